Source: an optimization exercise on an open RTL-to-GDS flow (aim: small area and a short achievable clock period). Production flows keep margins and buffers that such runs may drop.
Function was checked by simulation only, so behaviour that the tests miss may differ from the original.
Runs are listed by start time; runs that overlapped did not see each other's results, and the first one shown may already differ from the original design.
The series may have gaps, and a smaller design here may also do less where the tests do not look.

[flow/run.sh]
#!/bin/bash
# synth_recipe.tcl (not shown) runs the flow's synth.tcl, then flattens the netlist and writes it again
# the make line also repeats each setting of config.mk as NAME=value (left out here)
make -C /OpenROAD-flow-scripts/flow DESIGN_CONFIG=/design/flow/config.mk WORK_HOME=/design/flow/orfs CLKGATE_MAP_FILE= SYNTH_SCRIPT=/design/flow/synth_recipe.tcl finish
[flow/config.mk]
export PLATFORM = sky130hd
export DESIGN_NAME = coreTop
export DESIGN_NICKNAME = coreTop
export VERILOG_FILES = /design/flow/design.v
export SDC_FILE = /design/flow/constraint.sdc
export NUM_CORES = 4
export LEC_CHECK = 0
export CAP_MARGIN = 20
export CORE_MARGIN = 2
export CORE_UTILIZATION = 40
export SLEW_MARGIN = 20
[flow/constraint.sdc]
create_clock -name core_clock -period 12.0 [get_ports {clk}]
set_input_delay 2.4000 -clock core_clock [delete_from_list [all_inputs] [get_ports {clk}]]
set_output_delay 2.4000 -clock core_clock [all_outputs]
set_load 0.01 [all_outputs]
[flow/design.v]
package corePkg;
	localparam int wordWidth = 32;
	localparam int regIndexWidth = 4;
	localparam int opcodeWidth = 9;
	localparam int formWidth = 3;
	localparam int immWidth = 12;
	localparam int aluOpWidth = 4;
	localparam int pcSelWidth = 2;
	localparam int shiftWidth = 5;  
	typedef logic [wordWidth-1:0] wordT;
	typedef logic [regIndexWidth-1:0] regIndexT;
	typedef logic [opcodeWidth-1:0] opcodeT;
	typedef logic [formWidth-1:0] formT;
	typedef logic [aluOpWidth-1:0] aluOpT;
	typedef logic [pcSelWidth-1:0] pcSelT;
	typedef logic [immWidth-1:0] immT;
	localparam int opcodeMsb = 31;
	localparam int opcodeLsb = 23;
	localparam int destMsb = 22;
	localparam int destLsb = 19;
	localparam int formMsb = 18;
	localparam int formLsb = 16;
	localparam int immMsb = 15;
	localparam int immLsb = 4;
	localparam int srcBMsb = 7;  
	localparam int srcBLsb = 4;
	localparam int srcAMsb = 3;
	localparam int srcALsb = 0;
	localparam int jumpTargetMsb = 22;  
	localparam opcodeT opAdd = 9'h1B6;
	localparam opcodeT opRsub = 9'h1B8;
	localparam opcodeT opAnd = 9'h106;
	localparam opcodeT opSll = 9'h08C;
	localparam opcodeT opSrl = 9'h08D;
	localparam opcodeT opJ = 9'h1FF;
	localparam opcodeT opJal = 9'h1FE;
	localparam opcodeT opJalr = 9'h1DD;
	localparam opcodeT opJr = 9'h1ED;
	localparam formT formImmediate = 3'b000;  
	localparam aluOpT aluAdd = 4'b0000;
	localparam aluOpT aluRsub = 4'b0001;  
	localparam aluOpT aluAnd = 4'b0010;
	localparam aluOpT aluSll = 4'b0011;
	localparam aluOpT aluSrl = 4'b0100;
	localparam pcSelT pcNext = 2'b00;
	localparam pcSelT pcJump = 2'b01;
	localparam pcSelT pcRegister = 2'b10;
	localparam regIndexT linkRegister = 4'd0;
	localparam int regCount = 16;
endpackage
`timescale 1ns/1ps
module instructionDecoder (
	input corePkg::wordT instr,
	output logic regWriteEnable,
	output logic linkToZero,
	output logic useImmediate,
	output corePkg::aluOpT aluOp,
	output logic writeLink,
	output corePkg::pcSelT pcSel,
	output corePkg::wordT immediate
);
	corePkg::opcodeT opcode;
	corePkg::formT form;
	corePkg::immT immField;
	logic isImmForm;
	logic signExtend;
	assign opcode = instr[corePkg::opcodeMsb:corePkg::opcodeLsb];
	assign form = instr[corePkg::formMsb:corePkg::formLsb];
	assign immField = instr[corePkg::immMsb:corePkg::immLsb];
	assign isImmForm = (form == corePkg::formImmediate);
	always_comb begin
		regWriteEnable = 1'b0;  
		linkToZero = 1'b0;
		useImmediate = 1'b0;
		aluOp = corePkg::aluAdd;
		writeLink = 1'b0;
		pcSel = corePkg::pcNext;
		signExtend = 1'b0;
		case (opcode)
			corePkg::opAdd: begin
				regWriteEnable = 1'b1;
				useImmediate = isImmForm;
				signExtend = 1'b1;  
				aluOp = corePkg::aluAdd;
			end
			corePkg::opRsub: begin
				regWriteEnable = 1'b1;
				useImmediate = isImmForm;
				signExtend = 1'b1;
				aluOp = corePkg::aluRsub;
			end
			corePkg::opAnd: begin
				regWriteEnable = 1'b1;
				useImmediate = isImmForm;
				aluOp = corePkg::aluAnd;
			end
			corePkg::opSll: begin
				regWriteEnable = 1'b1;
				useImmediate = isImmForm;
				aluOp = corePkg::aluSll;
			end
			corePkg::opSrl: begin
				regWriteEnable = 1'b1;
				useImmediate = isImmForm;
				aluOp = corePkg::aluSrl;
			end
			corePkg::opJ: begin
				pcSel = corePkg::pcJump;
			end
			corePkg::opJal: begin
				regWriteEnable = 1'b1;
				linkToZero = 1'b1;  
				writeLink = 1'b1;
				pcSel = corePkg::pcJump;
			end
			corePkg::opJalr: begin
				regWriteEnable = 1'b1;
				writeLink = 1'b1;
				pcSel = corePkg::pcRegister;
			end
			corePkg::opJr: begin
				pcSel = corePkg::pcRegister;
			end
			default: begin
				regWriteEnable = 1'b0;
				pcSel = corePkg::pcNext;
			end
		endcase
	end
	assign immediate = signExtend ? {{(corePkg::wordWidth-corePkg::immWidth){immField[corePkg::immWidth-1]}}, immField}
		: {{(corePkg::wordWidth-corePkg::immWidth){1'b0}}, immField};
endmodule
`timescale 1ns/1ps
module registerFile (
	input logic clk,
	input logic reset,
	input corePkg::regIndexT srcA,
	input corePkg::regIndexT srcB,
	input corePkg::regIndexT writeReg,
	input logic regWriteEnable,
	input corePkg::wordT writeData,
	output corePkg::wordT operandA,
	output corePkg::wordT operandB
);
	corePkg::wordT regs [corePkg::regCount];
	always_ff @(posedge clk) begin
		if (reset) begin
			for (int i = 0; i < corePkg::regCount; i++) begin
				regs[i] <= '0;  
			end
		end else if (regWriteEnable) begin
			regs[writeReg] <= writeData;
		end
	end
	assign operandA = regs[srcA];  
	assign operandB = regs[srcB];
endmodule
`timescale 1ns/1ps
module executeUnit (
	input corePkg::wordT operandA,
	input corePkg::wordT operandB,
	input corePkg::wordT immediate,
	input logic useImmediate,
	input corePkg::aluOpT aluOp,
	input logic writeLink,
	input corePkg::wordT pcPlusOne,
	output corePkg::wordT aluResult,
	output corePkg::wordT writeData
);
	corePkg::wordT secondOperand;
	logic shiftTooWide;
	assign secondOperand = useImmediate ? immediate : operandB;
	assign shiftTooWide = (secondOperand >= corePkg::wordT'(corePkg::wordWidth));
	always_comb begin
		case (aluOp)
			corePkg::aluAdd: aluResult = operandA + secondOperand;
			corePkg::aluRsub: aluResult = secondOperand - operandA;  
			corePkg::aluAnd: aluResult = operandA & secondOperand;
			corePkg::aluSll: begin
				if (shiftTooWide)
					aluResult = '0;
				else
					aluResult = operandA << secondOperand[corePkg::shiftWidth-1:0];
			end
			corePkg::aluSrl: begin
				if (shiftTooWide)
					aluResult = '0;
				else
					aluResult = operandA >> secondOperand[corePkg::shiftWidth-1:0];
			end
			default: aluResult = '0;
		endcase
	end
	assign writeData = writeLink ? pcPlusOne : aluResult;  
endmodule
`timescale 1ns/1ps
module programCounter #(
	parameter corePkg::wordT resetAddress = '0
) (
	input logic clk,
	input logic reset,
	input corePkg::pcSelT pcSel,
	input logic [corePkg::jumpTargetMsb:0] jumpField,
	input corePkg::wordT operandA,
	output corePkg::wordT pc,
	output corePkg::wordT pcPlusOne
);
	corePkg::wordT jumpTarget;
	corePkg::wordT nextPc;
	assign pcPlusOne = pc + corePkg::wordT'(1);  
	assign jumpTarget = {pcPlusOne[corePkg::wordWidth-1:corePkg::jumpTargetMsb+1], jumpField};
	always_comb begin
		case (pcSel)
			corePkg::pcJump: nextPc = jumpTarget;
			corePkg::pcRegister: nextPc = operandA;  
			default: nextPc = pcPlusOne;
		endcase
	end
	always_ff @(posedge clk) begin
		if (reset)
			pc <= resetAddress;
		else
			pc <= nextPc;
	end
endmodule
`timescale 1ns/1ps
module coreTop #(
	parameter corePkg::wordT resetAddress = '0
) (
	input logic clk,
	input logic reset,
	input corePkg::wordT instr,
	output corePkg::wordT pc,
	output logic regWriteEnable,
	output corePkg::regIndexT writeReg,
	output corePkg::wordT writeData
);
	logic linkToZero;
	logic useImmediate;
	logic writeLink;
	corePkg::aluOpT aluOp;
	corePkg::pcSelT pcSel;
	corePkg::wordT immediate;
	corePkg::wordT operandA;
	corePkg::wordT operandB;
	corePkg::wordT pcPlusOne;
	assign writeReg = linkToZero ? corePkg::linkRegister : instr[corePkg::destMsb:corePkg::destLsb];
	instructionDecoder decoder (
		.instr(instr),
		.regWriteEnable(regWriteEnable),
		.linkToZero(linkToZero),
		.useImmediate(useImmediate),
		.aluOp(aluOp),
		.writeLink(writeLink),
		.pcSel(pcSel),
		.immediate(immediate)
	);
	registerFile regFile (
		.clk(clk),
		.reset(reset),
		.srcA(instr[corePkg::srcAMsb:corePkg::srcALsb]),
		.srcB(instr[corePkg::srcBMsb:corePkg::srcBLsb]),
		.writeReg(writeReg),
		.regWriteEnable(regWriteEnable),
		.writeData(writeData),
		.operandA(operandA),
		.operandB(operandB)
	);
	executeUnit execute (
		.operandA(operandA),
		.operandB(operandB),
		.immediate(immediate),
		.useImmediate(useImmediate),
		.aluOp(aluOp),
		.writeLink(writeLink),
		.pcPlusOne(pcPlusOne),
		.aluResult(),  
		.writeData(writeData)
	);
	programCounter #(
		.resetAddress(resetAddress)
	) pcUnit (
		.clk(clk),
		.reset(reset),
		.pcSel(pcSel),
		.jumpField(instr[corePkg::jumpTargetMsb:0]),
		.operandA(operandA),
		.pc(pc),
		.pcPlusOne(pcPlusOne)
	);
endmodule
==> flow_summary.yaml, run 1 <==
floorplan:
  fp.dieArea_sq_um: 94230
  die_width_um: 307.0
  die_h_um: 307.0
  initial_cell_density_of_the_core: 0.4024
  core-area_sq_um: 91250
  floorplan.rows: 111
  io_pins: 103
logic_synthesis:
  ys_seq_area_frac: 0.4362
  synth.area.top_cells: "sky130_fd_sc_hd__edfxtp_1 (42%), sky130_fd_sc_hd__mux4_2 (16%), sky130_fd_sc_hd__mux2i_1 (4.9%), sky130_fd_sc_hd__nor2_1 (4.7%), sky130_fd_sc_hd__a211oi_1 (2.2%)"
  post-synth-top-area-cell: "sky130_fd_sc_hd__edfxtp_1"
  synth-edff-count: 512
  synth.distinct_cells: 96
  synth_async_sr_flop_share: 0
  yosysTopAreaCellShare: 0.4188
  synthesis.yosys.warnings: 4
  synth.cell_area_sq_um: 36720
  ys_seq_elements: 544
  post_synthesis_area_per_instance_sq_um: 11.36
  synthFlopType: "sky130_fd_sc_hd__edfxtp_1"
  netlist_instances: 3233
route:
  drt_pre_antenna_iters: 6
  dr.first_iter.drc_count: 5363
  wirelength_mm: 163.3
  dr_wl_met2_mm: 71.90
  dr_total_vias: 31880
  routed_via_density: 7.052
  drtAntennaViolNets: 0
  routed-wl-met3_mm: 21.83
  detailed_route_wire_length_on_metal_1_mm: 60.36
  route.top_layer_used: "met5"
  drt_drc_violations_left: 0
  wire_length_per_cell_um: 36.12
sta:
  rsz0062_at_grt: "no"
  max_clock_freq_ghz: 0.08594
  setup_total_negative_slack_ps: 0
  report.final.hold_viol_count: 0
  fin_crit_ps: 11640
  final.hold.worst_slack_ps: 651.1
  report.final.slew_viol_count: 0
  worst_slew_margin_relative_to_its_limit: 0.1771
  tightestPinTransition_ps: 1225
  finalSetupViolations: 0
  post-route-period-util: 0.9696
  clock-skew-final_ps: 60.98
cts:
  root_cell_of_the_clock_tree: "sky130_fd_sc_hd__clkbuf_16"
  worstSkewPairLatency_ps: 670
  h-tree-depth: 2
  tritoncts: "built"
  path_clk_slew_ps: 60
  tritoncts.num_buffers: 60
  cts-root-to-sink-buffers: 3
  hold_fix_buffer_count_after_cts: 0
  clock-sinks: 544
setup_path:
  critical_path.endpoint_type: "output pin"
  worstSetupPathType: "in -> out"
  r2r_cells: 19
  r2r_start: "regFile.regs[3][6]"
  worst_path_most_repeated_cell: "sky130_fd_sc_hd__inv_1"
  max_stage_delay_cell_worst_path: "sky130_fd_sc_hd__o311ai_0"
  critical-path-max-stage-delay_ps: 960
  reg2reg_to: "regFile.regs[4][24]"
  timing.critical_path.cells: "clkdlybuf4s50_1 -> buf_4 -> nor2b_1 -> a22oi_1 -> nand2_1 -> a222oi_1 -> inv_1 -> ha_1 -> nand4_1 -> nand2_1 -> xnor2_1 -> ha_1 -> a2111oi_0 -> buf_4 -> inv_1 -> o21ai_0 -> a21boi_0 -> o311ai_0 -> a22oi_2 -> inv_1 -> clkdlybuf4s50_1"
  rrSetupSlack_ps: 5660
  worst_setup_path_start_kind: "primary input"
  crit_required_ps: 9600
  crit_path_max_fanout: 7
  critPathArrivalTime_ps: 9240
global_route:
  first_global_vias: 30540
  grt_start_max_net_pins: 69
  grt_use_total: 0.3401
  grt-ovfl-total: 0
  grt_first_pass_wirelength_mm: 228.7
  antenna_found_initial: 4
hold_path:
  timing.hold.worst_endpoint: "pcUnit.pc[6]"
  worstHoldPathType: "reg -> reg"
  min_delay_path_depth: 3
  hold_crit_start: "pcUnit.pc[6]"
layout:
  ff_latch_area_sq_um: 16020
  layout.cells.most_common: "sky130_fd_sc_hd__edfxtp_1"
  mostFrequentLayoutCells: "sky130_fd_sc_hd__edfxtp_1 (512), sky130_fd_sc_hd__nor2_1 (456), sky130_fd_sc_hd__mux4_2 (258)"
  multiInputGateArea_sq_um: 19140
  share_of_cells_above_drive_strength_1: 0.2001
  final_cell_area_sq_um: 41400
  flow.area_growth_from_synthesis_pct: 12.77
  nNetsFinal: 3354
  utilization: 0.4538
  filler_cell_count: 8414
outcome:
  status: "finished clean"
placed_design:
  port_buffers: 102
  gpl.final_weighted_congestion: 1.035
  hpwl_mm: 109.7
  placed_area_sq_um: 39420
run:
  timing.max_cap.violations: 0
Yosys cell counts (all sizes together), types with 19 or more instances:
cell / number
nand2: 163
nand3: 74
a311oi: 43
a21oi: 141
a21o: 43
mux4: 258
dfxtp: 32
nor3: 142
clkbuf: 185
nor2: 460
inv: 54
o21ai: 56
a221oi: 57
buf: 129
a22oi: 95
and3: 22
a211oi: 113
edfxtp: 512
xnor2: 47
a31oi: 32
and2: 19
o22ai: 25
mux2i: 180
ha: 36
xor2: 26
nand2b: 27
how the worst max path moves through the flow:
stage	startpoint	end	depth (start not counted)
after CTS	instr[2]	writeData[15]	24
after global routing	instr[2]	writeData[15]	24
final	instr[2]	writeData[13]	21
after detailed placement	instr[2]	writeData[15]	24
after global placement	instr[2]	writeData[15]	24
after floorplan	instr[4]	writeData[20]	26
routing by layer:
metal,global-route usage,up-vias
met5,0,-
met4,0.1624,6
li1,-,12890
met3,0.08463,470
met2,0.5173,2545
met1,0.4559,15980
timing repair:
action,in CTS,in global routing
setup buffers,0,0
endpoints found under the setup margin,0,1
resized for setup,0,2
worst max-delay path: cells and delay by family:
family	cells	cell delay [ps]
XOR/XNOR	1	260
AND/OR/NAND/NOR	4	450
buffers and inverters	7	2050
adder cells (fa/ha/maj)	2	580
AO/OA/AOI/OAI	7	3470
flip-flops by register name, summed over array words and instances, names as in the netlist:
register	cells
pcUnit.pc	32
regFile.regs	512
metrics by stage:
step	instances	setup slack, ps
2_1_floorplan	3233	1572
3_3_place_gp	4406	230.8
3_5_place_dp	4406	287.4
4_1_cts	4518	262.9
5_1_grt	4519	76.99
6_report	4521	364.5
area by class of cell:
class	instances	area share
Antenna cell	2	0.0001209
Timing Repair Buffer	302	0.06222
Clock inverter	37	0.009942
Clock buffer	75	0.03762
Inverter	56	0.005077
Multi-Input combinational cell	2319	0.4624
Tap cell	1186	0.03584
Sequential cell	544	0.3868
cells by family (layout without fill, tap and decap cells):
logic type                 count (synthesis)  count (layout)  share of synthesized area
xor gates and xnor gates                  73              73                    0.01741
DFF                                      544             544                     0.4362
muxes                                    453             453                     0.2124
buffers and inverters                    370             470                    0.04734
other                                      0               2                          0
and+or+nand+nor                          993             993                     0.1216
adders and majority gates                 37              37                    0.01281
AOI/OAI and AO/OA                        763             763                     0.1522
Power of run 1 is not shown: the default activity estimate is doubtful for this run.
==> run 2, diff against run 1 <==
==> flow/design.v (replaced) <==
package corePkg;
	localparam int wordWidth = 32;
	localparam int regIndexWidth = 4;
	localparam int regCount = 16;
	typedef logic [wordWidth-1:0] wordT;
	typedef logic [regIndexWidth-1:0] regIndexT;
	localparam logic [8:0] opAdd = 9'h1B6;
	localparam logic [8:0] opRsub = 9'h1B8;
	localparam logic [8:0] opAnd = 9'h106;
	localparam logic [8:0] opSll = 9'h08C;
	localparam logic [8:0] opSrl = 9'h08D;
	localparam logic [8:0] opJ = 9'h1FF;
	localparam logic [8:0] opJal = 9'h1FE;
	localparam logic [8:0] opJalr = 9'h1DD;
	localparam logic [8:0] opJr = 9'h1ED;
endpackage
`timescale 1ns/1ps
module instructionDecoder (
	input logic [8:0] opcode,
	output logic isAdd,
	output logic isRsub,
	output logic isAnd,
	output logic isSll,
	output logic isSrl,
	output logic isJ,
	output logic isJal,
	output logic isJalr,
	output logic isJr
);
	assign isAdd = (opcode == corePkg::opAdd);
	assign isRsub = (opcode == corePkg::opRsub);
	assign isAnd = (opcode == corePkg::opAnd);
	assign isSll = (opcode == corePkg::opSll);
	assign isSrl = (opcode == corePkg::opSrl);
	assign isJ = (opcode == corePkg::opJ);
	assign isJal = (opcode == corePkg::opJal);
	assign isJalr = (opcode == corePkg::opJalr);
	assign isJr = (opcode == corePkg::opJr);
endmodule
`timescale 1ns/1ps
module registerFile (
	input logic clk,
	input logic reset,
	input corePkg::regIndexT srcA,
	input corePkg::regIndexT srcB,
	input corePkg::regIndexT writeReg,
	input logic regWriteEnable,
	input corePkg::wordT writeData,
	output corePkg::wordT operandA,
	output corePkg::wordT operandB
);
	corePkg::wordT regs [corePkg::regCount];
	logic [corePkg::regCount-1:0] valid;
	logic [corePkg::regCount-1:0] writeSel;
	logic [corePkg::regCount-1:0] selA;
	logic [corePkg::regCount-1:0] selB;
	always_comb begin
		for (int i = 0; i < corePkg::regCount; i++) begin
			writeSel[i] = regWriteEnable && (writeReg == corePkg::regIndexT'(i));
			selA[i] = valid[i] && (srcA == corePkg::regIndexT'(i));
			selB[i] = valid[i] && (srcB == corePkg::regIndexT'(i));
		end
	end
	always_ff @(posedge clk) begin
		for (int i = 0; i < corePkg::regCount; i++) begin
			if (writeSel[i])
				regs[i] <= writeData;
		end
	end
	always_ff @(posedge clk) begin
		if (reset)
			valid <= '0;
		else
			valid <= valid | writeSel;
	end
	always_comb begin
		operandA = '0;
		operandB = '0;
		for (int i = 0; i < corePkg::regCount; i++) begin
			operandA = operandA | (regs[i] & {corePkg::wordWidth{selA[i]}});
			operandB = operandB | (regs[i] & {corePkg::wordWidth{selB[i]}});
		end
	end
endmodule
`timescale 1ns/1ps
module executeUnit (
	input corePkg::wordT operandA,
	input corePkg::wordT operandB,
	input logic [11:0] immField,
	input logic isImmForm,
	input logic isAdd,
	input logic isRsub,
	input logic isAnd,
	input logic isSll,
	input logic isSrl,
	input logic isLink,
	input corePkg::wordT pcPlusOne,
	output corePkg::wordT writeData
);
	corePkg::wordT immediate;
	corePkg::wordT second;
	corePkg::wordT addend;
	corePkg::wordT sum;
	corePkg::wordT shiftIn;
	corePkg::wordT shifted;
	corePkg::wordT shiftedRev;
	corePkg::wordT shiftInRev;
	logic shiftTooWide;
	logic selSll;
	logic selSrl;
	assign immediate = {{20{immField[11] & (isAdd | isRsub)}}, immField};
	assign second = isImmForm ? immediate : operandB;
	assign addend = operandA ^ {corePkg::wordWidth{isRsub}};
	assign sum = second + addend + corePkg::wordT'(isRsub);
	always_comb begin
		for (int i = 0; i < corePkg::wordWidth; i++) begin
			shiftInRev[i] = operandA[corePkg::wordWidth-1-i];
			shiftedRev[i] = shifted[corePkg::wordWidth-1-i];
		end
	end
	assign shiftIn = isSrl ? shiftInRev : operandA;
	assign shifted = shiftIn << second[4:0];
	assign shiftTooWide = |second[31:5];
	assign selSll = isSll & ~shiftTooWide;
	assign selSrl = isSrl & ~shiftTooWide;
	assign writeData = ({corePkg::wordWidth{isAdd | isRsub}} & sum)
		| ({corePkg::wordWidth{isAnd}} & (operandA & second))
		| ({corePkg::wordWidth{selSll}} & shifted)
		| ({corePkg::wordWidth{selSrl}} & shiftedRev)
		| ({corePkg::wordWidth{isLink}} & pcPlusOne);
endmodule
`timescale 1ns/1ps
module programCounter #(
	parameter logic [31:0] resetAddress = '0
) (
	input logic clk,
	input logic reset,
	input logic jump,
	input logic jumpReg,
	input logic [22:0] jumpField,
	input corePkg::wordT operandA,
	output corePkg::wordT pc,
	output corePkg::wordT pcPlusOne
);
	corePkg::wordT nextPc;
	assign pcPlusOne = pc + corePkg::wordT'(1);
	always_comb begin
		if (jumpReg)
			nextPc = operandA;
		else if (jump)
			nextPc = {pcPlusOne[31:23], jumpField};
		else
			nextPc = pcPlusOne;
	end
	always_ff @(posedge clk) begin
		if (reset)
			pc <= resetAddress;
		else
			pc <= nextPc;
	end
endmodule
`timescale 1ns/1ps
module coreTop #(
	parameter logic [31:0] resetAddress = '0
) (
	input logic clk,
	input logic reset,
	input corePkg::wordT instr,
	output corePkg::wordT pc,
	output logic regWriteEnable,
	output corePkg::regIndexT writeReg,
	output corePkg::wordT writeData
);
	logic isAdd, isRsub, isAnd, isSll, isSrl, isJ, isJal, isJalr, isJr;
	corePkg::wordT operandA;
	corePkg::wordT operandB;
	corePkg::wordT pcPlusOne;
	instructionDecoder decoder (
		.opcode(instr[31:23]),
		.isAdd(isAdd),
		.isRsub(isRsub),
		.isAnd(isAnd),
		.isSll(isSll),
		.isSrl(isSrl),
		.isJ(isJ),
		.isJal(isJal),
		.isJalr(isJalr),
		.isJr(isJr)
	);
	assign regWriteEnable = isAdd | isRsub | isAnd | isSll | isSrl | isJal | isJalr;
	assign writeReg = isJal ? 4'd0 : instr[22:19];
	registerFile regFile (
		.clk(clk),
		.reset(reset),
		.srcA(instr[3:0]),
		.srcB(instr[7:4]),
		.writeReg(writeReg),
		.regWriteEnable(regWriteEnable),
		.writeData(writeData),
		.operandA(operandA),
		.operandB(operandB)
	);
	executeUnit execute (
		.operandA(operandA),
		.operandB(operandB),
		.immField(instr[15:4]),
		.isImmForm(instr[18:16] == 3'b000),
		.isAdd(isAdd),
		.isRsub(isRsub),
		.isAnd(isAnd),
		.isSll(isSll),
		.isSrl(isSrl),
		.isLink(isJal | isJalr),
		.pcPlusOne(pcPlusOne),
		.writeData(writeData)
	);
	programCounter #(
		.resetAddress(resetAddress)
	) pcUnit (
		.clk(clk),
		.reset(reset),
		.jump(isJ | isJal),
		.jumpReg(isJalr | isJr),
		.jumpField(instr[22:0]),
		.operandA(operandA),
		.pc(pc),
		.pcPlusOne(pcPlusOne)
	);
endmodule
==> flow_summary.yaml, run 2 <==
setup_path:
  worst_setup_path_start_kind: "primary input"
  critical_path.endpoint_type: "output pin"
  crit_path_max_fanout: 25
  critPathArrivalTime_ps: 9620
  crit_required_ps: 9600
  worstSetupPathType: "in -> out"
sta:
  max_clock_freq_ghz: 0.08317
  worst_slew_margin_relative_to_its_limit: 0.1254
  finalSetupViolations: 1
  clock-skew-final_ps: 64.47
  postLayoutSetupSlackWorst_ps: -23.53
  final.hold.worst_slack_ps: 497.9
  setup_total_negative_slack_ps: -23.53
  post-route-period-util: 1.002
  rsz0062_at_grt: "no"
  report.final.hold_viol_count: 0
  fin_crit_ps: 12020
  tightestPinTransition_ps: 1306
  report.final.slew_viol_count: 0
layout:
  reg_top3: "regFile.regs: 512 flops, pcUnit.pc: 32 flops, regFile.valid: 16 flops"
  mostFrequentLayoutCells: "sky130_fd_sc_hd__edfxtp_1 (512), sky130_fd_sc_hd__nand2_1 (413), sky130_fd_sc_hd__buf_4 (287)"
  share_of_cells_above_drive_strength_1: 0.1534
  flow.area_growth_from_synthesis_pct: 19.29
  register_bank_with_the_most_flops: "regFile.regs"
  layout.cells.most_common: "sky130_fd_sc_hd__edfxtp_1"
  filler_cell_count: 7212
  nNetsFinal: 3295
  largest_reg_flops: 512
floorplan:
  die_width_um: 283.1
  io_pins: 103
  die_h_um: 283.1
  fp.dieArea_sq_um: 80130
  core-area_sq_um: 77340
  floorplan.rows: 102
  initial_cell_density_of_the_core: 0.4028
run:
  timing.max_cap.violations: 0
logic_synthesis:
  synth.distinct_cells: 105
  ys_seq_elements: 560
  netlist_instances: 2995
  synth_async_sr_flop_share: 0
  ys_seq_area_frac: 0.5244
  yosys.cell_count.top_type: "sky130_fd_sc_hd__edfxtp_1"
  post_synthesis_area_per_instance_sq_um: 10.40
  post-synth-top-area-cell: "sky130_fd_sc_hd__edfxtp_1"
  synth-edff-count: 512
  synthFlopType: "sky130_fd_sc_hd__edfxtp_1"
  netlist_top_cells_count: "sky130_fd_sc_hd__edfxtp_1 (512), sky130_fd_sc_hd__nand2_1 (413), sky130_fd_sc_hd__o22ai_1 (278), sky130_fd_sc_hd__nor2_1 (240), sky130_fd_sc_hd__clkbuf_1 (131)"
  synth.area.top_cells: "sky130_fd_sc_hd__edfxtp_1 (49%), sky130_fd_sc_hd__o22ai_1 (5.6%), sky130_fd_sc_hd__nand2_1 (5.0%), sky130_fd_sc_hd__dfxtp_1 (3.1%), sky130_fd_sc_hd__nor2_1 (2.9%)"
  synth.cell_area_sq_um: 31150
  yosysTopAreaCellShare: 0.4935
  synthesis.yosys.warnings: 4
cts:
  h-tree-depth: 2
  cts-root-to-sink-buffers: 3
  worstSkewPairLatency_ps: 690
  root_cell_of_the_clock_tree: "sky130_fd_sc_hd__clkbuf_16"
  tritoncts: "built"
  clock-sinks: 560
  hold_fix_buffer_count_after_cts: 0
  post_cts.resized_instances: 0
  post-cts-setup-buffers: 0
  tritoncts.num_buffers: 61
  path_clk_slew_ps: 60
global_route:
  grt_start_max_net_pins: 49
  antenna_found_initial: 8
  grt-ovfl-total: 0
  grt_use_total: 0.4379
  first_global_vias: 29160
  grt_first_pass_wirelength_mm: 244.8
placed_design:
  hpwl_mm: 126.0
  gpl.final_weighted_congestion: 1.038
  port_buffers: 102
hold_path:
  worstHoldPathType: "reg -> reg"
route:
  drt_drc_violations_left: 0
  routed_via_density: 7.242
  drtAntennaViolNets: 0
  wire_length_per_cell_um: 41.96
  drt_pre_antenna_iters: 7
  dr.first_iter.drc_count: 6098
  wirelength_mm: 181.4
  dr_total_vias: 31310
outcome:
  failed_layout_checks: "negative setup slack"
  status: "failed layout checks"
==> run 2: cell types whose count changed in the layout (fill, tap and decap cells not counted), sizes merged, moves of 66 or more <==
cell	before	now
o22ai	25	278
nand2	163	415
and3	22	97
nor3	142	37
a211oi	113	47
mux2i	180	46
nor2	460	241
buf	207	308
mux4	258	3
==> run 2: stage by stage <==
stage,setup WS (ps),instance area [sq um],utilization,std cells
4_1_cts,475.9,37150,0.4804,4319
5_1_grt,136.0,37150,0.4804,4319
3_5_place_dp,520.9,35020,0.4528,4206
3_3_place_gp,435.0,35000,0.4526,4205
6_report,-23.53,37160,0.4805,4323
2_1_floorplan,2395,31150,-,2995
==> run 2: path summary, 6_finish.rpt <==
path	from	to	slack, ps	cells after the start
max	instr[2]	writeData[30]	-20	22
max reg2reg	regFile.valid[13]	regFile.regs[15][30]	5450	21
min	regFile.valid[14]	regFile.valid[14]	500	2
min reg2reg	regFile.valid[14]	regFile.valid[14]	500	2
==> run 2: area by class of cell <==
type	instances	area (sq um)	share of cell area
timing repair buffer	406	3481	0.09366
multi-input combinational	2174	13800	0.3713
clock buffer	66	1545	0.04158
clock inverter	47	590.6	0.01589
tap	1040	1301	0.03501
antenna	4	10.01	0.0002693
inverter	26	97.59	0.002626
sequential	560	16340	0.4396
==> run 2: critical path, stage by stage <==
cell and delay [ps]:
sky130_fd_sc_hd__clkdlybuf4s50_1 780, sky130_fd_sc_hd__buf_12 240, sky130_fd_sc_hd__nand4b_1 800, sky130_fd_sc_hd__o22ai_1 460, sky130_fd_sc_hd__and4b_1 270, sky130_fd_sc_hd__nand4_4 110, sky130_fd_sc_hd__mux2i_1 320, sky130_fd_sc_hd__fa_1 290
sky130_fd_sc_hd__a21o_1 160, sky130_fd_sc_hd__a21o_1 210, sky130_fd_sc_hd__a211oi_1 120, sky130_fd_sc_hd__o21ai_0 480, sky130_fd_sc_hd__a31oi_1 220, sky130_fd_sc_hd__buf_4 210, sky130_fd_sc_hd__o21ai_0 260, sky130_fd_sc_hd__nand4_1 130
sky130_fd_sc_hd__a31oi_1 330, sky130_fd_sc_hd__a311oi_1 170, sky130_fd_sc_hd__xnor2_1 550, sky130_fd_sc_hd__a221o_1 350, sky130_fd_sc_hd__buf_12 170, sky130_fd_sc_hd__clkdlybuf4s50_1 550
==> run 2: metal layers <==
layer	global-route usage	vias up	routed length, um
li1	-	12250	-
met1	0.5621	15140	65060
met2	0.6279	3156	73850
met3	0.1589	758	28060
met4	0.2687	6	14400
met5	0	-	51
==> run 2: cells by family after synthesis <==
family / synth area share
adders and majority gates: 0.01309
muxes: 0.02201
AOI/OAI and AO/OA: 0.1945
buffers and inverters: 0.03900
and+or+nand+nor: 0.1809
xor gates and xnor gates: 0.02615
DFF: 0.5244
Power of run 2 is not shown: the default activity estimate is doubtful for this run.
==> run 3, diff against run 2 <==
--- a/flow/design.v
+++ b/flow/design.v
@@ -111,7 +111,12 @@
 	assign immediate = {{20{immField[11] & (isAdd | isRsub)}}, immField};
 	assign second = isImmForm ? immediate : operandB;
 	assign addend = operandA ^ {corePkg::wordWidth{isRsub}};
-	assign sum = second + addend + corePkg::wordT'(isRsub);
+	prefixAdder adder (
+		.a(second),
+		.b(addend),
+		.carryIn(isRsub),
+		.sum(sum)
+	);
 	always_comb begin
 		for (int i = 0; i < corePkg::wordWidth; i++) begin
 			shiftInRev[i] = operandA[corePkg::wordWidth-1-i];
@@ -128,6 +133,36 @@
 		| ({corePkg::wordWidth{selSll}} & shifted)
 		| ({corePkg::wordWidth{selSrl}} & shiftedRev)
 		| ({corePkg::wordWidth{isLink}} & pcPlusOne);
+endmodule
+module prefixAdder (
+	input corePkg::wordT a,
+	input corePkg::wordT b,
+	input logic carryIn,
+	output corePkg::wordT sum
+);
+	corePkg::wordT prop;
+	corePkg::wordT gen [6];
+	corePkg::wordT grp [6];
+	assign prop = a ^ b;
+	always_comb begin
+		gen[0] = a & b;
+		grp[0] = prop;
+		gen[0][0] = (a[0] & b[0]) | (carryIn & prop[0]);
+		for (int l = 0; l < 5; l++) begin
+			for (int i = 0; i < 32; i++) begin
+				if (((i >> l) & 1) == 1) begin
+					gen[l+1][i] = gen[l][i] | (grp[l][i] & gen[l][((i >> l) << l) - 1]);
+					grp[l+1][i] = grp[l][i] & grp[l][((i >> l) << l) - 1];
+				end else begin
+					gen[l+1][i] = gen[l][i];
+					grp[l+1][i] = grp[l][i];
+				end
+			end
+		end
+		sum[0] = prop[0] ^ carryIn;
+		for (int i = 1; i < 32; i++)
+			sum[i] = prop[i] ^ gen[5][i-1];
+	end
 endmodule
 `timescale 1ns/1ps
 module programCounter #(
--- a/flow/config.mk
+++ b/flow/config.mk
@@ -7,5 +7,6 @@
 export LEC_CHECK = 0
 export CAP_MARGIN = 20
 export CORE_MARGIN = 2
-export CORE_UTILIZATION = 40
+export CORE_UTILIZATION = 45
+export SETUP_SLACK_MARGIN = 2
 export SLEW_MARGIN = 20
==> flow_summary.yaml, run 3 <==
route:
  dr_total_vias: 29070
  routed_via_density: 7.607
  dr.first_iter.drc_count: 5282
  wirelength_mm: 156.4
  drtAntennaViolNets: 0
  drt_pre_antenna_iters: 7
  drt_drc_violations_left: 0
  wire_length_per_cell_um: 40.93
floorplan:
  io_pins: 103
  initial_cell_density_of_the_core: 0.4543
  fp.dieArea_sq_um: 69890
  core-area_sq_um: 67160
  floorplan.rows: 95
  die_width_um: 264.4
  die_h_um: 264.4
logic_synthesis:
  ys_seq_elements: 560
  synth-edff-count: 512
  synth.cell_area_sq_um: 30510
  yosys.cell_count.top_type: "sky130_fd_sc_hd__edfxtp_1"
  netlist_instances: 2649
  post-synth-top-area-cell: "sky130_fd_sc_hd__edfxtp_1"
  synthesis.yosys.warnings: 7
  yosysTopAreaCellShare: 0.5040
  synth_async_sr_flop_share: 0
  netlist_top_cells_count: "sky130_fd_sc_hd__edfxtp_1 (512), sky130_fd_sc_hd__and3_1 (415), sky130_fd_sc_hd__a22oi_1 (127), sky130_fd_sc_hd__nand2_1 (121), sky130_fd_sc_hd__clkbuf_1 (117)"
  synth.area.top_cells: "sky130_fd_sc_hd__edfxtp_1 (50%), sky130_fd_sc_hd__and3_1 (8.5%), sky130_fd_sc_hd__a2111oi_0 (3.2%), sky130_fd_sc_hd__dfxtp_1 (3.1%), sky130_fd_sc_hd__a22oi_1 (3.1%)"
  post_synthesis_area_per_instance_sq_um: 11.52
  ys_seq_area_frac: 0.5355
  synthFlopType: "sky130_fd_sc_hd__edfxtp_1"
  synth.distinct_cells: 99
setup_path:
  timing.critical_path.buf_inv: 5
  worstSetupPathType: "in -> out"
  timing.critical_path.cells: "clkbuf_4 -> buf_4 -> nor3b_2 -> buf_12 -> and2_2 -> a2111oi_0 -> nand4_1 -> buf_4 -> mux2i_1 -> mux2i_1 -> mux2i_1 -> o22ai_1 -> nor3_1 -> o21ai_1 -> a221o_1 -> clkdlybuf4s50_1"
  worst_path_most_repeated_cell: "sky130_fd_sc_hd__mux2i_1"
  critPathArrivalTime_ps: 7580
  crit_required_ps: 9600
  max_stage_delay_cell_worst_path: "sky130_fd_sc_hd__a2111oi_0"
  crit_path_max_fanout: 38
  rrSetupSlack_ps: 6290
  critical-path-max-stage-delay_ps: 680
  critical_path.endpoint_type: "output pin"
  cpLargestDelayFamily: "buffers and inverters"
  worst_setup_path_start_kind: "primary input"
cts:
  root_cell_of_the_clock_tree: "sky130_fd_sc_hd__clkbuf_16"
  clock-sinks: 560
  tritoncts: "built"
  worstSkewPairLatency_ps: 700
  path_clk_slew_ps: 60
  h-tree-depth: 2
  cts-root-to-sink-buffers: 3
  hold_fix_buffer_count_after_cts: 0
  tritoncts.num_buffers: 61
placed_design:
  gpl.final_weighted_congestion: 1.044
  hpwl_mm: 99.73
  port_buffers: 102
sta:
  fin_crit_ps: 9981
  report.final.hold_viol_count: 0
  max_clock_freq_ghz: 0.1002
  post-route-period-util: 0.8317
  finalSetupViolations: 0
  rsz0062_at_grt: "yes"
  final.hold.worst_slack_ps: 562.5
  tightestPinTransition_ps: 1119
  report.final.slew_viol_count: 0
  setup_total_negative_slack_ps: 0
  clock-skew-final_ps: 63.65
  worst_slew_margin_relative_to_its_limit: 0.2538
layout:
  mostFrequentLayoutCells: "sky130_fd_sc_hd__edfxtp_1 (512), sky130_fd_sc_hd__and3_1 (413), sky130_fd_sc_hd__buf_4 (260)"
  share_of_cells_above_drive_strength_1: 0.1876
  reg_top3: "regFile.regs: 512 flops, pcUnit.pc: 32 flops, regFile.valid: 16 flops"
  largest_reg_flops: 512
  flow.area_growth_from_synthesis_pct: 20.17
  utilization: 0.5459
  nNetsFinal: 2954
  layout.cells.most_common: "sky130_fd_sc_hd__edfxtp_1"
  register_bank_with_the_most_flops: "regFile.regs"
run:
  timing.max_cap.violations: 0
global_route:
  first_global_vias: 27170
  antenna_found_initial: 13
  grt_use_total: 0.4337
  grt_start_max_net_pins: 49
  grt_first_pass_wirelength_mm: 212.4
  grt-ovfl-total: 0
hold_path:
  worstHoldPathType: "reg -> reg"
outcome:
  status: "finished clean"
run 3: cell count changes after synthesis, sizes merged, moves of 33 or more:
cell,delta
a211oi,-39
a22o,+41
o22ai,-266
nor4,-33
mux2i,+48
and3,+318
nor2,-132
a2111oi,+95
nand2,-293
a22oi,+66
run 3: worst paths after layout:
kind / from / end / cells after the start
setup / recovery: instr[3] / writeData[2] / 16
hold / removal: regFile.valid[0] / regFile.valid[0] / 2
setup reg to reg: regFile.valid[8] / regFile.regs[14][22] / 19
hold reg to reg: regFile.valid[0] / regFile.valid[0] / 2
run 3: through the flow:
step | std cells | setup slack [ps] | instance area [sq um]
floorplan | 2649 | 2442 | 30510
global placement | 3637 | 279.6 | 33570
detailed placement | 3637 | 265.8 | 33580
CTS | 3800 | 1995 | 36430
global route | 3810 | 1984 | 36630
finish | 3821 | 2019 | 36660
run 3: cell type report:
type                    instances  area (sq um)
fillers                      5729         30500
inverters                      24         92.59
flip-flops and latches        560         16340
diodes                         11         27.53
clock inverters                44         560.5
multi-input cells            1851         13650
well taps                     873          1092
clock buffers                  71          1564
repair buffers                387          3338
run 3: logic make-up (layout without fill, tap and decap cells):
kind of cell | after synthesis | after routing | synth area share
flops | 560 | 560 | 0.5355
mux | 109 | 109 | 0.03728
xor+xnor | 89 | 89 | 0.02555
buf+inv | 240 | 526 | 0.03749
other cells | 0 | 11 | 0
fa+ha+maj | 35 | 35 | 0.01558
simple gates | 955 | 957 | 0.1807
compound gates | 661 | 661 | 0.1679
run 3: tightest hold or removal path: cells and delay by family (launching register included):
family,cells,cell delay (ps)
flip-flops,1,350
AND/OR/NAND/NOR,2,160
run 3: repair_timing:
action / in CTS / in global routing
setup buffers: 45 / 9
pin swaps: 36 / 12
resized for setup: 157 / 48
cloned: 3 / 1
setup endpoints to repair: 32 / 28
run 3: per-layer routing:
| metal | global-route usage | vias up | share of wire |
|---|---|---|---|
| li1 | - | 11170 | - |
| met2 | 0.6398 | 3006 | 0.42 |
| met1 | 0.5524 | 14110 | 0.35 |
| met5 | 0 | - | 0.00044 |
| met4 | 0.2763 | 8 | 0.076 |
| met3 | 0.1377 | 776 | 0.15 |
Power of run 3 is not shown: the default activity estimate is doubtful for this run.
==> run 4, diff against run 3 <==
--- a/flow/design.v
+++ b/flow/design.v
@@ -46,8 +46,10 @@
 	input corePkg::regIndexT writeReg,
 	input logic regWriteEnable,
 	input corePkg::wordT writeData,
+	input logic useImmediate,
+	input corePkg::wordT immediate,
 	output corePkg::wordT operandA,
-	output corePkg::wordT operandB
+	output corePkg::wordT second
 );
 	corePkg::wordT regs [corePkg::regCount];
 	logic [corePkg::regCount-1:0] valid;
@@ -58,7 +60,7 @@
 		for (int i = 0; i < corePkg::regCount; i++) begin
 			writeSel[i] = regWriteEnable && (writeReg == corePkg::regIndexT'(i));
 			selA[i] = valid[i] && (srcA == corePkg::regIndexT'(i));
-			selB[i] = valid[i] && (srcB == corePkg::regIndexT'(i));
+			selB[i] = valid[i] && !useImmediate && (srcB == corePkg::regIndexT'(i));
 		end
 	end
 	always_ff @(posedge clk) begin
@@ -75,19 +77,17 @@
 	end
 	always_comb begin
 		operandA = '0;
-		operandB = '0;
+		second = immediate & {corePkg::wordWidth{useImmediate}};
 		for (int i = 0; i < corePkg::regCount; i++) begin
 			operandA = operandA | (regs[i] & {corePkg::wordWidth{selA[i]}});
-			operandB = operandB | (regs[i] & {corePkg::wordWidth{selB[i]}});
+			second = second | (regs[i] & {corePkg::wordWidth{selB[i]}});
 		end
 	end
 endmodule
 `timescale 1ns/1ps
 module executeUnit (
 	input corePkg::wordT operandA,
-	input corePkg::wordT operandB,
-	input logic [11:0] immField,
-	input logic isImmForm,
+	input corePkg::wordT second,
 	input logic isAdd,
 	input logic isRsub,
 	input logic isAnd,
@@ -97,8 +97,6 @@
 	input corePkg::wordT pcPlusOne,
 	output corePkg::wordT writeData
 );
-	corePkg::wordT immediate;
-	corePkg::wordT second;
 	corePkg::wordT addend;
 	corePkg::wordT sum;
 	corePkg::wordT shiftIn;
@@ -108,8 +106,6 @@
 	logic shiftTooWide;
 	logic selSll;
 	logic selSrl;
-	assign immediate = {{20{immField[11] & (isAdd | isRsub)}}, immField};
-	assign second = isImmForm ? immediate : operandB;
 	assign addend = operandA ^ {corePkg::wordWidth{isRsub}};
 	prefixAdder adder (
 		.a(second),
@@ -135,34 +131,469 @@
 		| ({corePkg::wordWidth{isLink}} & pcPlusOne);
 endmodule
 module prefixAdder (
-	input corePkg::wordT a,
-	input corePkg::wordT b,
+	input logic [31:0] a,
+	input logic [31:0] b,
 	input logic carryIn,
-	output corePkg::wordT sum
+	output logic [31:0] sum
 );
-	corePkg::wordT prop;
-	corePkg::wordT gen [6];
-	corePkg::wordT grp [6];
-	assign prop = a ^ b;
-	always_comb begin
-		gen[0] = a & b;
-		grp[0] = prop;
-		gen[0][0] = (a[0] & b[0]) | (carryIn & prop[0]);
-		for (int l = 0; l < 5; l++) begin
-			for (int i = 0; i < 32; i++) begin
-				if (((i >> l) & 1) == 1) begin
-					gen[l+1][i] = gen[l][i] | (grp[l][i] & gen[l][((i >> l) << l) - 1]);
-					grp[l+1][i] = grp[l][i] & grp[l][((i >> l) << l) - 1];
-				end else begin
-					gen[l+1][i] = gen[l][i];
-					grp[l+1][i] = grp[l][i];
-				end
-			end
-		end
-		sum[0] = prop[0] ^ carryIn;
-		for (int i = 1; i < 32; i++)
-			sum[i] = prop[i] ^ gen[5][i-1];
+	logic [31:0] prop;
+	logic [31:0] gen0;
+	logic g0c;
+	logic G1_31;
+	logic P1_31;
+	logic G1_30;
+	logic P1_30;
+	logic G1_29;
+	logic P1_29;
+	logic G1_28;
+	logic P1_28;
+	logic G1_27;
+	logic P1_27;
+	logic G1_26;
+	logic P1_26;
+	logic G1_25;
+	logic P1_25;
+	logic G1_24;
+	logic P1_24;
+	logic G1_23;
+	logic P1_23;
+	logic G1_22;
+	logic P1_22;
+	logic G1_21;
+	logic P1_21;
+	logic G1_20;
+	logic P1_20;
+	logic G1_19;
+	logic P1_19;
+	logic G1_18;
+	logic P1_18;
+	logic G1_17;
+	logic P1_17;
+	logic G1_16;
+	logic P1_16;
+	logic G1_15;
+	logic P1_15;
+	logic G1_14;
+	logic P1_14;
+	logic G1_13;
+	logic P1_13;
+	logic G1_12;
+	logic P1_12;
+	logic G1_11;
+	logic P1_11;
+	logic G1_10;
+	logic P1_10;
+	logic G1_9;
+	logic P1_9;
+	logic G1_8;
+	logic P1_8;
+	logic G1_7;
+	logic P1_7;
+	logic G1_6;
+	logic P1_6;
+	logic G1_5;
+	logic P1_5;
+	logic G1_4;
+	logic P1_4;
+	logic G1_3;
+	logic P1_3;
+	logic G1_2;
+	logic P1_2;
+	logic G1_1;
+	logic G2_31;
+	logic P2_31;
+	logic G2_30;
+	logic P2_30;
+	logic G2_29;
+	logic P2_29;
+	logic G2_28;
+	logic P2_28;
+	logic G2_27;
+	logic P2_27;
+	logic G2_26;
+	logic P2_26;
+	logic G2_25;
+	logic P2_25;
+	logic G2_24;
+	logic P2_24;
+	logic G2_23;
+	logic P2_23;
+	logic G2_22;
+	logic P2_22;
+	logic G2_21;
+	logic P2_21;
+	logic G2_20;
+	logic P2_20;
+	logic G2_19;
+	logic P2_19;
+	logic G2_18;
+	logic P2_18;
+	logic G2_17;
+	logic P2_17;
+	logic G2_16;
+	logic P2_16;
+	logic G2_15;
+	logic P2_15;
+	logic G2_14;
+	logic P2_14;
+	logic G2_13;
+	logic P2_13;
+	logic G2_12;
+	logic P2_12;
+	logic G2_11;
+	logic P2_11;
+	logic G2_10;
+	logic P2_10;
+	logic G2_9;
+	logic P2_9;
+	logic G2_8;
+	logic P2_8;
+	logic G2_7;
+	logic P2_7;
+	logic G2_6;
+	logic P2_6;
+	logic G2_5;
+	logic P2_5;
+	logic G2_4;
+	logic P2_4;
+	logic G2_3;
+	logic g0_nx0;
+	logic G2_2;
+	logic G3_31;
+	logic P3_31;
+	logic G3_30;
+	logic P3_30;
+	logic G3_29;
+	logic P3_29;
+	logic G3_28;
+	logic P3_28;
+	logic G3_27;
+	logic P3_27;
+	logic G3_26;
+	logic P3_26;
+	logic G3_25;
+	logic P3_25;
+	logic G3_24;
+	logic P3_24;
+	logic G3_23;
+	logic P3_23;
+	logic G3_22;
+	logic P3_22;
+	logic G3_21;
+	logic P3_21;
+	logic G3_20;
+	logic P3_20;
+	logic G3_19;
+	logic P3_19;
+	logic G3_18;
+	logic P3_18;
+	logic G3_17;
+	logic P3_17;
+	logic G3_16;
+	logic P3_16;
+	logic G3_15;
+	logic P3_15;
+	logic G3_14;
+	logic P3_14;
+	logic G3_13;
+	logic P3_13;
+	logic G3_12;
+	logic P3_12;
+	logic G3_11;
+	logic P3_11;
+	logic G3_10;
+	logic P3_10;
+	logic G3_9;
+	logic P3_9;
+	logic G3_8;
+	logic P3_8;
+	logic G3_7;
+	logic G3_6;
+	logic g1_tx1;
+	logic G3_5;
+	logic G3_4;
+	logic G4_31;
+	logic P4_31;
+	logic G4_30;
+	logic P4_30;
+	logic G4_29;
+	logic P4_29;
+	logic G4_28;
+	logic P4_28;
+	logic G4_27;
+	logic P4_27;
+	logic G4_26;
+	logic P4_26;
+	logic G4_25;
+	logic P4_25;
+	logic G4_24;
+	logic P4_24;
+	logic G4_23;
+	logic P4_23;
+	logic G4_22;
+	logic P4_22;
+	logic G4_21;
+	logic P4_21;
+	logic G4_20;
+	logic P4_20;
+	logic G4_19;
+	logic P4_19;
+	logic G4_18;
+	logic P4_18;
+	logic G4_17;
+	logic P4_17;
+	logic G4_16;
+	logic P4_16;
+	logic G4_15;
+	logic G4_14;
+	logic G4_13;
+	logic G4_12;
+	logic g3_nx2;
+	logic G4_11;
+	logic g2_nx3;
+	logic G4_10;
+	logic G4_9;
+	logic G4_8;
+	logic G5_31;
+	logic G5_30;
+	logic G5_29;
+	logic G5_28;
+	logic G5_27;
+	logic G5_26;
+	logic G5_25;
+	logic G5_24;
+	logic g7_tx4;
+	logic G5_23;
+	logic g6_tx5;
+	logic G5_22;
+	logic g5_tx6;
+	logic G5_21;
+	logic g4_tx7;
+	logic G5_20;
+	logic G5_19;
+	logic G5_18;
+	logic G5_17;
+	logic G5_16;
+	for (genvar k = 0; k < 32; k++) begin : pgBits
+		pgGen pg (.a(a[k]), .b(b[k]), .g(gen0[k]), .p(prop[k]));
 	end
+	assign g0c = gen0[0] | (prop[0] & carryIn);
+	blackCellT bc0_31 (.gHi(gen0[31]), .pHi(prop[31]), .gLo(gen0[30]), .pLo(prop[30]), .g(G1_31), .p(P1_31));
+	blackCellT bc0_30 (.gHi(gen0[30]), .pHi(prop[30]), .gLo(gen0[29]), .pLo(prop[29]), .g(G1_30), .p(P1_30));
+	blackCellT bc0_29 (.gHi(gen0[29]), .pHi(prop[29]), .gLo(gen0[28]), .pLo(prop[28]), .g(G1_29), .p(P1_29));
+	blackCellT bc0_28 (.gHi(gen0[28]), .pHi(prop[28]), .gLo(gen0[27]), .pLo(prop[27]), .g(G1_28), .p(P1_28));
+	blackCellT bc0_27 (.gHi(gen0[27]), .pHi(prop[27]), .gLo(gen0[26]), .pLo(prop[26]), .g(G1_27), .p(P1_27));
+	blackCellT bc0_26 (.gHi(gen0[26]), .pHi(prop[26]), .gLo(gen0[25]), .pLo(prop[25]), .g(G1_26), .p(P1_26));
+	blackCellT bc0_25 (.gHi(gen0[25]), .pHi(prop[25]), .gLo(gen0[24]), .pLo(prop[24]), .g(G1_25), .p(P1_25));
+	blackCellT bc0_24 (.gHi(gen0[24]), .pHi(prop[24]), .gLo(gen0[23]), .pLo(prop[23]), .g(G1_24), .p(P1_24));
+	blackCellT bc0_23 (.gHi(gen0[23]), .pHi(prop[23]), .gLo(gen0[22]), .pLo(prop[22]), .g(G1_23), .p(P1_23));
+	blackCellT bc0_22 (.gHi(gen0[22]), .pHi(prop[22]), .gLo(gen0[21]), .pLo(prop[21]), .g(G1_22), .p(P1_22));
+	blackCellT bc0_21 (.gHi(gen0[21]), .pHi(prop[21]), .gLo(gen0[20]), .pLo(prop[20]), .g(G1_21), .p(P1_21));
+	blackCellT bc0_20 (.gHi(gen0[20]), .pHi(prop[20]), .gLo(gen0[19]), .pLo(prop[19]), .g(G1_20), .p(P1_20));
+	blackCellT bc0_19 (.gHi(gen0[19]), .pHi(prop[19]), .gLo(gen0[18]), .pLo(prop[18]), .g(G1_19), .p(P1_19));
+	blackCellT bc0_18 (.gHi(gen0[18]), .pHi(prop[18]), .gLo(gen0[17]), .pLo(prop[17]), .g(G1_18), .p(P1_18));
+	blackCellT bc0_17 (.gHi(gen0[17]), .pHi(prop[17]), .gLo(gen0[16]), .pLo(prop[16]), .g(G1_17), .p(P1_17));
+	blackCellT bc0_16 (.gHi(gen0[16]), .pHi(prop[16]), .gLo(gen0[15]), .pLo(prop[15]), .g(G1_16), .p(P1_16));
+	blackCellT bc0_15 (.gHi(gen0[15]), .pHi(prop[15]), .gLo(gen0[14]), .pLo(prop[14]), .g(G1_15), .p(P1_15));
+	blackCellT bc0_14 (.gHi(gen0[14]), .pHi(prop[14]), .gLo(gen0[13]), .pLo(prop[13]), .g(G1_14), .p(P1_14));
+	blackCellT bc0_13 (.gHi(gen0[13]), .pHi(prop[13]), .gLo(gen0[12]), .pLo(prop[12]), .g(G1_13), .p(P1_13));
+	blackCellT bc0_12 (.gHi(gen0[12]), .pHi(prop[12]), .gLo(gen0[11]), .pLo(prop[11]), .g(G1_12), .p(P1_12));
+	blackCellT bc0_11 (.gHi(gen0[11]), .pHi(prop[11]), .gLo(gen0[10]), .pLo(prop[10]), .g(G1_11), .p(P1_11));
+	blackCellT bc0_10 (.gHi(gen0[10]), .pHi(prop[10]), .gLo(gen0[9]), .pLo(prop[9]), .g(G1_10), .p(P1_10));
+	blackCellT bc0_9 (.gHi(gen0[9]), .pHi(prop[9]), .gLo(gen0[8]), .pLo(prop[8]), .g(G1_9), .p(P1_9));
+	blackCellT bc0_8 (.gHi(gen0[8]), .pHi(prop[8]), .gLo(gen0[7]), .pLo(prop[7]), .g(G1_8), .p(P1_8));
+	blackCellT bc0_7 (.gHi(gen0[7]), .pHi(prop[7]), .gLo(gen0[6]), .pLo(prop[6]), .g(G1_7), .p(P1_7));
+	blackCellT bc0_6 (.gHi(gen0[6]), .pHi(prop[6]), .gLo(gen0[5]), .pLo(prop[5]), .g(G1_6), .p(P1_6));
+	blackCellT bc0_5 (.gHi(gen0[5]), .pHi(prop[5]), .gLo(gen0[4]), .pLo(prop[4]), .g(G1_5), .p(P1_5));
+	blackCellT bc0_4 (.gHi(gen0[4]), .pHi(prop[4]), .gLo(gen0[3]), .pLo(prop[3]), .g(G1_4), .p(P1_4));
+	blackCellT bc0_3 (.gHi(gen0[3]), .pHi(prop[3]), .gLo(gen0[2]), .pLo(prop[2]), .g(G1_3), .p(P1_3));
+	blackCellT bc0_2 (.gHi(gen0[2]), .pHi(prop[2]), .gLo(gen0[1]), .pLo(prop[1]), .g(G1_2), .p(P1_2));
+	grayCellT gc0_1 (.gHi(gen0[1]), .pHi(prop[1]), .gLo(g0c), .g(G1_1));
+	blackCellF bc1_31 (.gHi(G1_31), .pHi(P1_31), .gLo(G1_29), .pLo(P1_29), .g(G2_31), .p(P2_31));
+	blackCellF bc1_30 (.gHi(G1_30), .pHi(P1_30), .gLo(G1_28), .pLo(P1_28), .g(G2_30), .p(P2_30));
+	blackCellF bc1_29 (.gHi(G1_29), .pHi(P1_29), .gLo(G1_27), .pLo(P1_27), .g(G2_29), .p(P2_29));
+	blackCellF bc1_28 (.gHi(G1_28), .pHi(P1_28), .gLo(G1_26), .pLo(P1_26), .g(G2_28), .p(P2_28));
+	blackCellF bc1_27 (.gHi(G1_27), .pHi(P1_27), .gLo(G1_25), .pLo(P1_25), .g(G2_27), .p(P2_27));
+	blackCellF bc1_26 (.gHi(G1_26), .pHi(P1_26), .gLo(G1_24), .pLo(P1_24), .g(G2_26), .p(P2_26));
+	blackCellF bc1_25 (.gHi(G1_25), .pHi(P1_25), .gLo(G1_23), .pLo(P1_23), .g(G2_25), .p(P2_25));
+	blackCellF bc1_24 (.gHi(G1_24), .pHi(P1_24), .gLo(G1_22), .pLo(P1_22), .g(G2_24), .p(P2_24));
+	blackCellF bc1_23 (.gHi(G1_23), .pHi(P1_23), .gLo(G1_21), .pLo(P1_21), .g(G2_23), .p(P2_23));
+	blackCellF bc1_22 (.gHi(G1_22), .pHi(P1_22), .gLo(G1_20), .pLo(P1_20), .g(G2_22), .p(P2_22));
+	blackCellF bc1_21 (.gHi(G1_21), .pHi(P1_21), .gLo(G1_19), .pLo(P1_19), .g(G2_21), .p(P2_21));
+	blackCellF bc1_20 (.gHi(G1_20), .pHi(P1_20), .gLo(G1_18), .pLo(P1_18), .g(G2_20), .p(P2_20));
+	blackCellF bc1_19 (.gHi(G1_19), .pHi(P1_19), .gLo(G1_17), .pLo(P1_17), .g(G2_19), .p(P2_19));
+	blackCellF bc1_18 (.gHi(G1_18), .pHi(P1_18), .gLo(G1_16), .pLo(P1_16), .g(G2_18), .p(P2_18));
+	blackCellF bc1_17 (.gHi(G1_17), .pHi(P1_17), .gLo(G1_15), .pLo(P1_15), .g(G2_17), .p(P2_17));
+	blackCellF bc1_16 (.gHi(G1_16), .pHi(P1_16), .gLo(G1_14), .pLo(P1_14), .g(G2_16), .p(P2_16));
+	blackCellF bc1_15 (.gHi(G1_15), .pHi(P1_15), .gLo(G1_13), .pLo(P1_13), .g(G2_15), .p(P2_15));
+	blackCellF bc1_14 (.gHi(G1_14), .pHi(P1_14), .gLo(G1_12), .pLo(P1_12), .g(G2_14), .p(P2_14));
+	blackCellF bc1_13 (.gHi(G1_13), .pHi(P1_13), .gLo(G1_11), .pLo(P1_11), .g(G2_13), .p(P2_13));
+	blackCellF bc1_12 (.gHi(G1_12), .pHi(P1_12), .gLo(G1_10), .pLo(P1_10), .g(G2_12), .p(P2_12));
+	blackCellF bc1_11 (.gHi(G1_11), .pHi(P1_11), .gLo(G1_9), .pLo(P1_9), .g(G2_11), .p(P2_11));
+	blackCellF bc1_10 (.gHi(G1_10), .pHi(P1_10), .gLo(G1_8), .pLo(P1_8), .g(G2_10), .p(P2_10));
+	blackCellF bc1_9 (.gHi(G1_9), .pHi(P1_9), .gLo(G1_7), .pLo(P1_7), .g(G2_9), .p(P2_9));
+	blackCellF bc1_8 (.gHi(G1_8), .pHi(P1_8), .gLo(G1_6), .pLo(P1_6), .g(G2_8), .p(P2_8));
+	blackCellF bc1_7 (.gHi(G1_7), .pHi(P1_7), .gLo(G1_5), .pLo(P1_5), .g(G2_7), .p(P2_7));
+	blackCellF bc1_6 (.gHi(G1_6), .pHi(P1_6), .gLo(G1_4), .pLo(P1_4), .g(G2_6), .p(P2_6));
+	blackCellF bc1_5 (.gHi(G1_5), .pHi(P1_5), .gLo(G1_3), .pLo(P1_3), .g(G2_5), .p(P2_5));
+	blackCellF bc1_4 (.gHi(G1_4), .pHi(P1_4), .gLo(G1_2), .pLo(P1_2), .g(G2_4), .p(P2_4));
+	grayCellF gc1_3 (.gHi(G1_3), .pHi(P1_3), .gLo(G1_1), .g(G2_3));
+	assign g0_nx0 = ~g0c;
+	grayCellF gc1_2 (.gHi(G1_2), .pHi(P1_2), .gLo(g0_nx0), .g(G2_2));
+	blackCellT bc2_31 (.gHi(G2_31), .pHi(P2_31), .gLo(G2_27), .pLo(P2_27), .g(G3_31), .p(P3_31));
+	blackCellT bc2_30 (.gHi(G2_30), .pHi(P2_30), .gLo(G2_26), .pLo(P2_26), .g(G3_30), .p(P3_30));
+	blackCellT bc2_29 (.gHi(G2_29), .pHi(P2_29), .gLo(G2_25), .pLo(P2_25), .g(G3_29), .p(P3_29));
+	blackCellT bc2_28 (.gHi(G2_28), .pHi(P2_28), .gLo(G2_24), .pLo(P2_24), .g(G3_28), .p(P3_28));
+	blackCellT bc2_27 (.gHi(G2_27), .pHi(P2_27), .gLo(G2_23), .pLo(P2_23), .g(G3_27), .p(P3_27));
+	blackCellT bc2_26 (.gHi(G2_26), .pHi(P2_26), .gLo(G2_22), .pLo(P2_22), .g(G3_26), .p(P3_26));
+	blackCellT bc2_25 (.gHi(G2_25), .pHi(P2_25), .gLo(G2_21), .pLo(P2_21), .g(G3_25), .p(P3_25));
+	blackCellT bc2_24 (.gHi(G2_24), .pHi(P2_24), .gLo(G2_20), .pLo(P2_20), .g(G3_24), .p(P3_24));
+	blackCellT bc2_23 (.gHi(G2_23), .pHi(P2_23), .gLo(G2_19), .pLo(P2_19), .g(G3_23), .p(P3_23));
+	blackCellT bc2_22 (.gHi(G2_22), .pHi(P2_22), .gLo(G2_18), .pLo(P2_18), .g(G3_22), .p(P3_22));
+	blackCellT bc2_21 (.gHi(G2_21), .pHi(P2_21), .gLo(G2_17), .pLo(P2_17), .g(G3_21), .p(P3_21));
+	blackCellT bc2_20 (.gHi(G2_20), .pHi(P2_20), .gLo(G2_16), .pLo(P2_16), .g(G3_20), .p(P3_20));
+	blackCellT bc2_19 (.gHi(G2_19), .pHi(P2_19), .gLo(G2_15), .pLo(P2_15), .g(G3_19), .p(P3_19));
+	blackCellT bc2_18 (.gHi(G2_18), .pHi(P2_18), .gLo(G2_14), .pLo(P2_14), .g(G3_18), .p(P3_18));
+	blackCellT bc2_17 (.gHi(G2_17), .pHi(P2_17), .gLo(G2_13), .pLo(P2_13), .g(G3_17), .p(P3_17));
+	blackCellT bc2_16 (.gHi(G2_16), .pHi(P2_16), .gLo(G2_12), .pLo(P2_12), .g(G3_16), .p(P3_16));
+	blackCellT bc2_15 (.gHi(G2_15), .pHi(P2_15), .gLo(G2_11), .pLo(P2_11), .g(G3_15), .p(P3_15));
+	blackCellT bc2_14 (.gHi(G2_14), .pHi(P2_14), .gLo(G2_10), .pLo(P2_10), .g(G3_14), .p(P3_14));
+	blackCellT bc2_13 (.gHi(G2_13), .pHi(P2_13), .gLo(G2_9), .pLo(P2_9), .g(G3_13), .p(P3_13));
+	blackCellT bc2_12 (.gHi(G2_12), .pHi(P2_12), .gLo(G2_8), .pLo(P2_8), .g(G3_12), .p(P3_12));
+	blackCellT bc2_11 (.gHi(G2_11), .pHi(P2_11), .gLo(G2_7), .pLo(P2_7), .g(G3_11), .p(P3_11));
+	blackCellT bc2_10 (.gHi(G2_10), .pHi(P2_10), .gLo(G2_6), .pLo(P2_6), .g(G3_10), .p(P3_10));
+	blackCellT bc2_9 (.gHi(G2_9), .pHi(P2_9), .gLo(G2_5), .pLo(P2_5), .g(G3_9), .p(P3_9));
+	blackCellT bc2_8 (.gHi(G2_8), .pHi(P2_8), .gLo(G2_4), .pLo(P2_4), .g(G3_8), .p(P3_8));
+	grayCellT gc2_7 (.gHi(G2_7), .pHi(P2_7), .gLo(G2_3), .g(G3_7));
+	grayCellT gc2_6 (.gHi(G2_6), .pHi(P2_6), .gLo(G2_2), .g(G3_6));
+	assign g1_tx1 = ~G1_1;
+	grayCellT gc2_5 (.gHi(G2_5), .pHi(P2_5), .gLo(g1_tx1), .g(G3_5));
+	grayCellT gc2_4 (.gHi(G2_4), .pHi(P2_4), .gLo(g0c), .g(G3_4));
+	blackCellF bc3_31 (.gHi(G3_31), .pHi(P3_31), .gLo(G3_23), .pLo(P3_23), .g(G4_31), .p(P4_31));
+	blackCellF bc3_30 (.gHi(G3_30), .pHi(P3_30), .gLo(G3_22), .pLo(P3_22), .g(G4_30), .p(P4_30));
+	blackCellF bc3_29 (.gHi(G3_29), .pHi(P3_29), .gLo(G3_21), .pLo(P3_21), .g(G4_29), .p(P4_29));
+	blackCellF bc3_28 (.gHi(G3_28), .pHi(P3_28), .gLo(G3_20), .pLo(P3_20), .g(G4_28), .p(P4_28));
+	blackCellF bc3_27 (.gHi(G3_27), .pHi(P3_27), .gLo(G3_19), .pLo(P3_19), .g(G4_27), .p(P4_27));
+	blackCellF bc3_26 (.gHi(G3_26), .pHi(P3_26), .gLo(G3_18), .pLo(P3_18), .g(G4_26), .p(P4_26));
+	blackCellF bc3_25 (.gHi(G3_25), .pHi(P3_25), .gLo(G3_17), .pLo(P3_17), .g(G4_25), .p(P4_25));
+	blackCellF bc3_24 (.gHi(G3_24), .pHi(P3_24), .gLo(G3_16), .pLo(P3_16), .g(G4_24), .p(P4_24));
+	blackCellF bc3_23 (.gHi(G3_23), .pHi(P3_23), .gLo(G3_15), .pLo(P3_15), .g(G4_23), .p(P4_23));
+	blackCellF bc3_22 (.gHi(G3_22), .pHi(P3_22), .gLo(G3_14), .pLo(P3_14), .g(G4_22), .p(P4_22));
+	blackCellF bc3_21 (.gHi(G3_21), .pHi(P3_21), .gLo(G3_13), .pLo(P3_13), .g(G4_21), .p(P4_21));
+	blackCellF bc3_20 (.gHi(G3_20), .pHi(P3_20), .gLo(G3_12), .pLo(P3_12), .g(G4_20), .p(P4_20));
+	blackCellF bc3_19 (.gHi(G3_19), .pHi(P3_19), .gLo(G3_11), .pLo(P3_11), .g(G4_19), .p(P4_19));
+	blackCellF bc3_18 (.gHi(G3_18), .pHi(P3_18), .gLo(G3_10), .pLo(P3_10), .g(G4_18), .p(P4_18));
+	blackCellF bc3_17 (.gHi(G3_17), .pHi(P3_17), .gLo(G3_9), .pLo(P3_9), .g(G4_17), .p(P4_17));
+	blackCellF bc3_16 (.gHi(G3_16), .pHi(P3_16), .gLo(G3_8), .pLo(P3_8), .g(G4_16), .p(P4_16));
+	grayCellF gc3_15 (.gHi(G3_15), .pHi(P3_15), .gLo(G3_7), .g(G4_15));
+	grayCellF gc3_14 (.gHi(G3_14), .pHi(P3_14), .gLo(G3_6), .g(G4_14));
+	grayCellF gc3_13 (.gHi(G3_13), .pHi(P3_13), .gLo(G3_5), .g(G4_13));
+	grayCellF gc3_12 (.gHi(G3_12), .pHi(P3_12), .gLo(G3_4), .g(G4_12));
+	assign g3_nx2 = ~G2_3;
+	grayCellF gc3_11 (.gHi(G3_11), .pHi(P3_11), .gLo(g3_nx2), .g(G4_11));
+	assign g2_nx3 = ~G2_2;
+	grayCellF gc3_10 (.gHi(G3_10), .pHi(P3_10), .gLo(g2_nx3), .g(G4_10));
+	grayCellF gc3_9 (.gHi(G3_9), .pHi(P3_9), .gLo(G1_1), .g(G4_9));
+	grayCellF gc3_8 (.gHi(G3_8), .pHi(P3_8), .gLo(g0_nx0), .g(G4_8));
+	grayCellT gc4_31 (.gHi(G4_31), .pHi(P4_31), .gLo(G4_15), .g(G5_31));
+	grayCellT gc4_30 (.gHi(G4_30), .pHi(P4_30), .gLo(G4_14), .g(G5_30));
+	grayCellT gc4_29 (.gHi(G4_29), .pHi(P4_29), .gLo(G4_13), .g(G5_29));
+	grayCellT gc4_28 (.gHi(G4_28), .pHi(P4_28), .gLo(G4_12), .g(G5_28));
+	grayCellT gc4_27 (.gHi(G4_27), .pHi(P4_27), .gLo(G4_11), .g(G5_27));
+	grayCellT gc4_26 (.gHi(G4_26), .pHi(P4_26), .gLo(G4_10), .g(G5_26));
+	grayCellT gc4_25 (.gHi(G4_25), .pHi(P4_25), .gLo(G4_9), .g(G5_25));
+	grayCellT gc4_24 (.gHi(G4_24), .pHi(P4_24), .gLo(G4_8), .g(G5_24));
+	assign g7_tx4 = ~G3_7;
+	grayCellT gc4_23 (.gHi(G4_23), .pHi(P4_23), .gLo(g7_tx4), .g(G5_23));
+	assign g6_tx5 = ~G3_6;
+	grayCellT gc4_22 (.gHi(G4_22), .pHi(P4_22), .gLo(g6_tx5), .g(G5_22));
+	assign g5_tx6 = ~G3_5;
+	grayCellT gc4_21 (.gHi(G4_21), .pHi(P4_21), .gLo(g5_tx6), .g(G5_21));
+	assign g4_tx7 = ~G3_4;
+	grayCellT gc4_20 (.gHi(G4_20), .pHi(P4_20), .gLo(g4_tx7), .g(G5_20));
+	grayCellT gc4_19 (.gHi(G4_19), .pHi(P4_19), .gLo(G2_3), .g(G5_19));
+	grayCellT gc4_18 (.gHi(G4_18), .pHi(P4_18), .gLo(G2_2), .g(G5_18));
+	grayCellT gc4_17 (.gHi(G4_17), .pHi(P4_17), .gLo(g1_tx1), .g(G5_17));
+	grayCellT gc4_16 (.gHi(G4_16), .pHi(P4_16), .gLo(g0c), .g(G5_16));
+	assign sum[0] = prop[0] ^ carryIn;
+	assign sum[1] = prop[1] ^ g0c;
+	assign sum[2] = prop[2] ^ g1_tx1;
+	assign sum[3] = prop[3] ^ G2_2;
+	assign sum[4] = prop[4] ^ G2_3;
+	assign sum[5] = prop[5] ^ g4_tx7;
+	assign sum[6] = prop[6] ^ g5_tx6;
+	assign sum[7] = prop[7] ^ g6_tx5;
+	assign sum[8] = prop[8] ^ g7_tx4;
+	assign sum[9] = prop[9] ^ G4_8;
+	assign sum[10] = prop[10] ^ G4_9;
+	assign sum[11] = prop[11] ^ G4_10;
+	assign sum[12] = prop[12] ^ G4_11;
+	assign sum[13] = prop[13] ^ G4_12;
+	assign sum[14] = prop[14] ^ G4_13;
+	assign sum[15] = prop[15] ^ G4_14;
+	assign sum[16] = prop[16] ^ G4_15;
+	assign sum[17] = ~(prop[17] ^ G5_16);
+	assign sum[18] = ~(prop[18] ^ G5_17);
+	assign sum[19] = ~(prop[19] ^ G5_18);
+	assign sum[20] = ~(prop[20] ^ G5_19);
+	assign sum[21] = ~(prop[21] ^ G5_20);
+	assign sum[22] = ~(prop[22] ^ G5_21);
+	assign sum[23] = ~(prop[23] ^ G5_22);
+	assign sum[24] = ~(prop[24] ^ G5_23);
+	assign sum[25] = ~(prop[25] ^ G5_24);
+	assign sum[26] = ~(prop[26] ^ G5_25);
+	assign sum[27] = ~(prop[27] ^ G5_26);
+	assign sum[28] = ~(prop[28] ^ G5_27);
+	assign sum[29] = ~(prop[29] ^ G5_28);
+	assign sum[30] = ~(prop[30] ^ G5_29);
+	assign sum[31] = ~(prop[31] ^ G5_30);
+endmodule
+module pgGen (
+	input logic a,
+	input logic b,
+	output logic g,
+	output logic p
+);
+	assign g = a & b;
+	assign p = a ^ b;
+endmodule
+module blackCellT (
+	input logic gHi,
+	input logic pHi,
+	input logic gLo,
+	input logic pLo,
+	output logic g,
+	output logic p
+);
+	assign g = ~(gHi | (pHi & gLo));
+	assign p = ~(pHi & pLo);
+endmodule
+module blackCellF (
+	input logic gHi,
+	input logic pHi,
+	input logic gLo,
+	input logic pLo,
+	output logic g,
+	output logic p
+);
+	assign g = ~(gHi & (pHi | gLo));
+	assign p = ~(pHi | pLo);
+endmodule
+module grayCellT (
+	input logic gHi,
+	input logic pHi,
+	input logic gLo,
+	output logic g
+);
+	assign g = ~(gHi | (pHi & gLo));
+endmodule
+module grayCellF (
+	input logic gHi,
+	input logic pHi,
+	input logic gLo,
+	output logic g
+);
+	assign g = ~(gHi & (pHi | gLo));
 endmodule
 `timescale 1ns/1ps
 module programCounter #(
@@ -208,7 +639,9 @@
 );
 	logic isAdd, isRsub, isAnd, isSll, isSrl, isJ, isJal, isJalr, isJr;
 	corePkg::wordT operandA;
-	corePkg::wordT operandB;
+	corePkg::wordT second;
+	corePkg::wordT immediate;
+	logic useImmediate;
 	corePkg::wordT pcPlusOne;
 	instructionDecoder decoder (
 		.opcode(instr[31:23]),
@@ -224,6 +657,8 @@
 	);
 	assign regWriteEnable = isAdd | isRsub | isAnd | isSll | isSrl | isJal | isJalr;
 	assign writeReg = isJal ? 4'd0 : instr[22:19];
+	assign useImmediate = (instr[18:16] == 3'b000);
+	assign immediate = {{20{instr[15] & (isAdd | isRsub)}}, instr[15:4]};
 	registerFile regFile (
 		.clk(clk),
 		.reset(reset),
@@ -232,14 +667,14 @@
 		.writeReg(writeReg),
 		.regWriteEnable(regWriteEnable),
 		.writeData(writeData),
+		.useImmediate(useImmediate),
+		.immediate(immediate),
 		.operandA(operandA),
-		.operandB(operandB)
+		.second(second)
 	);
 	executeUnit execute (
 		.operandA(operandA),
-		.operandB(operandB),
-		.immField(instr[15:4]),
-		.isImmForm(instr[18:16] == 3'b000),
+		.second(second),
 		.isAdd(isAdd),
 		.isRsub(isRsub),
 		.isAnd(isAnd),
--- a/flow/config.mk
+++ b/flow/config.mk
@@ -10,3 +10,4 @@
 export CORE_UTILIZATION = 45
 export SETUP_SLACK_MARGIN = 2
 export SLEW_MARGIN = 20
+export SYNTH_HIERARCHICAL = 1
==> flow_summary.yaml, run 4 <==
floorplan:
  floorplan.rows: 94
  initial_cell_density_of_the_core: 0.4540
  io_pins: 103
  core-area_sq_um: 65750
  fp.dieArea_sq_um: 68400
  die_h_um: 261.5
  die_width_um: 261.5
logic_synthesis:
  synth.area.top_cells: "sky130_fd_sc_hd__edfxtp_1 (52%), sky130_fd_sc_hd__a22oi_1 (7.3%), sky130_fd_sc_hd__a22o_1 (3.3%), sky130_fd_sc_hd__dfxtp_1 (3.2%), sky130_fd_sc_hd__a221oi_1 (2.9%)"
  synth.distinct_cells: 79
  yosys.cell_count.top_type: "sky130_fd_sc_hd__edfxtp_1"
  netlist_instances: 2470
  yosysTopAreaCellShare: 0.5151
  synth_async_sr_flop_share: 0
  ys_seq_elements: 560
  ys_seq_area_frac: 0.5473
  synthesis.yosys.warnings: 10
  synth.cell_area_sq_um: 29850
  synth-edff-count: 512
  netlist_top_cells_count: "sky130_fd_sc_hd__edfxtp_1 (512), sky130_fd_sc_hd__a22oi_1 (292), sky130_fd_sc_hd__nand2_1 (157), sky130_fd_sc_hd__nor2_1 (133), sky130_fd_sc_hd__a22o_1 (112)"
  post_synthesis_area_per_instance_sq_um: 12.08
  post-synth-top-area-cell: "sky130_fd_sc_hd__edfxtp_1"
  synthFlopType: "sky130_fd_sc_hd__edfxtp_1"
setup_path:
  timing.critical_path.from: "instr[6]"
  worstSetupPathType: "in -> out"
  crit_required_ps: 9600
  critPathArrivalTime_ps: 7580
  rrSetupSlack_ps: 6960
  crit_path_max_fanout: 25
  critical_path.endpoint_type: "output pin"
  worst_setup_path_start_kind: "primary input"
  reg2reg_to: "regFile.regs[0][30]"
  r2r_start: "regFile.valid[15]"
  r2r_cells: 19
route:
  routed_via_density: 7.592
  drtAntennaViolNets: 0
  dr_wl_met2_mm: 60.36
  wirelength_mm: 142.2
  drt_pre_antenna_iters: 17
  route.top_layer_used: "met5"
  dr.first_iter.drc_count: 5570
  routed-wl-met3_mm: 22.28
  drt_drc_violations_left: 0
  dr_total_vias: 27270
  detailed_route_wire_length_on_metal_1_mm: 46.83
  wire_length_per_cell_um: 39.59
sta:
  worst_slew_margin_relative_to_its_limit: 0.3447
  tightestPinTransition_ps: 983.0
  post-route-period-util: 0.8317
  clock-skew-final_ps: 33.01
  setup_total_negative_slack_ps: 0
  finalSetupViolations: 0
  rsz0062_at_grt: "yes"
  max_clock_freq_ghz: 0.1002
  report.final.slew_viol_count: 0
  fin_crit_ps: 9980
  report.final.hold_viol_count: 0
layout:
  layout.cells.most_common: "sky130_fd_sc_hd__edfxtp_1"
  reg_top3: "regFile.regs: 512 flops, pcUnit.pc: 32 flops, regFile.valid: 16 flops"
  mostFrequentLayoutCells: "sky130_fd_sc_hd__edfxtp_1 (512), sky130_fd_sc_hd__a22oi_1 (290), sky130_fd_sc_hd__buf_4 (214)"
  share_of_cells_above_drive_strength_1: 0.2679
  largest_reg_flops: 512
  register_bank_with_the_most_flops: "regFile.regs"
  nNetsFinal: 2743
  flow.area_growth_from_synthesis_pct: 21.41
global_route:
  grt_use_total: 0.4063
  grt_first_pass_wirelength_mm: 194.9
  grt-ovfl-total: 0
  first_global_vias: 26150
  antenna_found_initial: 7
  grt_start_max_net_pins: 50
cts:
  h-tree-depth: 2
  worstSkewPairLatency_ps: 660
  tritoncts.num_buffers: 59
  hold_fix_buffer_count_after_cts: 0
  tritoncts: "built"
  clock-sinks: 560
  path_clk_slew_ps: 60
  root_cell_of_the_clock_tree: "sky130_fd_sc_hd__clkbuf_16"
  cts-root-to-sink-buffers: 3
placed_design:
  hpwl_mm: 93.52
  gpl.final_weighted_congestion: 1.084
  port_buffers: 102
hold_path:
  min_delay_path_depth: 2
  worstHoldPathType: "reg -> reg"
  hold_crit_start: "regFile.valid[10]"
  timing.hold.worst_endpoint: "regFile.valid[10]"
outcome:
  status: "finished clean"
run:
  timing.max_cap.violations: 0
-- run 4: changes by cell type after synthesis, moves of 35 or more --
cell	previous run	this run
sky130_fd_sc_hd__a21oi_1	87	42
sky130_fd_sc_hd__a22o_1	45	112
sky130_fd_sc_hd__and2_1	44	9
sky130_fd_sc_hd__a21oi_2	0	74
sky130_fd_sc_hd__mux2i_1	92	23
sky130_fd_sc_hd__a221oi_1	38	100
sky130_fd_sc_hd__a2111oi_0	113	0
sky130_fd_sc_hd__nand2_1	121	157
sky130_fd_sc_hd__a22oi_1	127	292
sky130_fd_sc_hd__and3_1	415	50
sky130_fd_sc_hd__o21ai_2	0	42
-- run 4: how the worst max path moves through the flow --
stage	end	slack (ps)	depth (start not counted)
after floorplan	writeData[14]	3290	23
after global placement	writeData[19]	630	22
after detailed placement	writeData[19]	630	22
after CTS	writeData[19]	1870	22
after global routing	writeData[18]	1930	21
final	writeData[31]	2020	18
-- run 4: area by class of cell --
| cell class | instances | area [sq um] |
|---|---|---|
| antenna | 3 | 7.507 |
| clock buffer | 65 | 1499 |
| clock inverter | 46 | 479.2 |
| fill | 5467 | 29510 |
| inverter | 27 | 105.1 |
| multi-input combinational | 1696 | 13860 |
| sequential | 560 | 16340 |
| tap | 864 | 1081 |
| timing repair buffer | 331 | 2872 |
-- run 4: logic make-up after synthesis --
group / Yosys count / share of synthesized area
compound gates: 844 / 0.2239
xor+xnor: 89 / 0.02612
fa+ha+maj: 34 / 0.01425
buf+inv: 216 / 0.03228
flops: 560 / 0.5473
mux: 85 / 0.04498
simple gates: 642 / 0.1111
-- run 4: timing repair --
action                                  in CTS  in global routing
gates resized for setup                    199                 83
pin swaps                                   33                 38
cloned                                       2                  0
setup buffers                               33                 20
endpoints found under the setup margin      32                 32
-- run 4: stage by stage --
step           utilization  setup WS (ps)  hold slack [ps]  cells  cell area (sq um)
6_report            0.5512           2020            529.9   3592              36240
5_1_grt             0.5510           1935            549.1   3589              36230
4_1_cts             0.5430           1870            523.2   3569              35700
3_5_place_dp        0.4962          628.8            501.0   3423              32630
3_3_place_gp        0.4962          632.0            510.7   3423              32630
2_1_floorplan            -           3286            446.1   2470              29850
-- run 4: worst max-delay path, stage by stage --
cell and delay [ps]:
sky130_fd_sc_hd__dlygate4sd2_1 580, sky130_fd_sc_hd__nor3b_2 450, sky130_fd_sc_hd__and3_4 370, sky130_fd_sc_hd__buf_8 360, sky130_fd_sc_hd__a22oi_1 110, sky130_fd_sc_hd__and4_1 210, sky130_fd_sc_hd__nand3_1 230, sky130_fd_sc_hd__ha_1 360
sky130_fd_sc_hd__a21oi_2 290, sky130_fd_sc_hd__o21ai_2 130, sky130_fd_sc_hd__a21oi_2 220, sky130_fd_sc_hd__o21ai_2 110, sky130_fd_sc_hd__a21oi_2 220, sky130_fd_sc_hd__xnor2_1 110, sky130_fd_sc_hd__a221oi_2 350, sky130_fd_sc_hd__o221ai_1 190
sky130_fd_sc_hd__a221o_1 340, sky130_fd_sc_hd__clkdlybuf4s50_1 500
-- run 4: routing by layer --
layer	track usage	vias up
met3	0.1581	834
met4	0.2871	8
met1	0.4833	13180
li1	-	10510
met2	0.6041	2738
met5	0	-
-- run 4: per-module statistics from Yosys (local to each module, per instance), excerpt --
module	cell area, sq um	cells
prefixAdder	320.3	41
grayCellF	5.005	1
grayCellT	8.758	1
registerFile	22020	1464
pgGen	12.51	1
executeUnit	3461	431
blackCellF	12.51	2
blackCellT	12.51	2
coreTop	70.07	11
Power of run 4 is not shown: the default activity estimate is doubtful for this run.
==> run 5, diff against run 4 <==
--- a/flow/config.mk
+++ b/flow/config.mk
@@ -8,6 +8,6 @@
 export CAP_MARGIN = 20
 export CORE_MARGIN = 2
 export CORE_UTILIZATION = 45
-export SETUP_SLACK_MARGIN = 2
+export SETUP_SLACK_MARGIN = 3
 export SLEW_MARGIN = 20
 export SYNTH_HIERARCHICAL = 1
==> flow_summary.yaml, run 5 <==
outcome:
  status: "finished clean"
route:
  drt_pre_antenna_iters: 10
  wire_length_per_cell_um: 39.94
  drt_drc_violations_left: 0
  drtAntennaViolNets: 0
  wirelength_mm: 152.2
  routed_via_density: 7.633
  dr.first_iter.drc_count: 6102
  dr_total_vias: 29080
floorplan:
  initial_cell_density_of_the_core: 0.4540
  core-area_sq_um: 65750
  floorplan.rows: 94
  die_width_um: 261.5
  die_h_um: 261.5
  fp.dieArea_sq_um: 68400
  io_pins: 103
logic_synthesis:
  synth.area.top_cells: "sky130_fd_sc_hd__edfxtp_1 (52%), sky130_fd_sc_hd__a22oi_1 (7.3%), sky130_fd_sc_hd__a22o_1 (3.3%), sky130_fd_sc_hd__dfxtp_1 (3.2%), sky130_fd_sc_hd__a221oi_1 (2.9%)"
  synthesis.yosys.warnings: 10
  post-synth-top-area-cell: "sky130_fd_sc_hd__edfxtp_1"
  synthFlopType: "sky130_fd_sc_hd__edfxtp_1"
  synth-xor-area-share: 0.02612
  simple_gate_area_share_of_the_yosys_netlist: 0.1111
  synth-compound-area-share: 0.2239
  ys_seq_elements: 560
  post_synthesis_area_per_instance_sq_um: 12.08
  synth_async_sr_flop_share: 0
  netlist_instances: 2470
  yosys.cell_count.top_type: "sky130_fd_sc_hd__edfxtp_1"
  synth-edff-count: 512
  synth.distinct_cells: 79
  yosysTopAreaCellShare: 0.5151
  combinational_family_with_the_most_area_after_synthesis: "compound AO/OA/AOI/OAI gates"
  synth-adder-area-share: 0.01425
  netlist_top_cells_count: "sky130_fd_sc_hd__edfxtp_1 (512), sky130_fd_sc_hd__a22oi_1 (292), sky130_fd_sc_hd__nand2_1 (157), sky130_fd_sc_hd__nor2_1 (133), sky130_fd_sc_hd__a22o_1 (112)"
  ys_seq_area_frac: 0.5473
  synth.cell_area_sq_um: 29850
  post_synth_mux_area_share: 0.04498
sta:
  worst_slew_margin_relative_to_its_limit: 0.2922
  post-route-period-util: 0.7902
  max_clock_freq_ghz: 0.1055
  postLayoutSetupSlackWorst_ps: 2518
  fin_crit_ps: 9482
  rsz0062_at_grt: "yes"
  finalSetupViolations: 0
  final.hold.worst_slack_ps: 549.1
  report.final.slew_viol_count: 0
  setup_total_negative_slack_ps: 0
  clock-skew-final_ps: 37.08
  tightestPinTransition_ps: 1062
  report.final.hold_viol_count: 0
placed_design:
  port_buffers: 102
  hpwl_mm: 93.52
  pre_cts_slack_ps: 628.8
  gpl.final_weighted_congestion: 1.084
run:
  timing.max_cap.violations: 0
setup_path:
  max_stage_delay_cell_worst_path: "sky130_fd_sc_hd__a221oi_4"
  critical-path-max-stage-delay_ps: 550
  crit_path_max_fanout: 6
  reg2reg_to: "regFile.regs[15][10]"
  worst_setup_path_start_kind: "primary input"
  critical_path.endpoint_type: "output pin"
  crit_required_ps: 9600
  critPathArrivalTime_ps: 7080
  rrSetupSlack_ps: 6920
  r2r_start: "regFile.valid[5]"
  timing.critical_path.cells: "buf_8 -> nor3_4 -> buf_6 -> buf_12 -> nor3b_4 -> and3_4 -> buf_12 -> buf_8 -> a222oi_1 -> nand4_1 -> or3_4 -> ha_4 -> a21oi_4 -> o21ai_4 -> a21oi_4 -> o21ai_2 -> a21oi_2 -> xnor2_2 -> a221oi_4 -> o221ai_2 -> a21oi_2 -> o21ai_2 -> buf_2"
  r2r_cells: 21
  worstSetupPathType: "in -> out"
layout:
  flow.area_growth_from_synthesis_pct: 32.93
  nNetsFinal: 2957
  register_bank_with_the_most_flops: "regFile.regs"
  largest_reg_flops: 512
  layout.cells.most_common: "sky130_fd_sc_hd__edfxtp_1"
  ff_latch_area_sq_um: 16340
  share_of_cells_above_drive_strength_1: 0.3784
  multiInputGateArea_sq_um: 15300
  reg_top3: "regFile.regs: 512 flops, pcUnit.pc: 32 flops, regFile.valid: 16 flops"
  filler_cell_count: 5080
  mostFrequentLayoutCells: "sky130_fd_sc_hd__edfxtp_1 (512), sky130_fd_sc_hd__buf_4 (362), sky130_fd_sc_hd__a22oi_1 (288)"
cts:
  tritoncts: "built"
  path_clk_slew_ps: 60
  clock-sinks: 560
  hold_fix_buffer_count_after_cts: 0
  h-tree-depth: 2
  worstSkewPairLatency_ps: 670
  tritoncts.num_buffers: 59
  cts-root-to-sink-buffers: 3
  root_cell_of_the_clock_tree: "sky130_fd_sc_hd__clkbuf_16"
hold_path:
  hold_crit_start: "regFile.valid[10]"
  worstHoldPathType: "reg -> reg"
  min_delay_path_depth: 2
  timing.hold.worst_endpoint: "regFile.valid[10]"
global_route:
  grt_use_total: 0.4316
  grt-ovfl-total: 0
  antenna_found_initial: 9
  grt_start_max_net_pins: 50
  grt_first_pass_wirelength_mm: 206.2
  first_global_vias: 27600
run 5: final cells by class:
cell class,instances,area share
Antenna cell,7,0.0004415
Clock inverter,46,0.01208
Tap cell,864,0.02725
Clock buffer,65,0.03778
Timing Repair Buffer,537,0.1222
Multi-Input combinational cell,1704,0.3857
Sequential cell,560,0.4117
Inverter,27,0.002870
run 5: what timing repair did:
item                       CTS  global route
pin swaps                  208           141
setup buffers              187            67
cloned                      14             1
resized for setup          558           152
setup endpoints to repair   32            32
run 5: cell families after synthesis:
kind of cell               after synthesis
xor gates and xnor gates                89
AOI/OAI and AO/OA                      844
adders and majority gates               34
muxes                                   85
DFF                                    560
buffers and inverters                  216
and+or+nand+nor                        642
run 5: per-module statistics from Yosys, one instance, submodules excluded, a selection:
module	flip-flops and latches	cells inside	copies in the design
pgGen	0	1	32
executeUnit	0	431	1
instructionDecoder	0	21	1
prefixAdder	0	41	1
grayCellT	0	1	20
blackCellF	0	2	42
registerFile	528	1464	1
grayCellF	0	1	10
coreTop	0	11	1
blackCellT	0	2	52
run 5: through the flow:
| step | instance area, sq um | utilization | std cells |
|---|---|---|---|
| 2_1_floorplan | 29850 | - | 2470 |
| 3_3_place_gp | 32630 | 0.4962 | 3423 |
| 3_5_place_dp | 32630 | 0.4962 | 3423 |
| 4_1_cts | 38460 | 0.5850 | 3735 |
| 5_1_grt | 39660 | 0.6032 | 3803 |
| 6_report | 39680 | 0.6035 | 3810 |
run 5: metal layers:
| metal | GRT usage | up-vias | wire (um) |
|---|---|---|---|
| li1 | - | 10960 | - |
| met1 | 0.4927 | 13940 | 48800 |
| met2 | 0.6272 | 3115 | 62960 |
| met3 | 0.1919 | 1054 | 24570 |
| met4 | 0.3420 | 12 | 15600 |
| met5 | 0.02917 | - | 254 |
run 5: worst max path at each step:
stage / start / end / slack, ps / cells past startpoint
5_1_grt: instr[16] / writeData[18] / 2490 / 23
2_1_floorplan: instr[17] / writeData[14] / 3290 / 23
6_report: instr[16] / writeData[18] / 2520 / 23
4_1_cts: instr[18] / writeData[9] / 2730 / 20
3_5_place_dp: instr[17] / writeData[19] / 630 / 22
3_3_place_gp: instr[17] / writeData[19] / 630 / 22
run 5: critical path, delay by kind of cell:
| family | cells | cell delay, ps |
|---|---|---|
| buffers and inverters | 6 | 850 |
| adders and majority gates | 1 | 300 |
| xor gates and xnor gates | 1 | 110 |
| AOI/OAI and AO/OA | 10 | 2200 |
| and+or+nand+nor | 5 | 1190 |
Power of run 5 is not shown: the default activity estimate is doubtful for this run.
==> run 6, diff against run 5 <==
--- a/flow/design.v
+++ b/flow/design.v
@@ -57,12 +57,21 @@
 	logic [corePkg::regCount-1:0] selA;
 	logic [corePkg::regCount-1:0] selB;
 	always_comb begin
-		for (int i = 0; i < corePkg::regCount; i++) begin
+		for (int i = 0; i < corePkg::regCount; i++)
 			writeSel[i] = regWriteEnable && (writeReg == corePkg::regIndexT'(i));
-			selA[i] = valid[i] && (srcA == corePkg::regIndexT'(i));
-			selB[i] = valid[i] && !useImmediate && (srcB == corePkg::regIndexT'(i));
-		end
 	end
+	readSelect decodeA (
+		.index(srcA),
+		.enable(1'b1),
+		.valid(valid),
+		.sel(selA)
+	);
+	readSelect decodeB (
+		.index(srcB),
+		.enable(!useImmediate),
+		.valid(valid),
+		.sel(selB)
+	);
 	always_ff @(posedge clk) begin
 		for (int i = 0; i < corePkg::regCount; i++) begin
 			if (writeSel[i])
@@ -84,6 +93,17 @@
 		end
 	end
 endmodule
+module readSelect (
+	input corePkg::regIndexT index,
+	input logic enable,
+	input logic [corePkg::regCount-1:0] valid,
+	output logic [corePkg::regCount-1:0] sel
+);
+	always_comb begin
+		for (int i = 0; i < corePkg::regCount; i++)
+			sel[i] = enable && valid[i] && (index == corePkg::regIndexT'(i));
+	end
+endmodule
 `timescale 1ns/1ps
 module executeUnit (
 	input corePkg::wordT operandA,
@@ -97,47 +117,116 @@
 	input corePkg::wordT pcPlusOne,
 	output corePkg::wordT writeData
 );
-	corePkg::wordT addend;
-	corePkg::wordT sum;
-	corePkg::wordT shiftIn;
-	corePkg::wordT shifted;
-	corePkg::wordT shiftedRev;
-	corePkg::wordT shiftInRev;
+	corePkg::wordT sumN;
+	corePkg::wordT earlyN;
+	corePkg::wordT level1;
+	corePkg::wordT level2;
+	corePkg::wordT leftN;
+	corePkg::wordT rightN;
+	logic [3:0] sel1Left;
+	logic [3:0] sel1Right;
+	logic [3:0] sel2;
 	logic shiftTooWide;
-	logic selSll;
-	logic selSrl;
-	assign addend = operandA ^ {corePkg::wordWidth{isRsub}};
+	logic selSllLo, selSllHi, selSrlLo, selSrlHi;
 	prefixAdder adder (
 		.a(second),
-		.b(addend),
-		.carryIn(isRsub),
-		.sum(sum)
+		.b(operandA),
+		.invB(isRsub),
+		.enable(isAdd | isRsub),
+		.sumN(sumN)
+	);
+	assign shiftTooWide = |second[31:5];
+	always_comb begin
+		for (int k = 0; k < 4; k++) begin
+			sel1Left[k] = !isSrl && (second[1:0] == 2'(k));
+			sel1Right[k] = isSrl && (second[1:0] == 2'(k));
+			sel2[k] = (second[3:2] == 2'(k));
+		end
+	end
+	assign selSllLo = isSll & ~shiftTooWide & ~second[4];
+	assign selSllHi = isSll & ~shiftTooWide & second[4];
+	assign selSrlLo = isSrl & ~shiftTooWide & ~second[4];
+	assign selSrlHi = isSrl & ~shiftTooWide & second[4];
+	shiftLevel1 shift1 (
+		.a(operandA),
+		.selLeft(sel1Left),
+		.selRight(sel1Right),
+		.y(level1)
+	);
+	shiftLevel2 shift2 (
+		.a(level1),
+		.sel(sel2),
+		.y(level2)
 	);
 	always_comb begin
 		for (int i = 0; i < corePkg::wordWidth; i++) begin
-			shiftInRev[i] = operandA[corePkg::wordWidth-1-i];
-			shiftedRev[i] = shifted[corePkg::wordWidth-1-i];
+			earlyN[i] = ~((isAnd & operandA[i] & second[i]) | (isLink & pcPlusOne[i]));
+			leftN[i] = ~((selSllLo & level2[i]) | (selSllHi & (i >= 16 ? level2[(i + 16) % 32] : 1'b0)));
+			rightN[i] = ~((selSrlLo & level2[31 - i]) | (selSrlHi & (i <= 15 ? level2[(47 - i) % 32] : 1'b0)));
+		end
+	end
+	for (genvar i = 0; i < corePkg::wordWidth; i++) begin : result
+		nand4Cell pick (
+			.a(sumN[i]),
+			.b(earlyN[i]),
+			.c(leftN[i]),
+			.d(rightN[i]),
+			.y(writeData[i])
+		);
+	end
+endmodule
+module shiftLevel1 (
+	input corePkg::wordT a,
+	input logic [3:0] selLeft,
+	input logic [3:0] selRight,
+	output corePkg::wordT y
+);
+	always_comb begin
+		for (int i = 0; i < 32; i++) begin
+			y[i] = 1'b0;
+			for (int k = 0; k < 4; k++) begin
+				if (i - k >= 0)
+					y[i] = y[i] | (selLeft[k] & a[i - k]);
+				if (31 - i + k <= 31)
+					y[i] = y[i] | (selRight[k] & a[31 - i + k]);
+			end
+		end
+	end
+endmodule
+module shiftLevel2 (
+	input corePkg::wordT a,
+	input logic [3:0] sel,
+	output corePkg::wordT y
+);
+	always_comb begin
+		for (int i = 0; i < 32; i++) begin
+			y[i] = 1'b0;
+			for (int k = 0; k < 4; k++)
+				if (i - 4 * k >= 0)
+					y[i] = y[i] | (sel[k] & a[i - 4 * k]);
 		end
 	end
-	assign shiftIn = isSrl ? shiftInRev : operandA;
-	assign shifted = shiftIn << second[4:0];
-	assign shiftTooWide = |second[31:5];
-	assign selSll = isSll & ~shiftTooWide;
-	assign selSrl = isSrl & ~shiftTooWide;
-	assign writeData = ({corePkg::wordWidth{isAdd | isRsub}} & sum)
-		| ({corePkg::wordWidth{isAnd}} & (operandA & second))
-		| ({corePkg::wordWidth{selSll}} & shifted)
-		| ({corePkg::wordWidth{selSrl}} & shiftedRev)
-		| ({corePkg::wordWidth{isLink}} & pcPlusOne);
+endmodule
+module nand4Cell (
+	input logic a,
+	input logic b,
+	input logic c,
+	input logic d,
+	output logic y
+);
+	assign y = ~(a & b & c & d);
 endmodule
 module prefixAdder (
 	input logic [31:0] a,
 	input logic [31:0] b,
-	input logic carryIn,
-	output logic [31:0] sum
+	input logic invB,
+	input logic enable,
+	output logic [31:0] sumN
 );
 	logic [31:0] prop;
 	logic [31:0] gen0;
+	logic [31:0] pickZero;
+	logic [31:0] pickOne;
 	logic g0c;
 	logic G1_31;
 	logic P1_31;
@@ -257,7 +346,7 @@
 	logic G2_4;
 	logic P2_4;
 	logic G2_3;
-	logic g0_nx0;
+	logic g0n;
 	logic G2_2;
 	logic G3_31;
 	logic P3_31;
@@ -309,7 +398,7 @@
 	logic P3_8;
 	logic G3_7;
 	logic G3_6;
-	logic g1_tx1;
+	logic g1t;
 	logic G3_5;
 	logic G3_4;
 	logic G4_31;
@@ -348,9 +437,9 @@
 	logic G4_14;
 	logic G4_13;
 	logic G4_12;
-	logic g3_nx2;
+	logic g3n;
 	logic G4_11;
-	logic g2_nx3;
+	logic g2n;
 	logic G4_10;
 	logic G4_9;
 	logic G4_8;
@@ -362,22 +451,23 @@
 	logic G5_26;
 	logic G5_25;
 	logic G5_24;
-	logic g7_tx4;
+	logic g7t;
 	logic G5_23;
-	logic g6_tx5;
+	logic g6t;
 	logic G5_22;
-	logic g5_tx6;
+	logic g5t;
 	logic G5_21;
-	logic g4_tx7;
+	logic g4t;
 	logic G5_20;
 	logic G5_19;
 	logic G5_18;
 	logic G5_17;
 	logic G5_16;
-	for (genvar k = 0; k < 32; k++) begin : pgBits
-		pgGen pg (.a(a[k]), .b(b[k]), .g(gen0[k]), .p(prop[k]));
+	for (genvar k = 0; k < 32; k++) begin : bits
+		pgGen pg (.a(a[k]), .b(b[k]), .invB(invB), .g(gen0[k]), .p(prop[k]));
+		sumPre pre (.p(prop[k]), .enable(enable), .pickZero(pickZero[k]), .pickOne(pickOne[k]));
 	end
-	assign g0c = gen0[0] | (prop[0] & carryIn);
+	assign g0c = gen0[0] | (prop[0] & invB);
 	blackCellT bc0_31 (.gHi(gen0[31]), .pHi(prop[31]), .gLo(gen0[30]), .pLo(prop[30]), .g(G1_31), .p(P1_31));
 	blackCellT bc0_30 (.gHi(gen0[30]), .pHi(prop[30]), .gLo(gen0[29]), .pLo(prop[29]), .g(G1_30), .p(P1_30));
 	blackCellT bc0_29 (.gHi(gen0[29]), .pHi(prop[29]), .gLo(gen0[28]), .pLo(prop[28]), .g(G1_29), .p(P1_29));
@@ -438,8 +528,8 @@
 	blackCellF bc1_5 (.gHi(G1_5), .pHi(P1_5), .gLo(G1_3), .pLo(P1_3), .g(G2_5), .p(P2_5));
 	blackCellF bc1_4 (.gHi(G1_4), .pHi(P1_4), .gLo(G1_2), .pLo(P1_2), .g(G2_4), .p(P2_4));
 	grayCellF gc1_3 (.gHi(G1_3), .pHi(P1_3), .gLo(G1_1), .g(G2_3));
-	assign g0_nx0 = ~g0c;
-	grayCellF gc1_2 (.gHi(G1_2), .pHi(P1_2), .gLo(g0_nx0), .g(G2_2));
+	assign g0n = ~g0c;
+	grayCellF gc1_2 (.gHi(G1_2), .pHi(P1_2), .gLo(g0n), .g(G2_2));
 	blackCellT bc2_31 (.gHi(G2_31), .pHi(P2_31), .gLo(G2_27), .pLo(P2_27), .g(G3_31), .p(P3_31));
 	blackCellT bc2_30 (.gHi(G2_30), .pHi(P2_30), .gLo(G2_26), .pLo(P2_26), .g(G3_30), .p(P3_30));
 	blackCellT bc2_29 (.gHi(G2_29), .pHi(P2_29), .gLo(G2_25), .pLo(P2_25), .g(G3_29), .p(P3_29));
@@ -466,8 +556,8 @@
 	blackCellT bc2_8 (.gHi(G2_8), .pHi(P2_8), .gLo(G2_4), .pLo(P2_4), .g(G3_8), .p(P3_8));
 	grayCellT gc2_7 (.gHi(G2_7), .pHi(P2_7), .gLo(G2_3), .g(G3_7));
 	grayCellT gc2_6 (.gHi(G2_6), .pHi(P2_6), .gLo(G2_2), .g(G3_6));
-	assign g1_tx1 = ~G1_1;
-	grayCellT gc2_5 (.gHi(G2_5), .pHi(P2_5), .gLo(g1_tx1), .g(G3_5));
+	assign g1t = ~G1_1;
+	grayCellT gc2_5 (.gHi(G2_5), .pHi(P2_5), .gLo(g1t), .g(G3_5));
 	grayCellT gc2_4 (.gHi(G2_4), .pHi(P2_4), .gLo(g0c), .g(G3_4));
 	blackCellF bc3_31 (.gHi(G3_31), .pHi(P3_31), .gLo(G3_23), .pLo(P3_23), .g(G4_31), .p(P4_31));
 	blackCellF bc3_30 (.gHi(G3_30), .pHi(P3_30), .gLo(G3_22), .pLo(P3_22), .g(G4_30), .p(P4_30));
@@ -489,12 +579,12 @@
 	grayCellF gc3_14 (.gHi(G3_14), .pHi(P3_14), .gLo(G3_6), .g(G4_14));
 	grayCellF gc3_13 (.gHi(G3_13), .pHi(P3_13), .gLo(G3_5), .g(G4_13));
 	grayCellF gc3_12 (.gHi(G3_12), .pHi(P3_12), .gLo(G3_4), .g(G4_12));
-	assign g3_nx2 = ~G2_3;
-	grayCellF gc3_11 (.gHi(G3_11), .pHi(P3_11), .gLo(g3_nx2), .g(G4_11));
-	assign g2_nx3 = ~G2_2;
-	grayCellF gc3_10 (.gHi(G3_10), .pHi(P3_10), .gLo(g2_nx3), .g(G4_10));
+	assign g3n = ~G2_3;
+	grayCellF gc3_11 (.gHi(G3_11), .pHi(P3_11), .gLo(g3n), .g(G4_11));
+	assign g2n = ~G2_2;
+	grayCellF gc3_10 (.gHi(G3_10), .pHi(P3_10), .gLo(g2n), .g(G4_10));
 	grayCellF gc3_9 (.gHi(G3_9), .pHi(P3_9), .gLo(G1_1), .g(G4_9));
-	grayCellF gc3_8 (.gHi(G3_8), .pHi(P3_8), .gLo(g0_nx0), .g(G4_8));
+	grayCellF gc3_8 (.gHi(G3_8), .pHi(P3_8), .gLo(g0n), .g(G4_8));
 	grayCellT gc4_31 (.gHi(G4_31), .pHi(P4_31), .gLo(G4_15), .g(G5_31));
 	grayCellT gc4_30 (.gHi(G4_30), .pHi(P4_30), .gLo(G4_14), .g(G5_30));
 	grayCellT gc4_29 (.gHi(G4_29), .pHi(P4_29), .gLo(G4_13), .g(G5_29));
@@ -503,59 +593,79 @@
 	grayCellT gc4_26 (.gHi(G4_26), .pHi(P4_26), .gLo(G4_10), .g(G5_26));
 	grayCellT gc4_25 (.gHi(G4_25), .pHi(P4_25), .gLo(G4_9), .g(G5_25));
 	grayCellT gc4_24 (.gHi(G4_24), .pHi(P4_24), .gLo(G4_8), .g(G5_24));
-	assign g7_tx4 = ~G3_7;
-	grayCellT gc4_23 (.gHi(G4_23), .pHi(P4_23), .gLo(g7_tx4), .g(G5_23));
-	assign g6_tx5 = ~G3_6;
-	grayCellT gc4_22 (.gHi(G4_22), .pHi(P4_22), .gLo(g6_tx5), .g(G5_22));
-	assign g5_tx6 = ~G3_5;
-	grayCellT gc4_21 (.gHi(G4_21), .pHi(P4_21), .gLo(g5_tx6), .g(G5_21));
-	assign g4_tx7 = ~G3_4;
-	grayCellT gc4_20 (.gHi(G4_20), .pHi(P4_20), .gLo(g4_tx7), .g(G5_20));
+	assign g7t = ~G3_7;
+	grayCellT gc4_23 (.gHi(G4_23), .pHi(P4_23), .gLo(g7t), .g(G5_23));
+	assign g6t = ~G3_6;
+	grayCellT gc4_22 (.gHi(G4_22), .pHi(P4_22), .gLo(g6t), .g(G5_22));
+	assign g5t = ~G3_5;
+	grayCellT gc4_21 (.gHi(G4_21), .pHi(P4_21), .gLo(g5t), .g(G5_21));
+	assign g4t = ~G3_4;
+	grayCellT gc4_20 (.gHi(G4_20), .pHi(P4_20), .gLo(g4t), .g(G5_20));
 	grayCellT gc4_19 (.gHi(G4_19), .pHi(P4_19), .gLo(G2_3), .g(G5_19));
 	grayCellT gc4_18 (.gHi(G4_18), .pHi(P4_18), .gLo(G2_2), .g(G5_18));
-	grayCellT gc4_17 (.gHi(G4_17), .pHi(P4_17), .gLo(g1_tx1), .g(G5_17));
+	grayCellT gc4_17 (.gHi(G4_17), .pHi(P4_17), .gLo(g1t), .g(G5_17));
 	grayCellT gc4_16 (.gHi(G4_16), .pHi(P4_16), .gLo(g0c), .g(G5_16));
-	assign sum[0] = prop[0] ^ carryIn;
-	assign sum[1] = prop[1] ^ g0c;
-	assign sum[2] = prop[2] ^ g1_tx1;
-	assign sum[3] = prop[3] ^ G2_2;
-	assign sum[4] = prop[4] ^ G2_3;
-	assign sum[5] = prop[5] ^ g4_tx7;
-	assign sum[6] = prop[6] ^ g5_tx6;
-	assign sum[7] = prop[7] ^ g6_tx5;
-	assign sum[8] = prop[8] ^ g7_tx4;
-	assign sum[9] = prop[9] ^ G4_8;
-	assign sum[10] = prop[10] ^ G4_9;
-	assign sum[11] = prop[11] ^ G4_10;
-	assign sum[12] = prop[12] ^ G4_11;
-	assign sum[13] = prop[13] ^ G4_12;
-	assign sum[14] = prop[14] ^ G4_13;
-	assign sum[15] = prop[15] ^ G4_14;
-	assign sum[16] = prop[16] ^ G4_15;
-	assign sum[17] = ~(prop[17] ^ G5_16);
-	assign sum[18] = ~(prop[18] ^ G5_17);
-	assign sum[19] = ~(prop[19] ^ G5_18);
-	assign sum[20] = ~(prop[20] ^ G5_19);
-	assign sum[21] = ~(prop[21] ^ G5_20);
-	assign sum[22] = ~(prop[22] ^ G5_21);
-	assign sum[23] = ~(prop[23] ^ G5_22);
-	assign sum[24] = ~(prop[24] ^ G5_23);
-	assign sum[25] = ~(prop[25] ^ G5_24);
-	assign sum[26] = ~(prop[26] ^ G5_25);
-	assign sum[27] = ~(prop[27] ^ G5_26);
-	assign sum[28] = ~(prop[28] ^ G5_27);
-	assign sum[29] = ~(prop[29] ^ G5_28);
-	assign sum[30] = ~(prop[30] ^ G5_29);
-	assign sum[31] = ~(prop[31] ^ G5_30);
+	sumMux sm0 (.carry(invB), .pickZero(pickZero[0]), .pickOne(pickOne[0]), .y(sumN[0]));
+	sumMux sm1 (.carry(g0c), .pickZero(pickZero[1]), .pickOne(pickOne[1]), .y(sumN[1]));
+	sumMux sm2 (.carry(g1t), .pickZero(pickZero[2]), .pickOne(pickOne[2]), .y(sumN[2]));
+	sumMux sm3 (.carry(G2_2), .pickZero(pickZero[3]), .pickOne(pickOne[3]), .y(sumN[3]));
+	sumMux sm4 (.carry(G2_3), .pickZero(pickZero[4]), .pickOne(pickOne[4]), .y(sumN[4]));
+	sumMux sm5 (.carry(g4t), .pickZero(pickZero[5]), .pickOne(pickOne[5]), .y(sumN[5]));
+	sumMux sm6 (.carry(g5t), .pickZero(pickZero[6]), .pickOne(pickOne[6]), .y(sumN[6]));
+	sumMux sm7 (.carry(g6t), .pickZero(pickZero[7]), .pickOne(pickOne[7]), .y(sumN[7]));
+	sumMux sm8 (.carry(g7t), .pickZero(pickZero[8]), .pickOne(pickOne[8]), .y(sumN[8]));
+	sumMux sm9 (.carry(G4_8), .pickZero(pickZero[9]), .pickOne(pickOne[9]), .y(sumN[9]));
+	sumMux sm10 (.carry(G4_9), .pickZero(pickZero[10]), .pickOne(pickOne[10]), .y(sumN[10]));
+	sumMux sm11 (.carry(G4_10), .pickZero(pickZero[11]), .pickOne(pickOne[11]), .y(sumN[11]));
+	sumMux sm12 (.carry(G4_11), .pickZero(pickZero[12]), .pickOne(pickOne[12]), .y(sumN[12]));
+	sumMux sm13 (.carry(G4_12), .pickZero(pickZero[13]), .pickOne(pickOne[13]), .y(sumN[13]));
+	sumMux sm14 (.carry(G4_13), .pickZero(pickZero[14]), .pickOne(pickOne[14]), .y(sumN[14]));
+	sumMux sm15 (.carry(G4_14), .pickZero(pickZero[15]), .pickOne(pickOne[15]), .y(sumN[15]));
+	sumMux sm16 (.carry(G4_15), .pickZero(pickZero[16]), .pickOne(pickOne[16]), .y(sumN[16]));
+	sumMux sm17 (.carry(G5_16), .pickZero(pickOne[17]), .pickOne(pickZero[17]), .y(sumN[17]));
+	sumMux sm18 (.carry(G5_17), .pickZero(pickOne[18]), .pickOne(pickZero[18]), .y(sumN[18]));
+	sumMux sm19 (.carry(G5_18), .pickZero(pickOne[19]), .pickOne(pickZero[19]), .y(sumN[19]));
+	sumMux sm20 (.carry(G5_19), .pickZero(pickOne[20]), .pickOne(pickZero[20]), .y(sumN[20]));
+	sumMux sm21 (.carry(G5_20), .pickZero(pickOne[21]), .pickOne(pickZero[21]), .y(sumN[21]));
+	sumMux sm22 (.carry(G5_21), .pickZero(pickOne[22]), .pickOne(pickZero[22]), .y(sumN[22]));
+	sumMux sm23 (.carry(G5_22), .pickZero(pickOne[23]), .pickOne(pickZero[23]), .y(sumN[23]));
+	sumMux sm24 (.carry(G5_23), .pickZero(pickOne[24]), .pickOne(pickZero[24]), .y(sumN[24]));
+	sumMux sm25 (.carry(G5_24), .pickZero(pickOne[25]), .pickOne(pickZero[25]), .y(sumN[25]));
+	sumMux sm26 (.carry(G5_25), .pickZero(pickOne[26]), .pickOne(pickZero[26]), .y(sumN[26]));
+	sumMux sm27 (.carry(G5_26), .pickZero(pickOne[27]), .pickOne(pickZero[27]), .y(sumN[27]));
+	sumMux sm28 (.carry(G5_27), .pickZero(pickOne[28]), .pickOne(pickZero[28]), .y(sumN[28]));
+	sumMux sm29 (.carry(G5_28), .pickZero(pickOne[29]), .pickOne(pickZero[29]), .y(sumN[29]));
+	sumMux sm30 (.carry(G5_29), .pickZero(pickOne[30]), .pickOne(pickZero[30]), .y(sumN[30]));
+	sumMux sm31 (.carry(G5_30), .pickZero(pickOne[31]), .pickOne(pickZero[31]), .y(sumN[31]));
 endmodule
 module pgGen (
 	input logic a,
 	input logic b,
+	input logic invB,
 	output logic g,
 	output logic p
 );
-	assign g = a & b;
-	assign p = a ^ b;
+	logic bx;
+	assign bx = b ^ invB;
+	assign g = a & bx;
+	assign p = a ^ bx;
+endmodule
+module sumPre (
+	input logic p,
+	input logic enable,
+	output logic pickZero,
+	output logic pickOne
+);
+	assign pickZero = enable & p;
+	assign pickOne = enable & ~p;
+endmodule
+module sumMux (
+	input logic carry,
+	input logic pickZero,
+	input logic pickOne,
+	output logic y
+);
+	assign y = ~(carry ? pickOne : pickZero);
 endmodule
 module blackCellT (
 	input logic gHi,
==> flow_summary.yaml, run 6 <==
outcome:
  status: "finished clean"
placed_design:
  placed_area_sq_um: 33230
  port_buffers: 102
  hpwl_mm: 98.00
  gpl.final_weighted_congestion: 1.036
floorplan:
  die_width_um: 265.1
  fp.dieArea_sq_um: 70270
  floorplan.rows: 95
  io_pins: 103
  die_h_um: 265.1
  initial_cell_density_of_the_core: 0.4559
  core-area_sq_um: 67280
global_route:
  grt_start_max_net_pins: 65
  grt-ovfl-total: 0
  first_global_vias: 28560
  grt_first_pass_wirelength_mm: 222.9
  grt_use_total: 0.4538
  antenna_found_initial: 5
cts:
  hold_fix_buffer_count_after_cts: 0
  root_cell_of_the_clock_tree: "sky130_fd_sc_hd__clkbuf_16"
  path_clk_slew_ps: 60
  h-tree-depth: 2
  tritoncts: "built"
  worstSkewPairLatency_ps: 660
  cts-root-to-sink-buffers: 3
  clock-sinks: 560
  tritoncts.num_buffers: 59
route:
  dr.first_iter.drc_count: 5803
  drt_pre_antenna_iters: 10
  dr_total_vias: 30330
  wirelength_mm: 165.2
  drtAntennaViolNets: 0
  wire_length_per_cell_um: 42.84
  drt_drc_violations_left: 0
  routed_via_density: 7.867
layout:
  register_bank_with_the_most_flops: "regFile.regs"
  layout.cells.most_common: "sky130_fd_sc_hd__edfxtp_1"
  largest_reg_flops: 512
  utilization: 0.5865
  ff_latch_area_sq_um: 16340
  mostFrequentLayoutCells: "sky130_fd_sc_hd__edfxtp_1 (512), sky130_fd_sc_hd__buf_4 (290), sky130_fd_sc_hd__a22oi_1 (244)"
  share_of_cells_above_drive_strength_1: 0.3568
  reg_top3: "regFile.regs: 512 flops, pcUnit.pc: 32 flops, regFile.valid: 16 flops"
  final_cell_area_sq_um: 39460
  nNetsFinal: 2996
  filler_cell_count: 5431
  multiInputGateArea_sq_um: 15390
  flow.area_growth_from_synthesis_pct: 28.65
logic_synthesis:
  synth.cell_area_sq_um: 30670
  synth.area.top_cells: "sky130_fd_sc_hd__edfxtp_1 (50%), sky130_fd_sc_hd__a22oi_1 (6.5%), sky130_fd_sc_hd__a221oi_1 (4.8%), sky130_fd_sc_hd__a22o_1 (4.7%), sky130_fd_sc_hd__dfxtp_1 (3.1%)"
  netlist_instances: 2562
  post_synthesis_area_per_instance_sq_um: 11.97
  post_synth_mux_area_share: 0.01697
  synth-adder-area-share: 0.01346
  netlist_top_cells_count: "sky130_fd_sc_hd__edfxtp_1 (512), sky130_fd_sc_hd__a22oi_1 (265), sky130_fd_sc_hd__a221oi_1 (169), sky130_fd_sc_hd__a22o_1 (163), sky130_fd_sc_hd__nand2_1 (163)"
  synth_async_sr_flop_share: 0
  synth.distinct_cells: 78
  synthFlopType: "sky130_fd_sc_hd__edfxtp_1"
  synth-compound-area-share: 0.2503
  synth-xor-area-share: 0.01713
  post-synth-top-area-cell: "sky130_fd_sc_hd__edfxtp_1"
  yosys.cell_count.top_type: "sky130_fd_sc_hd__edfxtp_1"
  simple_gate_area_share_of_the_yosys_netlist: 0.1340
  yosysTopAreaCellShare: 0.5012
  combinational_family_with_the_most_area_after_synthesis: "compound AO/OA/AOI/OAI gates"
  synthesis.yosys.warnings: 13
  ys_seq_area_frac: 0.5326
  ys_seq_elements: 560
  synth-edff-count: 512
setup_path:
  critPathArrivalTime_ps: 6820
  worst_setup_path_start_kind: "primary input"
  crit_path_max_fanout: 6
  worstSetupPathType: "in -> out"
  crit_required_ps: 9600
  critical_path.endpoint_type: "output pin"
sta:
  setup_total_negative_slack_ps: 0
  tightestPinTransition_ps: 1096
  worst_slew_margin_relative_to_its_limit: 0.2696
  report.final.hold_viol_count: 0
  fin_crit_ps: 9220
  report.final.slew_viol_count: 0
  rsz0062_at_grt: "yes"
  finalSetupViolations: 0
  post-route-period-util: 0.7684
  max_clock_freq_ghz: 0.1085
  clock-skew-final_ps: 24.95
hold_path:
  worstHoldPathType: "reg -> reg"
run:
  timing.max_cap.violations: 0
run 6: cell types whose count changed after synthesis, moves of 28 or more:
cell,delta
sky130_fd_sc_hd__a221oi_1,+69
sky130_fd_sc_hd__a22o_1,+51
sky130_fd_sc_hd__a32oi_1,+28
sky130_fd_sc_hd__and2_2,+32
sky130_fd_sc_hd__and2b_2,+32
sky130_fd_sc_hd__mux4_2,-28
sky130_fd_sc_hd__nand4_1,+48
run 6: timing repair:
| item | in CTS | in global routing |
|---|---|---|
| gates resized for setup | 498 | 136 |
| cloned | 23 | 3 |
| setup buffers | 177 | 40 |
| setup endpoints to repair | 32 | 32 |
| pin swaps | 159 | 86 |
run 6: metal layers:
metal | vias up | GRT usage | share of wire
met1 | 14760 | 0.5848 | 0.35
met5 | - | 0 | 0.00061
met4 | 8 | 0.3000 | 0.088
met2 | 3220 | 0.6303 | 0.40
met3 | 878 | 0.1788 | 0.16
li1 | 11470 | - | -
run 6: layout make-up:
| type | count | area share |
|---|---|---|
| antenna | 8 | 0.0005073 |
| tap | 873 | 0.02768 |
| sequential | 560 | 0.4140 |
| multi-input combinational | 1798 | 0.3901 |
| clock buffer | 72 | 0.03995 |
| timing repair buffer | 487 | 0.1158 |
| clock inverter | 34 | 0.009576 |
| inverter | 23 | 0.002378 |
run 6: per-stage QoR:
step / instances / hold WS, ps / setup WS [ps]
5_1_grt: 3847 / 564.2 / 2783
6_report: 3855 / 522.1 / 2780
3_3_place_gp: 3498 / 476.5 / 992.3
2_1_floorplan: 2566 / 446.1 / 3005
4_1_cts: 3804 / 516.3 / 2963
3_5_place_dp: 3498 / 478.1 / 961.6
run 6: path summary, 6_finish.rpt:
check / from / endpoint / slack (ps) / cells past startpoint
min: regFile.valid[12] / regFile.valid[12] / 520 / 2
min reg2reg: regFile.valid[12] / regFile.valid[12] / 520 / 2
max: instr[16] / writeData[24] / 2780 / 22
max reg2reg: regFile.valid[14] / regFile.regs[4][26] / 7280 / 18
run 6: logic make-up after synthesis:
| logic type | count (synthesis) |
|---|---|
| AOI/OAI and AO/OA | 901 |
| xor gates and xnor gates | 60 |
| adders and majority gates | 33 |
| buffers and inverters | 227 |
| DFF | 560 |
| muxes | 50 |
| other | 1 |
| and+or+nand+nor | 730 |
run 6: per-module statistics from Yosys (local to each module, per instance), a selection:
module | flip-flops and latches | area (sq um) | copies in the design | cells inside
pgGen | 0 | 21.27 | 32 | 2
shiftLevel1 | 0 | 1434 | 1 | 199
instructionDecoder | 0 | 130.1 | 1 | 21
readSelect | 0 | 172.7 | 2 | 25
blackCellT | 0 | 12.51 | 52 | 2
sumPre | 0 | 16.27 | 32 | 2
registerFile | 528 | 21640 | 1 | 1327
prefixAdder | 0 | 38.79 | 1 | 9
nand4Cell | 0 | 6.256 | 32 | 1
sumMux | 0 | 10.01 | 32 | 1
grayCellF | 0 | 5.005 | 10 | 1
grayCellT | 0 | 8.758 | 20 | 1
run 6: critical path, cell delays in order:
cell and delay (ps):
sky130_fd_sc_hd__buf_6 100, sky130_fd_sc_hd__nor3_4 360, sky130_fd_sc_hd__buf_12 200, sky130_fd_sc_hd__inv_8 40, sky130_fd_sc_hd__and3b_2 270, sky130_fd_sc_hd__and3_4 270, sky130_fd_sc_hd__buf_4 180, sky130_fd_sc_hd__a22o_1 180
sky130_fd_sc_hd__a221oi_1 190, sky130_fd_sc_hd__and3_1 240, sky130_fd_sc_hd__nand3_4 180, sky130_fd_sc_hd__ha_4 330, sky130_fd_sc_hd__a21oi_4 190, sky130_fd_sc_hd__o21ai_2 100, sky130_fd_sc_hd__buf_4 180, sky130_fd_sc_hd__a21oi_4 150
sky130_fd_sc_hd__inv_2 90, sky130_fd_sc_hd__a21oi_4 180, sky130_fd_sc_hd__mux2i_4 300, sky130_fd_sc_hd__nand4_1 320, sky130_fd_sc_hd__buf_6 260, sky130_fd_sc_hd__buf_6 120
Power of run 6 is not shown: the default activity estimate is doubtful for this run.
==> run 7, diff against run 6 <==
--- a/flow/design.v
+++ b/flow/design.v
@@ -47,6 +47,7 @@
 	input logic regWriteEnable,
 	input corePkg::wordT writeData,
 	input logic useImmediate,
+	input logic useRegister,
 	input corePkg::wordT immediate,
 	output corePkg::wordT operandA,
 	output corePkg::wordT second
@@ -62,13 +63,11 @@
 	end
 	readSelect decodeA (
 		.index(srcA),
-		.enable(1'b1),
 		.valid(valid),
 		.sel(selA)
 	);
 	readSelect decodeB (
 		.index(srcB),
-		.enable(!useImmediate),
 		.valid(valid),
 		.sel(selB)
 	);
@@ -84,24 +83,26 @@
 		else
 			valid <= valid | writeSel;
 	end
+	corePkg::wordT readB;
 	always_comb begin
 		operandA = '0;
-		second = immediate & {corePkg::wordWidth{useImmediate}};
+		readB = '0;
 		for (int i = 0; i < corePkg::regCount; i++) begin
 			operandA = operandA | (regs[i] & {corePkg::wordWidth{selA[i]}});
-			second = second | (regs[i] & {corePkg::wordWidth{selB[i]}});
+			readB = readB | (regs[i] & {corePkg::wordWidth{selB[i]}});
 		end
 	end
+	assign second = (readB & {corePkg::wordWidth{useRegister}})
+		| (immediate & {corePkg::wordWidth{useImmediate}});
 endmodule
 module readSelect (
 	input corePkg::regIndexT index,
-	input logic enable,
 	input logic [corePkg::regCount-1:0] valid,
 	output logic [corePkg::regCount-1:0] sel
 );
 	always_comb begin
 		for (int i = 0; i < corePkg::regCount; i++)
-			sel[i] = enable && valid[i] && (index == corePkg::regIndexT'(i));
+			sel[i] = valid[i] && (index == corePkg::regIndexT'(i));
 	end
 endmodule
 `timescale 1ns/1ps
@@ -752,6 +753,7 @@
 	corePkg::wordT second;
 	corePkg::wordT immediate;
 	logic useImmediate;
+	logic useRegister;
 	corePkg::wordT pcPlusOne;
 	instructionDecoder decoder (
 		.opcode(instr[31:23]),
@@ -768,6 +770,7 @@
 	assign regWriteEnable = isAdd | isRsub | isAnd | isSll | isSrl | isJal | isJalr;
 	assign writeReg = isJal ? 4'd0 : instr[22:19];
 	assign useImmediate = (instr[18:16] == 3'b000);
+	assign useRegister = |instr[18:16];
 	assign immediate = {{20{instr[15] & (isAdd | isRsub)}}, instr[15:4]};
 	registerFile regFile (
 		.clk(clk),
@@ -778,6 +781,7 @@
 		.regWriteEnable(regWriteEnable),
 		.writeData(writeData),
 		.useImmediate(useImmediate),
+		.useRegister(useRegister),
 		.immediate(immediate),
 		.operandA(operandA),
 		.second(second)
==> flow/flow/run.sh (new file) <==
#!/bin/bash
# The standard layout (standard.sh, all ORFS steps), with the port buffers that
# buffer_ports inserts made plain buf_4 cells instead of the library's default pick.
set -euo pipefail
export BUFFER_PORTS_ARGS="-buffer_cell sky130_fd_sc_hd__buf_4"
bash standard.sh finish > standard_flow.log 2>&1
==> flow/standard.sh (new file) <==
#!/bin/bash
# synth_recipe.tcl (not shown) runs the flow's synth.tcl, then flattens the netlist and writes it again
# the make line also repeats each setting of config.mk as NAME=value (left out here)
make -C /OpenROAD-flow-scripts/flow DESIGN_CONFIG=/design/flow/config.mk WORK_HOME=/design/flow/orfs CLKGATE_MAP_FILE= SYNTH_SCRIPT=/design/flow/synth_recipe.tcl "${@:-finish}"
--- a/flow/config.mk
+++ b/flow/config.mk
@@ -8,6 +8,8 @@
 export CAP_MARGIN = 20
 export CORE_MARGIN = 2
 export CORE_UTILIZATION = 45
-export SETUP_SLACK_MARGIN = 3
+export CTS_CLUSTER_DIAMETER = 100
+export CTS_CLUSTER_SIZE = 22
+export SETUP_SLACK_MARGIN = 2
 export SLEW_MARGIN = 20
 export SYNTH_HIERARCHICAL = 1
removed: flow/run.sh
==> flow_summary.yaml, run 7 <==
sta:
  max_clock_freq_ghz: 0.1008
  report.final.hold_viol_count: 0
  final.hold.worst_slack_ps: 509.8
  rsz0062_at_grt: "no"
  post-route-period-util: 0.8264
  tightestPinTransition_ps: 1138
  clock-skew-final_ps: 33.33
  setup_total_negative_slack_ps: 0
  report.final.slew_viol_count: 0
  finalSetupViolations: 0
  postLayoutSetupSlackWorst_ps: 2084
  worst_slew_margin_relative_to_its_limit: 0.2387
  fin_crit_ps: 9916
logic_synthesis:
  yosys.cell_count.top_type: "sky130_fd_sc_hd__edfxtp_1"
  netlist_top_cells_count: "sky130_fd_sc_hd__edfxtp_1 (512), sky130_fd_sc_hd__a22o_1 (290), sky130_fd_sc_hd__a221oi_1 (253), sky130_fd_sc_hd__nand4_1 (164), sky130_fd_sc_hd__a22oi_1 (147)"
  post_synthesis_area_per_instance_sq_um: 12.12
  netlist_instances: 2529
  synthFlopType: "sky130_fd_sc_hd__edfxtp_1"
  synth_async_sr_flop_share: 0
  synth.area.top_cells: "sky130_fd_sc_hd__edfxtp_1 (50%), sky130_fd_sc_hd__a22o_1 (8.3%), sky130_fd_sc_hd__a221oi_1 (7.2%), sky130_fd_sc_hd__a22oi_1 (3.6%), sky130_fd_sc_hd__nand4_1 (3.3%)"
  yosysTopAreaCellShare: 0.5017
  synthesis.yosys.warnings: 13
  synth.distinct_cells: 75
  post-synth-top-area-cell: "sky130_fd_sc_hd__edfxtp_1"
  ys_seq_elements: 560
  synth.cell_area_sq_um: 30640
  ys_seq_area_frac: 0.5331
  synth-edff-count: 512
global_route:
  grt_start_max_net_pins: 65
  grt-ovfl-total: 0
  grt_first_pass_wirelength_mm: 191.0
  antenna_found_initial: 2
  grt_use_total: 0.3797
  first_global_vias: 25910
route:
  dr_total_vias: 27000
  drtAntennaViolNets: 0
  dr.first_iter.drc_count: 4738
  routed_via_density: 7.671
  drt_drc_violations_left: 0
  wire_length_per_cell_um: 38.78
  wirelength_mm: 136.5
  drt_pre_antenna_iters: 9
layout:
  flow.area_growth_from_synthesis_pct: 10.84
  final_cell_area_sq_um: 33970
  layout.cells.most_common: "sky130_fd_sc_hd__edfxtp_1"
  mostFrequentLayoutCells: "sky130_fd_sc_hd__edfxtp_1 (512), sky130_fd_sc_hd__a22o_1 (290), sky130_fd_sc_hd__buf_4 (269)"
  ff_latch_area_sq_um: 16340
  filler_cell_count: 5901
  multiInputGateArea_sq_um: 13380
  register_bank_with_the_most_flops: "regFile.regs"
  nNetsFinal: 2697
  reg_top3: "regFile.regs: 512 flops, pcUnit.pc: 32 flops, regFile.valid: 16 flops"
  share_of_cells_above_drive_strength_1: 0.2320
  largest_reg_flops: 512
  antenna_cells_inserted: 0
cts:
  cts-root-to-sink-buffers: 3
  tritoncts: "built"
  h-tree-depth: 2
  hold_fix_buffer_count_after_cts: 0
  root_cell_of_the_clock_tree: "sky130_fd_sc_hd__clkbuf_16"
  tritoncts.num_buffers: 34
  path_clk_slew_ps: 90
  worstSkewPairLatency_ps: 610
  clock-sinks: 560
hold_path:
  min_delay_path_depth: 2
  worstHoldPathType: "reg -> reg"
floorplan:
  die_width_um: 265.0
  floorplan.rows: 95
  die_h_um: 265.0
  core-area_sq_um: 67280
  fp.dieArea_sq_um: 70200
  initial_cell_density_of_the_core: 0.4555
  io_pins: 103
setup_path:
  critPathArrivalTime_ps: 7520
  critical_path.endpoint_type: "output pin"
  worstSetupPathType: "in -> out"
  rrSetupSlack_ps: 6570
  r2r_cells: 15
  crit_path_max_fanout: 18
  worst_setup_path_start_kind: "primary input"
  crit_required_ps: 9600
placed_design:
  hpwl_mm: 86.76
  placed_area_sq_um: 32450
  port_buffers: 102
  pre_cts_slack_ps: 1694
  gpl.final_weighted_congestion: 1.013
run:
  timing.max_cap.violations: 0
outcome:
  status: "finished clean"
-- run 7: changes by cell type in the layout (fill, tap and decap cells not counted), moves of 42 or more --
cell and delta:
sky130_fd_sc_hd__clkdlybuf4s50_1 -53, sky130_fd_sc_hd__a22o_1 +128, sky130_fd_sc_hd__a221oi_1 +108, sky130_fd_sc_hd__a22oi_1 -97, sky130_fd_sc_hd__a221oi_2 -42, sky130_fd_sc_hd__buf_6 -67
-- run 7: final timing paths --
| kind | start | to |
|---|---|---|
| worst max register to register | regFile.valid[11] | regFile.regs[8][16] |
| worst max-delay path | instr[2] | writeData[16] |
| worst min-delay path | regFile.valid[8] | regFile.valid[8] |
| worst min register to register | regFile.valid[8] | regFile.valid[8] |
-- run 7: cells by family (layout without fill, tap and decap cells) --
family | count (synthesis) | in the layout | synth area share
flip-flops | 560 | 560 | 0.5331
buffers and inverters | 229 | 347 | 0.03724
multiplexers | 50 | 50 | 0.01699
adder cells (fa/ha/maj) | 33 | 33 | 0.01347
AO/OA/AOI/OAI | 933 | 933 | 0.2579
AND/OR/NAND/NOR | 664 | 664 | 0.1242
XOR/XNOR | 60 | 60 | 0.01715
-- run 7: metrics by stage --
step	cells	util
floorplan	2529	-
global placement	3405	0.4823
detailed placement	3405	0.4823
CTS	3493	0.5017
global route	3520	0.5049
finish	3520	0.5049
-- run 7: repair_timing --
action / in CTS / in global routing
cloned: 0 / 0
pin swaps: 16 / 14
endpoints found under the setup margin: 15 / 14
setup buffers: 35 / 27
resized for setup: 1 / 2
-- run 7: layer usage --
metal  vias up  track usage  share of wire
li1      10770            -              -
met1     13220       0.4815           0.36
met2      2407       0.5757           0.43
met3       601       0.1067           0.13
met4         0       0.2348          0.078
met5         -            0              0
-- run 7: Yosys stat by module (local to each module, per instance), a selection --
module / cell area, sq um / cells
pgGen: 21.27 / 2
readSelect: 160.2 / 24
instructionDecoder: 130.1 / 21
sumMux: 10.01 / 1
nand4Cell: 6.256 / 1
coreTop: 75.07 / 12
shiftLevel1: 1434 / 199
grayCellF: 5.005 / 1
registerFile: 21630 / 1295
executeUnit: 1348 / 209
blackCellF: 12.51 / 2
grayCellT: 8.758 / 1
blackCellT: 12.51 / 2
-- run 7: cell type report --
cell class              count  share of cell area
clock inverters             8            0.003536
inverters                  23            0.002542
flip-flops and latches    560              0.4809
repair buffers            271             0.06063
multi-input cells        1740              0.3939
clock buffers              45             0.02626
well taps                 873             0.03216
-- run 7: critical path, stage by stage --
cell and delay [ps]:
sky130_fd_sc_hd__buf_4 140, sky130_fd_sc_hd__and2_1 190, sky130_fd_sc_hd__and3_2 450, sky130_fd_sc_hd__buf_4 350
sky130_fd_sc_hd__a22o_1 230, sky130_fd_sc_hd__a221oi_1 230, sky130_fd_sc_hd__nand4_1 530, sky130_fd_sc_hd__xor2_1 320
sky130_fd_sc_hd__ha_1 350, sky130_fd_sc_hd__a21o_1 260, sky130_fd_sc_hd__a21oi_2 120, sky130_fd_sc_hd__o21ai_1 440
sky130_fd_sc_hd__a21oi_2 170, sky130_fd_sc_hd__o21ai_1 200, sky130_fd_sc_hd__mux2i_1 210, sky130_fd_sc_hd__nand4_1 530
sky130_fd_sc_hd__buf_4 370
Power of run 7 is not shown: the default activity estimate is doubtful for this run.
==> run 8, diff against run 7 <==
==> flow/flow/run.sh (replaced) <==
#!/bin/bash
# The standard layout (standard.sh, all ORFS steps), with two ORFS settings:
# the port buffers that buffer_ports inserts are plain buf_4 cells, and after global
# routing ORFS's power recovery downsizes cells on paths with slack to spare.
set -euo pipefail
export BUFFER_PORTS_ARGS="-buffer_cell sky130_fd_sc_hd__buf_4"
export RECOVER_POWER=100
bash standard.sh finish > standard_flow.log 2>&1
==> flow_summary.yaml, run 8 <==
sta:
  max_clock_freq_ghz: 0.09000
  worst_slew_margin_relative_to_its_limit: -1.393
  rsz0062_at_grt: "no"
  post-route-period-util: 0.9259
  report.final.hold_viol_count: 0
  report.final.slew_viol_count: 599
  finalSetupViolations: 0
  clock-skew-final_ps: 32.25
  setup_total_negative_slack_ps: 0
  fin_crit_ps: 11110
  tightestPinTransition_ps: 3589
layout:
  nNetsFinal: 2697
  mostFrequentLayoutCells: "sky130_fd_sc_hd__edfxtp_1 (512), sky130_fd_sc_hd__a22o_1 (290), sky130_fd_sc_hd__a221oi_1 (253)"
  utilization: 0.4961
  layout.cells.most_common: "sky130_fd_sc_hd__edfxtp_1"
  largest_reg_flops: 512
  flow.area_growth_from_synthesis_pct: 8.909
  reg_top3: "regFile.regs: 512 flops, pcUnit.pc: 32 flops, regFile.valid: 16 flops"
  final_cell_area_sq_um: 33370
  register_bank_with_the_most_flops: "regFile.regs"
  share_of_cells_above_drive_strength_1: 0.1715
route:
  drt_drc_violations_left: 0
  wirelength_mm: 136.6
  wire_length_per_cell_um: 38.80
  dr_total_vias: 27110
  routed_via_density: 7.699
  drt_pre_antenna_iters: 8
  dr.first_iter.drc_count: 4562
  drtAntennaViolNets: 0
outcome:
  status: "failed layout checks"
  failed_layout_checks: "max-capacitance violations, max-slew violations"
setup_path:
  r2r_start: "regFile.valid[5]"
  r2r_cells: 17
  worst_path_most_repeated_cell: "sky130_fd_sc_hd__clkbuf_1"
  max_stage_delay_cell_worst_path: "sky130_fd_sc_hd__and3_1"
  critPathArrivalTime_ps: 8710
  reg2reg_to: "regFile.regs[11][22]"
  rrSetupSlack_ps: 5150
  critical_path.endpoint_type: "output pin"
  crit_required_ps: 9600
  crit_path_max_fanout: 20
  critical-path-max-stage-delay_ps: 1410
  worstSetupPathType: "in -> out"
  timing.critical_path.cells: "buf_4 -> nor2b_1 -> and3_1 -> clkbuf_1 -> a22o_1 -> a221oi_1 -> nand4_1 -> clkbuf_1 -> xor2_1 -> ha_1 -> nand2_1 -> nor2_1 -> nand2_1 -> nor2_1 -> a21oi_2 -> mux2i_1 -> nand4_1 -> buf_4 -> clkbuf_1"
  worst_setup_path_start_kind: "primary input"
cts:
  cts-root-to-sink-buffers: 3
  path_clk_slew_ps: 90
  h-tree-depth: 2
  hold_fix_buffer_count_after_cts: 0
  tritoncts.num_buffers: 34
  root_cell_of_the_clock_tree: "sky130_fd_sc_hd__clkbuf_16"
  worstSkewPairLatency_ps: 610
  clock-sinks: 560
  tritoncts: "built"
logic_synthesis:
  netlist_top_cells_count: "sky130_fd_sc_hd__edfxtp_1 (512), sky130_fd_sc_hd__a22o_1 (290), sky130_fd_sc_hd__a221oi_1 (253), sky130_fd_sc_hd__nand4_1 (164), sky130_fd_sc_hd__a22oi_1 (147)"
  ys_seq_area_frac: 0.5331
  post_synthesis_area_per_instance_sq_um: 12.12
  synth_async_sr_flop_share: 0
  yosys.cell_count.top_type: "sky130_fd_sc_hd__edfxtp_1"
  synth.area.top_cells: "sky130_fd_sc_hd__edfxtp_1 (50%), sky130_fd_sc_hd__a22o_1 (8.3%), sky130_fd_sc_hd__a221oi_1 (7.2%), sky130_fd_sc_hd__a22oi_1 (3.6%), sky130_fd_sc_hd__nand4_1 (3.3%)"
  post-synth-top-area-cell: "sky130_fd_sc_hd__edfxtp_1"
  netlist_instances: 2529
  synthesis.yosys.warnings: 13
  yosysTopAreaCellShare: 0.5017
  synth-edff-count: 512
  ys_seq_elements: 560
  synth.distinct_cells: 75
  synthFlopType: "sky130_fd_sc_hd__edfxtp_1"
  synth.cell_area_sq_um: 30640
global_route:
  grt_use_total: 0.3797
  grt-ovfl-total: 0
  antenna_found_initial: 2
  first_global_vias: 25910
  grt_first_pass_wirelength_mm: 191.0
  grt_start_max_net_pins: 65
floorplan:
  floorplan.rows: 95
  core-area_sq_um: 67280
  io_pins: 103
  fp.dieArea_sq_um: 70200
  die_width_um: 265.0
  die_h_um: 265.0
  initial_cell_density_of_the_core: 0.4555
hold_path:
  timing.hold.worst_endpoint: "regFile.valid[8]"
  hold_crit_start: "regFile.valid[8]"
  worstHoldPathType: "reg -> reg"
  min_delay_path_depth: 2
run:
  timing.max_cap.violations: 18
placed_design:
  gpl.final_weighted_congestion: 1.013
  placed_area_sq_um: 32450
  port_buffers: 102
  hpwl_mm: 86.76
-- run 8: cells by family (layout without fill, tap and decap cells) --
family | count (synthesis) | after routing | synth area share
fa+ha+maj | 33 | 33 | 0.01347
xor+xnor | 60 | 60 | 0.01715
buf+inv | 229 | 347 | 0.03724
flops | 560 | 560 | 0.5331
other cells | 0 | 1 | 0
simple gates | 664 | 664 | 0.1242
mux | 50 | 50 | 0.01699
compound gates | 933 | 933 | 0.2579
-- run 8: worst max-delay path: cells and delay by family --
| family | cells | cell delay [ps] |
|---|---|---|
| adders and majority gates | 1 | 430 |
| and+or+nand+nor | 8 | 2910 |
| muxes | 1 | 160 |
| AOI/OAI and AO/OA | 3 | 440 |
| buffers and inverters | 5 | 2200 |
| xor gates and xnor gates | 1 | 150 |
-- run 8: area by class of cell --
cell class	count	area, sq um
Sequential cell	560	16340
Antenna cell	1	2.502
Tap cell	873	1092
Inverter	23	86.33
Clock buffer	45	892.1
Multi-Input combinational cell	1740	13290
Clock inverter	8	120.1
Timing Repair Buffer	271	1553
Fill cell	6054	33900
-- run 8: stage by stage --
step	worst slack, ps	hold slack, ps	std cells
floorplan	2406	446.1	2529
global placement	1726	478.7	3405
detailed placement	1694	490.3	3405
CTS	1875	508.3	3493
global route	1016	552.0	3520
finish	889.2	515.4	3521
-- run 8: per-layer routing --
| metal | wire [um] | track usage | vias to the layer above |
|---|---|---|---|
| li1 | - | - | 10770 |
| met1 | 48090 | 0.4815 | 13240 |
| met2 | 58890 | 0.5757 | 2470 |
| met3 | 18510 | 0.1067 | 629 |
| met4 | 11130 | 0.2348 | 0 |
| met5 | 0 | 0 | - |
-- run 8: per-module statistics from Yosys, one instance, submodules excluded, excerpt --
module	flip-flops and latches	area (sq um)	times used
executeUnit	0	1348	1
blackCellT	0	12.51	52
blackCellF	0	12.51	42
readSelect	0	160.2	2
nand4Cell	0	6.256	32
sumPre	0	16.27	32
shiftLevel2	0	569.3	1
instructionDecoder	0	130.1	1
shiftLevel1	0	1434	1
prefixAdder	0	38.79	1
sumMux	0	10.01	32
-- run 8: worst max path at each step --
stage / startpoint / to / slack (ps) / cells past startpoint
2_1_floorplan: instr[23] / writeData[31] / 2410 / 12
3_3_place_gp: instr[4] / writeData[11] / 1730 / 16
3_5_place_dp: instr[0] / writeData[5] / 1690 / 15
4_1_cts: instr[4] / writeData[5] / 1880 / 17
5_1_grt: instr[0] / writeData[21] / 1020 / 19
6_report: instr[0] / writeData[21] / 890 / 19
-- run 8: repair_timing --
action	4_1_cts	5_1_grt
setup buffers	35	27
endpoints found under the setup margin	15	14
resized for setup	1	2
pin swaps	16	14
Power of run 8 is not shown: the default activity estimate is doubtful for this run.
==> run 9, diff against run 8 <==
--- a/flow/design.v
+++ b/flow/design.v
@@ -124,8 +124,8 @@
 	corePkg::wordT level2;
 	corePkg::wordT leftN;
 	corePkg::wordT rightN;
-	logic [3:0] sel1Left;
-	logic [3:0] sel1Right;
+	corePkg::wordT shiftIn;
+	logic [3:0] sel1;
 	logic [3:0] sel2;
 	logic shiftTooWide;
 	logic selSllLo, selSllHi, selSrlLo, selSrlHi;
@@ -139,8 +139,7 @@
 	assign shiftTooWide = |second[31:5];
 	always_comb begin
 		for (int k = 0; k < 4; k++) begin
-			sel1Left[k] = !isSrl && (second[1:0] == 2'(k));
-			sel1Right[k] = isSrl && (second[1:0] == 2'(k));
+			sel1[k] = (second[1:0] == 2'(k));
 			sel2[k] = (second[3:2] == 2'(k));
 		end
 	end
@@ -148,13 +147,16 @@
 	assign selSllHi = isSll & ~shiftTooWide & second[4];
 	assign selSrlLo = isSrl & ~shiftTooWide & ~second[4];
 	assign selSrlHi = isSrl & ~shiftTooWide & second[4];
-	shiftLevel1 shift1 (
-		.a(operandA),
-		.selLeft(sel1Left),
-		.selRight(sel1Right),
+	always_comb begin
+		for (int i = 0; i < corePkg::wordWidth; i++)
+			shiftIn[i] = isSrl ? operandA[corePkg::wordWidth-1-i] : operandA[i];
+	end
+	shiftLevel #(.step(1)) shift1 (
+		.a(shiftIn),
+		.sel(sel1),
 		.y(level1)
 	);
-	shiftLevel2 shift2 (
+	shiftLevel #(.step(4)) shift2 (
 		.a(level1),
 		.sel(sel2),
 		.y(level2)
@@ -176,25 +178,9 @@
 		);
 	end
 endmodule
-module shiftLevel1 (
-	input corePkg::wordT a,
-	input logic [3:0] selLeft,
-	input logic [3:0] selRight,
-	output corePkg::wordT y
-);
-	always_comb begin
-		for (int i = 0; i < 32; i++) begin
-			y[i] = 1'b0;
-			for (int k = 0; k < 4; k++) begin
-				if (i - k >= 0)
-					y[i] = y[i] | (selLeft[k] & a[i - k]);
-				if (31 - i + k <= 31)
-					y[i] = y[i] | (selRight[k] & a[31 - i + k]);
-			end
-		end
-	end
-endmodule
-module shiftLevel2 (
+module shiftLevel #(
+	parameter int step = 1
+) (
 	input corePkg::wordT a,
 	input logic [3:0] sel,
 	output corePkg::wordT y
@@ -203,8 +189,8 @@
 		for (int i = 0; i < 32; i++) begin
 			y[i] = 1'b0;
 			for (int k = 0; k < 4; k++)
-				if (i - 4 * k >= 0)
-					y[i] = y[i] | (sel[k] & a[i - 4 * k]);
+				if (i - step * k >= 0)
+					y[i] = y[i] | (sel[k] & a[i - step * k]);
 		end
 	end
 endmodule
==> flow/flow/run.sh (replaced) <==
#!/bin/bash
# The standard layout (standard.sh, all ORFS steps), with the port buffers that
# buffer_ports inserts made plain buf_4 cells instead of the library's default pick.
set -euo pipefail
export BUFFER_PORTS_ARGS="-buffer_cell sky130_fd_sc_hd__buf_4"
bash standard.sh finish > standard_flow.log 2>&1
--- a/flow/config.mk
+++ b/flow/config.mk
@@ -10,6 +10,6 @@
 export CORE_UTILIZATION = 45
 export CTS_CLUSTER_DIAMETER = 100
 export CTS_CLUSTER_SIZE = 22
-export SETUP_SLACK_MARGIN = 2
+export SETUP_SLACK_MARGIN = 2.5
 export SLEW_MARGIN = 20
 export SYNTH_HIERARCHICAL = 1
==> flow_summary.yaml, run 9 <==
outcome:
  status: "finished clean"
cts:
  worstSkewPairLatency_ps: 600
  tritoncts: "built"
  path_clk_slew_ps: 90
  root_cell_of_the_clock_tree: "sky130_fd_sc_hd__clkbuf_16"
  hold_fix_buffer_count_after_cts: 0
  clock-sinks: 560
  cts-root-to-sink-buffers: 3
  h-tree-depth: 2
  tritoncts.num_buffers: 34
setup_path:
  critical-path-max-stage-delay_ps: 500
  worst_setup_path_start_kind: "primary input"
  crit_required_ps: 9600
  critPathArrivalTime_ps: 7150
  worstSetupPathType: "in -> out"
  timing.critical_path.cells: "buf_4 -> and2_1 -> and3_4 -> buf_4 -> a22o_1 -> a221oi_1 -> nand4_1 -> a22o_1 -> nor4_4 -> and4_4 -> buf_4 -> nand4_1 -> nand4_1 -> buf_4 -> buf_4"
  timing.critical_path.buf_inv: 5
  worst_path_most_repeated_cell: "sky130_fd_sc_hd__buf_4"
  critical_path.endpoint_type: "output pin"
  crit_path_max_fanout: 17
  cpLargestDelayFamily: "simple AND/OR/NAND/NOR gates"
  max_stage_delay_cell_worst_path: "sky130_fd_sc_hd__nor4_4"
global_route:
  globalRouteMet2Util: 0.5637
  groute.layer.met1.usage: 0.4723
  grt_first_pass_wirelength_mm: 186.7
  first_global_vias: 24890
  grt-ovfl-total: 0
  antenna_found_initial: 3
  met3_usage: 0.1129
  grt_start_max_net_pins: 65
  grt_use_total: 0.3774
  grt.busiest_layer: "met2"
logic_synthesis:
  post-synth-top-area-cell: "sky130_fd_sc_hd__edfxtp_1"
  yosysTopAreaCellShare: 0.5074
  synth-adder-area-share: 0.01363
  synth.distinct_cells: 72
  ys_seq_elements: 560
  synth.cell_area_sq_um: 30300
  post_synth_mux_area_share: 0.02907
  netlist_top_cells_count: "sky130_fd_sc_hd__edfxtp_1 (512), sky130_fd_sc_hd__a22o_1 (290), sky130_fd_sc_hd__a221oi_1 (254), sky130_fd_sc_hd__nand2_1 (139), sky130_fd_sc_hd__nand4_1 (139)"
  post_synthesis_area_per_instance_sq_um: 12.19
  synth_async_sr_flop_share: 0
  synth-edff-count: 512
  synthFlopType: "sky130_fd_sc_hd__edfxtp_1"
  synth-xor-area-share: 0.01734
  synthesis.yosys.warnings: 13
  synth.area.top_cells: "sky130_fd_sc_hd__edfxtp_1 (51%), sky130_fd_sc_hd__a22o_1 (8.4%), sky130_fd_sc_hd__a221oi_1 (7.3%), sky130_fd_sc_hd__dfxtp_1 (3.2%), sky130_fd_sc_hd__nand4_1 (2.9%)"
  combinational_family_with_the_most_area_after_synthesis: "compound AO/OA/AOI/OAI gates"
  simple_gate_area_share_of_the_yosys_netlist: 0.1227
  netlist_instances: 2486
  yosys.cell_count.top_type: "sky130_fd_sc_hd__edfxtp_1"
  ys_seq_area_frac: 0.5391
  synth-compound-area-share: 0.2436
sta:
  worst_slew_margin_relative_to_its_limit: 0.2055
  post-route-period-util: 0.7960
  clock-skew-final_ps: 30.00
  max_clock_freq_ghz: 0.1047
  setup_total_negative_slack_ps: 0
  report.final.hold_viol_count: 0
  rsz0062_at_grt: "no"
  tightestPinTransition_ps: 1189
  finalSetupViolations: 0
  report.final.slew_viol_count: 0
  fin_crit_ps: 9552
placed_design:
  gpl.final_weighted_congestion: 1.055
  port_buffers: 102
  hpwl_mm: 85.88
  placed_cells_incl_taps: 3360
floorplan:
  initial_cell_density_of_the_core: 0.4528
  floorplan.rows: 95
  core-area_sq_um: 66920
  die_h_um: 263.5
  io_pins: 103
  fp.dieArea_sq_um: 69420
  die_width_um: 263.5
layout:
  share_of_cells_above_drive_strength_1: 0.2402
  reg_top3: "regFile.regs: 512 flops, pcUnit.pc: 32 flops, regFile.valid: 16 flops"
  flow.area_growth_from_synthesis_pct: 11.84
  largest_reg_flops: 512
  filler_cell_count: 5884
  mostFrequentLayoutCells: "sky130_fd_sc_hd__edfxtp_1 (512), sky130_fd_sc_hd__a22o_1 (289), sky130_fd_sc_hd__buf_4 (261)"
  layout.cells.most_common: "sky130_fd_sc_hd__edfxtp_1"
  register_bank_with_the_most_flops: "regFile.regs"
  nNetsFinal: 2682
  antenna_cells_inserted: 0
  fin_cells: 3500
route:
  routed_via_density: 7.660
  dr.first_iter.drc_count: 5148
  wire_length_per_cell_um: 39.14
  drtAntennaViolNets: 0
  drt_drc_violations_left: 0
  drt_pre_antenna_iters: 10
  dr_total_vias: 26810
  wirelength_mm: 137.0
hold_path:
  worstHoldPathType: "reg -> reg"
run:
  timing.max_cap.violations: 0
==> run 9: cell count changes after synthesis, moves of 20 or more <==
cell / delta
sky130_fd_sc_hd__nand3_1: +23
sky130_fd_sc_hd__mux2_2: +32
sky130_fd_sc_hd__nand4_1: -25
sky130_fd_sc_hd__or4_1: -31
sky130_fd_sc_hd__clkbuf_1: -20
sky130_fd_sc_hd__a22oi_1: -45
==> run 9: stage by stage <==
step / utilization / hold WS (ps) / cell area, sq um / setup WS, ps
after floorplan: - / 446.1 / 30310 / 3111
after global placement: 0.4779 / 471.9 / 31980 / 1792
after detailed placement: 0.4779 / 472.9 / 31980 / 1758
after CTS: 0.5002 / 493.0 / 33470 / 2501
after global routing: 0.5064 / 526.0 / 33890 / 2483
final: 0.5064 / 497.0 / 33890 / 2448
==> run 9: Yosys stat by module (local to each module, per instance), excerpt <==
module | flip-flops and latches | cell area [sq um]
registerFile | 528 | 21630
readSelect | 0 | 160.2
instructionDecoder | 0 | 130.1
pgGen | 0 | 21.27
sumPre | 0 | 16.27
blackCellT | 0 | 12.51
blackCellF | 0 | 12.51
sumMux | 0 | 10.01
grayCellF | 0 | 5.005
==> run 9: logic make-up after synthesis <==
| group | after synthesis |
|---|---|
| adders and majority gates | 33 |
| DFF | 560 |
| and+or+nand+nor | 666 |
| xor gates and xnor gates | 60 |
| buffers and inverters | 210 |
| muxes | 82 |
| AOI/OAI and AO/OA | 875 |
==> run 9: repair_timing <==
item / in CTS / in global routing
cloned: 1 / 3
pin swaps: 33 / 20
setup buffers: 53 / 34
setup endpoints to repair: 31 / 29
resized for setup: 13 / 20
==> run 9: per-layer routing <==
metal	part of all wire	up-vias	wire length (um)
met5	0.00026	-	35
met4	0.085	6	11580
met3	0.14	689	19080
met2	0.43	2432	58510
met1	0.35	13100	47770
li1	-	10590	-
==> run 9: worst paths after layout <==
check,slack (ps),start,to,depth (start not counted)
max,2450,instr[6],writeData[24],15
min,500,regFile.valid[11],regFile.valid[11],2
max reg2reg,7100,regFile.valid[9],regFile.regs[2][27],14
min reg2reg,500,regFile.valid[11],regFile.valid[11],2
==> run 9: layout make-up <==
type,instances,area [sq um],area share
Clock buffer,40,894.6,0.02640
Multi-Input combinational cell,1720,13270,0.3916
Clock inverter,8,121.4,0.003581
Inverter,33,123.9,0.003655
Timing Repair Buffer,266,2049,0.06048
Tap cell,873,1092,0.03223
Sequential cell,560,16340,0.4821
==> run 9: tightest hold or removal path: stages, from the launching register on <==
cell,delay (ps)
sky130_fd_sc_hd__dfxtp_1,340
sky130_fd_sc_hd__nor2_1,50
sky130_fd_sc_hd__nor2_1,70
Power of run 9 is not shown: the default activity estimate is doubtful for this run.
==> run 10, diff against run 9 <==
--- a/flow/design.v
+++ b/flow/design.v
@@ -116,7 +116,8 @@
 	input logic isSrl,
 	input logic isLink,
 	input corePkg::wordT pcPlusOne,
-	output corePkg::wordT writeData
+	output corePkg::wordT writeData,
+	output corePkg::wordT writeDataReg
 );
 	corePkg::wordT sumN;
 	corePkg::wordT earlyN;
@@ -176,6 +177,13 @@
 			.d(rightN[i]),
 			.y(writeData[i])
 		);
+		nand4Cell pickReg (
+			.a(sumN[i]),
+			.b(earlyN[i]),
+			.c(leftN[i]),
+			.d(rightN[i]),
+			.y(writeDataReg[i])
+		);
 	end
 endmodule
 module shiftLevel #(
@@ -741,6 +749,7 @@
 	logic useImmediate;
 	logic useRegister;
 	corePkg::wordT pcPlusOne;
+	corePkg::wordT writeDataReg;
 	instructionDecoder decoder (
 		.opcode(instr[31:23]),
 		.isAdd(isAdd),
@@ -765,7 +774,7 @@
 		.srcB(instr[7:4]),
 		.writeReg(writeReg),
 		.regWriteEnable(regWriteEnable),
-		.writeData(writeData),
+		.writeData(writeDataReg),
 		.useImmediate(useImmediate),
 		.useRegister(useRegister),
 		.immediate(immediate),
@@ -782,7 +791,8 @@
 		.isSrl(isSrl),
 		.isLink(isJal | isJalr),
 		.pcPlusOne(pcPlusOne),
-		.writeData(writeData)
+		.writeData(writeData),
+		.writeDataReg(writeDataReg)
 	);
 	programCounter #(
 		.resetAddress(resetAddress)
--- a/flow/config.mk
+++ b/flow/config.mk
@@ -10,6 +10,6 @@
 export CORE_UTILIZATION = 45
 export CTS_CLUSTER_DIAMETER = 100
 export CTS_CLUSTER_SIZE = 22
-export SETUP_SLACK_MARGIN = 2.5
+export SETUP_SLACK_MARGIN = 2
 export SLEW_MARGIN = 20
 export SYNTH_HIERARCHICAL = 1
==> flow_summary.yaml, run 10 <==
outcome:
  status: "finished clean"
route:
  drtAntennaViolNets: 0
  drt_drc_violations_left: 0
  routed_via_density: 7.617
  dr_total_vias: 26230
  wire_length_per_cell_um: 39.03
  drt_pre_antenna_iters: 6
  dr.first_iter.drc_count: 4137
  wirelength_mm: 134.4
cts:
  cts-root-to-sink-buffers: 3
  post-cts-setup-buffers: 0
  post_cts.resized_instances: 0
  root_cell_of_the_clock_tree: "sky130_fd_sc_hd__clkbuf_16"
  tritoncts: "built"
  clock-sinks: 560
  tritoncts.num_buffers: 31
  hold_fix_buffer_count_after_cts: 0
  path_clk_slew_ps: 90
  h-tree-depth: 1
  worstSkewPairLatency_ps: 660
hold_path:
  hold_crit_start: "regFile.valid[10]"
  timing.hold.worst_endpoint: "regFile.valid[10]"
  min_delay_path_depth: 2
  worstHoldPathType: "reg -> reg"
floorplan:
  die_h_um: 264.3
  initial_cell_density_of_the_core: 0.4541
  fp.dieArea_sq_um: 69880
  floorplan.rows: 95
  core-area_sq_um: 67160
  io_pins: 103
  die_width_um: 264.3
logic_synthesis:
  post_synthesis_area_per_instance_sq_um: 12.11
  netlist_instances: 2518
  yosys.cell_count.top_type: "sky130_fd_sc_hd__edfxtp_1"
  yosysTopAreaCellShare: 0.5041
  synth.distinct_cells: 72
  synthesis.yosys.warnings: 13
  synth.cell_area_sq_um: 30500
  post-synth-top-area-cell: "sky130_fd_sc_hd__edfxtp_1"
  ys_seq_elements: 560
  synth_async_sr_flop_share: 0
  ys_seq_area_frac: 0.5356
  synthFlopType: "sky130_fd_sc_hd__edfxtp_1"
  synth.area.top_cells: "sky130_fd_sc_hd__edfxtp_1 (50%), sky130_fd_sc_hd__a22o_1 (8.3%), sky130_fd_sc_hd__a221oi_1 (7.3%), sky130_fd_sc_hd__nand4_1 (3.5%), sky130_fd_sc_hd__dfxtp_1 (3.2%)"
  netlist_top_cells_count: "sky130_fd_sc_hd__edfxtp_1 (512), sky130_fd_sc_hd__a22o_1 (290), sky130_fd_sc_hd__a221oi_1 (254), sky130_fd_sc_hd__nand4_1 (171), sky130_fd_sc_hd__nand2_1 (139)"
  synth-edff-count: 512
layout:
  nNetsFinal: 2611
  layout.cells.most_common: "sky130_fd_sc_hd__edfxtp_1"
  utilization: 0.4925
  reg_top3: "regFile.regs: 512 flops, pcUnit.pc: 32 flops, regFile.valid: 16 flops"
  flow.area_growth_from_synthesis_pct: 8.443
  mostFrequentLayoutCells: "sky130_fd_sc_hd__edfxtp_1 (512), sky130_fd_sc_hd__a22o_1 (290), sky130_fd_sc_hd__a221oi_1 (254)"
  register_bank_with_the_most_flops: "regFile.regs"
  largest_reg_flops: 512
  share_of_cells_above_drive_strength_1: 0.2001
setup_path:
  crit_path_max_fanout: 46
  rrSetupSlack_ps: 5890
  crit_required_ps: 9600
  timing.critical_path.cells: "buf_4 -> nor2b_4 -> and3_2 -> buf_4 -> a22o_1 -> a221oi_1 -> nand4_1 -> a22o_1 -> nor4_1 -> and4_4 -> nand4_1 -> nand4_1 -> buf_4"
  critical_path.endpoint_type: "output pin"
  worst_setup_path_start_kind: "primary input"
  max_stage_delay_cell_worst_path: "sky130_fd_sc_hd__nor4_1"
  critPathArrivalTime_ps: 7760
  r2r_cells: 12
  cpLargestDelayFamily: "simple AND/OR/NAND/NOR gates"
  reg2reg_to: "regFile.regs[10][26]"
  timing.critical_path.buf_inv: 3
  critical-path-max-stage-delay_ps: 920
  r2r_start: "regFile.valid[2]"
  worstSetupPathType: "in -> out"
global_route:
  grt_use_total: 0.3721
  grt-ovfl-total: 0
  first_global_vias: 24930
  grt_first_pass_wirelength_mm: 185.1
  grt_start_max_net_pins: 65
  antenna_found_initial: 5
sta:
  finalSetupViolations: 0
  post-route-period-util: 0.8469
  rsz0062_at_grt: "no"
  tightestPinTransition_ps: 1328
  report.final.hold_viol_count: 0
  postLayoutSetupSlackWorst_ps: 1837
  clock-skew-final_ps: 27.82
  worst_slew_margin_relative_to_its_limit: 0.1149
  max_clock_freq_ghz: 0.09840
  setup_total_negative_slack_ps: 0
  report.final.slew_viol_count: 0
  fin_crit_ps: 10160
run:
  timing.max_cap.violations: 0
placed_design:
  gpl.final_weighted_congestion: 1.070
  port_buffers: 102
  pre_cts_slack_ps: 2252
  hpwl_mm: 84.52
run 10: through the flow:
stage	cell area (sq um)	cells	hold slack, ps
after floorplan	30500	2518	446.1
after global placement	32120	3383	476.7
after detailed placement	32120	3383	474.0
after CTS	33060	3441	495.4
after global routing	33070	3442	528.3
final	33070	3443	506.0
run 10: how the worst max path moves through the flow:
stage | from | endpoint | slack, ps | cells after the start
after CTS | instr[7] | writeData[27] | 2230 | 13
after global placement | instr[7] | writeData[26] | 2210 | 13
after global routing | instr[0] | writeData[26] | 2060 | 15
final | instr[7] | writeData[28] | 1840 | 13
after detailed placement | instr[7] | writeData[27] | 2250 | 13
after floorplan | instr[23] | writeData[31] | 2590 | 12
run 10: modules after synthesis (local to each module, per instance), a selection:
| module | flops+latches | cell area [sq um] |
|---|---|---|
| grayCellF | 0 | 5.005 |
| grayCellT | 0 | 8.758 |
| registerFile | 528 | 21630 |
| coreTop | 0 | 75.07 |
| executeUnit | 0 | 1779 |
| prefixAdder | 0 | 38.79 |
| sumMux | 0 | 10.01 |
| blackCellT | 0 | 12.51 |
| pgGen | 0 | 21.27 |
| readSelect | 0 | 160.2 |
run 10: logic make-up (layout without fill, tap and decap cells):
logic type / count (synthesis) / count (layout) / synth area share
compound gates: 875 / 875 / 0.2420
simple gates: 698 / 698 / 0.1285
flops: 560 / 560 / 0.5356
buf+inv: 210 / 261 / 0.03430
mux: 82 / 82 / 0.02888
xor+xnor: 60 / 60 / 0.01723
fa+ha+maj: 33 / 33 / 0.01354
other cells: 0 / 1 / 0
run 10: metal layers:
| layer | GRT usage | vias up | part of all wire |
|---|---|---|---|
| met5 | 0 | - | 0.00024 |
| met4 | 0.2311 | 4 | 0.076 |
| met3 | 0.09289 | 524 | 0.12 |
| met2 | 0.5823 | 2178 | 0.44 |
| met1 | 0.4642 | 12980 | 0.36 |
| li1 | - | 10540 | - |
run 10: worst reg2reg max path: stages, from the launching register on:
cell	delay [ps]
sky130_fd_sc_hd__dfxtp_1	340
sky130_fd_sc_hd__and3_2	620
sky130_fd_sc_hd__a22o_1	430
sky130_fd_sc_hd__a221oi_1	220
sky130_fd_sc_hd__nand4_1	900
sky130_fd_sc_hd__mux2_2	740
sky130_fd_sc_hd__a22oi_1	200
sky130_fd_sc_hd__nand2_1	140
sky130_fd_sc_hd__a222oi_1	370
sky130_fd_sc_hd__inv_1	130
sky130_fd_sc_hd__mux2_2	300
sky130_fd_sc_hd__nand4_1	280
sky130_fd_sc_hd__nand4_1	850
run 10: layout make-up:
cell class	count	area, sq um
fill	5949	34080
sequential	560	16340
multi-input combinational	1748	13310
timing repair buffer	170	1274
tap	873	1092
clock buffer	52	854.6
inverter	33	123.9
clock inverter	6	85.08
antenna	1	2.502
Power of run 10 is not shown: the default activity estimate is doubtful for this run.
==> run 11, diff against run 10 <==
--- a/flow/config.mk
+++ b/flow/config.mk
@@ -10,6 +10,6 @@
 export CORE_UTILIZATION = 45
 export CTS_CLUSTER_DIAMETER = 100
 export CTS_CLUSTER_SIZE = 22
-export SETUP_SLACK_MARGIN = 2
+export SETUP_SLACK_MARGIN = 2.5
 export SLEW_MARGIN = 20
 export SYNTH_HIERARCHICAL = 1
==> flow_summary.yaml, run 11 <==
logic_synthesis:
  post_synthesis_area_per_instance_sq_um: 12.11
  synth-xor-area-share: 0.01723
  simple_gate_area_share_of_the_yosys_netlist: 0.1285
  ys_seq_elements: 560
  yosys.cell_count.top_type: "sky130_fd_sc_hd__edfxtp_1"
  synthesis.yosys.warnings: 13
  synth.distinct_cells: 72
  post_synth_mux_area_share: 0.02888
  post-synth-top-area-cell: "sky130_fd_sc_hd__edfxtp_1"
  netlist_top_cells_count: "sky130_fd_sc_hd__edfxtp_1 (512), sky130_fd_sc_hd__a22o_1 (290), sky130_fd_sc_hd__a221oi_1 (254), sky130_fd_sc_hd__nand4_1 (171), sky130_fd_sc_hd__nand2_1 (139)"
  synth_async_sr_flop_share: 0
  synth.area.top_cells: "sky130_fd_sc_hd__edfxtp_1 (50%), sky130_fd_sc_hd__a22o_1 (8.3%), sky130_fd_sc_hd__a221oi_1 (7.3%), sky130_fd_sc_hd__nand4_1 (3.5%), sky130_fd_sc_hd__dfxtp_1 (3.2%)"
  ys_seq_area_frac: 0.5356
  synth-adder-area-share: 0.01354
  netlist_instances: 2518
  synthFlopType: "sky130_fd_sc_hd__edfxtp_1"
  yosysTopAreaCellShare: 0.5041
  synth-edff-count: 512
  combinational_family_with_the_most_area_after_synthesis: "compound AO/OA/AOI/OAI gates"
  synth-compound-area-share: 0.2420
  synth.cell_area_sq_um: 30500
run:
  timing.max_cap.violations: 0
layout:
  flow.area_growth_from_synthesis_pct: 9.784
  reg_top3: "regFile.regs: 512 flops, pcUnit.pc: 32 flops, regFile.valid: 16 flops"
  register_bank_with_the_most_flops: "regFile.regs"
  utilization: 0.4986
  largest_reg_flops: 512
  nNetsFinal: 2643
  layout.cells.most_common: "sky130_fd_sc_hd__edfxtp_1"
  share_of_cells_above_drive_strength_1: 0.2141
  mostFrequentLayoutCells: "sky130_fd_sc_hd__edfxtp_1 (512), sky130_fd_sc_hd__a22o_1 (289), sky130_fd_sc_hd__a221oi_1 (254)"
sta:
  clock-skew-final_ps: 30.26
  max_clock_freq_ghz: 0.1043
  setup_total_negative_slack_ps: 0
  report.final.hold_viol_count: 0
  finalSetupViolations: 0
  final.hold.worst_slack_ps: 505.0
  report.final.slew_viol_count: 0
  tightestPinTransition_ps: 1089
  post-route-period-util: 0.7988
  fin_crit_ps: 9586
  postLayoutSetupSlackWorst_ps: 2414
  worst_slew_margin_relative_to_its_limit: 0.2716
  rsz0062_at_grt: "yes"
placed_design:
  gpl.final_weighted_congestion: 1.070
  pre_cts_slack_ps: 2252
  port_buffers: 102
  hpwl_mm: 84.52
cts:
  path_clk_slew_ps: 90
  clock-sinks: 560
  worstSkewPairLatency_ps: 670
  tritoncts.num_buffers: 31
  hold_fix_buffer_count_after_cts: 0
  cts-root-to-sink-buffers: 3
  root_cell_of_the_clock_tree: "sky130_fd_sc_hd__clkbuf_16"
  h-tree-depth: 1
  tritoncts: "built"
global_route:
  grt_first_pass_wirelength_mm: 185.3
  grt_use_total: 0.3725
  grt_start_max_net_pins: 65
  antenna_found_initial: 7
  first_global_vias: 24970
  grt-ovfl-total: 0
setup_path:
  rrSetupSlack_ps: 6310
  max_stage_delay_cell_worst_path: "sky130_fd_sc_hd__and4_4"
  r2r_cells: 14
  timing.critical_path.buf_inv: 3
  r2r_start: "regFile.valid[4]"
  critical_path.endpoint_type: "output pin"
  reg2reg_to: "regFile.regs[1][21]"
  critical-path-max-stage-delay_ps: 640
  worst_setup_path_start_kind: "primary input"
  cpLargestDelayFamily: "simple AND/OR/NAND/NOR gates"
  crit_path_max_fanout: 46
  critPathArrivalTime_ps: 7190
  timing.critical_path.cells: "buf_4 -> nor2b_4 -> and3_2 -> buf_4 -> a22o_1 -> a221oi_1 -> nand4_1 -> a22o_1 -> nor4_2 -> and4_4 -> nand4_1 -> nand4_1 -> buf_4"
  crit_required_ps: 9600
  worstSetupPathType: "in -> out"
floorplan:
  core-area_sq_um: 67160
  fp.dieArea_sq_um: 69880
  die_width_um: 264.3
  floorplan.rows: 95
  initial_cell_density_of_the_core: 0.4541
  io_pins: 103
  die_h_um: 264.3
outcome:
  status: "finished clean"
route:
  routed_via_density: 7.591
  routed-wl-met3_mm: 16.17
  drt_drc_violations_left: 0
  wirelength_mm: 135.1
  dr_wl_met2_mm: 59.51
  drtAntennaViolNets: 0
  route.top_layer_used: "met5"
  dr.first_iter.drc_count: 4704
  dr_total_vias: 26390
  wire_length_per_cell_um: 38.85
  drt_pre_antenna_iters: 12
  detailed_route_wire_length_on_metal_1_mm: 48.73
hold_path:
  timing.hold.worst_endpoint: "regFile.valid[10]"
  hold_crit_start: "regFile.valid[10]"
  min_delay_path_depth: 2
  worstHoldPathType: "reg -> reg"
-- run 11: worst max-delay path by stage --
stage,startpoint,cells past startpoint,to,slack (ps)
2_1_floorplan,instr[23],12,writeData[31],2590
3_3_place_gp,instr[7],13,writeData[26],2210
3_5_place_dp,instr[7],13,writeData[27],2250
4_1_cts,instr[7],17,writeData[26],2510
5_1_grt,instr[6],13,writeData[28],2500
6_report,instr[7],13,writeData[28],2410
-- run 11: area by class of cell --
class	instances	area (sq um)
repair buffers	200	1560
flip-flops and latches	560	16340
inverters	33	123.9
multi-input cells	1750	13430
clock buffers	52	854.6
fillers	5913	33670
clock inverters	6	85.08
diodes	2	5.005
well taps	873	1092
-- run 11: through the flow --
stage                     area [sq um]  cells
after floorplan                  30500   2518
after global placement           32120   3383
after detailed placement         32120   3383
after CTS                        33110   3443
after global routing             33480   3474
final                            33480   3476
-- run 11: repair_timing --
item                                    CTS  global route
cloned                                    0             2
gates resized for setup                   9            23
setup buffers                             2            28
endpoints found under the setup margin   25            32
pin swaps                                 1            21
-- run 11: worst register-to-register path, delay by kind of cell (launching register included) --
family                   cells  cell delay [ps]
AO/OA/AOI/OAI                7             1420
XOR/XNOR                     1              360
adder cells (fa/ha/maj)      1              390
buffers and inverters        1              360
flip-flops                   1              340
multiplexers                 1              430
AND/OR/NAND/NOR              3             1780
-- run 11: routing by layer --
| metal | vias up | track usage |
|---|---|---|
| li1 | 10610 | - |
| met1 | 13050 | 0.4663 |
| met2 | 2160 | 0.5831 |
| met3 | 564 | 0.08983 |
| met4 | 6 | 0.2320 |
| met5 | - | 0 |
-- run 11: per-module statistics from Yosys (local to each module, per instance), excerpt --
module              cells inside  times used  flip-flops and latches  area, sq um
blackCellF                     2          42                       0        12.51
blackCellT                     2          52                       0        12.51
coreTop                       12           1                       0        75.07
executeUnit                  251           1                       0         1779
grayCellF                      1          10                       0        5.005
grayCellT                      1          20                       0        8.758
instructionDecoder            21           1                       0        130.1
nand4Cell                      1          64                       0        6.256
pgGen                          2          32                       0        21.27
prefixAdder                    9           1                       0        38.79
readSelect                    24           2                       0        160.2
registerFile                1295           1                     528        21630
sumMux                         1          32                       0        10.01
sumPre                         2          32                       0        16.27
-- run 11: cell families (layout without fill, tap and decap cells) --
group	Yosys count	after routing
simple gates	698	700
xor+xnor	60	60
fa+ha+maj	33	33
other cells	0	2
compound gates	875	875
mux	82	82
flops	560	560
buf+inv	210	291
Power of run 11 is not shown: the default activity estimate is doubtful for this run.
==> run 12, diff against run 11 <==
--- a/flow/design.v
+++ b/flow/design.v
@@ -50,9 +50,11 @@
 	input logic useRegister,
 	input corePkg::wordT immediate,
 	output corePkg::wordT operandA,
-	output corePkg::wordT second
+	output corePkg::wordT second,
+	output logic secondTooWide
 );
 	corePkg::wordT regs [corePkg::regCount];
+	logic [corePkg::regCount-1:0] tooWide;
 	logic [corePkg::regCount-1:0] valid;
 	logic [corePkg::regCount-1:0] writeSel;
 	logic [corePkg::regCount-1:0] selA;
@@ -73,8 +75,10 @@
 	);
 	always_ff @(posedge clk) begin
 		for (int i = 0; i < corePkg::regCount; i++) begin
-			if (writeSel[i])
+			if (writeSel[i]) begin
 				regs[i] <= writeData;
+				tooWide[i] <= |writeData[31:5];
+			end
 		end
 	end
 	always_ff @(posedge clk) begin
@@ -92,6 +96,8 @@
 			readB = readB | (regs[i] & {corePkg::wordWidth{selB[i]}});
 		end
 	end
+	assign secondTooWide = (useRegister && |(tooWide & selB))
+		|| (useImmediate && |immediate[11:5]);
 	assign second = (readB & {corePkg::wordWidth{useRegister}})
 		| (immediate & {corePkg::wordWidth{useImmediate}});
 endmodule
@@ -109,6 +115,7 @@
 module executeUnit (
 	input corePkg::wordT operandA,
 	input corePkg::wordT second,
+	input logic secondTooWide,
 	input logic isAdd,
 	input logic isRsub,
 	input logic isAnd,
@@ -137,7 +144,7 @@
 		.enable(isAdd | isRsub),
 		.sumN(sumN)
 	);
-	assign shiftTooWide = |second[31:5];
+	assign shiftTooWide = secondTooWide;
 	always_comb begin
 		for (int k = 0; k < 4; k++) begin
 			sel1[k] = (second[1:0] == 2'(k));
@@ -750,6 +757,7 @@
 	logic useRegister;
 	corePkg::wordT pcPlusOne;
 	corePkg::wordT writeDataReg;
+	logic secondTooWide;
 	instructionDecoder decoder (
 		.opcode(instr[31:23]),
 		.isAdd(isAdd),
@@ -779,11 +787,13 @@
 		.useRegister(useRegister),
 		.immediate(immediate),
 		.operandA(operandA),
-		.second(second)
+		.second(second),
+		.secondTooWide(secondTooWide)
 	);
 	executeUnit execute (
 		.operandA(operandA),
 		.second(second),
+		.secondTooWide(secondTooWide),
 		.isAdd(isAdd),
 		.isRsub(isRsub),
 		.isAnd(isAnd),
==> flow_summary.yaml, run 12 <==
route:
  wire_length_per_cell_um: 39.16
  dr_total_vias: 25660
  drt_pre_antenna_iters: 8
  drt_drc_violations_left: 0
  routed_via_density: 7.423
  wirelength_mm: 135.4
  dr.first_iter.drc_count: 3952
  drtAntennaViolNets: 0
sta:
  max_clock_freq_ghz: 0.1058
  report.final.slew_viol_count: 0
  report.final.hold_viol_count: 0
  fin_crit_ps: 9454
  setup_total_negative_slack_ps: 0
  finalSetupViolations: 0
  tightestPinTransition_ps: 1105
  post-route-period-util: 0.7879
  rsz0062_at_grt: "yes"
  worst_slew_margin_relative_to_its_limit: 0.2613
  postLayoutSetupSlackWorst_ps: 2546
  clock-skew-final_ps: 52.93
placed_design:
  port_buffers: 102
  placed_area_sq_um: 32510
  hpwl_mm: 87.66
  placed_cells_incl_taps: 3379
  pre_cts_slack_ps: 2223
  gpl.final_weighted_congestion: 1.009
logic_synthesis:
  yosysTopAreaCellShare: 0.5116
  synth.area.top_cells: "sky130_fd_sc_hd__edfxtp_1 (51%), sky130_fd_sc_hd__a22o_1 (8.3%), sky130_fd_sc_hd__a221oi_1 (6.9%), sky130_fd_sc_hd__dfxtp_1 (3.1%), sky130_fd_sc_hd__nand4_1 (2.8%)"
  yosys.cell_count.top_type: "sky130_fd_sc_hd__edfxtp_1"
  netlist_instances: 2506
  synth.distinct_cells: 64
  netlist_top_cells_count: "sky130_fd_sc_hd__edfxtp_1 (528), sky130_fd_sc_hd__a22o_1 (293), sky130_fd_sc_hd__a221oi_1 (244), sky130_fd_sc_hd__nand2_1 (194), sky130_fd_sc_hd__nand4_1 (139)"
  ys_seq_elements: 576
  synthesis.yosys.warnings: 13
  synthFlopType: "sky130_fd_sc_hd__edfxtp_1"
  synth-edff-count: 528
  synth_async_sr_flop_share: 0
  post-synth-top-area-cell: "sky130_fd_sc_hd__edfxtp_1"
  ys_seq_area_frac: 0.5427
  synth.cell_area_sq_um: 30990
  post_synthesis_area_per_instance_sq_um: 12.37
setup_path:
  critPathArrivalTime_ps: 7050
  critical-path-max-stage-delay_ps: 620
  timing.critical_path.cells: "buf_4 -> nor2b_1 -> and3_2 -> buf_4 -> a22o_1 -> a221oi_1 -> nand4_1 -> mux2_2 -> a22oi_1 -> nand2_1 -> a222oi_1 -> inv_1 -> mux2_2 -> nand2_1 -> nand4_1 -> buf_4"
  rrSetupSlack_ps: 4760
  worst_path_most_repeated_cell: "sky130_fd_sc_hd__buf_4"
  r2r_cells: 16
  worstSetupPathType: "in -> out"
  crit_required_ps: 9600
  r2r_start: "regFile.valid[0]"
  reg2reg_to: "regFile.tooWide[0]"
  max_stage_delay_cell_worst_path: "sky130_fd_sc_hd__nand4_1"
  cpLargestDelayFamily: "simple AND/OR/NAND/NOR gates"
  timing.critical_path.buf_inv: 4
  critPathCapture: "writeData[4]"
  critical_path.endpoint_type: "output pin"
  timing.critical_path.from: "instr[0]"
  crit_path_max_fanout: 21
  worst_setup_path_start_kind: "primary input"
  worstSetupPathDepth: 16
global_route:
  grt_start_max_net_pins: 65
  grt_first_pass_wirelength_mm: 186.1
  antenna_found_initial: 5
  first_global_vias: 24640
  grt-ovfl-total: 0
  grt_use_total: 0.3726
layout:
  filler_cell_count: 6064
  nNetsFinal: 2633
  ff_latch_area_sq_um: 16820
  flow.area_growth_from_synthesis_pct: 8.782
  multiInputGateArea_sq_um: 13260
  mostFrequentLayoutCells: "sky130_fd_sc_hd__edfxtp_1 (528), sky130_fd_sc_hd__a22o_1 (292), sky130_fd_sc_hd__a221oi_1 (244)"
  fin_cells: 3457
  register_bank_with_the_most_flops: "regFile.regs"
  final_cell_area_sq_um: 33710
  reg_top3: "regFile.regs: 512 flops, pcUnit.pc: 32 flops"
  antenna_cells_inserted: 0
  share_of_cells_above_drive_strength_1: 0.2233
  largest_reg_flops: 512
  layout.cells.most_common: "sky130_fd_sc_hd__edfxtp_1"
floorplan:
  die_width_um: 266.4
  io_pins: 103
  initial_cell_density_of_the_core: 0.4534
  fp.dieArea_sq_um: 70980
  core-area_sq_um: 68350
  floorplan.rows: 96
  die_h_um: 266.4
hold_path:
  worstHoldPathType: "reg -> reg"
cts:
  h-tree-depth: 1
  worstSkewPairLatency_ps: 670
  path_clk_slew_ps: 100
  hold_fix_buffer_count_after_cts: 0
  clock-sinks: 576
  tritoncts.num_buffers: 30
  tritoncts: "built"
  cts-root-to-sink-buffers: 3
  root_cell_of_the_clock_tree: "sky130_fd_sc_hd__clkbuf_16"
run:
  timing.max_cap.violations: 0
outcome:
  status: "finished clean"
## run 12: changes by cell type after synthesis, sizes merged, moves of 6 or more
cell,delta
a31o,+6
and3,-14
buf,+6
edfxtp,+16
inv,-6
nand2,+55
nand3,-28
nand4,-32
nor3,-21
nor4,+7
## run 12: worst min-delay path by stage
stage	slack, ps	cells after the start	to	from
5_1_grt	540	2	regFile.valid[5]	regFile.valid[5]
3_3_place_gp	480	2	regFile.valid[10]	regFile.valid[10]
4_1_cts	510	2	regFile.valid[10]	regFile.valid[10]
3_5_place_dp	490	2	regFile.valid[10]	regFile.valid[10]
2_1_floorplan	450	2	regFile.valid[0]	regFile.valid[0]
6_report	510	2	regFile.valid[10]	regFile.valid[10]
## run 12: tightest hold or removal path, stage by stage, from the launching register on
cell                      delay, ps
sky130_fd_sc_hd__dfxtp_1        340
sky130_fd_sc_hd__nor2_1         100
sky130_fd_sc_hd__nor2_1          40
## run 12: final cells by class
cell class / instances / area share
Clock buffer: 37 / 0.02309
Timing Repair Buffer: 205 / 0.04673
Sequential cell: 576 / 0.4988
Multi-Input combinational cell: 1727 / 0.3934
Inverter: 26 / 0.002895
Tap cell: 882 / 0.03274
Clock inverter: 4 / 0.002301
## run 12: per-module statistics from Yosys (local to each module, per instance), excerpt
module | copies in the design | area [sq um]
readSelect | 2 | 160.2
pgGen | 32 | 21.27
nand4Cell | 64 | 6.256
grayCellT | 20 | 8.758
blackCellF | 42 | 12.51
grayCellF | 10 | 5.005
## run 12: cells by family (layout without fill, tap and decap cells)
logic type / Yosys count / after routing / share of synthesized area
flops: 576 / 576 / 0.5427
xor+xnor: 60 / 60 / 0.01696
buf+inv: 203 / 272 / 0.03646
compound gates: 890 / 890 / 0.2455
mux: 82 / 82 / 0.02843
simple gates: 662 / 662 / 0.1167
fa+ha+maj: 33 / 33 / 0.01332
## run 12: metrics by stage
step           utilization  hold slack [ps]
3_3_place_gp        0.4756            481.9
6_report            0.4932            509.2
2_1_floorplan            -            446.1
4_1_cts             0.4891            509.1
5_1_grt             0.4932            537.4
3_5_place_dp        0.4756            488.4
## run 12: routing by layer
layer,vias to the layer above,global-route usage,share of wire
li1,10480,-,-
met4,4,0.2483,0.077
met1,12670,0.4684,0.37
met2,1978,0.5736,0.44
met3,529,0.08838,0.12
met5,-,0,0.00020
## run 12: what timing repair did
action                                  in CTS  in global routing
resized for setup                            3                  8
endpoints found under the setup margin       8                 41
endpoints found under the hold margin        0                  0
pin swaps                                    4                 16
setup buffers                                7                 29
Power of run 12 is not shown: the default activity estimate is doubtful for this run.
==> run 13, diff against run 12 <==
--- a/flow/config.mk
+++ b/flow/config.mk
@@ -10,6 +10,6 @@
 export CORE_UTILIZATION = 45
 export CTS_CLUSTER_DIAMETER = 100
 export CTS_CLUSTER_SIZE = 22
-export SETUP_SLACK_MARGIN = 2.5
+export SETUP_SLACK_MARGIN = 3
 export SLEW_MARGIN = 20
 export SYNTH_HIERARCHICAL = 1
==> flow_summary.yaml, run 13 <==
floorplan:
  fp.dieArea_sq_um: 70980
  die_h_um: 266.4
  core-area_sq_um: 68350
  floorplan.rows: 96
  die_width_um: 266.4
  initial_cell_density_of_the_core: 0.4534
  io_pins: 103
route:
  routed_via_density: 7.491
  wire_length_per_cell_um: 37.73
  drt_pre_antenna_iters: 9
  dr_total_vias: 26200
  dr.first_iter.drc_count: 4449
  drt_drc_violations_left: 0
  drtAntennaViolNets: 0
  wirelength_mm: 131.9
global_route:
  antenna_found_initial: 3
  grt_use_total: 0.3613
  grt_start_max_net_pins: 65
  grt_first_pass_wirelength_mm: 182.1
  first_global_vias: 24470
  grt-ovfl-total: 0
sta:
  setup_total_negative_slack_ps: 0
  report.final.slew_viol_count: 0
  post-route-period-util: 0.7472
  clock-skew-final_ps: 37.67
  worst_slew_margin_relative_to_its_limit: 0.2614
  report.final.hold_viol_count: 0
  rsz0062_at_grt: "yes"
  tightestPinTransition_ps: 1108
  fin_crit_ps: 8966
  finalSetupViolations: 0
  max_clock_freq_ghz: 0.1115
logic_synthesis:
  ys_seq_elements: 576
  synth-edff-count: 528
  synth.cell_area_sq_um: 30990
  post_synthesis_area_per_instance_sq_um: 12.37
  netlist_top_cells_count: "sky130_fd_sc_hd__edfxtp_1 (528), sky130_fd_sc_hd__a22o_1 (293), sky130_fd_sc_hd__a221oi_1 (244), sky130_fd_sc_hd__nand2_1 (194), sky130_fd_sc_hd__nand4_1 (139)"
  synth_async_sr_flop_share: 0
  ys_seq_area_frac: 0.5427
  synth.area.top_cells: "sky130_fd_sc_hd__edfxtp_1 (51%), sky130_fd_sc_hd__a22o_1 (8.3%), sky130_fd_sc_hd__a221oi_1 (6.9%), sky130_fd_sc_hd__dfxtp_1 (3.1%), sky130_fd_sc_hd__nand4_1 (2.8%)"
  synthFlopType: "sky130_fd_sc_hd__edfxtp_1"
  netlist_instances: 2506
  synth.distinct_cells: 64
  yosysTopAreaCellShare: 0.5116
  yosys.cell_count.top_type: "sky130_fd_sc_hd__edfxtp_1"
  post-synth-top-area-cell: "sky130_fd_sc_hd__edfxtp_1"
  synthesis.yosys.warnings: 13
layout:
  nNetsFinal: 2668
  largest_reg_flops: 512
  fin_cells: 3497
  reg_top3: "regFile.regs: 512 flops, pcUnit.pc: 32 flops"
  ff_latch_area_sq_um: 16820
  utilization: 0.5016
  share_of_cells_above_drive_strength_1: 0.2429
  flow.area_growth_from_synthesis_pct: 10.64
  register_bank_with_the_most_flops: "regFile.regs"
  multiInputGateArea_sq_um: 13420
  filler_cell_count: 5969
  layout.cells.most_common: "sky130_fd_sc_hd__edfxtp_1"
  mostFrequentLayoutCells: "sky130_fd_sc_hd__edfxtp_1 (528), sky130_fd_sc_hd__a22o_1 (290), sky130_fd_sc_hd__a221oi_1 (243)"
cts:
  worstSkewPairLatency_ps: 640
  root_cell_of_the_clock_tree: "sky130_fd_sc_hd__clkbuf_16"
  path_clk_slew_ps: 90
  tritoncts.num_buffers: 30
  clock-sinks: 576
  cts-root-to-sink-buffers: 3
  tritoncts: "built"
  h-tree-depth: 1
  hold_fix_buffer_count_after_cts: 0
setup_path:
  worst_setup_path_start_kind: "primary input"
  critical-path-max-stage-delay_ps: 520
  worstSetupPathType: "in -> out"
  crit_required_ps: 9600
  max_stage_delay_cell_worst_path: "sky130_fd_sc_hd__and3_4"
  critPathArrivalTime_ps: 6570
  timing.critical_path.cells: "buf_4 -> nor2_1 -> and3_4 -> buf_4 -> a22o_1 -> a221oi_1 -> nand4_1 -> a22o_4 -> ha_1 -> a21oi_2 -> o21ai_2 -> a21oi_2 -> o21ai_2 -> a21oi_2 -> mux2i_1 -> nand4_1 -> buf_4"
  timing.critical_path.buf_inv: 3
  crit_path_max_fanout: 21
  cpLargestDelayFamily: "compound AO/OA/AOI/OAI gates"
  critical_path.endpoint_type: "output pin"
placed_design:
  placed_cells_incl_taps: 3376
  gpl.final_weighted_congestion: 1.025
  hpwl_mm: 83.70
  port_buffers: 102
hold_path:
  worstHoldPathType: "reg -> reg"
run:
  timing.max_cap.violations: 0
outcome:
  status: "finished clean"
run 13: cell types whose count changed in the layout (fill, tap and decap cells not counted), moves of 4 or more:
cell / before / now
sky130_fd_sc_hd__and3_2: 26 / 13
sky130_fd_sc_hd__and3_4: 6 / 19
sky130_fd_sc_hd__buf_4: 201 / 215
sky130_fd_sc_hd__buf_6: 1 / 17
sky130_fd_sc_hd__clkbuf_1: 6 / 10
sky130_fd_sc_hd__nor2_1: 96 / 89
sky130_fd_sc_hd__nor2_2: 2 / 9
sky130_fd_sc_hd__o21ai_1: 8 / 1
sky130_fd_sc_hd__o21ai_2: 44 / 51
run 13: tightest hold or removal path: cells and delay by family, from the launching register on:
family / cells / cell delay, ps
DFF: 1 / 330
and+or+nand+nor: 2 / 140
run 13: Yosys stat by module (local to each module, per instance), excerpt:
| module | flops+latches | copies in the design |
|---|---|---|
| prefixAdder | 0 | 1 |
| sumMux | 0 | 32 |
| registerFile | 544 | 1 |
| sumPre | 0 | 32 |
| grayCellF | 0 | 10 |
| blackCellT | 0 | 52 |
| blackCellF | 0 | 42 |
| readSelect | 0 | 2 |
| instructionDecoder | 0 | 1 |
| executeUnit | 0 | 1 |
| coreTop | 0 | 1 |
| grayCellT | 0 | 20 |
| nand4Cell | 0 | 64 |
| pgGen | 0 | 32 |
run 13: final timing paths:
check,startpoint,endpoint,slack (ps),cells after the start
worst min-delay path,regFile.valid[2],regFile.valid[2],510,2
worst max-delay path,instr[5],writeData[29],3030,17
worst max register to register,regFile.valid[5],regFile.tooWide[4],5190,16
worst min register to register,regFile.valid[2],regFile.valid[2],510,2
run 13: cells by family (layout without fill, tap and decap cells):
logic type / Yosys count / in the layout / share of synthesized area
muxes: 82 / 82 / 0.02843
other: 0 / 1 / 0
xor gates and xnor gates: 60 / 60 / 0.01696
AOI/OAI and AO/OA: 890 / 890 / 0.2455
buffers and inverters: 203 / 311 / 0.03646
DFF: 576 / 576 / 0.5427
adders and majority gates: 33 / 33 / 0.01332
and+or+nand+nor: 662 / 662 / 0.1167
run 13: final cells by class:
type / instances / share of cell area
well taps: 882 / 0.03219
repair buffers: 240 / 0.05686
flip-flops and latches: 576 / 0.4905
clock inverters: 3 / 0.001715
clock buffers: 42 / 0.02445
multi-input cells: 1727 / 0.3914
diodes: 1 / 0.00007299
inverters: 26 / 0.002847
run 13: what timing repair did:
action | CTS | global route
gates resized for setup | 31 | 46
endpoints found under the setup margin | 48 | 48
pin swaps | 27 | 20
setup buffers | 51 | 22
run 13: routing by layer:
metal	vias up	global-route usage	routed length [um]
met5	-	0	9
met4	2	0.2144	9744
met3	480	0.09180	16580
met2	2210	0.5505	57240
met1	12940	0.4660	48380
li1	10570	-	-
run 13: metrics by stage:
| step | hold WS (ps) | worst slack [ps] | instance area (sq um) |
|---|---|---|---|
| after global placement | 475.5 | 2224 | 32480 |
| after global routing | 520.9 | 2948 | 34280 |
| after CTS | 497.0 | 3017 | 33930 |
| final | 507.8 | 3034 | 34290 |
| after floorplan | 446.1 | 3320 | 31000 |
| after detailed placement | 474.8 | 2258 | 32480 |
Power of run 13 is not shown: the default activity estimate is doubtful for this run.
==> run 14, diff against run 13 <==
--- a/flow/config.mk
+++ b/flow/config.mk
@@ -7,7 +7,7 @@
 export LEC_CHECK = 0
 export CAP_MARGIN = 20
 export CORE_MARGIN = 2
-export CORE_UTILIZATION = 45
+export CORE_UTILIZATION = 55
 export CTS_CLUSTER_DIAMETER = 100
 export CTS_CLUSTER_SIZE = 22
 export SETUP_SLACK_MARGIN = 3
==> flow_summary.yaml, run 14 <==
outcome:
  status: "finished clean"
setup_path:
  critPathArrivalTime_ps: 6600
  timing.critical_path.buf_inv: 5
  r2r_cells: 16
  max_stage_delay_cell_worst_path: "sky130_fd_sc_hd__a21oi_2"
  crit_required_ps: 9600
  worst_setup_path_start_kind: "primary input"
  worstSetupPathDepth: 19
  critical_path.endpoint_type: "output pin"
  critPathCapture: "writeData[30]"
  timing.critical_path.cells: "buf_4 -> nor2b_4 -> and3_2 -> buf_8 -> a22o_1 -> a221oi_1 -> nand4_1 -> buf_4 -> xor2_1 -> ha_1 -> a21o_2 -> a21oi_4 -> inv_1 -> a21oi_2 -> o21ai_1 -> a21oi_2 -> mux2i_2 -> nand4_1 -> buf_4"
  timing.critical_path.from: "instr[3]"
  rrSetupSlack_ps: 4940
  cpLargestDelayFamily: "compound AO/OA/AOI/OAI gates"
  worstSetupPathType: "in -> out"
  critical-path-max-stage-delay_ps: 360
  r2r_start: "regFile.valid[3]"
  worst_path_most_repeated_cell: "sky130_fd_sc_hd__buf_4"
  crit_path_max_fanout: 25
  reg2reg_to: "regFile.tooWide[0]"
layout:
  flow.area_growth_from_synthesis_pct: 9.993
  layout.cells.most_common: "sky130_fd_sc_hd__edfxtp_1"
  reg_top3: "regFile.regs: 512 flops, pcUnit.pc: 32 flops"
  share_of_cells_above_drive_strength_1: 0.2422
  largest_reg_flops: 512
  register_bank_with_the_most_flops: "regFile.regs"
  mostFrequentLayoutCells: "sky130_fd_sc_hd__edfxtp_1 (528), sky130_fd_sc_hd__a22o_1 (288), sky130_fd_sc_hd__a221oi_1 (244)"
  nNetsFinal: 2663
floorplan:
  die_width_um: 241.4
  floorplan.rows: 87
  die_h_um: 241.4
  fp.dieArea_sq_um: 58260
  io_pins: 103
  core-area_sq_um: 56060
  initial_cell_density_of_the_core: 0.5528
logic_synthesis:
  synthFlopType: "sky130_fd_sc_hd__edfxtp_1"
  synth-edff-count: 528
  synthesis.yosys.warnings: 13
  synth.cell_area_sq_um: 30990
  synth.area.top_cells: "sky130_fd_sc_hd__edfxtp_1 (51%), sky130_fd_sc_hd__a22o_1 (8.3%), sky130_fd_sc_hd__a221oi_1 (6.9%), sky130_fd_sc_hd__dfxtp_1 (3.1%), sky130_fd_sc_hd__nand4_1 (2.8%)"
  synth.distinct_cells: 64
  ys_seq_area_frac: 0.5427
  ys_seq_elements: 576
  post_synthesis_area_per_instance_sq_um: 12.37
  netlist_top_cells_count: "sky130_fd_sc_hd__edfxtp_1 (528), sky130_fd_sc_hd__a22o_1 (293), sky130_fd_sc_hd__a221oi_1 (244), sky130_fd_sc_hd__nand2_1 (194), sky130_fd_sc_hd__nand4_1 (139)"
  yosysTopAreaCellShare: 0.5116
  synth_async_sr_flop_share: 0
  netlist_instances: 2506
  post-synth-top-area-cell: "sky130_fd_sc_hd__edfxtp_1"
  yosys.cell_count.top_type: "sky130_fd_sc_hd__edfxtp_1"
route:
  dr_total_vias: 26810
  wire_length_per_cell_um: 39.93
  routed_via_density: 7.958
  drt_pre_antenna_iters: 9
  drtAntennaViolNets: 0
  dr.first_iter.drc_count: 4075
  drt_drc_violations_left: 0
  wirelength_mm: 134.5
global_route:
  grt_start_max_net_pins: 65
  antenna_found_initial: 3
  grt_use_total: 0.4548
  met3_usage: 0.1644
  groute.layer.met1.usage: 0.5672
  grt.busiest_layer: "met2"
  grt_first_pass_wirelength_mm: 184.1
  grt-ovfl-total: 0
  globalRouteMet2Util: 0.6758
  first_global_vias: 25040
sta:
  clock-skew-final_ps: 40.75
  setup_total_negative_slack_ps: 0
  fin_crit_ps: 9002
  tightestPinTransition_ps: 1178
  rsz0062_at_grt: "no"
  report.final.slew_viol_count: 0
  worst_slew_margin_relative_to_its_limit: 0.2126
  report.final.hold_viol_count: 0
  finalSetupViolations: 0
  max_clock_freq_ghz: 0.1111
  post-route-period-util: 0.7502
cts:
  tritoncts: "built"
  hold_fix_buffer_count_after_cts: 0
  tritoncts.num_buffers: 31
  path_clk_slew_ps: 100
  cts-root-to-sink-buffers: 3
  root_cell_of_the_clock_tree: "sky130_fd_sc_hd__clkbuf_16"
  h-tree-depth: 1
  worstSkewPairLatency_ps: 650
  clock-sinks: 576
run:
  timing.max_cap.violations: 0
hold_path:
  worstHoldPathType: "reg -> reg"
placed_design:
  gpl.final_weighted_congestion: 1.046
  hpwl_mm: 80.42
  port_buffers: 102
[run 14: cell counts after synthesis]
No cell type changed its count.
[run 14: per-stage QoR]
stage | hold slack, ps | setup WS (ps) | std cells | utilization | instance area (sq um)
floorplan | 446.1 | 3320 | 2506 | - | 31000
global placement | 490.2 | 2457 | 3248 | 0.5763 | 32310
detailed placement | 488.9 | 2419 | 3248 | 0.5763 | 32310
CTS | 508.3 | 3011 | 3353 | 0.6024 | 33770
global route | 541.4 | 2910 | 3365 | 0.6078 | 34080
finish | 517.4 | 2998 | 3369 | 0.6080 | 34090
[run 14: layer usage]
layer  vias up  wire length (um)
li1      10550                 -
met4         2             11740
met3       690             20160
met5         -                31
met1     13020             46210
met2      2553             56370
[run 14: cell families after synthesis]
| logic type | Yosys count | synth area share |
|---|---|---|
| fa+ha+maj | 33 | 0.01332 |
| mux | 82 | 0.02843 |
| xor+xnor | 60 | 0.01696 |
| simple gates | 662 | 0.1167 |
| flops | 576 | 0.5427 |
| buf+inv | 203 | 0.03646 |
| compound gates | 890 | 0.2455 |
[run 14: area by class of cell]
cell class	count	area, sq um
Tap cell	756	945.9
Clock inverter	6	85.08
Sequential cell	576	16820
Fill cell	4533	21970
Inverter	26	97.59
Multi-Input combinational cell	1728	13450
Antenna cell	4	10.01
Clock buffer	40	809.5
Timing Repair Buffer	233	1868
[run 14: worst register-to-register path: cells and delay by family (launching register included)]
kind | cells | cell delay, ps
buf+inv | 2 | 340
fa+ha+maj | 1 | 400
flops | 1 | 460
mux | 1 | 480
simple gates | 5 | 3240
compound gates | 7 | 1650
[run 14: Yosys stat by module, one instance, submodules excluded, excerpt]
module	times used	cells
nand4Cell	64	1
sumMux	32	1
grayCellT	20	1
registerFile	1	1351
readSelect	2	24
instructionDecoder	1	21
blackCellT	52	2
executeUnit	1	176
coreTop	1	12
pgGen	32	2
prefixAdder	1	9
blackCellF	42	2
grayCellF	10	1
[run 14: worst min path at each step]
stage / from / to / cells after the start
after floorplan: regFile.valid[0] / regFile.valid[0] / 2
after global placement: regFile.valid[6] / regFile.valid[6] / 2
after detailed placement: regFile.valid[6] / regFile.valid[6] / 2
after CTS: regFile.valid[6] / regFile.valid[6] / 2
after global routing: regFile.valid[0] / regFile.valid[0] / 2
final: regFile.valid[6] / regFile.valid[6] / 2
[run 14: timing repair]
item	in CTS	in global routing
resized for setup	27	47
endpoints found under the setup margin	32	25
setup buffers	59	10
endpoints found under the hold margin	0	0
gates cloned	0	1
pin swaps	26	18
Power of run 14 is not shown: the default activity estimate is doubtful for this run.
==> run 15, diff against run 14 <==
--- a/flow/config.mk
+++ b/flow/config.mk
@@ -7,9 +7,9 @@
 export LEC_CHECK = 0
 export CAP_MARGIN = 20
 export CORE_MARGIN = 2
-export CORE_UTILIZATION = 55
+export CORE_UTILIZATION = 45
 export CTS_CLUSTER_DIAMETER = 100
 export CTS_CLUSTER_SIZE = 22
-export SETUP_SLACK_MARGIN = 3
+export SETUP_SLACK_MARGIN = 3.25
 export SLEW_MARGIN = 20
 export SYNTH_HIERARCHICAL = 1
==> flow_summary.yaml, run 15 <==
outcome:
  status: "finished clean"
route:
  wirelength_mm: 134.5
  drtAntennaViolNets: 0
  dr_total_vias: 26630
  drt_pre_antenna_iters: 8
  routed_via_density: 7.534
  wire_length_per_cell_um: 38.06
  drt_drc_violations_left: 0
  dr.first_iter.drc_count: 4549
sta:
  report.final.hold_viol_count: 0
  max_clock_freq_ghz: 0.1140
  report.final.slew_viol_count: 0
  tightestPinTransition_ps: 1103
  rsz0062_at_grt: "yes"
  worst_slew_margin_relative_to_its_limit: 0.2649
  setup_total_negative_slack_ps: 0
  clock-skew-final_ps: 46.87
  fin_crit_ps: 8772
  post-route-period-util: 0.7310
  final.hold.worst_slack_ps: 515.0
  finalSetupViolations: 0
logic_synthesis:
  combinational_family_with_the_most_area_after_synthesis: "compound AO/OA/AOI/OAI gates"
  synth_async_sr_flop_share: 0
  synthesis.yosys.warnings: 13
  post_synthesis_area_per_instance_sq_um: 12.37
  ys_seq_elements: 576
  yosys.cell_count.top_type: "sky130_fd_sc_hd__edfxtp_1"
  synth-xor-area-share: 0.01696
  synth-adder-area-share: 0.01332
  yosysTopAreaCellShare: 0.5116
  synth-edff-count: 528
  post-synth-top-area-cell: "sky130_fd_sc_hd__edfxtp_1"
  post_synth_mux_area_share: 0.02842
  netlist_top_cells_count: "sky130_fd_sc_hd__edfxtp_1 (528), sky130_fd_sc_hd__a22o_1 (293), sky130_fd_sc_hd__a221oi_1 (244), sky130_fd_sc_hd__nand2_1 (194), sky130_fd_sc_hd__nand4_1 (139)"
  netlist_instances: 2506
  synth.cell_area_sq_um: 30990
  synth.distinct_cells: 64
  simple_gate_area_share_of_the_yosys_netlist: 0.1167
  synth-compound-area-share: 0.2455
  synthFlopType: "sky130_fd_sc_hd__edfxtp_1"
  synth.area.top_cells: "sky130_fd_sc_hd__edfxtp_1 (51%), sky130_fd_sc_hd__a22o_1 (8.3%), sky130_fd_sc_hd__a221oi_1 (6.9%), sky130_fd_sc_hd__dfxtp_1 (3.1%), sky130_fd_sc_hd__nand4_1 (2.8%)"
  ys_seq_area_frac: 0.5427
placed_design:
  hpwl_mm: 83.70
  placed_cells_incl_taps: 3376
  gpl.final_weighted_congestion: 1.025
  port_buffers: 102
global_route:
  grt_start_max_net_pins: 65
  antenna_found_initial: 2
  grt-ovfl-total: 0
  grt_first_pass_wirelength_mm: 182.9
  first_global_vias: 24680
  grt_use_total: 0.3629
cts:
  path_clk_slew_ps: 100
  cts-root-to-sink-buffers: 3
  root_cell_of_the_clock_tree: "sky130_fd_sc_hd__clkbuf_16"
  tritoncts.num_buffers: 30
  tritoncts: "built"
  hold_fix_buffer_count_after_cts: 0
  h-tree-depth: 1
  worstSkewPairLatency_ps: 640
  clock-sinks: 576
setup_path:
  critPathArrivalTime_ps: 6370
  critical_path.endpoint_type: "output pin"
  worst_setup_path_start_kind: "primary input"
  worstSetupPathType: "in -> out"
  crit_path_max_fanout: 32
  crit_required_ps: 9600
layout:
  nNetsFinal: 2706
  fin_cells: 3535
  flow.area_growth_from_synthesis_pct: 13.58
  reg_top3: "regFile.regs: 512 flops, pcUnit.pc: 32 flops"
  share_of_cells_above_drive_strength_1: 0.2790
  largest_reg_flops: 512
  layout.cells.most_common: "sky130_fd_sc_hd__edfxtp_1"
  mostFrequentLayoutCells: "sky130_fd_sc_hd__edfxtp_1 (528), sky130_fd_sc_hd__a22o_1 (288), sky130_fd_sc_hd__buf_4 (230)"
  register_bank_with_the_most_flops: "regFile.regs"
floorplan:
  floorplan.rows: 96
  io_pins: 103
  fp.dieArea_sq_um: 70980
  die_h_um: 266.4
  core-area_sq_um: 68350
  die_width_um: 266.4
  initial_cell_density_of_the_core: 0.4534
run:
  timing.max_cap.violations: 0
hold_path:
  worstHoldPathType: "reg -> reg"
## run 15: cell types whose count changed in the layout (fill, tap and decap cells not counted), moves of 10 or more
cell	change
sky130_fd_sc_hd__and3_2	-10
sky130_fd_sc_hd__and3_4	+12
sky130_fd_sc_hd__buf_4	+20
sky130_fd_sc_hd__a221oi_1	-24
sky130_fd_sc_hd__a221oi_2	+24
sky130_fd_sc_hd__ha_1	-15
sky130_fd_sc_hd__nor2_2	+12
sky130_fd_sc_hd__nor2_1	-14
## run 15: per-layer routing
layer  vias up  global-route usage  part of all wire
met5         -                   0                 0
met3       498             0.08626              0.13
met4         0              0.2185             0.075
li1      10650                   -                 -
met1     13140              0.4682              0.36
met2      2343              0.5557              0.44
## run 15: path summary, 6_finish.rpt
path / startpoint / endpoint / slack (ps) / cells past startpoint
max: instr[0] / writeData[4] / 3230 / 17
min: regFile.valid[15] / regFile.valid[15] / 510 / 2
max reg2reg: regFile.valid[12] / regFile.tooWide[4] / 5330 / 17
min reg2reg: regFile.valid[15] / regFile.valid[15] / 510 / 2
## run 15: area by class of cell
class                      instances  area [sq um]
antenna                            1         2.502
clock buffer                      42         838.3
fill                            5880         33150
inverter                          26         97.59
multi-input combinational       1733         13940
clock inverter                     3         58.81
tap                              882          1104
sequential                       576         16820
timing repair buffer             272          2341
## run 15: per-module statistics from Yosys (local to each module, per instance), excerpt
module | cells | cell area, sq um | flip-flops and latches | copies in the design
sumPre | 2 | 16.27 | 0 | 32
executeUnit | 176 | 1272 | 0 | 1
sumMux | 1 | 10.01 | 0 | 32
registerFile | 1351 | 22500 | 544 | 1
coreTop | 12 | 75.07 | 0 | 1
grayCellF | 1 | 5.005 | 0 | 10
blackCellF | 2 | 12.51 | 0 | 42
## run 15: through the flow
step	area [sq um]	utilization	worst slack, ps
4_1_cts	34210	0.5005	3197
3_5_place_dp	32480	0.4753	2258
3_3_place_gp	32480	0.4753	2224
5_1_grt	35200	0.5150	3212
6_report	35200	0.5150	3228
2_1_floorplan	31000	-	3320
## run 15: worst max-delay path, stage by stage
cell and delay [ps]:
sky130_fd_sc_hd__buf_4 130, sky130_fd_sc_hd__nor2b_1 160, sky130_fd_sc_hd__and3_2 240, sky130_fd_sc_hd__buf_8 210, sky130_fd_sc_hd__a22o_1 260, sky130_fd_sc_hd__a221oi_1 300, sky130_fd_sc_hd__nand4_1 300, sky130_fd_sc_hd__buf_4 260
sky130_fd_sc_hd__mux2_2 300, sky130_fd_sc_hd__a22oi_1 200, sky130_fd_sc_hd__nand2_1 140, sky130_fd_sc_hd__a222oi_1 400, sky130_fd_sc_hd__inv_1 170, sky130_fd_sc_hd__mux2_2 300, sky130_fd_sc_hd__nand2_1 90, sky130_fd_sc_hd__nand4_1 220
sky130_fd_sc_hd__buf_4 230
## run 15: repair_timing
action	in CTS	in global routing
gates cloned	0	6
endpoints found under the hold margin	0	0
gates resized for setup	69	131
setup buffers	66	39
endpoints found under the setup margin	48	31
pin swaps	37	69
## run 15: cell families after synthesis
family / after synthesis
AO/OA/AOI/OAI: 890
XOR/XNOR: 60
adder cells (fa/ha/maj): 33
buffers and inverters: 203
flip-flops: 576
multiplexers: 82
AND/OR/NAND/NOR: 662
Power of run 15 is not shown: the default activity estimate is doubtful for this run.
==> run 16, diff against run 15 <==
==> flow/flow/run.sh (replaced) <==
#!/bin/bash
# The standard layout (standard.sh, all ORFS steps), with the port buffers that
# buffer_ports inserts made plain buf_2 cells instead of the library's default pick.
set -euo pipefail
export BUFFER_PORTS_ARGS="-buffer_cell sky130_fd_sc_hd__buf_2"
bash standard.sh finish > standard_flow.log 2>&1
--- a/flow/config.mk
+++ b/flow/config.mk
@@ -10,6 +10,6 @@
 export CORE_UTILIZATION = 45
 export CTS_CLUSTER_DIAMETER = 100
 export CTS_CLUSTER_SIZE = 22
-export SETUP_SLACK_MARGIN = 3.25
+export SETUP_SLACK_MARGIN = 3
 export SLEW_MARGIN = 20
 export SYNTH_HIERARCHICAL = 1
==> flow_summary.yaml, run 16 <==
outcome:
  status: "finished clean"
sta:
  clock-skew-final_ps: 54.66
  fin_crit_ps: 8992
  setup_total_negative_slack_ps: 0
  report.final.slew_viol_count: 0
  tightestPinTransition_ps: 1153
  max_clock_freq_ghz: 0.1112
  report.final.hold_viol_count: 0
  finalSetupViolations: 0
  worst_slew_margin_relative_to_its_limit: 0.2294
  post-route-period-util: 0.7493
  final.hold.worst_slack_ps: 524.1
  rsz0062_at_grt: "no"
cts:
  path_clk_slew_ps: 90
  hold_fix_buffer_count_after_cts: 0
  clock-sinks: 576
  tritoncts: "built"
  tritoncts.num_buffers: 30
  h-tree-depth: 1
  cts-root-to-sink-buffers: 3
  root_cell_of_the_clock_tree: "sky130_fd_sc_hd__clkbuf_16"
  worstSkewPairLatency_ps: 670
floorplan:
  fp.dieArea_sq_um: 70980
  io_pins: 103
  die_h_um: 266.4
  core-area_sq_um: 68350
  die_width_um: 266.4
  initial_cell_density_of_the_core: 0.4534
  floorplan.rows: 96
logic_synthesis:
  ys_seq_area_frac: 0.5427
  netlist_top_cells_count: "sky130_fd_sc_hd__edfxtp_1 (528), sky130_fd_sc_hd__a22o_1 (293), sky130_fd_sc_hd__a221oi_1 (244), sky130_fd_sc_hd__nand2_1 (194), sky130_fd_sc_hd__nand4_1 (139)"
  simple_gate_area_share_of_the_yosys_netlist: 0.1167
  synth-adder-area-share: 0.01332
  synth.area.top_cells: "sky130_fd_sc_hd__edfxtp_1 (51%), sky130_fd_sc_hd__a22o_1 (8.3%), sky130_fd_sc_hd__a221oi_1 (6.9%), sky130_fd_sc_hd__dfxtp_1 (3.1%), sky130_fd_sc_hd__nand4_1 (2.8%)"
  synth.cell_area_sq_um: 30990
  synth-compound-area-share: 0.2455
  yosysTopAreaCellShare: 0.5116
  yosys.cell_count.top_type: "sky130_fd_sc_hd__edfxtp_1"
  synth-xor-area-share: 0.01696
  synthesis.yosys.warnings: 13
  synth.distinct_cells: 64
  synth_async_sr_flop_share: 0
  netlist_instances: 2506
  ys_seq_elements: 576
  post_synthesis_area_per_instance_sq_um: 12.37
  post_synth_mux_area_share: 0.02842
  synthFlopType: "sky130_fd_sc_hd__edfxtp_1"
  combinational_family_with_the_most_area_after_synthesis: "compound AO/OA/AOI/OAI gates"
  post-synth-top-area-cell: "sky130_fd_sc_hd__edfxtp_1"
  synth-edff-count: 528
route:
  drtAntennaViolNets: 0
  dr_total_vias: 26530
  drt_pre_antenna_iters: 7
  dr.first_iter.drc_count: 4394
  routed_via_density: 7.547
  wirelength_mm: 135.2
  wire_length_per_cell_um: 38.44
  drt_drc_violations_left: 0
global_route:
  first_global_vias: 25050
  grt-ovfl-total: 0
  grt_use_total: 0.3701
  antenna_found_initial: 4
  grt_start_max_net_pins: 65
  grt_first_pass_wirelength_mm: 185.8
hold_path:
  min_delay_path_depth: 2
  timing.hold.worst_endpoint: "regFile.valid[7]"
  worstHoldPathType: "reg -> reg"
  hold_crit_start: "regFile.valid[7]"
setup_path:
  critical_path.endpoint_type: "output pin"
  worstSetupPathType: "in -> out"
  critPathArrivalTime_ps: 6590
  crit_required_ps: 9600
  r2r_start: "regFile.valid[3]"
  crit_path_max_fanout: 29
  reg2reg_to: "regFile.tooWide[1]"
  r2r_cells: 16
  worst_setup_path_start_kind: "primary input"
  rrSetupSlack_ps: 5350
placed_design:
  gpl.final_weighted_congestion: 1.014
  hpwl_mm: 84.80
  port_buffers: 102
layout:
  largest_reg_flops: 512
  share_of_cells_above_drive_strength_1: 0.2457
  layout.cells.most_common: "sky130_fd_sc_hd__edfxtp_1"
  filler_cell_count: 6001
  flow.area_growth_from_synthesis_pct: 10.26
  ff_latch_area_sq_um: 16820
  nNetsFinal: 2676
  mostFrequentLayoutCells: "sky130_fd_sc_hd__edfxtp_1 (528), sky130_fd_sc_hd__a22o_1 (289), sky130_fd_sc_hd__a221oi_1 (244)"
  multiInputGateArea_sq_um: 13460
  register_bank_with_the_most_flops: "regFile.regs"
  reg_top3: "regFile.regs: 512 flops, pcUnit.pc: 32 flops"
run:
  timing.max_cap.violations: 0
==> run 16: changes by cell type in the layout (fill, tap and decap cells not counted), moves of 10 or more <==
cell	change
sky130_fd_sc_hd__a221oi_2	-24
sky130_fd_sc_hd__ha_1	+16
sky130_fd_sc_hd__nor2_2	-14
sky130_fd_sc_hd__buf_2	+100
sky130_fd_sc_hd__buf_4	-114
sky130_fd_sc_hd__nor2_1	+17
sky130_fd_sc_hd__a221oi_1	+24
sky130_fd_sc_hd__clkbuf_1	+10
==> run 16: per-stage QoR <==
stage | cell area, sq um | worst slack, ps | utilization | instances
floorplan | 31000 | 3320 | - | 2506
global placement | 32220 | 2571 | 0.4715 | 3375
detailed placement | 32220 | 2579 | 0.4715 | 3375
CTS | 33680 | 3001 | 0.4928 | 3487
global route | 34170 | 3010 | 0.4999 | 3515
finish | 34170 | 3008 | 0.4999 | 3516
==> run 16: repair_timing <==
action                     CTS  global route
setup endpoints to repair   31            29
resized for setup           37            67
setup buffers               56            27
pin swaps                   27            28
==> run 16: critical path, stage by stage <==
cell and delay [ps]:
sky130_fd_sc_hd__clkbuf_4 180, sky130_fd_sc_hd__and2_1 220, sky130_fd_sc_hd__and3_4 250, sky130_fd_sc_hd__buf_12 210, sky130_fd_sc_hd__a22o_1 200, sky130_fd_sc_hd__a221oi_1 250
sky130_fd_sc_hd__nand4_1 320, sky130_fd_sc_hd__a22o_4 360, sky130_fd_sc_hd__and2_1 140, sky130_fd_sc_hd__buf_4 240, sky130_fd_sc_hd__a22oi_1 200, sky130_fd_sc_hd__nand2_1 180
sky130_fd_sc_hd__a222oi_1 420, sky130_fd_sc_hd__inv_1 160, sky130_fd_sc_hd__mux2_2 300, sky130_fd_sc_hd__nand2_1 90, sky130_fd_sc_hd__nand4_1 210, sky130_fd_sc_hd__buf_2 210
==> run 16: how the worst max path moves through the flow <==
stage	startpoint	to	slack, ps
final	instr[6]	writeData[6]	3010
after global routing	instr[2]	writeData[22]	3010
after CTS	instr[1]	writeData[19]	3000
after detailed placement	instr[4]	writeData[27]	2580
after global placement	instr[0]	writeData[19]	2570
after floorplan	instr[23]	writeData[31]	3320
==> run 16: kinds of logic after synthesis <==
kind of cell / count (synthesis)
xor+xnor: 60
simple gates: 662
mux: 82
flops: 576
fa+ha+maj: 33
buf+inv: 203
compound gates: 890
==> run 16: area by class of cell <==
cell class	count	share of cell area
Timing Repair Buffer	248	0.05251
Tap cell	882	0.03230
Multi-Input combinational cell	1727	0.3939
Clock buffer	50	0.02417
Inverter	26	0.002856
Clock inverter	6	0.002087
Sequential cell	576	0.4921
Antenna cell	1	0.00007324
==> run 16: layer usage <==
metal | vias to the layer above | part of all wire | wire length [um] | global-route usage
met5 | - | 0.00013 | 18 | 0
met4 | 2 | 0.078 | 10540 | 0.2285
met3 | 585 | 0.12 | 16170 | 0.08645
met2 | 2241 | 0.44 | 59040 | 0.5678
met1 | 13120 | 0.37 | 49380 | 0.4752
li1 | 10590 | - | - | -
==> run 16: per-module statistics from Yosys, one instance, submodules excluded, a selection <==
| module | area, sq um | times used |
|---|---|---|
| executeUnit | 1272 | 1 |
| grayCellF | 5.005 | 10 |
| instructionDecoder | 130.1 | 1 |
| sumPre | 16.27 | 32 |
| blackCellF | 12.51 | 42 |
| readSelect | 160.2 | 2 |
| prefixAdder | 38.79 | 1 |
| registerFile | 22500 | 1 |
| sumMux | 10.01 | 32 |
Power of run 16 is not shown: the default activity estimate is doubtful for this run.
==> run 17, diff against run 16 <==
==> flow/run.sh (new file) <==
#!/bin/bash
# synth_recipe.tcl (not shown) runs the flow's synth.tcl, then flattens the netlist and writes it again
# the make line also repeats each setting of config.mk as NAME=value (left out here)
make -C /OpenROAD-flow-scripts/flow DESIGN_CONFIG=/design/flow/config.mk WORK_HOME=/design/flow/orfs CLKGATE_MAP_FILE= SYNTH_SCRIPT=/design/flow/synth_recipe.tcl finish
removed: flow/flow/run.sh
removed: flow/standard.sh
==> flow_summary.yaml, run 17 <==
outcome:
  status: "finished clean"
placed_design:
  hpwl_mm: 88.57
  gpl.final_weighted_congestion: 1.082
  port_buffers: 102
logic_synthesis:
  synthFlopType: "sky130_fd_sc_hd__edfxtp_1"
  post_synthesis_area_per_instance_sq_um: 12.37
  yosys.cell_count.top_type: "sky130_fd_sc_hd__edfxtp_1"
  synthesis.yosys.warnings: 13
  synth.area.top_cells: "sky130_fd_sc_hd__edfxtp_1 (51%), sky130_fd_sc_hd__a22o_1 (8.3%), sky130_fd_sc_hd__a221oi_1 (6.9%), sky130_fd_sc_hd__dfxtp_1 (3.1%), sky130_fd_sc_hd__nand4_1 (2.8%)"
  netlist_top_cells_count: "sky130_fd_sc_hd__edfxtp_1 (528), sky130_fd_sc_hd__a22o_1 (293), sky130_fd_sc_hd__a221oi_1 (244), sky130_fd_sc_hd__nand2_1 (194), sky130_fd_sc_hd__nand4_1 (139)"
  netlist_instances: 2506
  synth-edff-count: 528
  post-synth-top-area-cell: "sky130_fd_sc_hd__edfxtp_1"
  synth_async_sr_flop_share: 0
  ys_seq_area_frac: 0.5427
  synth.cell_area_sq_um: 30990
  yosysTopAreaCellShare: 0.5116
  ys_seq_elements: 576
  synth.distinct_cells: 64
setup_path:
  critical_path.endpoint_type: "output pin"
  critPathArrivalTime_ps: 6750
  r2r_start: "regFile.valid[4]"
  rrSetupSlack_ps: 4860
  crit_required_ps: 9600
  crit_path_max_fanout: 28
  r2r_cells: 16
  worstSetupPathType: "in -> out"
  worst_setup_path_start_kind: "primary input"
  reg2reg_to: "regFile.tooWide[4]"
floorplan:
  die_h_um: 266.4
  core-area_sq_um: 68350
  io_pins: 103
  initial_cell_density_of_the_core: 0.4534
  die_width_um: 266.4
  fp.dieArea_sq_um: 70980
  floorplan.rows: 96
cts:
  worstSkewPairLatency_ps: 670
  path_clk_slew_ps: 100
  clock-sinks: 576
  h-tree-depth: 1
  tritoncts.num_buffers: 31
  cts-root-to-sink-buffers: 3
  tritoncts: "built"
  root_cell_of_the_clock_tree: "sky130_fd_sc_hd__clkbuf_16"
  hold_fix_buffer_count_after_cts: 0
route:
  wire_length_per_cell_um: 40.85
  drt_drc_violations_left: 0
  dr.first_iter.drc_count: 4357
  wirelength_mm: 145.7
  routed_via_density: 7.603
  dr_total_vias: 27110
  drtAntennaViolNets: 0
  drt_pre_antenna_iters: 6
hold_path:
  timing.hold.worst_endpoint: "regFile.valid[11]"
  hold_crit_start: "regFile.valid[11]"
  min_delay_path_depth: 2
  worstHoldPathType: "reg -> reg"
global_route:
  grt_use_total: 0.4012
  antenna_found_initial: 9
  grt_first_pass_wirelength_mm: 199.8
  grt_start_max_net_pins: 65
  first_global_vias: 25840
  grt-ovfl-total: 0
sta:
  post-route-period-util: 0.7624
  setup_total_negative_slack_ps: 0
  tightestPinTransition_ps: 1223
  max_clock_freq_ghz: 0.1093
  worst_slew_margin_relative_to_its_limit: 0.1824
  fin_crit_ps: 9149
  rsz0062_at_grt: "yes"
  finalSetupViolations: 0
  clock-skew-final_ps: 27.93
  report.final.hold_viol_count: 0
  report.final.slew_viol_count: 0
run:
  timing.max_cap.violations: 0
layout:
  mostFrequentLayoutCells: "sky130_fd_sc_hd__edfxtp_1 (528), sky130_fd_sc_hd__a22o_1 (285), sky130_fd_sc_hd__a221oi_1 (234)"
  share_of_cells_above_drive_strength_1: 0.2538
  nNetsFinal: 2725
  flow.area_growth_from_synthesis_pct: 15.75
  reg_top3: "regFile.regs: 512 flops, pcUnit.pc: 32 flops"
  largest_reg_flops: 512
  layout.cells.most_common: "sky130_fd_sc_hd__edfxtp_1"
  filler_cell_count: 5818
  register_bank_with_the_most_flops: "regFile.regs"
[run 17: cell counts after synthesis]
No cell type changed its count.
[run 17: Yosys stat by module (local to each module, per instance), a selection]
module / flops+latches / copies in the design
instructionDecoder: 0 / 1
coreTop: 0 / 1
prefixAdder: 0 / 1
sumPre: 0 / 32
blackCellT: 0 / 52
grayCellT: 0 / 20
nand4Cell: 0 / 64
[run 17: how the worst max path moves through the flow]
| stage | startpoint | endpoint | slack (ps) | cells past startpoint |
|---|---|---|---|---|
| global placement | instr[7] | writeData[19] | 1530 | 16 |
| floorplan | instr[23] | writeData[31] | 3320 | 12 |
| CTS | instr[4] | writeData[19] | 2920 | 16 |
| finish | instr[5] | writeData[27] | 2850 | 16 |
| detailed placement | instr[3] | writeData[28] | 1560 | 18 |
| global route | instr[2] | writeData[27] | 2840 | 17 |
[run 17: layout make-up]
type | count | area, sq um | area share
timing repair buffer | 283 | 2680 | 0.07471
tap | 882 | 1104 | 0.03076
antenna | 1 | 2.502 | 0.00006976
multi-input combinational | 1740 | 14240 | 0.3969
clock buffer | 52 | 854.6 | 0.02382
sequential | 576 | 16820 | 0.4688
inverter | 26 | 101.3 | 0.002825
clock inverter | 6 | 73.82 | 0.002058
[run 17: cells by family after synthesis]
kind of cell	Yosys count	synth area share
AO/OA/AOI/OAI	890	0.2455
XOR/XNOR	60	0.01696
adder cells (fa/ha/maj)	33	0.01332
buffers and inverters	203	0.03646
flip-flops	576	0.5427
multiplexers	82	0.02843
AND/OR/NAND/NOR	662	0.1167
[run 17: timing repair]
action,in CTS,in global routing
pin swaps,67,46
resized for setup,197,116
hold endpoints to repair,0,0
cloned,15,0
setup endpoints to repair,48,32
setup buffers,91,15
[run 17: worst max-delay path: stages]
cell,delay [ps]
sky130_fd_sc_hd__buf_2,180
sky130_fd_sc_hd__nor2b_1,200
sky130_fd_sc_hd__and3_2,340
sky130_fd_sc_hd__buf_8,250
sky130_fd_sc_hd__a221oi_1,340
sky130_fd_sc_hd__nand4_1,460
sky130_fd_sc_hd__a22o_4,440
sky130_fd_sc_hd__buf_4,200
sky130_fd_sc_hd__nor2b_1,140
sky130_fd_sc_hd__buf_4,230
sky130_fd_sc_hd__a222oi_1,350
sky130_fd_sc_hd__inv_1,130
sky130_fd_sc_hd__mux2_2,310
sky130_fd_sc_hd__nand2_1,90
sky130_fd_sc_hd__nand4_1,130
sky130_fd_sc_hd__clkdlybuf4s50_1,520
[run 17: through the flow]
step / setup WS, ps / std cells / instance area [sq um] / util / hold WS, ps
floorplan: 3320 / 2506 / 31000 / - / 446.1
global placement: 1528 / 3384 / 32800 / 0.4799 / 481.6
detailed placement: 1558 / 3384 / 32810 / 0.4800 / 484.7
CTS: 2918 / 3548 / 35240 / 0.5157 / 505.8
global route: 2841 / 3566 / 35870 / 0.5248 / 517.0
finish: 2851 / 3566 / 35870 / 0.5248 / 519.1
[run 17: metal layers]
metal  vias up  part of all wire  wire (um)  track usage
met2      2384              0.43      62590       0.6125
met4         6             0.093      13610       0.2839
met5         -           0.00037         54            0
met3       682              0.13      18400       0.1170
met1     13310              0.35      51040       0.4881
li1      10730                 -          -            -
Power of run 17 is not shown: the default activity estimate is doubtful for this run.
==> run 18, diff against run 17 <==
--- a/flow/design.v
+++ b/flow/design.v
@@ -227,8 +227,6 @@
 );
 	logic [31:0] prop;
 	logic [31:0] gen0;
-	logic [31:0] pickZero;
-	logic [31:0] pickOne;
 	logic g0c;
 	logic G1_31;
 	logic P1_31;
@@ -467,7 +465,6 @@
 	logic G5_16;
 	for (genvar k = 0; k < 32; k++) begin : bits
 		pgGen pg (.a(a[k]), .b(b[k]), .invB(invB), .g(gen0[k]), .p(prop[k]));
-		sumPre pre (.p(prop[k]), .enable(enable), .pickZero(pickZero[k]), .pickOne(pickOne[k]));
 	end
 	assign g0c = gen0[0] | (prop[0] & invB);
 	blackCellT bc0_31 (.gHi(gen0[31]), .pHi(prop[31]), .gLo(gen0[30]), .pLo(prop[30]), .g(G1_31), .p(P1_31));
@@ -607,38 +604,38 @@
 	grayCellT gc4_18 (.gHi(G4_18), .pHi(P4_18), .gLo(G2_2), .g(G5_18));
 	grayCellT gc4_17 (.gHi(G4_17), .pHi(P4_17), .gLo(g1t), .g(G5_17));
 	grayCellT gc4_16 (.gHi(G4_16), .pHi(P4_16), .gLo(g0c), .g(G5_16));
-	sumMux sm0 (.carry(invB), .pickZero(pickZero[0]), .pickOne(pickOne[0]), .y(sumN[0]));
-	sumMux sm1 (.carry(g0c), .pickZero(pickZero[1]), .pickOne(pickOne[1]), .y(sumN[1]));
-	sumMux sm2 (.carry(g1t), .pickZero(pickZero[2]), .pickOne(pickOne[2]), .y(sumN[2]));
-	sumMux sm3 (.carry(G2_2), .pickZero(pickZero[3]), .pickOne(pickOne[3]), .y(sumN[3]));
-	sumMux sm4 (.carry(G2_3), .pickZero(pickZero[4]), .pickOne(pickOne[4]), .y(sumN[4]));
-	sumMux sm5 (.carry(g4t), .pickZero(pickZero[5]), .pickOne(pickOne[5]), .y(sumN[5]));
-	sumMux sm6 (.carry(g5t), .pickZero(pickZero[6]), .pickOne(pickOne[6]), .y(sumN[6]));
-	sumMux sm7 (.carry(g6t), .pickZero(pickZero[7]), .pickOne(pickOne[7]), .y(sumN[7]));
-	sumMux sm8 (.carry(g7t), .pickZero(pickZero[8]), .pickOne(pickOne[8]), .y(sumN[8]));
-	sumMux sm9 (.carry(G4_8), .pickZero(pickZero[9]), .pickOne(pickOne[9]), .y(sumN[9]));
-	sumMux sm10 (.carry(G4_9), .pickZero(pickZero[10]), .pickOne(pickOne[10]), .y(sumN[10]));
-	sumMux sm11 (.carry(G4_10), .pickZero(pickZero[11]), .pickOne(pickOne[11]), .y(sumN[11]));
-	sumMux sm12 (.carry(G4_11), .pickZero(pickZero[12]), .pickOne(pickOne[12]), .y(sumN[12]));
-	sumMux sm13 (.carry(G4_12), .pickZero(pickZero[13]), .pickOne(pickOne[13]), .y(sumN[13]));
-	sumMux sm14 (.carry(G4_13), .pickZero(pickZero[14]), .pickOne(pickOne[14]), .y(sumN[14]));
-	sumMux sm15 (.carry(G4_14), .pickZero(pickZero[15]), .pickOne(pickOne[15]), .y(sumN[15]));
-	sumMux sm16 (.carry(G4_15), .pickZero(pickZero[16]), .pickOne(pickOne[16]), .y(sumN[16]));
-	sumMux sm17 (.carry(G5_16), .pickZero(pickOne[17]), .pickOne(pickZero[17]), .y(sumN[17]));
-	sumMux sm18 (.carry(G5_17), .pickZero(pickOne[18]), .pickOne(pickZero[18]), .y(sumN[18]));
-	sumMux sm19 (.carry(G5_18), .pickZero(pickOne[19]), .pickOne(pickZero[19]), .y(sumN[19]));
-	sumMux sm20 (.carry(G5_19), .pickZero(pickOne[20]), .pickOne(pickZero[20]), .y(sumN[20]));
-	sumMux sm21 (.carry(G5_20), .pickZero(pickOne[21]), .pickOne(pickZero[21]), .y(sumN[21]));
-	sumMux sm22 (.carry(G5_21), .pickZero(pickOne[22]), .pickOne(pickZero[22]), .y(sumN[22]));
-	sumMux sm23 (.carry(G5_22), .pickZero(pickOne[23]), .pickOne(pickZero[23]), .y(sumN[23]));
-	sumMux sm24 (.carry(G5_23), .pickZero(pickOne[24]), .pickOne(pickZero[24]), .y(sumN[24]));
-	sumMux sm25 (.carry(G5_24), .pickZero(pickOne[25]), .pickOne(pickZero[25]), .y(sumN[25]));
-	sumMux sm26 (.carry(G5_25), .pickZero(pickOne[26]), .pickOne(pickZero[26]), .y(sumN[26]));
-	sumMux sm27 (.carry(G5_26), .pickZero(pickOne[27]), .pickOne(pickZero[27]), .y(sumN[27]));
-	sumMux sm28 (.carry(G5_27), .pickZero(pickOne[28]), .pickOne(pickZero[28]), .y(sumN[28]));
-	sumMux sm29 (.carry(G5_28), .pickZero(pickOne[29]), .pickOne(pickZero[29]), .y(sumN[29]));
-	sumMux sm30 (.carry(G5_29), .pickZero(pickOne[30]), .pickOne(pickZero[30]), .y(sumN[30]));
-	sumMux sm31 (.carry(G5_30), .pickZero(pickOne[31]), .pickOne(pickZero[31]), .y(sumN[31]));
+	sumBit sm0 (.carry(invB), .p(prop[0]), .enable(enable), .y(sumN[0]));
+	sumBit sm1 (.carry(g0c), .p(prop[1]), .enable(enable), .y(sumN[1]));
+	sumBit sm2 (.carry(g1t), .p(prop[2]), .enable(enable), .y(sumN[2]));
+	sumBit sm3 (.carry(G2_2), .p(prop[3]), .enable(enable), .y(sumN[3]));
+	sumBit sm4 (.carry(G2_3), .p(prop[4]), .enable(enable), .y(sumN[4]));
+	sumBit sm5 (.carry(g4t), .p(prop[5]), .enable(enable), .y(sumN[5]));
+	sumBit sm6 (.carry(g5t), .p(prop[6]), .enable(enable), .y(sumN[6]));
+	sumBit sm7 (.carry(g6t), .p(prop[7]), .enable(enable), .y(sumN[7]));
+	sumBit sm8 (.carry(g7t), .p(prop[8]), .enable(enable), .y(sumN[8]));
+	sumBit sm9 (.carry(G4_8), .p(prop[9]), .enable(enable), .y(sumN[9]));
+	sumBit sm10 (.carry(G4_9), .p(prop[10]), .enable(enable), .y(sumN[10]));
+	sumBit sm11 (.carry(G4_10), .p(prop[11]), .enable(enable), .y(sumN[11]));
+	sumBit sm12 (.carry(G4_11), .p(prop[12]), .enable(enable), .y(sumN[12]));
+	sumBit sm13 (.carry(G4_12), .p(prop[13]), .enable(enable), .y(sumN[13]));
+	sumBit sm14 (.carry(G4_13), .p(prop[14]), .enable(enable), .y(sumN[14]));
+	sumBit sm15 (.carry(G4_14), .p(prop[15]), .enable(enable), .y(sumN[15]));
+	sumBit sm16 (.carry(G4_15), .p(prop[16]), .enable(enable), .y(sumN[16]));
+	sumBitN sm17 (.carryN(G5_16), .p(prop[17]), .enable(enable), .y(sumN[17]));
+	sumBitN sm18 (.carryN(G5_17), .p(prop[18]), .enable(enable), .y(sumN[18]));
+	sumBitN sm19 (.carryN(G5_18), .p(prop[19]), .enable(enable), .y(sumN[19]));
+	sumBitN sm20 (.carryN(G5_19), .p(prop[20]), .enable(enable), .y(sumN[20]));
+	sumBitN sm21 (.carryN(G5_20), .p(prop[21]), .enable(enable), .y(sumN[21]));
+	sumBitN sm22 (.carryN(G5_21), .p(prop[22]), .enable(enable), .y(sumN[22]));
+	sumBitN sm23 (.carryN(G5_22), .p(prop[23]), .enable(enable), .y(sumN[23]));
+	sumBitN sm24 (.carryN(G5_23), .p(prop[24]), .enable(enable), .y(sumN[24]));
+	sumBitN sm25 (.carryN(G5_24), .p(prop[25]), .enable(enable), .y(sumN[25]));
+	sumBitN sm26 (.carryN(G5_25), .p(prop[26]), .enable(enable), .y(sumN[26]));
+	sumBitN sm27 (.carryN(G5_26), .p(prop[27]), .enable(enable), .y(sumN[27]));
+	sumBitN sm28 (.carryN(G5_27), .p(prop[28]), .enable(enable), .y(sumN[28]));
+	sumBitN sm29 (.carryN(G5_28), .p(prop[29]), .enable(enable), .y(sumN[29]));
+	sumBitN sm30 (.carryN(G5_29), .p(prop[30]), .enable(enable), .y(sumN[30]));
+	sumBitN sm31 (.carryN(G5_30), .p(prop[31]), .enable(enable), .y(sumN[31]));
 endmodule
 module pgGen (
 	input logic a,
@@ -652,22 +649,21 @@
 	assign g = a & bx;
 	assign p = a ^ bx;
 endmodule
-module sumPre (
+module sumBit (
+	input logic carry,
 	input logic p,
 	input logic enable,
-	output logic pickZero,
-	output logic pickOne
+	output logic y
 );
-	assign pickZero = enable & p;
-	assign pickOne = enable & ~p;
+	assign y = ~(enable & (p ^ carry));
 endmodule
-module sumMux (
-	input logic carry,
-	input logic pickZero,
-	input logic pickOne,
+module sumBitN (
+	input logic carryN,
+	input logic p,
+	input logic enable,
 	output logic y
 );
-	assign y = ~(carry ? pickOne : pickZero);
+	assign y = ~(enable & ~(p ^ carryN));
 endmodule
 module blackCellT (
 	input logic gHi,
==> flow/flow/run.sh (new file) <==
#!/bin/bash
# The standard layout (standard.sh, all ORFS steps), with the port buffers that
# buffer_ports inserts made plain buf_2 cells instead of the library's default pick.
set -euo pipefail
export BUFFER_PORTS_ARGS="-buffer_cell sky130_fd_sc_hd__buf_2"
bash standard.sh finish > standard_flow.log 2>&1
==> flow/standard.sh (new file) <==
#!/bin/bash
# synth_recipe.tcl (not shown) runs the flow's synth.tcl, then flattens the netlist and writes it again
# the make line also repeats each setting of config.mk as NAME=value (left out here)
make -C /OpenROAD-flow-scripts/flow DESIGN_CONFIG=/design/flow/config.mk WORK_HOME=/design/flow/orfs CLKGATE_MAP_FILE= SYNTH_SCRIPT=/design/flow/synth_recipe.tcl "${@:-finish}"
removed: flow/run.sh
==> flow_summary.yaml, run 18 <==
logic_synthesis:
  synth-edff-count: 528
  yosysTopAreaCellShare: 0.5190
  synthFlopType: "sky130_fd_sc_hd__edfxtp_1"
  synthesis.yosys.warnings: 13
  post-synth-top-area-cell: "sky130_fd_sc_hd__edfxtp_1"
  synth_async_sr_flop_share: 0
  post_synthesis_area_per_instance_sq_um: 12.35
  synth.distinct_cells: 62
  ys_seq_elements: 576
  netlist_top_cells_count: "sky130_fd_sc_hd__edfxtp_1 (528), sky130_fd_sc_hd__a22o_1 (293), sky130_fd_sc_hd__a221oi_1 (244), sky130_fd_sc_hd__nand2_1 (226), sky130_fd_sc_hd__nand4_1 (139)"
  yosys.cell_count.top_type: "sky130_fd_sc_hd__edfxtp_1"
  synth.cell_area_sq_um: 30550
  ys_seq_area_frac: 0.5505
  synth.area.top_cells: "sky130_fd_sc_hd__edfxtp_1 (52%), sky130_fd_sc_hd__a22o_1 (8.4%), sky130_fd_sc_hd__a221oi_1 (7.0%), sky130_fd_sc_hd__dfxtp_1 (3.1%), sky130_fd_sc_hd__nand4_1 (2.8%)"
  netlist_instances: 2474
floorplan:
  initial_cell_density_of_the_core: 0.4549
  core-area_sq_um: 67160
  die_h_um: 264.5
  io_pins: 103
  fp.dieArea_sq_um: 69980
  die_width_um: 264.5
  floorplan.rows: 95
setup_path:
  cpLargestDelayFamily: "simple AND/OR/NAND/NOR gates"
  timing.critical_path.cells: "buf_2 -> and2_4 -> and3_4 -> buf_12 -> a22o_1 -> a221oi_2 -> nand4_1 -> a22o_2 -> ha_4 -> nand2_1 -> nor2_2 -> nand2_1 -> nor2_1 -> a21oi_2 -> xnor2_1 -> nand2_1 -> nand4_1 -> buf_2"
  max_stage_delay_cell_worst_path: "sky130_fd_sc_hd__nand4_1"
  r2r_cells: 19
  worstSetupPathType: "in -> out"
  worst_setup_path_start_kind: "primary input"
  r2r_start: "regFile.valid[5]"
  critical_path.endpoint_type: "output pin"
  crit_path_max_fanout: 23
  critPathArrivalTime_ps: 6580
  critical-path-max-stage-delay_ps: 470
  worst_path_most_repeated_cell: "sky130_fd_sc_hd__nand2_1"
  reg2reg_to: "regFile.tooWide[8]"
  crit_required_ps: 9600
  rrSetupSlack_ps: 4950
  timing.critical_path.buf_inv: 3
hold_path:
  worstHoldPathType: "reg -> reg"
  hold_crit_start: "regFile.valid[0]"
  timing.hold.worst_endpoint: "regFile.valid[0]"
  min_delay_path_depth: 2
cts:
  cts-root-to-sink-buffers: 3
  h-tree-depth: 1
  worstSkewPairLatency_ps: 670
  tritoncts.num_buffers: 31
  clock-sinks: 576
  path_clk_slew_ps: 90
  tritoncts: "built"
  root_cell_of_the_clock_tree: "sky130_fd_sc_hd__clkbuf_16"
global_route:
  grt-ovfl-total: 0
  antenna_found_initial: 8
  first_global_vias: 25090
  grt_use_total: 0.3959
  grt_start_max_net_pins: 46
  grt_first_pass_wirelength_mm: 195.3
sta:
  worst_slew_margin_relative_to_its_limit: 0.2206
  fin_crit_ps: 8979
  report.final.slew_viol_count: 0
  clock-skew-final_ps: 44.57
  report.final.hold_viol_count: 0
  rsz0062_at_grt: "yes"
  max_clock_freq_ghz: 0.1114
  finalSetupViolations: 0
  post-route-period-util: 0.7482
  tightestPinTransition_ps: 1166
  setup_total_negative_slack_ps: 0
route:
  detailed_route_wire_length_on_metal_1_mm: 52.28
  dr_total_vias: 26800
  route.top_layer_used: "met5"
  dr_wl_met2_mm: 60.07
  drtAntennaViolNets: 0
  routed-wl-met3_mm: 20.89
  drt_pre_antenna_iters: 11
  wirelength_mm: 143.4
  drt_drc_violations_left: 0
  dr.first_iter.drc_count: 4990
  wire_length_per_cell_um: 41.19
  routed_via_density: 7.700
layout:
  layout.cells.most_common: "sky130_fd_sc_hd__edfxtp_1"
  nNetsFinal: 2654
  fin_cells: 3481
  flow.area_growth_from_synthesis_pct: 11.39
  largest_reg_flops: 512
  register_bank_with_the_most_flops: "regFile.regs"
  reg_top3: "regFile.regs: 512 flops, pcUnit.pc: 32 flops"
  final_cell_area_sq_um: 34030
  share_of_cells_above_drive_strength_1: 0.2401
  mostFrequentLayoutCells: "sky130_fd_sc_hd__edfxtp_1 (528), sky130_fd_sc_hd__a22o_1 (286), sky130_fd_sc_hd__a221oi_1 (239)"
  filler_cell_count: 5801
placed_design:
  placed_cells_incl_taps: 3340
  placed_area_sq_um: 31820
  gpl.final_weighted_congestion: 1.037
  port_buffers: 102
  hpwl_mm: 91.35
run:
  timing.max_cap.violations: 0
outcome:
  status: "finished clean"
run 18: changes by cell type after synthesis:
cell,before,now
sky130_fd_sc_hd__nand2_1,194,226
sky130_fd_sc_hd__xnor2_1,17,32
sky130_fd_sc_hd__and2b_2,32,0
sky130_fd_sc_hd__xor2_1,43,60
sky130_fd_sc_hd__and2_2,32,0
sky130_fd_sc_hd__mux2i_1,34,2
run 18: stage by stage:
| stage | setup WS [ps] | util | hold slack, ps |
|---|---|---|---|
| after detailed placement | 1931 | 0.4738 | 490.0 |
| after CTS | 2980 | 0.4980 | 512.6 |
| after global placement | 1887 | 0.4738 | 494.8 |
| final | 3021 | 0.5067 | 522.4 |
| after floorplan | 3356 | - | 446.1 |
| after global routing | 2993 | 0.5065 | 533.3 |
run 18: per-layer routing:
metal	vias up	global-route usage
met5	-	0
met4	7	0.1955
met3	629	0.1262
met2	2565	0.5905
met1	13120	0.5209
li1	10480	-
run 18: layout make-up:
cell class                      instances  area [sq um]  share of cell area
Multi-Input combinational cell       1700         13320              0.3913
Inverter                               26         101.3            0.002978
Timing Repair Buffer                  252          1812             0.05324
Tap cell                              873          1092             0.03210
Antenna cell                            5         12.51           0.0003677
Clock buffer                           44         824.5             0.02423
Sequential cell                       576         16820              0.4942
Clock inverter                          5         53.80            0.001581
run 18: modules after synthesis, one instance, submodules excluded, a selection:
module              flip-flops and latches  cell area [sq um]
registerFile                           544              22500
executeUnit                              0               1272
readSelect                               0              160.2
instructionDecoder                       0              130.1
coreTop                                  0              75.07
prefixAdder                              0              38.79
pgGen                                    0              21.27
blackCellF                               0              12.51
blackCellT                               0              12.51
sumBit                                   0              12.51
sumBitN                                  0              12.51
grayCellT                                0              8.758
nand4Cell                                0              6.256
grayCellF                                0              5.005
run 18: kinds of logic (layout without fill, tap and decap cells):
group                    count (synthesis)  count (layout)  share of synthesized area
AO/OA/AOI/OAI                          890             890                     0.2490
XOR/XNOR                                92              92                    0.02638
adder cells (fa/ha/maj)                 33              33                    0.01352
buffers and inverters                  203             327                    0.03699
flip-flops                             576             576                     0.5505
multiplexers                            50              50                    0.01835
other                                    0               5                          0
AND/OR/NAND/NOR                        630             635                     0.1053
run 18: what timing repair did:
| action | in CTS | in global routing |
|---|---|---|
| setup buffers | 67 | 15 |
| endpoints found under the setup margin | 48 | 47 |
| gates resized for setup | 56 | 104 |
| hold buffers | 0 | 0 |
| cloned | 5 | 0 |
| pin swaps | 36 | 28 |
run 18: tightest hold or removal path: cells and delay by family, from the launching register on:
| family | cells | cell delay (ps) |
|---|---|---|
| DFF | 1 | 340 |
| and+or+nand+nor | 2 | 140 |
run 18: worst max path at each step:
stage	start	endpoint	slack, ps	depth (start not counted)
after floorplan	instr[23]	writeData[31]	3360	13
after global placement	instr[2]	regFile.tooWide[10]	1890	20
after detailed placement	instr[2]	regFile.tooWide[0]	1930	20
after CTS	instr[6]	writeData[30]	2980	18
after global routing	instr[0]	writeData[26]	2990	17
final	instr[6]	writeData[20]	3020	18
Power of run 18 is not shown: the default activity estimate is doubtful for this run.

## port drivers added, routing unchanged
The flow's constraints put no driver on any port. The routed layouts listed below were extracted and timed again, unchanged, in two steps. Step 1: set_driving_cell puts a clkbuf_16 on clk and a buf_2 on each other input, an assumption about the parent block. Step 2 moves the port delays by t, midway between the first and last clock arrival at a register: inputs arrive t later, outputs are due t later. That takes back most of the time a late clock gives input paths. a / b / c = ideal / step 1 / step 2; a / b = the first two.
| run | t (ns) | slack for setup (ns) | hold WS [ns] | worst setup path after step 2 | worst slew at a driven data input, ns |
|---|---|---|---|---|---|
| run 1 | 0.711 | 0.364 / 0.312 / 0.312 | 0.651 / 0.651 / 0.651 | input to output | 0.10 |
| run 2 | 0.722 | -0.024 / -0.051 / -0.051 | 0.498 / 0.498 / 0.498 | input to output | 0.05 |
| run 3 | 0.736 | 2.019 / 1.979 / 1.979 | 0.563 / 0.563 / 0.563 | input to output | 0.06 |
| run 4 | 0.712 | 2.020 / 1.981 / 1.981 | 0.530 / 0.530 / 0.530 | input to output | 0.05 |
| run 5 | 0.720 | 2.518 / 2.480 / 2.480 | 0.549 / 0.549 / 0.549 | input to output | 0.05 |
| run 6 | 0.716 | 2.780 / 2.748 / 2.748 | 0.522 / 0.522 / 0.522 | input to output | 0.05 |
| run 7 | 0.663 | 2.084 / 2.055 / 2.055 | 0.510 / 0.510 / 0.510 | input to output | 0.05 |
| run 8 | 0.661 | 0.889 / 0.855 / 0.855 | 0.515 / 0.515 / 0.515 | input to output | 0.05 |
| run 9 | 0.652 | 2.448 / 2.426 / 2.426 | 0.497 / 0.497 / 0.497 | input to output | 0.06 |
| run 10 | 0.716 | 1.837 / 1.809 / 1.809 | 0.506 / 0.506 / 0.506 | input to output | 0.06 |
| run 11 | 0.718 | 2.414 / 2.386 / 2.386 | 0.505 / 0.505 / 0.505 | input to output | 0.06 |
| run 12 | 0.707 | 2.546 / 2.514 / 2.316 | 0.509 / 0.509 / 0.509 | input to register | 0.05 |
| run 13 | 0.680 | 3.034 / 3.004 / 2.800 | 0.508 / 0.508 / 0.508 | input to register | 0.04 |
| run 14 | 0.694 | 2.998 / 2.972 / 2.606 | 0.517 / 0.517 / 0.517 | input to register | 0.04 |
| run 15 | 0.681 | 3.228 / 3.202 / 3.074 | 0.515 / 0.515 / 0.515 | input to register | 0.04 |
| run 16 | 0.704 | 3.008 / 2.970 / 2.940 | 0.524 / 0.524 / 0.524 | input to register | 0.05 |
| run 17 | 0.714 | 2.851 / 2.830 / 2.648 | 0.519 / 0.519 / 0.519 | input to register | 0.04 |
| run 18 | 0.718 | 3.021 / 2.924 / 2.557 | 0.522 / 0.522 / 0.522 | input to register | 0.12 |
The setup slack of run 18, which loses most, moves by -0.097 ns with the drivers and by -0.464 ns with both steps.
